From an optimization exercise on the open Yosys and OpenROAD flow, aimed at small area, a short achievable clock period and few clock cycles per item; shortcuts taken in it are not production practice. In this exercise RTL edits were held to simulation tests only and were not proved equivalent to the original. Runs are listed by start time; runs that overlapped did not see each other's results, and the first one shown may already differ from the original design. Some runs may be left out. An edit can pass the tests and still lose a function that they never use. Power figures rest on the tool's default switching activity, not on a simulated workload.

[flow/design.v]
`default_nettype none
package rau_pkg;
   localparam int FIELD_W = 32;
   localparam int DEN_W   = 31;
   localparam int MODE_W  = 3;
   localparam int STAT_W  = 2;
   localparam logic [MODE_W-1:0] MODE_ADD = 3'd0;
   localparam logic [MODE_W-1:0] MODE_SUB = 3'd1;
   localparam logic [MODE_W-1:0] MODE_MUL = 3'd2;
   localparam logic [MODE_W-1:0] MODE_DIV = 3'd3;
   localparam logic [STAT_W-1:0] ST_OK   = 2'd0;
   localparam logic [STAT_W-1:0] ST_ZDEN = 2'd1;
   localparam logic [STAT_W-1:0] ST_DIVZ = 2'd2;
   localparam logic [STAT_W-1:0] ST_OVF  = 2'd3;
endpackage
`default_nettype wire
`default_nettype none
module rau_reduce #(
   parameter int PW = 64
) (
   input  wire logic          clock,
   input  wire logic          reset,
   input  wire logic          start,
   input  wire logic [PW-1:0] num,
   input  wire logic [PW-1:0] den,
   output logic               done,
   output logic [PW-1:0]      q_num,
   output logic [PW-1:0]      q_den
);
   localparam int CW = $clog2(PW);
   typedef enum logic [4:0] {
      R_IDLE = 5'b00001,
      R_GCD  = 5'b00010,
      R_DIVN = 5'b00100,
      R_DIVD = 5'b01000,
      R_DONE = 5'b10000
   } red_state_type;
   red_state_type state_ff, state_in;
   logic [PW-1:0] x_ff, x_in, y_ff, y_in;
   logic [PW-1:0] n_ff, n_in, d_ff, d_in;
   logic [PW-1:0] rem_ff, rem_in, quo_ff, quo_in;
   logic [CW-1:0] cnt_ff, cnt_in;
   logic [PW:0]   sub_a;
   logic [PW-1:0] sub_b;
   logic [PW+1:0] diff;
   logic          borrow;
   logic [PW-1:0] quo_shift;
   always_comb begin
      case (state_ff)
         R_GCD: begin
            sub_a = {1'b0, x_ff};
            sub_b = y_ff;
         end
         default: begin
            sub_a = {rem_ff, quo_ff[PW-1]};
            sub_b = x_ff;
         end
      endcase
      diff      = {1'b0, sub_a} - {2'b00, sub_b};
      borrow    = diff[PW+1];
      quo_shift = {quo_ff[PW-2:0], ~borrow};
   end
   always_comb begin
      state_in = state_ff;
      x_in     = x_ff;
      y_in     = y_ff;
      n_in     = n_ff;
      d_in     = d_ff;
      rem_in   = rem_ff;
      quo_in   = quo_ff;
      cnt_in   = cnt_ff;
      case (state_ff)
         R_IDLE: begin
            if (start) begin
               x_in     = num;
               y_in     = den;
               n_in     = num;
               d_in     = den;
               state_in = R_GCD;
            end
         end
         R_GCD: begin
            if (y_ff == '0) begin
               quo_in   = n_ff;
               rem_in   = '0;
               cnt_in   = '0;
               state_in = R_DIVN;
            end else if (!x_ff[0] && !y_ff[0]) begin
               x_in = x_ff >> 1;
               y_in = y_ff >> 1;
               n_in = n_ff >> 1;
               d_in = d_ff >> 1;
            end else if (!x_ff[0]) begin
               x_in = x_ff >> 1;
            end else if (!y_ff[0]) begin
               y_in = y_ff >> 1;
            end else if (borrow) begin
               y_in = '0 - diff[PW-1:0];
            end else begin
               x_in = y_ff;
               y_in = diff[PW-1:0];
            end
         end
         R_DIVN, R_DIVD: begin
            rem_in = borrow ? sub_a[PW-1:0] : diff[PW-1:0];
            quo_in = quo_shift;
            cnt_in = cnt_ff + 1'b1;
            if (cnt_ff == CW'(PW - 1)) begin
               rem_in = '0;
               cnt_in = '0;
               if (state_ff == R_DIVN) begin
                  n_in     = quo_shift;
                  quo_in   = d_ff;
                  state_in = R_DIVD;
               end else begin
                  d_in     = quo_shift;
                  state_in = R_DONE;
               end
            end
         end
         R_DONE: begin
            state_in = R_IDLE;
         end
         default: begin
            state_in = R_IDLE;
         end
      endcase
   end
   always_ff @(posedge clock) begin
      if (reset) begin
         state_ff <= R_IDLE;
      end else begin
         state_ff <= state_in;
      end
      x_ff   <= x_in;
      y_ff   <= y_in;
      n_ff   <= n_in;
      d_ff   <= d_in;
      rem_ff <= rem_in;
      quo_ff <= quo_in;
      cnt_ff <= cnt_in;
   end
   assign done  = (state_ff == R_DONE);
   assign q_num = n_ff;
   assign q_den = d_ff;
endmodule
`default_nettype wire
`default_nettype none
module rational_arithmetic_unit_core #(
   parameter int OPERAND_WIDTH = 32
) (
   input  wire logic         clock,
   input  wire logic         reset,
   input  wire logic         req_tvalid,
   output logic              req_tready,
   input  wire logic [127:0] req_tdata,    
   input  wire logic [2:0]   req_tuser,    
   output logic              rsp_tvalid,
   input  wire logic         rsp_tready,
   output logic [63:0]       rsp_tdata,    
   output logic [1:0]        rsp_tuser     
);
   localparam int W  = OPERAND_WIDTH;
   localparam int PW = 2 * OPERAND_WIDTH;
   localparam logic [PW-1:0] LIM = {{(PW-1){1'b0}}, 1'b1} << (W - 1);
   typedef enum logic [6:0] {
      S_IDLE    = 7'b0000001,
      S_PROD_P  = 7'b0000010,
      S_PROD_Q  = 7'b0000100,
      S_PROD_D  = 7'b0001000,
      S_COMBINE = 7'b0010000,
      S_REDUCE  = 7'b0100000,
      S_OUT     = 7'b1000000
   } core_state_type;
   function automatic logic [W:0] split_fn(input logic [rau_pkg::FIELD_W-1:0] raw);
      logic [W-1:0] v;
      begin
         v        = raw[W-1:0];
         split_fn = {v[W-1], v[W-1] ? (~v + 1'b1) : v};
      end
   endfunction
   core_state_type state_ff, state_in;
   logic [rau_pkg::MODE_W-1:0] mode_ff, mode_in;
   logic an_ff, an_in, ad_ff, ad_in, bn_ff, bn_in, bd_ff, bd_in;
   logic [W-1:0] anm_ff, anm_in, adm_ff, adm_in, bnm_ff, bnm_in, bdm_ff, bdm_in;
   logic [PW-1:0] p_ff, p_in, q_ff, q_in, dm_ff, dm_in;
   logic neg_ff, neg_in;
   logic [rau_pkg::FIELD_W-1:0] fin_num_ff, fin_num_in, rsp_num_ff, rsp_num_in;
   logic [rau_pkg::DEN_W-1:0]   fin_den_ff, fin_den_in, rsp_den_ff, rsp_den_in;
   logic [rau_pkg::STAT_W-1:0]  fin_st_ff, fin_st_in, rsp_st_ff, rsp_st_in;
   logic rsp_valid_ff, rsp_valid_in;
   logic in_an, in_ad, in_bn, in_bd;
   logic [W-1:0] in_anm, in_adm, in_bnm, in_bdm;
   logic [rau_pkg::MODE_W-1:0] in_mode;
   logic accept, out_load;
   logic is_sub, is_mul, is_div, is_addsub;
   logic [W-1:0]  mul_a, mul_b;
   logic [PW-1:0] prod;
   logic          pneg, qneg, nneg_c, dneg_c;
   logic [PW-1:0] psum;
   logic [PW:0]   pdiff;
   logic [PW-1:0] nm_c;
   logic          red_start, red_done;
   logic [PW-1:0] red_num, red_den;
   logic          ovf;
   logic [rau_pkg::FIELD_W-1:0] mag32;
   always_comb begin
      in_mode         = req_tuser;
      {in_an, in_anm} = split_fn(req_tdata[31:0]);
      {in_ad, in_adm} = split_fn(req_tdata[63:32]);
      {in_bn, in_bnm} = split_fn(req_tdata[95:64]);
      {in_bd, in_bdm} = split_fn(req_tdata[127:96]);
   end
   assign req_tready = (state_ff == S_IDLE);
   assign accept     = req_tvalid && req_tready;
   assign out_load   = (state_ff == S_OUT) && (!rsp_valid_ff || rsp_tready);
   always_comb begin
      is_sub    = (mode_ff == rau_pkg::MODE_SUB);
      is_mul    = (mode_ff == rau_pkg::MODE_MUL);
      is_div    = (mode_ff == rau_pkg::MODE_DIV);
      is_addsub = (mode_ff == rau_pkg::MODE_ADD) || is_sub;
   end
   always_comb begin
      case (state_ff)
         S_PROD_P: begin
            mul_a = anm_ff;
            mul_b = is_mul ? bnm_ff : bdm_ff;
         end
         S_PROD_Q: begin
            mul_a = bnm_ff;
            mul_b = adm_ff;
         end
         default: begin
            mul_a = adm_ff;
            mul_b = is_div ? bnm_ff : bdm_ff;
         end
      endcase
      prod = {{W{1'b0}}, mul_a} * {{W{1'b0}}, mul_b};
   end
   always_comb begin
      pneg  = an_ff ^ bd_ff;
      qneg  = bn_ff ^ ad_ff ^ is_sub;
      psum  = p_ff + q_ff;
      pdiff = {1'b0, p_ff} - {1'b0, q_ff};
      if (is_addsub) begin
         dneg_c = ad_ff ^ bd_ff;
         if (pneg == qneg) begin
            nm_c   = psum;
            nneg_c = pneg;
         end else if (!pdiff[PW]) begin
            nm_c   = pdiff[PW-1:0];
            nneg_c = pneg;
         end else begin
            nm_c   = '0 - pdiff[PW-1:0];
            nneg_c = qneg;
         end
      end else if (is_mul) begin
         nm_c   = p_ff;
         nneg_c = an_ff ^ bn_ff;
         dneg_c = ad_ff ^ bd_ff;
      end else if (is_div) begin
         nm_c   = p_ff;
         nneg_c = an_ff ^ bd_ff;
         dneg_c = ad_ff ^ bn_ff;
      end else begin
         nm_c   = p_ff;
         nneg_c = an_ff;
         dneg_c = ad_ff;
      end
   end
   assign red_start = (state_ff == S_COMBINE) && (nm_c != '0);
   rau_reduce #(
      .PW(PW)
   ) u_reduce (
      .clock (clock),
      .reset (reset),
      .start (red_start),
      .num   (nm_c),
      .den   (dm_ff),
      .done  (red_done),
      .q_num (red_num),
      .q_den (red_den)
   );
   always_comb begin
      ovf   = (red_den >= LIM) || (neg_ff ? (red_num > LIM) : (red_num >= LIM));
      mag32 = rau_pkg::FIELD_W'(red_num[W-1:0]);
   end
   always_comb begin
      state_in   = state_ff;
      mode_in    = mode_ff;
      an_in      = an_ff;
      ad_in      = ad_ff;
      bn_in      = bn_ff;
      bd_in      = bd_ff;
      anm_in     = anm_ff;
      adm_in     = adm_ff;
      bnm_in     = bnm_ff;
      bdm_in     = bdm_ff;
      p_in       = p_ff;
      q_in       = q_ff;
      dm_in      = dm_ff;
      neg_in     = neg_ff;
      fin_num_in = fin_num_ff;
      fin_den_in = fin_den_ff;
      fin_st_in  = fin_st_ff;
      case (state_ff)
         S_IDLE: begin
            if (accept) begin
               mode_in    = in_mode;
               {an_in, ad_in, bn_in, bd_in} = {in_an, in_ad, in_bn, in_bd};
               {anm_in, adm_in, bnm_in, bdm_in} = {in_anm, in_adm, in_bnm, in_bdm};
               p_in       = {{W{1'b0}}, in_anm};
               dm_in      = {{W{1'b0}}, in_adm};
               fin_num_in = '0;
               fin_den_in = rau_pkg::DEN_W'(1);
               if (in_adm == '0 || (in_mode <= rau_pkg::MODE_DIV && in_bdm == '0)) begin
                  fin_st_in = rau_pkg::ST_ZDEN;
                  state_in  = S_OUT;
               end else if (in_mode == rau_pkg::MODE_DIV && in_bnm == '0) begin
                  fin_st_in = rau_pkg::ST_DIVZ;
                  state_in  = S_OUT;
               end else if (in_mode > rau_pkg::MODE_DIV) begin
                  state_in = S_COMBINE;
               end else begin
                  state_in = S_PROD_P;
               end
            end
         end
         S_PROD_P: begin
            p_in     = prod;
            state_in = is_addsub ? S_PROD_Q : S_PROD_D;
         end
         S_PROD_Q: begin
            q_in     = prod;
            state_in = S_PROD_D;
         end
         S_PROD_D: begin
            dm_in    = prod;
            state_in = S_COMBINE;
         end
         S_COMBINE: begin
            neg_in = nneg_c ^ dneg_c;
            if (nm_c == '0) begin
               fin_num_in = '0;
               fin_den_in = rau_pkg::DEN_W'(1);
               fin_st_in  = rau_pkg::ST_OK;
               state_in   = S_OUT;
            end else begin
               state_in = S_REDUCE;
            end
         end
         S_REDUCE: begin
            if (red_done) begin
               if (ovf) begin
                  fin_num_in = '0;
                  fin_den_in = rau_pkg::DEN_W'(1);
                  fin_st_in  = rau_pkg::ST_OVF;
               end else begin
                  fin_num_in = neg_ff ? ('0 - mag32) : mag32;
                  fin_den_in = rau_pkg::DEN_W'(red_den[W-2:0]);
                  fin_st_in  = rau_pkg::ST_OK;
               end
               state_in = S_OUT;
            end
         end
         S_OUT: begin
            if (out_load) begin
               state_in = S_IDLE;
            end
         end
         default: begin
            state_in = S_IDLE;
         end
      endcase
   end
   always_comb begin
      rsp_valid_in = rsp_valid_ff;
      rsp_num_in   = rsp_num_ff;
      rsp_den_in   = rsp_den_ff;
      rsp_st_in    = rsp_st_ff;
      if (out_load) begin
         rsp_valid_in = 1'b1;
         rsp_num_in   = fin_num_ff;
         rsp_den_in   = fin_den_ff;
         rsp_st_in    = fin_st_ff;
      end else if (rsp_tready) begin
         rsp_valid_in = 1'b0;
      end
   end
   always_ff @(posedge clock) begin
      if (reset) begin
         state_ff     <= S_IDLE;
         rsp_valid_ff <= 1'b0;
      end else begin
         state_ff     <= state_in;
         rsp_valid_ff <= rsp_valid_in;
      end
      mode_ff    <= mode_in;
      an_ff      <= an_in;
      ad_ff      <= ad_in;
      bn_ff      <= bn_in;
      bd_ff      <= bd_in;
      anm_ff     <= anm_in;
      adm_ff     <= adm_in;
      bnm_ff     <= bnm_in;
      bdm_ff     <= bdm_in;
      p_ff       <= p_in;
      q_ff       <= q_in;
      dm_ff      <= dm_in;
      neg_ff     <= neg_in;
      fin_num_ff <= fin_num_in;
      fin_den_ff <= fin_den_in;
      fin_st_ff  <= fin_st_in;
      rsp_num_ff <= rsp_num_in;
      rsp_den_ff <= rsp_den_in;
      rsp_st_ff  <= rsp_st_in;
   end
   assign rsp_tvalid = rsp_valid_ff;
   assign rsp_tdata  = {1'b0, rsp_den_ff, rsp_num_ff};
   assign rsp_tuser  = rsp_st_ff;
endmodule
`default_nettype wire
[flow/run.sh]
#!/bin/bash
# synth_recipe.tcl (not shown) runs the flow's synth.tcl, then flattens the netlist and writes it again
# the make line also repeats each setting of config.mk as NAME=value (left out here)
make -C /OpenROAD-flow-scripts/flow DESIGN_CONFIG=/design/flow/config.mk WORK_HOME=/design/flow/orfs CLKGATE_MAP_FILE= SYNTH_SCRIPT=/design/flow/synth_recipe.tcl finish
[flow/config.mk]
export PLATFORM = sky130hd
export DESIGN_NAME = rational_arithmetic_unit_core
export DESIGN_NICKNAME = rational_arithmetic_unit_core
export VERILOG_FILES = /design/flow/design.v
export SDC_FILE = /design/flow/constraint.sdc
export NUM_CORES = 4
export LEC_CHECK = 0
export CAP_MARGIN = 20
export CORE_MARGIN = 2
export CORE_UTILIZATION = 40
export SLEW_MARGIN = 20
[flow/constraint.sdc]
create_clock -name core_clock -period 13.0 [get_ports {clock}]
set_input_delay 2.6000 -clock core_clock [delete_from_list [all_inputs] [get_ports {clock}]]
set_output_delay 2.6000 -clock core_clock [all_outputs]
set_load 0.01 [all_outputs]
==> impl_metrics.ini, run 1 <==
[routing]
ant_nets = 0
avgRoutedWirePerCell_um = 27.3
dr.pass1.iters = 9
first_iter_violations = 9470
finalWirelength_mm = 359
vias_per_cell = 5.96
vias = 78180
remaining_drc_errors = 0

[run]
drv_cap = 0

[critical_path]
arrival_ns = 12.40
critPathMostFrequentCell = fa_1
cp.required_ns = 13.38
cp_max_fo = 119
crit_family = compound AO/OA/AOI/OAI gates
start_kind = flop
critPathSlowestCell = a221o_1
crit_type = reg -> reg
crit_buf_inv = 5
slowest_delay_ns = 0.67
critPathCaptureType = flop

[cts]
cts_htree_levels = 3
clock_sinks = 861
clock_latency_ns = 0.76
cts_buffers = 95
clk_pin_slew_ns = 0.06
cts_root_buf = clkbuf_16
holdBufCountCts = 0
tritoncts = built
cts_setup_buffers = 0
postCtsResizedCells = 0
cts.path.max_buffers = 3

[run_status]
outcome = complete, no violations

[cells_and_area]
ff_latch_area_um2 = 25700
nNetsFinal = 11544
layout_commonest_cell = nand2_1
drive_gt1_share_pct = 5.51
fin_util_pct = 44.5
layout_common_cells = 1339 x nand2_1, 1115 x inv_1, 1078 x nor2_1
areaGrowthSynthToFinish_pct = 10.2
fillers = 21895
multi_input_area_um2 = 59500

[die]
dieArea_um2 = 231000
fp.dieH_um = 481
coreArea_um2 = 225000
die_x_um = 481
std_cell_rows = 174
io_pins = 203
start_util_pct = 40.3

[synthesis]
synth-compound-area-share_pct = 15.4
synth-seq-area-share_pct = 28.3
synth_edf_count = 848
synth_area_um2 = 90900
synthCells = 10096
syn_nets = 11592
synth_comb_area_leader = adder cells
synthArstFlopShare_pct = 0
synthSimpleGateAreaFrac_pct = 16.8
synth_cell_types = 89
synth_adder_area_share_pct = 26.2
synthXorXnorAreaFrac_pct = 4.32
synth.avg_cell_area_um2 = 9.00
ys_warn_count = 2
ys.flop_type = edfxtp_1
ys_ff_latch = 861
muxShareOfSynthArea_pct = 2.09

[sta]
hold_viol_final = 0
setup_viol = 0
rsz0062_at_grt = no
skew_ns = 0.115
timing.setup.tns_ns = 0
maxSlewHeadroom_pct = 7.17
setup_ws_ns = 0.979
finalCritPeriodShare_pct = 92.5
slew_violations = 0
tightest_slew_ns = 1.38
fin_crit_ns = 12.02
fmax_ghz = 0.0832

[min_path]
min_path_type = reg -> reg

[grt]
antenna_found_initial = 14
grt_use_total_pct = 30.5
grt-ovfl-total = 0
grt_pass1_vias = 77505
grt_max_degree = 166
grt_pass1_wl_mm = 525

[place]
dp_slack_ns = 1.22
gp_congestion = 0.993
hpwlAfterDp_mm = 281
port_buffers = 201
metrics by stage:
stage               std cells  area [um^2]  hold WS (ns)
detailed placement      12943        97000         0.405
floorplan               10096        90900         0.400
global placement        12942        96900         0.402
CTS                     13118       100000         0.414
global route            13119       100000         0.421
finish                  13127       100000         0.415
area by class of cell:
cell class,instances,area share [%]
Antenna cell,9,0.0225
Clock inverter,60,0.753
Inverter,1117,4.19
Tap cell,2992,3.74
Sequential cell,861,25.7
Timing Repair Buffer,424,3.74
Clock buffer,115,2.45
Multi-Input combinational cell,7549,59.4
synth_stat cells (85+ instances only):
cell type,number,area (um^2)
nand3_1,106,531
xnor2_1,304,2660
a211oi_1,127,953
inv_1,1116,4190
and2_1,128,801
xor2_1,144,1260
mux2i_1,168,1680
nor2_1,1082,4060
nand2_1,1344,5040
o31ai_1,85,638
clkbuf_1,516,1940
o21ai_0,511,2560
ha_1,462,5780
nor2b_1,97,607
nor3_1,116,581
fa_1,899,18000
a21o_1,134,1010
edfxtp_1,848,25500
a21oi_1,597,2990
nor4_1,109,682
worst register-to-register path, delay by kind of cell, from the launching register on:
kind            cells  cell delay (ns)
buf+inv             5             1.04
fa+ha+maj           9             4.06
compound gates     14             4.66
xor+xnor            1             0.28
simple gates        6             1.31
flops               1             0.35
state kept, by name (all words and copies together), names as in the netlist, 3 cells and up:
register	count
dm_ff	64
p_ff	64
q_ff	64
u_reduce.d_ff	64
u_reduce.n_ff	64
u_reduce.quo_ff	64
u_reduce.rem_ff	64
u_reduce.x_ff	64
u_reduce.y_ff	64
adm_ff	32
anm_ff	32
bdm_ff	32
bnm_ff	32
fin_num_ff	32
rsp_num_ff	32
fin_den_ff	31
rsp_den_ff	31
state_ff	7
u_reduce.cnt_ff	6
u_reduce.state_ff	5
mode_ff	3
final timing paths:
| kind | startpoint | to | slack (ns) | cells past startpoint |
|---|---|---|---|---|
| worst min register to register | fin_den_ff[10] | rsp_den_ff[10] | 0.41 | 0 |
| worst min-delay path | fin_den_ff[10] | rsp_den_ff[10] | 0.41 | 0 |
| worst max-delay path | state_ff[3] | dm_ff[62] | 0.98 | 35 |
| worst max register to register | state_ff[3] | dm_ff[62] | 0.98 | 35 |
layer usage:
layer,vias up,track usage [%],wire [um]
met5,-,0,21
met4,4,13.4,18200
met3,707,4.76,30000
met2,3933,47.9,160000
met1,38993,41.7,150000
li1,34543,-,-
cells by family (layout without fill, tap and decap cells):
| group | count (synthesis) | in the layout |
|---|---|---|
| DFF | 861 | 861 |
| buffers and inverters | 1686 | 1716 |
| xor gates and xnor gates | 448 | 448 |
| muxes | 187 | 187 |
| and+or+nand+nor | 3407 | 3407 |
| other | 1 | 10 |
| adders and majority gates | 1361 | 1361 |
| AOI/OAI and AO/OA | 2145 | 2145 |
Testbench counts, summed over its fixed seeds: cycles 450,780, items 2,400.
Power of run 1 is not shown: default switching activity piles up to over one toggle a cycle in this logic, so the estimate is an artifact.
==> inputs of run 2 (changes only) <==
==> flow/design.v (replaced) <==
`default_nettype none
package rau_pkg;
   localparam int FIELD_W = 32;
   localparam int DEN_W   = 31;
   localparam int MODE_W  = 3;
   localparam int STAT_W  = 2;
   localparam logic [MODE_W-1:0] MODE_ADD = 3'd0;
   localparam logic [MODE_W-1:0] MODE_SUB = 3'd1;
   localparam logic [MODE_W-1:0] MODE_MUL = 3'd2;
   localparam logic [MODE_W-1:0] MODE_DIV = 3'd3;
   localparam logic [STAT_W-1:0] ST_OK   = 2'd0;
   localparam logic [STAT_W-1:0] ST_ZDEN = 2'd1;
   localparam logic [STAT_W-1:0] ST_DIVZ = 2'd2;
   localparam logic [STAT_W-1:0] ST_OVF  = 2'd3;
endpackage
`default_nettype wire
`default_nettype none
module rau_add #(
   parameter int W = 64
) (
   input  wire logic [W-1:0] a,
   input  wire logic [W-1:0] b,
   input  wire logic         cin,
   output logic [W-1:0]      s,
   output logic              cout
);
   localparam int L = $clog2(W);
   logic [W-1:0] g [0:L];
   logic [W-1:0] p [0:L];
   logic [W-1:0] hp;
   always_comb begin
      hp   = a ^ b;
      g[0] = a & b;
      p[0] = hp;
      g[0][0] = (a[0] & b[0]) | (hp[0] & cin);
      for (int l = 1; l <= L; l++) begin
         for (int i = 0; i < W; i++) begin
            if (((i >> (l - 1)) & 1) == 1) begin
               g[l][i] = g[l-1][i] | (p[l-1][i] & g[l-1][((i >> (l - 1)) << (l - 1)) - 1]);
               p[l][i] = p[l-1][i] & p[l-1][((i >> (l - 1)) << (l - 1)) - 1];
            end else begin
               g[l][i] = g[l-1][i];
               p[l][i] = p[l-1][i];
            end
         end
      end
      s[0] = hp[0] ^ cin;
      for (int i = 1; i < W; i++) s[i] = hp[i] ^ g[L][i-1];
      cout = g[L][W-1];
   end
endmodule
`default_nettype wire
`default_nettype none
module rational_arithmetic_unit_core (
   input  wire logic         clock,
   input  wire logic         reset,
   input  wire logic         req_tvalid,
   output logic              req_tready,
   input  wire logic [127:0] req_tdata,    
   input  wire logic [2:0]   req_tuser,    
   output logic              rsp_tvalid,
   input  wire logic         rsp_tready,
   output logic [63:0]       rsp_tdata,    
   output logic [1:0]        rsp_tuser     
);
   localparam int K   = 2;           
   localparam int NS  = 32 / K;      
   localparam int SH  = 4;           
   localparam int MW  = 36;          
   typedef enum logic [3:0] {
      A_IDLE = 4'b0001,    
      A_ABS  = 4'b0010,    
      A_MUL  = 4'b0100,
      A_WAIT = 4'b1000
   } ast_t;
   ast_t ast, ast_n;
   logic [31:0] r0, r1, r2, r3;    
   logic [35:0] hn;                
   logic [33:0] hd;                
   logic [3:0]  acnt;
   logic        a_add, a_sub, a_neg, a_force;
   logic [1:0]  a_code;
   logic        rdy;
   logic [31:0] f_an, f_ad, f_bn, f_bd, g_an, g_ad, g_bn, g_bd, m_an, m_ad, m_bn, m_bd;
   logic        s_an, s_ad, s_bn, s_bd;
   logic [2:0]  mode;
   always_comb begin
      f_an = r0;
      f_ad = r3;
      f_bn = r1;
      f_bd = r2;
      s_an = f_an[31]; s_ad = f_ad[31]; s_bn = f_bn[31]; s_bd = f_bd[31];
   end
   rau_add #(.W(32)) u_ng0 (.a(~f_an), .b(32'd0), .cin(1'b1), .s(g_an), .cout());
   rau_add #(.W(32)) u_ng1 (.a(~f_ad), .b(32'd0), .cin(1'b1), .s(g_ad), .cout());
   rau_add #(.W(32)) u_ng2 (.a(~f_bn), .b(32'd0), .cin(1'b1), .s(g_bn), .cout());
   rau_add #(.W(32)) u_ng3 (.a(~f_bd), .b(32'd0), .cin(1'b1), .s(g_bd), .cout());
   always_comb begin
      m_an = s_an ? g_an : f_an;
      m_ad = s_ad ? g_ad : f_ad;
      m_bn = s_bn ? g_bn : f_bn;
      m_bd = s_bd ? g_bd : f_bd;
   end
   logic [K-1:0] dp, dq, dd;
   logic [35:0]  mcp, mcq, tn;
   logic [35:0]  ns_, nc_;
   logic [35:0]  tdw, ds_, dc_;
   always_comb begin
      logic [35:0] r, s, c;
      dp  = r1[K-1:0];
      dq  = a_add ? r2[K-1:0] : '0;
      dd  = a_add ? r1[K-1:0] : r2[K-1:0];
      mcp = {4'b0, r0};
      mcq = a_sub ? ~{4'b0, r3} : {4'b0, r3};    
      begin
         logic [35:0] p0, p1, q0, q1, cr, a1, b1, a2, b2, a3, b3;
         p0 = dp[0] ? mcp : '0;
         p1 = dp[1] ? (mcp << 1) : '0;
         q0 = dq[0] ? mcq : '0;
         q1 = dq[1] ? (mcq << 1) : '0;
         cr = (a_sub && a_add) ? 36'(dq) : '0;
         a1 = hn ^ p0 ^ p1;
         b1 = ((hn & p0) | (hn & p1) | (p0 & p1)) << 1;
         a2 = q0 ^ q1 ^ cr;
         b2 = ((q0 & q1) | (q0 & cr) | (q1 & cr)) << 1;
         a3 = a1 ^ b1 ^ a2;
         b3 = ((a1 & b1) | (a1 & a2) | (b1 & a2)) << 1;
         ns_ = a3 ^ b3 ^ b2;
         nc_ = ((a3 & b3) | (a3 & b2) | (b3 & b2)) << 1;
      end
      s = {2'b0, hd};
      c = dd[0] ? {4'b0, r3} : '0;
      for (int i = 1; i < K; i++) begin
         r = dd[i] ? ({4'b0, r3} << i) : '0;
         {s, c} = {s ^ c ^ r, ((s & c) | (s & r) | (c & r)) << 1};
      end
      ds_ = s;
      dc_ = c;
   end
   rau_add #(.W(36)) u_nacc (.a(ns_), .b(nc_), .cin(1'b0), .s(tn),  .cout());
   rau_add #(.W(36)) u_dacc (.a(ds_), .b(dc_), .cin(1'b0), .s(tdw), .cout());
   logic [63:0] nval, nmag;
   logic        nneg;
   assign nval = {hn[31:0], r1};
   assign nneg = hn[35];
   rau_add #(.W(64)) u_nneg (.a(~nval), .b(64'd0), .cin(1'b1), .s(nmag), .cout());
   typedef enum logic [2:0] {
      B_IDLE = 3'b001,
      B_GCD  = 3'b010,
      B_DONE = 3'b100
   } bst_t;
   bst_t bst, bst_n;
   logic [MW-1:0] m0, m1, m2, m3;    
   logic [63:0]   x, y;
   logic          neg, force01;
   logic [1:0]    code;
   logic          rsp_valid;
   logic [31:0]   rsp_num;
   logic [30:0]   rsp_den;
   logic [1:0]    rsp_st;
   logic [63:0] dxy, dyx;
   logic        xgey, xeq;
   rau_add #(.W(64)) u_dxy (.a(x), .b(~y), .cin(1'b1), .s(dxy), .cout(xgey));
   rau_add #(.W(64)) u_dyx (.a(y), .b(~x), .cin(1'b1), .s(dyx), .cout());
   assign xeq = (x == y);
   logic [MW-1:0] s0, s1;
   rau_add #(.W(MW)) u_s0 (.a(m0), .b(m1), .cin(1'b0), .s(s0), .cout());
   rau_add #(.W(MW)) u_s1 (.a(m2), .b(m3), .cin(1'b0), .s(s1), .cout());
   function automatic logic big0(input logic [MW-1:0] v);    
      big0 = (v[MW-1:32] != '0) || (v[31] && (v[30:0] != 31'd0));
   endfunction
   function automatic logic big1(input logic [MW-1:0] v);    
      big1 = (v[MW-1:31] != '0);
   endfunction
   function automatic logic [2:0] tz(input logic [SH-1:0] v);
      logic z;
      tz = 3'd1;
      z  = 1'b1;
      for (int i = 1; i < SH; i++) begin
         z = z && !v[i];
         if (z) tz = 3'(i + 1);
      end
   endfunction
   function automatic logic [63:0] shr(input logic [63:0] v, input logic [2:0] k);
      shr = v >> k;
   endfunction
   function automatic logic [MW-1:0] shl(input logic [MW-1:0] v, input logic [2:0] k);
      shl = v << k;
   endfunction
   logic [2:0]  kx, ky, kd;
   logic        xz, mbig, fin_ovf;
   logic [31:0] n1neg;
   rau_add #(.W(32)) u_rneg (.a(~m0[31:0]), .b(32'd0), .cin(1'b1), .s(n1neg), .cout());
   always_comb begin
      logic [2:0] a, b;
      a = tz(x[SH-1:0]);
      b = tz(y[SH-1:0]);
      kx  = (!y[0] && b < a) ? b : a;
      ky  = (!x[0] && a < b) ? a : b;
      kd  = tz(dxy[SH-1:0]);    
      xz     = (x == 64'd0);
      mbig   = big0(m0) || big0(m1) || big1(m2) || big1(m3);
      fin_ovf = big1(m2) || (neg ? big0(m0) : big1(m0));
   end
   logic handoff, rsp_load, rsp_valid_nx, b_free_nx;
   assign handoff = rdy && req_tvalid;
   always_ff @(posedge clock) begin
      ast_n    = ast;
      bst_n    = bst;
      rsp_load = 1'b0;
      case (ast)
         A_IDLE: begin
            r0   <= req_tdata[31:0];
            r3   <= req_tdata[63:32];
            r1   <= req_tdata[95:64];
            r2   <= req_tdata[127:96];
            mode <= req_tuser;
            if (req_tvalid) ast_n = A_ABS;
         end
         A_ABS: begin
            r0 <= m_an;
            r3 <= m_ad;
            if (mode[2]) begin
               r1 <= m_an; r2 <= m_ad;    
            end else if (mode == 3'd2) begin
               r1 <= m_bn; r2 <= m_bd;
            end else begin
               r1 <= m_bd; r2 <= m_bn;
            end
            hn      <= '0;
            hd      <= '0;
            acnt    <= '0;
            a_add   <= (mode[2:1] == 2'b00);
            a_sub   <= (s_an ^ s_bd) != (s_bn ^ s_ad ^ (mode == 3'd1));
            a_force <= 1'b0;
            a_code  <= 2'd0;
            case (mode)
               3'd0, 3'd1: a_neg <= s_an ^ s_ad;    
               3'd2:       a_neg <= s_an ^ s_bn ^ s_ad ^ s_bd;
               3'd3:       a_neg <= s_an ^ s_bd ^ s_ad ^ s_bn;
               default:    a_neg <= s_an ^ s_ad;
            endcase
            if (f_ad == 32'd0 || (!mode[2] && f_bd == 32'd0)) begin
               a_force <= 1'b1; a_code <= 2'd1; ast_n = A_WAIT;
            end else if (mode == 3'd3 && f_bn == 32'd0) begin
               a_force <= 1'b1; a_code <= 2'd2; ast_n = A_WAIT;
            end else if (mode[2]) begin
               ast_n = A_WAIT;
            end else begin
               ast_n = A_MUL;
            end
         end
         A_MUL: begin
            hn   <= {{K{tn[35]}}, tn[35:K]};
            r1   <= {tn[K-1:0], r1[31:K]};
            hd   <= tdw[33+K:K];
            r2   <= {tdw[K-1:0], r2[31:K]};
            acnt <= acnt + 4'd1;
            if (acnt == 4'(NS - 1)) ast_n = A_WAIT;
         end
         default: ;    
      endcase
      if (rdy) ast_n = A_IDLE;
      if (!req_tvalid) ast_n = A_IDLE;    
      case (bst)
         B_GCD: begin
            if (x[0] && y[0]) begin
               x  <= xgey ? y : x;
               y  <= shr(xgey ? dxy : dyx, kd);
               m0 <= s0;
               m2 <= s1;
               m1 <= shl(xgey ? m0 : m1, kd);
               m3 <= shl(xgey ? m2 : m3, kd);
            end else if (!x[0] && !y[0]) begin
               x <= shr(x, kx);
               y <= shr(y, ky);
            end else if (!x[0]) begin
               x  <= shr(x, kx);
               m0 <= shl(m0, kx);
               m2 <= shl(m2, kx);
            end else begin
               y  <= shr(y, ky);
               m1 <= shl(m1, ky);
               m3 <= shl(m3, ky);
            end
            if (xz || mbig || (x[0] && y[0] && xeq)) bst_n = B_DONE;
            if (xz) begin
               force01 <= 1'b1;
               code    <= 2'd0;
            end else if (mbig) begin
               force01 <= 1'b1;
               code    <= 2'd3;
            end
         end
         B_DONE: begin
            if (!rsp_valid || rsp_tready) begin
               rsp_load = 1'b1;
               bst_n    = B_IDLE;
            end
         end
         default: ;
      endcase
      if (rsp_load) begin
         if (force01 || fin_ovf) begin
            rsp_num <= 32'd0;
            rsp_den <= 31'd1;
            rsp_st  <= force01 ? code : 2'd3;
         end else begin
            rsp_num <= neg ? n1neg : m0[31:0];
            rsp_den <= m2[30:0];
            rsp_st  <= 2'd0;
         end
      end
      if (handoff) begin
         x       <= nneg ? nmag : nval;
         y       <= {hd[31:0], r2};
         neg     <= a_neg ^ nneg;
         force01 <= a_force;
         code    <= a_code;
         m0 <= MW'(1); m1 <= '0; m2 <= '0; m3 <= MW'(1);
         bst_n = a_force ? B_DONE : B_GCD;
      end
      rsp_valid_nx = rsp_load || (rsp_valid && !rsp_tready);
      b_free_nx    = (bst_n == B_IDLE) || (bst_n == B_DONE && !rsp_valid_nx);
      if (reset) begin
         ast       <= A_IDLE;
         bst       <= B_IDLE;
         rdy       <= 1'b0;
         rsp_valid <= 1'b0;
      end else begin
         ast       <= ast_n;
         bst       <= bst_n;
         rdy       <= (ast_n == A_WAIT) && b_free_nx;
         rsp_valid <= rsp_valid_nx;
      end
   end
   assign req_tready = rdy;
   assign rsp_tvalid = rsp_valid;
   assign rsp_tdata  = {1'b0, rsp_den, rsp_num};
   assign rsp_tuser  = rsp_st;
endmodule
`default_nettype wire
==> impl_metrics.ini, run 2 <==
[run_status]
outcome = complete, no violations

[synthesis]
ys.flop_type = edfxtp_1
synthArstFlopShare_pct = 0
synthSimpleGateAreaFrac_pct = 18.2
synth.avg_cell_area_um2 = 8.05
synth_edf_count = 405
synth-seq-area-share_pct = 26.4
yosysTopAreaCell = edfxtp_1
synth_top_area_share_pct = 21.1
synth_area_leaders = edfxtp_1 21%, mux2i_1 7.9%, ha_1 7.2%, nand2_1 6.5%, fa_1 5.7%
ys_top_cells_by_count = 997 x nand2_1, 674 x nor2_1, 648 x a21oi_1
synth_adder_area_share_pct = 12.9
ys_ff_latch = 558
synth_area_um2 = 57600
synth-compound-area-share_pct = 21.9
synthCells = 7153
ys_warn_count = 10
synthXorXnorAreaFrac_pct = 5.76
synth_comb_area_leader = compound AO/OA/AOI/OAI gates
syn_nets = 7784
muxShareOfSynthArea_pct = 8.42
yosysMostFrequentCell = nand2_1
synth_cell_types = 99

[grt]
antenna_found_initial = 8
grt_max_degree = 163
grt_pass1_wl_mm = 347
grt-ovfl-total = 0
grt_use_total_pct = 30.9
grt_pass1_vias = 52460

[routing]
dr.pass1.iters = 8
remaining_drc_errors = 0
ant_nets = 0
vias_per_cell = 6.23
finalWirelength_mm = 234
first_iter_violations = 6926
avgRoutedWirePerCell_um = 26.1
vias = 55956

[critical_path]
timing.rr.start = r1[0]
crit_type = reg -> reg
start_kind = flop
cp.required_ns = 13.38
critPathCaptureType = flop
reg2reg_to = hn[31]
cp_max_fo = 30
reg2regPathDepth = 25
arrival_ns = 7.48
r2r_slack_ns = 5.90

[cts]
cts_root_buf = clkbuf_16
clk_pin_slew_ns = 0.06
holdBufCountCts = 0
cts_htree_levels = 3
cts_setup_buffers = 0
postCtsResizedCells = 0
clock_sinks = 558
tritoncts = built
cts.path.max_buffers = 3
cts_buffers = 75
clock_latency_ns = 0.71

[cells_and_area]
top_regs = x (64), y (64)
nNetsFinal = 7652
layout_common_cells = 991 x nand2_1, 663 x nor2_1, 645 x a21oi_1
drive_gt1_share_pct = 4.89
final_cells = 8983
layout_commonest_cell = nand2_1
areaGrowthSynthToFinish_pct = 10.8
antennaDiodeCount = 0

[die]
start_util_pct = 40.2
std_cell_rows = 139
die_x_um = 383
io_pins = 203
fp.dieH_um = 383
dieArea_um2 = 147000
coreArea_um2 = 143000

[sta]
fmax_ghz = 0.141
tightest_slew_ns = 1.13
timing.setup.tns_ns = 0
hold_viol_final = 0
finalCritPeriodShare_pct = 54.6
fin_crit_ns = 7.10
setup_viol = 0
maxSlewHeadroom_pct = 24.3
setup_ws_ns = 5.90
slew_violations = 0
skew_ns = 0.0656
rsz0062_at_grt = no

[run]
drv_cap = 0

[place]
port_buffers = 201
dp_slack_ns = 6.03
hpwlAfterDp_mm = 171
place_inst = 8845
gp_congestion = 0.999

[min_path]
hold_path_depth = 2
worstHoldStart = m3[16]
min_path_type = reg -> reg
holdPathEnd = m3[16]

[power]
ir_drop_mv = 0.0825
power.density_nw_per_um2 = 89.0
p_leak_nw = 26.9
-- run 2: cells by family (layout without fill, tap and decap cells) --
family,count (synthesis),after routing
and+or+nand+nor,2346,2346
AOI/OAI and AO/OA,1937,1937
buffers and inverters,955,882
DFF,558,558
adders and majority gates,496,496
muxes,481,481
xor gates and xnor gates,379,379
other,1,1
-- run 2: routing by layer --
metal | vias up | track usage [%] | share of wire (%) | wire [um]
met1 | 27131 | 42.8 | 42 | 99100
met5 | - | 0 | 0.0094 | 22
li1 | 25319 | - | - | -
met4 | 4 | 15.3 | 5.5 | 12900
met3 | 527 | 4.39 | 8.8 | 20700
met2 | 2975 | 47.1 | 43 | 102000
-- run 2: worst max-delay path by stage --
stage / cells past startpoint / end / slack [ns] / startpoint
global placement: 25 / hn[31] / 6.02 / r1[0]
finish: 25 / hn[31] / 5.90 / r1[0]
CTS: 25 / hn[31] / 5.95 / r1[0]
detailed placement: 25 / hn[31] / 6.03 / r1[0]
global route: 25 / hn[31] / 5.56 / r1[0]
floorplan: 16 / x[10] / 4.35 / x[11]
-- run 2: per-stage QoR --
| step | hold WS (ns) | cell area (um^2) | utilization, % | power (mW) |
|---|---|---|---|---|
| 6_report | 0.515 | 63800 | 44.5 | 5.68 |
| 5_1_grt | 0.547 | 63800 | 44.5 | 5.94 |
| 4_1_cts | 0.515 | 63700 | 44.5 | 5.70 |
| 3_5_place_dp | 0.506 | 61200 | 42.7 | 3.50 |
| 3_3_place_gp | 0.506 | 61200 | 42.7 | 3.49 |
| 2_1_floorplan | 0.478 | 57600 | - | 3.07 |
-- run 2: area by class of cell --
type | instances | area [um^2]
Fill cell | 14424 | 79500
Multi-Input combinational cell | 5640 | 39100
Sequential cell | 558 | 15200
Timing Repair Buffer | 311 | 2940
Tap cell | 1903 | 2380
Clock buffer | 99 | 2030
Inverter | 435 | 1640
Clock inverter | 37 | 484
-- run 2: critical path: stages, from the launching register on --
cell and delay, ns:
edfxtp_1 0.91, clkinv_1 0.69, nor2_1 0.32, fa_1 0.48, fa_1 0.54, inv_1 0.05, fa_1 0.46, inv_1 0.07
ha_1 0.14, inv_1 0.05, fa_1 0.40, nor2b_1 0.11, o21ai_0 0.10, a21boi_0 0.31, nor2_1 0.11, o211ai_1 0.35
a32o_1 0.27, o211a_1 0.27, o211ai_1 0.16, nand2_1 0.12, a21oi_1 0.10, nor2b_1 0.12, nor2_1 0.06, fa_1 0.38
xor2_1 0.16, nor2_1 0.05
-- run 2: power breakdown --
group          switching (mW)  internal (mW)
combinational           0.825          0.573
clock                   0.938           1.25
sequential              0.119           1.97
total                    1.88           3.79
Testbench counts for the RTL of run 2, summed over its fixed seeds: cycles 49,809, items 2,400.
==> inputs of run 3 (changes only) <==
--- a/flow/design.v
+++ b/flow/design.v
@@ -68,3 +68,3 @@
    localparam int SH  = 4;           
-   localparam int MW  = 36;          
+   localparam int MW  = 37;          
    typedef enum logic [3:0] {
@@ -81,4 +81,6 @@
    logic        a_add, a_sub, a_neg, a_force;
+   logic        a_zero;
    logic [1:0]  a_code;
-   logic        rdy;
+   logic        rdy;               
+   logic        hand;              
    logic [31:0] f_an, f_ad, f_bn, f_bd, g_an, g_ad, g_bn, g_bd, m_an, m_ad, m_bn, m_bd;
@@ -103,4 +105,4 @@
    end
-   logic [K-1:0] dp, dq, dd;
-   logic [35:0]  mcp, mcq, tn;
+   logic [K-1:0] dp, dq, dd;         
+   logic [35:0]  mcp, mcq, tn;       
    logic [35:0]  ns_, nc_;
@@ -109,7 +111,3 @@
       logic [35:0] r, s, c;
-      dp  = r1[K-1:0];
-      dq  = a_add ? r2[K-1:0] : '0;
-      dd  = a_add ? r1[K-1:0] : r2[K-1:0];
       mcp = {4'b0, r0};
-      mcq = a_sub ? ~{4'b0, r3} : {4'b0, r3};    
       begin
@@ -120,3 +118,3 @@
          q1 = dq[1] ? (mcq << 1) : '0;
-         cr = (a_sub && a_add) ? 36'(dq) : '0;
+         cr = a_sub ? 36'(dq) : '0;    
          a1 = hn ^ p0 ^ p1;
@@ -145,2 +143,3 @@
    assign nneg = hn[35];
+   assign a_zero = (nval == 64'd0);
    rau_add #(.W(64)) u_nneg (.a(~nval), .b(64'd0), .cin(1'b1), .s(nmag), .cout());
@@ -160,2 +159,3 @@
    logic [1:0]    rsp_st;
+   logic          rsp_zero;        
    logic [63:0] dxy, dyx;
@@ -190,3 +190,3 @@
    logic [2:0]  kx, ky, kd;
-   logic        xz, mbig, fin_ovf;
+   logic        mbig, fin_ovf;
    logic [31:0] n1neg;
@@ -197,11 +197,11 @@
       b = tz(y[SH-1:0]);
-      kx  = (!y[0] && b < a) ? b : a;
-      ky  = (!x[0] && a < b) ? a : b;
+      kx  = y[0] ? a : ((x[1] || y[1]) ? 3'd1 : ((x[2] || y[2]) ? 3'd2 : 3'd3));
+      ky  = x[0] ? b : ((x[1] || y[1]) ? 3'd1 : ((x[2] || y[2]) ? 3'd2 : 3'd3));
       kd  = tz(dxy[SH-1:0]);    
-      xz     = (x == 64'd0);
-      mbig   = big0(m0) || big0(m1) || big1(m2) || big1(m3);
-      fin_ovf = big1(m2) || (neg ? big0(m0) : big1(m0));
+      mbig   = (m0[MW-1:32] != '0) || (m1[MW-1:32] != '0) ||
+               (m2[MW-1:31] != '0) || (m3[MW-1:31] != '0);
+      fin_ovf = big1(m2) || (neg ? ((m0[MW-1:32] != '0) || !n1neg[31]) : big1(m0));
    end
    logic handoff, rsp_load, rsp_valid_nx, b_free_nx;
-   assign handoff = rdy && req_tvalid;
+   assign handoff = hand;
    always_ff @(posedge clock) begin
@@ -211,10 +211,3 @@
       case (ast)
-         A_IDLE: begin
-            r0   <= req_tdata[31:0];
-            r3   <= req_tdata[63:32];
-            r1   <= req_tdata[95:64];
-            r2   <= req_tdata[127:96];
-            mode <= req_tuser;
-            if (req_tvalid) ast_n = A_ABS;
-         end
+         A_IDLE: ;
          A_ABS: begin
@@ -229,2 +222,10 @@
             end
+            if (mode == 3'd2) begin
+               dp <= m_bn[K-1:0]; dq <= '0; dd <= m_bd[K-1:0];
+            end else if (mode == 3'd3) begin
+               dp <= m_bd[K-1:0]; dq <= '0; dd <= m_bn[K-1:0];
+            end else begin
+               dp <= m_bd[K-1:0]; dq <= m_bn[K-1:0]; dd <= m_bd[K-1:0];
+            end
+            mcq <= ((s_an ^ s_bd) != (s_bn ^ s_ad ^ (mode == 3'd1))) ? ~{4'b0, m_ad} : {4'b0, m_ad};
             hn      <= '0;
@@ -233,3 +234,3 @@
             a_add   <= (mode[2:1] == 2'b00);
-            a_sub   <= (s_an ^ s_bd) != (s_bn ^ s_ad ^ (mode == 3'd1));
+            a_sub   <= (mode[2:1] == 2'b00) && ((s_an ^ s_bd) != (s_bn ^ s_ad ^ (mode == 3'd1)));
             a_force <= 1'b0;
@@ -257,2 +258,5 @@
             r2   <= {tdw[K-1:0], r2[31:K]};
+            dp   <= r1[2*K-1:K];
+            dq   <= a_add ? r2[2*K-1:K] : '0;
+            dd   <= a_add ? r1[2*K-1:K] : r2[2*K-1:K];
             acnt <= acnt + 4'd1;
@@ -262,4 +266,11 @@
       endcase
-      if (rdy) ast_n = A_IDLE;
-      if (!req_tvalid) ast_n = A_IDLE;    
+      if (handoff) ast_n = A_IDLE;
+      if (rdy) begin
+         r0   <= req_tdata[31:0];
+         r3   <= req_tdata[63:32];
+         r1   <= req_tdata[95:64];
+         r2   <= req_tdata[127:96];
+         mode <= req_tuser;
+         if (req_tvalid) ast_n = A_ABS;
+      end
       case (bst)
@@ -268,7 +279,7 @@
                x  <= xgey ? y : x;
-               y  <= shr(xgey ? dxy : dyx, kd);
+               y  <= xgey ? shr(dxy, kd) : shr(dyx, kd);
                m0 <= s0;
                m2 <= s1;
-               m1 <= shl(xgey ? m0 : m1, kd);
-               m3 <= shl(xgey ? m2 : m3, kd);
+               m1 <= xgey ? shl(m0, kd) : shl(m1, kd);
+               m3 <= xgey ? shl(m2, kd) : shl(m3, kd);
             end else if (!x[0] && !y[0]) begin
@@ -285,7 +296,4 @@
             end
-            if (xz || mbig || (x[0] && y[0] && xeq)) bst_n = B_DONE;
-            if (xz) begin
-               force01 <= 1'b1;
-               code    <= 2'd0;
-            end else if (mbig) begin
+            if (mbig || (x[0] && y[0] && xeq)) bst_n = B_DONE;
+            if (mbig) begin
                force01 <= 1'b1;
@@ -303,11 +311,6 @@
       if (rsp_load) begin
-         if (force01 || fin_ovf) begin
-            rsp_num <= 32'd0;
-            rsp_den <= 31'd1;
-            rsp_st  <= force01 ? code : 2'd3;
-         end else begin
-            rsp_num <= neg ? n1neg : m0[31:0];
-            rsp_den <= m2[30:0];
-            rsp_st  <= 2'd0;
-         end
+         rsp_num  <= neg ? n1neg : m0[31:0];
+         rsp_den  <= m2[30:0];
+         rsp_zero <= force01 || fin_ovf;
+         rsp_st   <= force01 ? code : (fin_ovf ? 2'd3 : 2'd0);
       end
@@ -317,6 +320,6 @@
          neg     <= a_neg ^ nneg;
-         force01 <= a_force;
+         force01 <= a_force || a_zero;    
          code    <= a_code;
          m0 <= MW'(1); m1 <= '0; m2 <= '0; m3 <= MW'(1);
-         bst_n = a_force ? B_DONE : B_GCD;
+         bst_n = (a_force || a_zero) ? B_DONE : B_GCD;
       end
@@ -328,2 +331,3 @@
          rdy       <= 1'b0;
+         hand      <= 1'b0;
          rsp_valid <= 1'b0;
@@ -332,3 +336,4 @@
          bst       <= bst_n;
-         rdy       <= (ast_n == A_WAIT) && b_free_nx;
+         hand      <= (ast_n == A_WAIT) && b_free_nx;
+         rdy       <= (ast_n == A_IDLE) || ((ast_n == A_WAIT) && b_free_nx);
          rsp_valid <= rsp_valid_nx;
@@ -338,3 +343,3 @@
    assign rsp_tvalid = rsp_valid;
-   assign rsp_tdata  = {1'b0, rsp_den, rsp_num};
+   assign rsp_tdata  = {1'b0, rsp_zero ? 31'd1 : rsp_den, rsp_zero ? 32'd0 : rsp_num};
    assign rsp_tuser  = rsp_st;
==> impl_metrics.ini, run 3 <==
[min_path]
hold_path_depth = 2
min_path_type = reg -> reg
holdPathEnd = m0[36]
worstHoldStart = m0[36]

[power]
ir_drop_mv = 0.0943
p_int_mw = 4.35
seqPwrFrac_pct = 36.8
power.density_nw_per_um2 = 99.6
pwr-share-clk_pct = 36.1
combPwrFrac_pct = 27.1
power_switching_mw = 2.20
p_sw_share_pct = 33.6
p_leak_nw = 26.8

[critical_path]
cp_max_fo = 32
timing.rr.start = dp[0]
reg2reg_to = hn[31]
reg2regPathDepth = 22
r2r_slack_ns = 6.55
start_kind = flop
arrival_ns = 6.88
critPathCaptureType = flop
cp.required_ns = 13.42
crit_type = reg -> reg

[sta]
hold_viol_final = 0
fmax_ghz = 0.155
finalCritPeriodShare_pct = 49.6
rsz0062_at_grt = no
slew_violations = 0
setup_viol = 0
tightest_slew_ns = 1.22
fin_crit_ns = 6.45
maxSlewHeadroom_pct = 18.5
holdWs_ns = 0.510
timing.setup.tns_ns = 0
skew_ns = 0.0333

[cts]
postCtsResizedCells = 0
tritoncts = built
cts_buffers = 79
clk_pin_slew_ns = 0.06
holdBufCountCts = 0
cts_htree_levels = 3
cts_root_buf = clkbuf_16
clock_latency_ns = 0.70
clock_sinks = 603
cts_setup_buffers = 0
cts.path.max_buffers = 3

[synthesis]
synth_area_um2 = 59600
yosysTopAreaCell = edfxtp_1
synthArstFlopShare_pct = 0
synthCells = 7116
synth_edf_count = 445
synth.avg_cell_area_um2 = 8.38
ys_warn_count = 13
synth_area_leaders = edfxtp_1 22%, mux2i_1 9.3%, ha_1 6.9%, nand2_1 5.7%, fa_1 5.5%
ys_top_cells_by_count = 911 x nand2_1, 594 x a21oi_1, 557 x mux2i_1
yosysMostFrequentCell = nand2_1
synth_top_area_share_pct = 22.4
synth-seq-area-share_pct = 27.7
syn_nets = 7745
ys.flop_type = edfxtp_1
synth_cell_types = 98
ys_ff_latch = 603

[grt]
grt-ovfl-total = 0
antenna_found_initial = 5
grt_pass1_wl_mm = 327
grt_use_total_pct = 27.7
grt_pass1_vias = 52012
grt_max_degree = 160

[die]
io_pins = 203
dieArea_um2 = 152000
fp.dieH_um = 390
coreArea_um2 = 148000
std_cell_rows = 141
start_util_pct = 40.3
die_x_um = 390

[cells_and_area]
layout_common_cells = 907 x nand2_1, 590 x a21oi_1, 556 x mux2i_1
nNetsFinal = 7599
areaGrowthSynthToFinish_pct = 10.4
drive_gt1_share_pct = 5.50
final_cells = 8968
layout_commonest_cell = nand2_1
top_regs = x (64), y (64)

[routing]
vias = 54517
remaining_drc_errors = 0
dr.pass1.iters = 6
ant_nets = 0
avgRoutedWirePerCell_um = 24.2
finalWirelength_mm = 217
vias_per_cell = 6.08
first_iter_violations = 5526

[run_status]
outcome = complete, no violations

[place]
port_buffers = 201
hpwlAfterDp_mm = 158
gp_congestion = 0.980
place_inst = 8818

[run]
drv_cap = 0
-- run 3: cell types whose count changed in the layout (fill, tap and decap cells not counted), sizes merged, moves of 46 or more --
cell,change
a21oi,-53
and2,+124
mux2i,+101
nand2,-86
nor2,-205
xnor2,+46
-- run 3: area by class of cell --
class | count | area (um^2)
Antenna cell | 1 | 2.50
Clock buffer | 96 | 2130
Clock inverter | 52 | 598
Fill cell | 14591 | 82000
Inverter | 460 | 1730
Multi-Input combinational cell | 5536 | 39700
Sequential cell | 603 | 16500
Tap cell | 1930 | 2410
Timing Repair Buffer | 290 | 2730
-- run 3: critical path, stage by stage, from the launching register on --
cell and delay, ns:
edfxtp_1 0.98, nand2_1 0.18, fa_1 0.54, inv_1 0.05
fa_1 0.53, inv_1 0.06, fa_1 0.43, inv_1 0.07
ha_1 0.14, inv_1 0.05, fa_1 0.41, nor2b_1 0.13
o21a_1 0.14, o21ai_0 0.19, a211o_1 0.33, a21oi_1 0.35
o21ai_0 0.28, a21oi_1 0.33, o2111a_1 0.30, nor3_1 0.09
fa_1 0.38, xor2_1 0.14, nor2_1 0.05
-- run 3: how the worst max path moves through the flow --
stage                from  slack [ns]      to  cells after the start
floorplan            x[0]        5.97   x[10]                     19
global placement    dp[0]        6.59  hn[31]                     21
detailed placement  dp[0]        6.57  hn[31]                     21
CTS                 dp[0]        6.56  hn[31]                     21
global route         x[0]        6.15   y[16]                     16
finish              dp[0]        6.55  hn[31]                     22
-- run 3: power groups by stage --
stage	combinational [mW]	clock, mW	sequential (mW)
final	1.78	2.37	2.41
after CTS	1.77	2.40	2.41
after global placement	1.73	0	2.44
after detailed placement	1.75	0	2.45
after global routing	1.96	2.47	2.42
after floorplan	1.28	0	2.35
-- run 3: logic make-up after synthesis --
group                    after synthesis  share of synthesized area, %
adder cells (fa/ha/maj)              494                          12.4
multiplexers                         627                          10.7
other                                  1                       0.00629
buffers and inverters                977                          6.23
flip-flops                           603                          27.7
AO/OA/AOI/OAI                       1865                          20.3
XOR/XNOR                             388                          5.70
AND/OR/NAND/NOR                     2161                          16.9
-- run 3: per-layer routing --
layer,track usage [%],up-vias,routed length (um)
li1,-,25192,-
met1,37.8,26442,92800
met2,43.4,2441,96200
met3,4.23,440,17500
met4,12.2,2,10500
met5,0,-,11
-- run 3: per-stage QoR --
stage	setup slack (ns)	cell area [um^2]	total power, mW	utilization (%)
global placement	6.59	63100	4.18	42.7
floorplan	5.97	59600	3.63	-
detailed placement	6.57	63100	4.20	42.7
CTS	6.56	65800	6.57	44.5
finish	6.55	65800	6.56	44.5
global route	6.15	65800	6.85	44.5
Testbench counts for the RTL of run 3, summed over its fixed seeds: cycles 48,975, items 2,400.
==> inputs of run 4 (changes only) <==
--- a/flow/design.v
+++ b/flow/design.v
@@ -65,4 +65,2 @@
 );
-   localparam int K   = 2;           
-   localparam int NS  = 32 / K;      
    localparam int SH  = 4;           
@@ -70,4 +68,4 @@
    typedef enum logic [3:0] {
-      A_IDLE = 4'b0001,    
-      A_ABS  = 4'b0010,    
+      A_IDLE = 4'b0001,
+      A_PRE  = 4'b0010,    
       A_MUL  = 4'b0100,
@@ -76,65 +74,74 @@
    ast_t ast, ast_n;
-   logic [31:0] r0, r1, r2, r3;    
-   logic [35:0] hn;                
-   logic [33:0] hd;                
-   logic [3:0]  acnt;
-   logic        a_add, a_sub, a_neg, a_force;
-   logic        a_zero;
-   logic [1:0]  a_code;
-   logic        rdy;               
-   logic        hand;              
-   logic [31:0] f_an, f_ad, f_bn, f_bd, g_an, g_ad, g_bn, g_bd, m_an, m_ad, m_bn, m_bd;
-   logic        s_an, s_ad, s_bn, s_bd;
+   localparam int WN = 38;           
+   logic [31:0]   r0, r1, r2, r3;
+   logic [WN-1:0] hn, hd;
+   logic [2:0]    acnt;
+   logic          a_add, a_red, a_div, a_mul, a_neg, a_force, a_zero;
+   logic          fl_p, fl_q, fl_d;     
+   logic          z_bd, z_bn, z_ad;
+   logic [1:0]    a_code;
+   logic          rdy;               
+   logic          hand;              
+   logic [3:0]    bp0, bp1, bq0, bq1, bd0, bd1;
+   logic [3:0]    crn;               
+   logic [2:0]    crd;               
+   function automatic logic [3:0] booth(input logic [2:0] b, input logic flip);
+      logic one, two, neg;
+      one   = b[1] ^ b[0];
+      two   = (b[2] & ~b[1] & ~b[0]) | (~b[2] & b[1] & b[0]);
+      neg   = b[2] ^ flip;
+      booth = {two & neg, one & neg, two & ~neg, one & ~neg};
+   endfunction
+   function automatic logic [3:0] corr_n(input logic [3:0] p0, input logic [3:0] p1,
+                                         input logic [3:0] q0, input logic [3:0] q1);
+      logic np0, np1, nq0, nq1;
+      np0 = p0[2] | p0[3]; np1 = p1[2] | p1[3];
+      nq0 = q0[2] | q0[3]; nq1 = q1[2] | q1[3];
+      corr_n = {np1 & nq1, np1 ^ nq1, np0 & nq0, np0 ^ nq0};
+   endfunction
+   function automatic logic [WN-1:0] row(input logic [3:0] d, input logic [31:0] mc);
+      logic [WN-1:0] m1, m2;
+      m1  = {{(WN-32){mc[31]}}, mc};
+      m2  = m1 << 1;
+      row = ({WN{d[0]}} & m1) | ({WN{d[1]}} & m2) | ({WN{d[2]}} & ~m1) | ({WN{d[3]}} & ~m2);
+   endfunction
+   logic [31:0] i_an, i_ad, i_bn, i_bd, i_r1, i_r2;
    logic [2:0]  mode;
+   logic        a_sub, s_p, s_d;
    always_comb begin
-      f_an = r0;
-      f_ad = r3;
-      f_bn = r1;
-      f_bd = r2;
-      s_an = f_an[31]; s_ad = f_ad[31]; s_bn = f_bn[31]; s_bd = f_bd[31];
+      i_an  = req_tdata[31:0];
+      i_ad  = req_tdata[63:32];
+      i_bn  = req_tdata[95:64];
+      i_bd  = req_tdata[127:96];
+      mode  = req_tuser;
+      i_r1  = mode[2] ? 32'd1 : ((mode == 3'd2) ? i_bn : i_bd);
+      i_r2  = mode[2] ? 32'd1 : ((mode == 3'd2) ? i_bd : i_bn);
+      s_p   = r0[31] ^ r1[31];                         
+      s_d   = r3[31] ^ (a_add ? r1[31] : r2[31]);      
    end
-   rau_add #(.W(32)) u_ng0 (.a(~f_an), .b(32'd0), .cin(1'b1), .s(g_an), .cout());
-   rau_add #(.W(32)) u_ng1 (.a(~f_ad), .b(32'd0), .cin(1'b1), .s(g_ad), .cout());
-   rau_add #(.W(32)) u_ng2 (.a(~f_bn), .b(32'd0), .cin(1'b1), .s(g_bn), .cout());
-   rau_add #(.W(32)) u_ng3 (.a(~f_bd), .b(32'd0), .cin(1'b1), .s(g_bd), .cout());
+   logic [WN-1:0] tn, td, ns_, nc_, ds_, dc_;
    always_comb begin
-      m_an = s_an ? g_an : f_an;
-      m_ad = s_ad ? g_ad : f_ad;
-      m_bn = s_bn ? g_bn : f_bn;
-      m_bd = s_bd ? g_bd : f_bd;
+      logic [WN-1:0] p0, p1, q0, q1, cr, a1, b1, a2, b2, a3, b3, e0, e1, ce;
+      p0 = row(bp0, r0);
+      p1 = row(bp1, r0) << 2;
+      q0 = row(bq0, r3);
+      q1 = row(bq1, r3) << 2;
+      cr = WN'(crn);
+      a1 = hn ^ p0 ^ p1;
+      b1 = ((hn & p0) | (hn & p1) | (p0 & p1)) << 1;
+      a2 = q0 ^ q1 ^ cr;
+      b2 = ((q0 & q1) | (q0 & cr) | (q1 & cr)) << 1;
+      a3 = a1 ^ b1 ^ a2;
+      b3 = ((a1 & b1) | (a1 & a2) | (b1 & a2)) << 1;
+      ns_ = a3 ^ b3 ^ b2;
+      nc_ = ((a3 & b3) | (a3 & b2) | (b3 & b2)) << 1;
+      e0 = row(bd0, r3);
+      e1 = row(bd1, r3) << 2;
+      ce = WN'(crd);
+      ds_ = hd ^ e0 ^ e1;
+      dc_ = ((hd & e0) | (hd & e1) | (e0 & e1)) << 1;
+      {ds_, dc_} = {ds_ ^ dc_ ^ ce, ((ds_ & dc_) | (ds_ & ce) | (dc_ & ce)) << 1};
    end
-   logic [K-1:0] dp, dq, dd;         
-   logic [35:0]  mcp, mcq, tn;       
-   logic [35:0]  ns_, nc_;
-   logic [35:0]  tdw, ds_, dc_;
-   always_comb begin
-      logic [35:0] r, s, c;
-      mcp = {4'b0, r0};
-      begin
-         logic [35:0] p0, p1, q0, q1, cr, a1, b1, a2, b2, a3, b3;
-         p0 = dp[0] ? mcp : '0;
-         p1 = dp[1] ? (mcp << 1) : '0;
-         q0 = dq[0] ? mcq : '0;
-         q1 = dq[1] ? (mcq << 1) : '0;
-         cr = a_sub ? 36'(dq) : '0;    
-         a1 = hn ^ p0 ^ p1;
-         b1 = ((hn & p0) | (hn & p1) | (p0 & p1)) << 1;
-         a2 = q0 ^ q1 ^ cr;
-         b2 = ((q0 & q1) | (q0 & cr) | (q1 & cr)) << 1;
-         a3 = a1 ^ b1 ^ a2;
-         b3 = ((a1 & b1) | (a1 & a2) | (b1 & a2)) << 1;
-         ns_ = a3 ^ b3 ^ b2;
-         nc_ = ((a3 & b3) | (a3 & b2) | (b3 & b2)) << 1;
-      end
-      s = {2'b0, hd};
-      c = dd[0] ? {4'b0, r3} : '0;
-      for (int i = 1; i < K; i++) begin
-         r = dd[i] ? ({4'b0, r3} << i) : '0;
-         {s, c} = {s ^ c ^ r, ((s & c) | (s & r) | (c & r)) << 1};
-      end
-      ds_ = s;
-      dc_ = c;
-   end
-   rau_add #(.W(36)) u_nacc (.a(ns_), .b(nc_), .cin(1'b0), .s(tn),  .cout());
-   rau_add #(.W(36)) u_dacc (.a(ds_), .b(dc_), .cin(1'b0), .s(tdw), .cout());
+   rau_add #(.W(WN)) u_nacc (.a(ns_), .b(nc_), .cin(1'b0), .s(tn), .cout());
+   rau_add #(.W(WN)) u_dacc (.a(ds_), .b(dc_), .cin(1'b0), .s(td), .cout());
    logic [63:0] nval, nmag;
@@ -142,5 +149,8 @@
    assign nval = {hn[31:0], r1};
-   assign nneg = hn[35];
+   assign nneg = hn[WN-1];
    assign a_zero = (nval == 64'd0);
    rau_add #(.W(64)) u_nneg (.a(~nval), .b(64'd0), .cin(1'b1), .s(nmag), .cout());
+   assign z_ad    = (r3 == 32'd0);
+   assign a_force = z_ad || (!a_red && z_bd) || (a_div && z_bn);
+   assign a_code  = (z_ad || (!a_red && z_bd)) ? 2'd1 : ((a_div && z_bn) ? 2'd2 : 2'd0);
    typedef enum logic [2:0] {
@@ -199,3 +209,3 @@
       ky  = x[0] ? b : ((x[1] || y[1]) ? 3'd1 : ((x[2] || y[2]) ? 3'd2 : 3'd3));
-      kd  = tz(dxy[SH-1:0]);    
+      kd  = tz({x[SH-1:1] ^ y[SH-1:1], 1'b0});
       mbig   = (m0[MW-1:32] != '0) || (m1[MW-1:32] != '0) ||
@@ -211,54 +221,47 @@
       case (ast)
-         A_IDLE: ;
-         A_ABS: begin
-            r0 <= m_an;
-            r3 <= m_ad;
-            if (mode[2]) begin
-               r1 <= m_an; r2 <= m_ad;    
-            end else if (mode == 3'd2) begin
-               r1 <= m_bn; r2 <= m_bd;
-            end else begin
-               r1 <= m_bd; r2 <= m_bn;
-            end
-            if (mode == 3'd2) begin
-               dp <= m_bn[K-1:0]; dq <= '0; dd <= m_bd[K-1:0];
-            end else if (mode == 3'd3) begin
-               dp <= m_bd[K-1:0]; dq <= '0; dd <= m_bn[K-1:0];
-            end else begin
-               dp <= m_bd[K-1:0]; dq <= m_bn[K-1:0]; dd <= m_bd[K-1:0];
+         A_MUL: begin
+            hn   <= {{4{tn[WN-1]}}, tn[WN-1:4]};
+            r1   <= {tn[3:0], r1[31:4]};
+            hd   <= {{4{td[WN-1]}}, td[WN-1:4]};
+            r2   <= {td[3:0], r2[31:4]};
+            begin
+               logic [3:0] p0, p1, q0, q1, e0, e1;
+               p0 = booth(r1[5:3], fl_p);
+               p1 = booth(r1[7:5], fl_p);
+               q0 = a_add ? booth(r2[5:3], fl_q) : 4'd0;
+               q1 = a_add ? booth(r2[7:5], fl_q) : 4'd0;
+               e0 = booth(a_add ? r1[5:3] : r2[5:3], fl_d);
+               e1 = booth(a_add ? r1[7:5] : r2[7:5], fl_d);
+               bp0 <= p0; bp1 <= p1; bq0 <= q0; bq1 <= q1; bd0 <= e0; bd1 <= e1;
+               crn <= corr_n(p0, p1, q0, q1);
+               crd <= {e1[2] | e1[3], 1'b0, e0[2] | e0[3]};
             end
-            mcq <= ((s_an ^ s_bd) != (s_bn ^ s_ad ^ (mode == 3'd1))) ? ~{4'b0, m_ad} : {4'b0, m_ad};
-            hn      <= '0;
-            hd      <= '0;
-            acnt    <= '0;
-            a_add   <= (mode[2:1] == 2'b00);
-            a_sub   <= (mode[2:1] == 2'b00) && ((s_an ^ s_bd) != (s_bn ^ s_ad ^ (mode == 3'd1)));
-            a_force <= 1'b0;
-            a_code  <= 2'd0;
-            case (mode)
-               3'd0, 3'd1: a_neg <= s_an ^ s_ad;    
-               3'd2:       a_neg <= s_an ^ s_bn ^ s_ad ^ s_bd;
-               3'd3:       a_neg <= s_an ^ s_bd ^ s_ad ^ s_bn;
-               default:    a_neg <= s_an ^ s_ad;
-            endcase
-            if (f_ad == 32'd0 || (!mode[2] && f_bd == 32'd0)) begin
-               a_force <= 1'b1; a_code <= 2'd1; ast_n = A_WAIT;
-            end else if (mode == 3'd3 && f_bn == 32'd0) begin
-               a_force <= 1'b1; a_code <= 2'd2; ast_n = A_WAIT;
-            end else if (mode[2]) begin
-               ast_n = A_WAIT;
-            end else begin
-               ast_n = A_MUL;
+            acnt <= acnt + 3'd1;
+            if (acnt == 3'd0) begin
+               z_bd <= ((a_mul ? r2 : r1) == 32'd0);
+               z_bn <= ((a_mul ? r1 : r2) == 32'd0);
             end
+            if (acnt == 3'd7) ast_n = A_WAIT;
          end
-         A_MUL: begin
-            hn   <= {{K{tn[35]}}, tn[35:K]};
-            r1   <= {tn[K-1:0], r1[31:K]};
-            hd   <= tdw[33+K:K];
-            r2   <= {tdw[K-1:0], r2[31:K]};
-            dp   <= r1[2*K-1:K];
-            dq   <= a_add ? r2[2*K-1:K] : '0;
-            dd   <= a_add ? r1[2*K-1:K] : r2[2*K-1:K];
-            acnt <= acnt + 4'd1;
-            if (acnt == 4'(NS - 1)) ast_n = A_WAIT;
+         A_PRE: begin
+            begin
+               logic [3:0] p0, p1, q0, q1, e0, e1;
+               p0 = booth({r1[1:0], 1'b0}, s_p);
+               p1 = booth(r1[3:1], s_p);
+               q0 = a_add ? booth({r2[1:0], 1'b0}, s_p ^ a_sub) : 4'd0;
+               q1 = a_add ? booth(r2[3:1], s_p ^ a_sub) : 4'd0;
+               e0 = booth(a_add ? {r1[1:0], 1'b0} : {r2[1:0], 1'b0}, s_d);
+               e1 = booth(a_add ? r1[3:1] : r2[3:1], s_d);
+               bp0 <= p0; bp1 <= p1; bq0 <= q0; bq1 <= q1; bd0 <= e0; bd1 <= e1;
+               crn <= corr_n(p0, p1, q0, q1);
+               crd <= {e1[2] | e1[3], 1'b0, e0[2] | e0[3]};
+            end
+            fl_p  <= s_p;
+            fl_q  <= s_p ^ a_sub;    
+            fl_d  <= s_d;
+            a_neg <= s_p ^ s_d;
+            hn    <= '0;
+            hd    <= '0;
+            acnt  <= '0;
+            ast_n = A_MUL;
          end
@@ -268,8 +271,12 @@
       if (rdy) begin
-         r0   <= req_tdata[31:0];
-         r3   <= req_tdata[63:32];
-         r1   <= req_tdata[95:64];
-         r2   <= req_tdata[127:96];
-         mode <= req_tuser;
-         if (req_tvalid) ast_n = A_ABS;
+         r0    <= i_an;
+         r3    <= i_ad;
+         r1    <= i_r1;
+         r2    <= i_r2;
+         a_add <= (mode[2:1] == 2'b00);
+         a_sub <= (mode == 3'd1);
+         a_red <= mode[2];
+         a_div <= (mode == 3'd3);
+         a_mul <= (mode == 3'd2);
+         if (req_tvalid) ast_n = A_PRE;
       end
==> impl_metrics.ini, run 4 <==
[routing]
vias_per_cell = 6.01
vias = 54689
avgRoutedWirePerCell_um = 23.5
first_iter_violations = 5275
remaining_drc_errors = 0
finalWirelength_mm = 214
dr.pass1.iters = 8
ant_nets = 0

[cts]
postCtsResizedCells = 0
tritoncts = built
clk_pin_slew_ns = 0.06
cts_root_buf = clkbuf_16
clock_sinks = 596
cts_buffers = 79
cts_htree_levels = 3
holdBufCountCts = 0
clock_latency_ns = 0.73
cts_setup_buffers = 0
cts.path.max_buffers = 3

[grt]
antenna_found_initial = 6
grt_pass1_vias = 52287
grt_max_degree = 88
grt-ovfl-total = 0
grt_pass1_wl_mm = 324
grt_use_total_pct = 26.4

[synthesis]
synth_cell_types = 117
synth.avg_cell_area_um2 = 8.56
synth_area_leaders = edfxtp_1 21%, mux2i_1 15%, ha_1 7.3%, fa_1 5.7%, dfxtp_1 5.1%
yosysTopAreaCell = edfxtp_1
syn_nets = 7855
synth_edf_count = 438
ys_warn_count = 13
synth_top_area_share_pct = 21.4
synth-seq-area-share_pct = 26.5
ys.flop_type = edfxtp_1
synth_area_um2 = 61500
synthCells = 7185
synthArstFlopShare_pct = 0
ys_ff_latch = 596
ys_top_cells_by_count = 931 x mux2i_1, 835 x nand2_1, 599 x a21oi_1
yosysMostFrequentCell = mux2i_1

[cells_and_area]
top_regs = x (64), y (64)
areaGrowthSynthToFinish_pct = 9.97
layout_commonest_cell = mux2i_1
layout_common_cells = 930 x mux2i_1, 832 x nand2_1, 598 x a21oi_1
fillers = 14869
final_area_um2 = 67600
drive_gt1_share_pct = 6.18
nNetsFinal = 7674

[critical_path]
crit_family = compound AO/OA/AOI/OAI gates
path_cells = mux2_2, a211oi_1, fa_1, inv_1, fa_1, inv_1, fa_1, inv_1, ha_1, inv_1, fa_1, nor2b_1, o21a_1, o21ai_0, a21oi_1, a21oi_1, o211a_1, o41ai_1, and4_1, a2111oi_0, a21oi_1, xnor2_1, nor2_1
arrival_ns = 7.55
slowest_delay_ns = 1.07
cp_max_fo = 32
critPathSlowestCell = edfxtp_1
r2r_slack_ns = 5.90
critPathCaptureType = flop
cp.required_ns = 13.45
crit_type = reg -> reg
crit_buf_inv = 4
start_kind = flop

[die]
dieArea_um2 = 157000
coreArea_um2 = 152000
start_util_pct = 40.4
std_cell_rows = 143
die_x_um = 396
fp.dieH_um = 396
io_pins = 203

[place]
place_area_um2 = 64700
port_buffers = 201
hpwlAfterDp_mm = 155
gp_congestion = 0.932

[run_status]
outcome = complete, no violations

[sta]
hold_viol_final = 0
setup_viol = 0
tightest_slew_ns = 1.14
timing.setup.tns_ns = 0
maxSlewHeadroom_pct = 24.0
finalCritPeriodShare_pct = 54.6
fmax_ghz = 0.141
rsz0062_at_grt = no
holdWs_ns = 0.514
fin_crit_ns = 7.10
slew_violations = 0
skew_ns = 0.0582

[power]
power.density_nw_per_um2 = 98.7
p_leak_nw = 29.1
ir_drop_mv = 0.115
power.total_mw = 6.67

[min_path]
min_path_type = reg -> reg

[run]
drv_cap = 0
[run 4: layer usage]
| layer | GRT usage (%) | vias up | part of all wire (%) |
|---|---|---|---|
| met2 | 41.6 | 2323 | 45 |
| met4 | 9.57 | 6 | 3.9 |
| li1 | - | 25458 | - |
| met3 | 3.75 | 415 | 7.5 |
| met5 | 0 | - | 0.021 |
| met1 | 36.6 | 26487 | 44 |
[run 4: logic make-up (layout without fill, tap and decap cells)]
kind of cell               Yosys count  after routing  share of synthesized area (%)
and+or+nand+nor                   1994           1994                           14.6
adders and majority gates          535            535                           13.0
muxes                             1043           1043                           17.2
buffers and inverters             1021            904                           6.41
DFF                                596            596                           26.5
xor gates and xnor gates           272            272                           3.89
other                                1              3                        0.00610
AOI/OAI and AO/OA                 1723           1723                           18.3
[run 4: worst paths after layout]
path	from	endpoint	cells past startpoint
max	bp0[1]	hn[36]	23
min reg2reg	rsp_valid	rsp_valid	2
max reg2reg	bp0[1]	hn[36]	23
min	rsp_valid	rsp_valid	2
[run 4: through the flow]
step / utilization [%] / setup WS, ns / cells
after floorplan: - / 6.09 / 7185
after global placement: 42.5 / 5.86 / 8942
after detailed placement: 42.5 / 5.90 / 8942
after CTS: 44.3 / 5.83 / 9087
after global routing: 44.4 / 5.42 / 9098
final: 44.4 / 5.90 / 9100
[run 4: where the power goes]
group | switching [mW] | total [mW] | internal [mW]
Combinational | 1.07 | 1.91 | 0.840
Clock | 1.00 | 2.37 | 1.37
Sequential | 0.162 | 2.40 | 2.24
Total | 2.23 | 6.67 | 4.44
[run 4: worst reg2reg max path: stages, from the launching register on]
cell       delay [ns]
edfxtp_1         1.07
mux2_2           0.32
a211oi_1         0.07
fa_1             0.61
inv_1            0.07
fa_1             0.53
inv_1            0.06
fa_1             0.54
inv_1            0.05
ha_1             0.18
inv_1            0.06
fa_1             0.21
nor2b_1          0.06
o21a_1           0.17
o21ai_0          0.35
a21oi_1          0.17
a21oi_1          0.44
o211a_1          0.27
o41ai_1          0.14
and4_1           0.23
a2111oi_0        0.79
a21oi_1          0.18
xnor2_1          0.20
nor2_1           0.05
[run 4: area by class of cell]
class                      instances  area [um^2]  share of cell area [%]
antenna                            2         5.00                 0.00740
clock buffer                      93         2080                    3.08
clock inverter                    52          678                    1.00
inverter                         464         1750                    2.58
multi-input combinational       5568        41500                    61.3
sequential                       596        16300                    24.1
tap                             2030         2540                    3.76
timing repair buffer             295         2810                    4.15
Testbench counts for the RTL of run 4, summed over its fixed seeds: cycles 44,178, items 2,400.
==> inputs of run 5 (changes only) <==
--- a/flow/design.v
+++ b/flow/design.v
@@ -67,12 +67,18 @@
    localparam int MW  = 37;          
-   typedef enum logic [3:0] {
-      A_IDLE = 4'b0001,
-      A_PRE  = 4'b0010,    
-      A_MUL  = 4'b0100,
-      A_WAIT = 4'b1000
+   typedef enum logic [4:0] {
+      A_IDLE = 5'b00001,
+      A_PRE  = 5'b00010,    
+      A_MUL  = 5'b00100,
+      A_FIN  = 5'b01000,    
+      A_WAIT = 5'b10000
    } ast_t;
    ast_t ast, ast_n;
-   localparam int WN = 38;           
+   localparam int WS = 40;
+   localparam logic [WS-1:0] GN   = WS'(55) << 30;     
+   localparam logic [WS-1:0] GD   = WS'(115) << 29;    
+   localparam logic [WS-1:0] VN0  = WS'(9) << 30;      
+   localparam logic [WS-1:0] VD0  = WS'(13) << 29;     
    logic [31:0]   r0, r1, r2, r3;
-   logic [WN-1:0] hn, hd;
+   logic [WS-1:0] ns, nc, ds, dc;    
+   logic          cyn, cyd;          
    logic [2:0]    acnt;
@@ -101,7 +107,8 @@
    endfunction
-   function automatic logic [WN-1:0] row(input logic [3:0] d, input logic [31:0] mc);
-      logic [WN-1:0] m1, m2;
-      m1  = {{(WN-32){mc[31]}}, mc};
+   function automatic logic [WS-1:0] row(input logic [3:0] d, input logic [31:0] mc);
+      logic [33:0] m1, m2, r;
+      m1  = {{2{mc[31]}}, mc};
       m2  = m1 << 1;
-      row = ({WN{d[0]}} & m1) | ({WN{d[1]}} & m2) | ({WN{d[2]}} & ~m1) | ({WN{d[3]}} & ~m2);
+      r   = ({34{d[0]}} & m1) | ({34{d[1]}} & m2) | ({34{d[2]}} & ~m1) | ({34{d[3]}} & ~m2);
+      row = WS'({~r[33], r[32:0]});     
    endfunction
@@ -121,31 +128,38 @@
    end
-   logic [WN-1:0] tn, td, ns_, nc_, ds_, dc_;
+   function automatic logic [2*WS-1:0] csa(input logic [WS-1:0] a, input logic [WS-1:0] b,
+                                           input logic [WS-1:0] c);
+      csa = {a ^ b ^ c, ((a & b) | (a & c) | (b & c)) << 1};
+   endfunction
+   logic [WS-1:0] ns_, nc_, ds_, dc_, tn, td;
+   logic [4:0]    ln, ld;           
    always_comb begin
-      logic [WN-1:0] p0, p1, q0, q1, cr, a1, b1, a2, b2, a3, b3, e0, e1, ce;
+      logic [WS-1:0] p0, p1, q0, q1, kk, a1, b1, a2, b2, a3, b3, a4, b4, e0, e1, ke, f1, g1, f2, g2;
       p0 = row(bp0, r0);
-      p1 = row(bp1, r0) << 2;
+      p1 = (row(bp1, r0) << 2) | WS'(cyn);
       q0 = row(bq0, r3);
       q1 = row(bq1, r3) << 2;
-      cr = WN'(crn);
-      a1 = hn ^ p0 ^ p1;
-      b1 = ((hn & p0) | (hn & p1) | (p0 & p1)) << 1;
-      a2 = q0 ^ q1 ^ cr;
-      b2 = ((q0 & q1) | (q0 & cr) | (q1 & cr)) << 1;
-      a3 = a1 ^ b1 ^ a2;
-      b3 = ((a1 & b1) | (a1 & a2) | (b1 & a2)) << 1;
-      ns_ = a3 ^ b3 ^ b2;
-      nc_ = ((a3 & b3) | (a3 & b2) | (b3 & b2)) << 1;
+      kk = GN | WS'(crn);
+      {a1, b1} = csa(ns, nc, kk);
+      {a2, b2} = csa(p0, p1, q0);
+      {a3, b3} = csa(a1, b1, a2);
+      {a4, b4} = csa(b2, q1, a3);
+      {ns_, nc_} = csa(a4, b4, b3);
       e0 = row(bd0, r3);
-      e1 = row(bd1, r3) << 2;
-      ce = WN'(crd);
-      ds_ = hd ^ e0 ^ e1;
-      dc_ = ((hd & e0) | (hd & e1) | (e0 & e1)) << 1;
-      {ds_, dc_} = {ds_ ^ dc_ ^ ce, ((ds_ & dc_) | (ds_ & ce) | (dc_ & ce)) << 1};
+      e1 = (row(bd1, r3) << 2) | WS'(cyd);
+      ke = GD | WS'(crd);
+      {f1, g1} = csa(ds, dc, ke);
+      {f2, g2} = csa(e0, e1, f1);
+      {ds_, dc_} = csa(f2, g2, g1);
+      ln = {1'b0, ns_[3:0]} + {1'b0, nc_[3:0]};
+      ld = {1'b0, ds_[3:0]} + {1'b0, dc_[3:0]};
    end
-   rau_add #(.W(WN)) u_nacc (.a(ns_), .b(nc_), .cin(1'b0), .s(tn), .cout());
-   rau_add #(.W(WN)) u_dacc (.a(ds_), .b(dc_), .cin(1'b0), .s(td), .cout());
+   logic [WS-1:0] fns, fnc, fds, fdc;
+   assign {fns, fnc} = csa(ns, nc, -VN0);
+   assign {fds, fdc} = csa(ds, dc, -VD0);
+   rau_add #(.W(WS)) u_nacc (.a(fns), .b(fnc), .cin(cyn), .s(tn), .cout());
+   rau_add #(.W(WS)) u_dacc (.a(fds), .b(fdc), .cin(cyd), .s(td), .cout());
    logic [63:0] nval, nmag;
    logic        nneg;
-   assign nval = {hn[31:0], r1};
-   assign nneg = hn[WN-1];
+   assign nval = {ns[31:0], r1};
+   assign nneg = ns[WS-1];
    assign a_zero = (nval == 64'd0);
@@ -222,6 +236,10 @@
          A_MUL: begin
-            hn   <= {{4{tn[WN-1]}}, tn[WN-1:4]};
-            r1   <= {tn[3:0], r1[31:4]};
-            hd   <= {{4{td[WN-1]}}, td[WN-1:4]};
-            r2   <= {td[3:0], r2[31:4]};
+            ns   <= ns_ >> 4;
+            nc   <= nc_ >> 4;
+            cyn  <= ln[4];
+            r1   <= {ln[3:0], r1[31:4]};
+            ds   <= ds_ >> 4;
+            dc   <= dc_ >> 4;
+            cyd  <= ld[4];
+            r2   <= {ld[3:0], r2[31:4]};
             begin
@@ -243,3 +261,8 @@
             end
-            if (acnt == 3'd7) ast_n = A_WAIT;
+            if (acnt == 3'd7) ast_n = A_FIN;
+         end
+         A_FIN: begin
+            ns <= tn;
+            ds <= td;
+            ast_n = A_WAIT;
          end
@@ -262,4 +285,8 @@
             a_neg <= s_p ^ s_d;
-            hn    <= '0;
-            hd    <= '0;
+            ns    <= VN0;
+            nc    <= '0;
+            cyn   <= 1'b0;
+            ds    <= VD0;
+            dc    <= '0;
+            cyd   <= 1'b0;
             acnt  <= '0;
@@ -325,3 +352,3 @@
          x       <= nneg ? nmag : nval;
-         y       <= {hd[31:0], r2};
+         y       <= {ds[31:0], r2};
          neg     <= a_neg ^ nneg;
==> impl_metrics.ini, run 5 <==
[synthesis]
synth_area_um2 = 66700
synth_cell_types = 102
ys_warn_count = 13
yosysMostFrequentCell = mux2i_1
synth.avg_cell_area_um2 = 9.03
syn_nets = 8147
ys.flop_type = edfxtp_1
synth_top_area_share_pct = 23.5
ys_top_cells_by_count = 903 x mux2i_1, 766 x nand2_1, 536 x a21oi_1
ys_ff_latch = 680
synth-seq-area-share_pct = 28.2
yosysTopAreaCell = edfxtp_1
synth_edf_count = 521
synthCells = 7388
synth_area_leaders = edfxtp_1 23%, mux2i_1 14%, fa_1 7.5%, ha_1 7.0%, dfxtp_1 4.8%
synthArstFlopShare_pct = 0

[power]
seqPwrFrac_pct = 41.4
power.density_nw_per_um2 = 87.9
p_sw_share_pct = 30.6
p_leak_nw = 31.3
p_int_mw = 4.49
pwr-share-clk_pct = 39.8
power_switching_mw = 1.98
power.total_mw = 6.47
combPwrFrac_pct = 18.8
ir_drop_mv = 0.102

[cells_and_area]
fin_util_pct = 44.5
antennaDiodeCount = 0
top_regs = x (64), y (64)
layout_commonest_cell = mux2i_1
drive_gt1_share_pct = 7.48
areaGrowthSynthToFinish_pct = 10.4
nNetsFinal = 8027
layout_common_cells = 903 x mux2i_1, 760 x nand2_1, 534 x a21oi_1

[sta]
tightest_slew_ns = 1.25
hold_viol_final = 0
rsz0062_at_grt = no
fin_crit_ns = 6.45
fmax_ghz = 0.155
timing.setup.tns_ns = 0
setup_viol = 0
slew_violations = 0
setup_ws_ns = 6.55
finalCritPeriodShare_pct = 49.7
maxSlewHeadroom_pct = 16.0
skew_ns = 0.0647
holdWs_ns = 0.493

[cts]
clock_latency_ns = 0.77
cts_buffers = 91
tritoncts = built
holdBufCountCts = 0
postCtsResizedCells = 0
clock_sinks = 680
cts_htree_levels = 3
clk_pin_slew_ns = 0.06
cts.path.max_buffers = 3
cts_setup_buffers = 0
cts_root_buf = clkbuf_16

[routing]
first_iter_violations = 5797
remaining_drc_errors = 0
dr.pass1.iters = 8
vias_per_cell = 6.04
ant_nets = 0
avgRoutedWirePerCell_um = 24.6
finalWirelength_mm = 235
vias = 57565

[grt]
grt_pass1_vias = 56618
grt_max_degree = 83
antenna_found_initial = 1
grt-ovfl-total = 0
grt_pass1_wl_mm = 354
grt_use_total_pct = 27.0

[place]
port_buffers = 201
gp_congestion = 0.937
hpwlAfterDp_mm = 170
dp_slack_ns = 6.72

[die]
std_cell_rows = 149
coreArea_um2 = 165000
start_util_pct = 40.3
fp.dieH_um = 412
io_pins = 203
die_x_um = 412
dieArea_um2 = 170000

[critical_path]
reg2regPathDepth = 16
cp-endpoint = y[45]
start_kind = flop
cp.required_ns = 13.48
timing.rr.start = x[0]
startpoint = x[0]
critPathCaptureType = flop
r2r_slack_ns = 6.55
arrival_ns = 6.93
reg2reg_to = y[45]
crit_type = reg -> reg
cp_max_fo = 45

[run]
drv_cap = 0

[min_path]
min_path_type = reg -> reg

[run_status]
outcome = complete, no violations
[run 5: kinds of logic (layout without fill, tap and decap cells)]
kind of cell | count (synthesis) | count (layout) | synth area share [%]
buffers and inverters | 1055 | 1010 | 6.03
AO/OA/AOI/OAI | 1835 | 1835 | 18.2
other | 1 | 1 | 0.00562
AND/OR/NAND/NOR | 1831 | 1831 | 12.8
multiplexers | 1074 | 1074 | 16.5
flip-flops | 680 | 680 | 28.2
adder cells (fa/ha/maj) | 624 | 624 | 14.5
XOR/XNOR | 288 | 288 | 3.78
[run 5: worst min path at each step]
stage	from	end	slack, ns	cells after the start
after floorplan	m2[1]	rsp_den[1]	0.45	0
after global placement	m2[1]	rsp_den[1]	0.47	0
after global routing	m2[1]	rsp_den[1]	0.52	0
after detailed placement	m2[1]	rsp_den[1]	0.48	0
after CTS	m2[1]	rsp_den[1]	0.49	0
final	m2[1]	rsp_den[1]	0.49	0
[run 5: final cells by class]
cell class	count	area (um^2)
Clock buffer	114	2430
Clock inverter	54	558
Inverter	516	1940
Timing Repair Buffer	326	3000
Multi-Input combinational cell	5653	44100
Fill cell	16016	91700
Tap cell	2189	2740
Sequential cell	680	18800
[run 5: worst max-delay path, cell delays in order (launching register included)]
cell and delay, ns:
edfxtp_1 0.89, inv_1 0.27, ha_1 0.29, fa_1 0.39, or3b_2 0.49, a21oi_1 0.24, o31a_1 0.26, o21ai_0 0.23
o2111a_1 0.25, nor2_4 0.47, buf_4 0.75, mux2_2 0.45, a221o_1 0.33, nor3_1 0.23, a211oi_1 0.09, a2111oi_0 0.40
a2bb2oi_1 0.10
[run 5: power by group through the flow]
stage | combinational, mW | clock (mW) | sequential, mW
after detailed placement | 1.21 | 0 | 2.72
after global placement | 1.18 | 0 | 2.72
after floorplan | 0.890 | 0 | 2.61
after global routing | 1.37 | 2.70 | 2.69
after CTS | 1.22 | 2.62 | 2.67
final | 1.22 | 2.58 | 2.68
[run 5: through the flow]
stage | instances | instance area, um^2
floorplan | 7388 | 66700
global placement | 9359 | 70600
detailed placement | 9359 | 70600
CTS | 9527 | 73500
global route | 9532 | 73600
finish | 9532 | 73600
[run 5: per-layer routing]
| metal | up-vias | track usage, % | part of all wire [%] |
|---|---|---|---|
| li1 | 26485 | - | - |
| met1 | 28307 | 35.1 | 42 |
| met2 | 2286 | 44.5 | 47 |
| met3 | 487 | 4.32 | 6.9 |
| met4 | 0 | 11.1 | 4.4 |
| met5 | - | 0 | 0 |
Testbench counts for the RTL of run 5, summed over its fixed seeds: cycles 44,539, items 2,400.
==> inputs of run 6 (changes only) <==
--- a/flow/design.v
+++ b/flow/design.v
@@ -77,8 +77,7 @@
    localparam logic [WS-1:0] GN   = WS'(55) << 30;     
-   localparam logic [WS-1:0] GD   = WS'(115) << 29;    
    localparam logic [WS-1:0] VN0  = WS'(9) << 30;      
-   localparam logic [WS-1:0] VD0  = WS'(13) << 29;     
    logic [31:0]   r0, r1, r2, r3;
-   logic [WS-1:0] ns, nc, ds, dc;    
-   logic          cyn, cyd;          
+   logic [WS-1:0] ns, nc;            
+   logic          cyn;               
+   logic [WS-1:0] hd;                
    logic [2:0]    acnt;
@@ -107,2 +106,9 @@
    endfunction
+   function automatic logic [WS-1:0] srow(input logic [3:0] d, input logic [31:0] mc);
+      logic [33:0] m1, m2, r;
+      m1   = {{2{mc[31]}}, mc};
+      m2   = m1 << 1;
+      r    = ({34{d[0]}} & m1) | ({34{d[1]}} & m2) | ({34{d[2]}} & ~m1) | ({34{d[3]}} & ~m2);
+      srow = {{(WS-34){r[33]}}, r};
+   endfunction
    function automatic logic [WS-1:0] row(input logic [3:0] d, input logic [31:0] mc);
@@ -133,5 +139,5 @@
    logic [WS-1:0] ns_, nc_, ds_, dc_, tn, td;
-   logic [4:0]    ln, ld;           
+   logic [4:0]    ln;               
    always_comb begin
-      logic [WS-1:0] p0, p1, q0, q1, kk, a1, b1, a2, b2, a3, b3, a4, b4, e0, e1, ke, f1, g1, f2, g2;
+      logic [WS-1:0] p0, p1, q0, q1, kk, a1, b1, a2, b2, a3, b3, a4, b4, e0, e1, ke, f1, g1;
       p0 = row(bp0, r0);
@@ -146,16 +152,13 @@
       {ns_, nc_} = csa(a4, b4, b3);
-      e0 = row(bd0, r3);
-      e1 = (row(bd1, r3) << 2) | WS'(cyd);
-      ke = GD | WS'(crd);
-      {f1, g1} = csa(ds, dc, ke);
-      {f2, g2} = csa(e0, e1, f1);
-      {ds_, dc_} = csa(f2, g2, g1);
+      e0 = srow(bd0, r3);
+      e1 = srow(bd1, r3) << 2;
+      ke = WS'(crd);
+      {f1, g1} = csa(hd, e0, e1);
+      {ds_, dc_} = csa(f1, g1, ke);
       ln = {1'b0, ns_[3:0]} + {1'b0, nc_[3:0]};
-      ld = {1'b0, ds_[3:0]} + {1'b0, dc_[3:0]};
    end
-   logic [WS-1:0] fns, fnc, fds, fdc;
+   logic [WS-1:0] fns, fnc;
    assign {fns, fnc} = csa(ns, nc, -VN0);
-   assign {fds, fdc} = csa(ds, dc, -VD0);
    rau_add #(.W(WS)) u_nacc (.a(fns), .b(fnc), .cin(cyn), .s(tn), .cout());
-   rau_add #(.W(WS)) u_dacc (.a(fds), .b(fdc), .cin(cyd), .s(td), .cout());
+   rau_add #(.W(WS)) u_dacc (.a(ds_), .b(dc_), .cin(1'b0), .s(td), .cout());
    logic [63:0] nval, nmag;
@@ -216,3 +219,6 @@
    logic [31:0] n1neg;
-   rau_add #(.W(32)) u_rneg (.a(~m0[31:0]), .b(32'd0), .cin(1'b1), .s(n1neg), .cout());
+   logic [MW-1:0] fn_n, fn_d;
+   assign fn_n = (bst == B_GCD) ? s0 : m0;
+   assign fn_d = (bst == B_GCD) ? s1 : m2;
+   rau_add #(.W(32)) u_rneg (.a(~fn_n[31:0]), .b(32'd0), .cin(1'b1), .s(n1neg), .cout());
    always_comb begin
@@ -226,6 +232,8 @@
                (m2[MW-1:31] != '0) || (m3[MW-1:31] != '0);
-      fin_ovf = big1(m2) || (neg ? ((m0[MW-1:32] != '0) || !n1neg[31]) : big1(m0));
+      fin_ovf = big1(fn_d) || (neg ? ((fn_n[MW-1:32] != '0) || !n1neg[31]) : big1(fn_n));
    end
-   logic handoff, rsp_load, rsp_valid_nx, b_free_nx;
-   assign handoff = hand;
+   logic handoff, rsp_load, rsp_valid_nx, b_free_nx, fast_fin, gbig;
+   assign gbig     = (bst == B_GCD) && mbig;
+   assign fast_fin = (bst == B_GCD) && !rsp_valid && (mbig || (x[0] && y[0] && xeq));
+   assign handoff  = hand || ((ast == A_WAIT) && fast_fin);
    always_ff @(posedge clock) begin
@@ -240,6 +248,4 @@
             r1   <= {ln[3:0], r1[31:4]};
-            ds   <= ds_ >> 4;
-            dc   <= dc_ >> 4;
-            cyd  <= ld[4];
-            r2   <= {ld[3:0], r2[31:4]};
+            hd   <= {{4{td[WS-1]}}, td[WS-1:4]};
+            r2   <= {td[3:0], r2[31:4]};
             begin
@@ -265,3 +271,2 @@
             ns <= tn;
-            ds <= td;
             ast_n = A_WAIT;
@@ -288,5 +293,3 @@
             cyn   <= 1'b0;
-            ds    <= VD0;
-            dc    <= '0;
-            cyd   <= 1'b0;
+            hd    <= '0;
             acnt  <= '0;
@@ -330,3 +333,10 @@
             end
-            if (mbig || (x[0] && y[0] && xeq)) bst_n = B_DONE;
+            if (mbig || (x[0] && y[0] && xeq)) begin
+               if (fast_fin) begin
+                  rsp_load = 1'b1;
+                  bst_n    = B_IDLE;
+               end else begin
+                  bst_n    = B_DONE;
+               end
+            end
             if (mbig) begin
@@ -345,6 +355,6 @@
       if (rsp_load) begin
-         rsp_num  <= neg ? n1neg : m0[31:0];
-         rsp_den  <= m2[30:0];
-         rsp_zero <= force01 || fin_ovf;
-         rsp_st   <= force01 ? code : (fin_ovf ? 2'd3 : 2'd0);
+         rsp_num  <= neg ? n1neg : fn_n[31:0];
+         rsp_den  <= fn_d[30:0];
+         rsp_zero <= force01 || fin_ovf || gbig;
+         rsp_st   <= force01 ? code : ((fin_ovf || gbig) ? 2'd3 : 2'd0);
       end
@@ -352,3 +362,3 @@
          x       <= nneg ? nmag : nval;
-         y       <= {ds[31:0], r2};
+         y       <= {hd[31:0], r2};
          neg     <= a_neg ^ nneg;
==> impl_metrics.ini, run 6 <==
[power]
power_switching_mw = 2.03
ir_drop_mv = 0.0983
p_sw_share_pct = 31.4
pwr-share-clk_pct = 38.4
combPwrFrac_pct = 22.1
power.density_nw_per_um2 = 88.9
p_leak_nw = 30.7
p_int_mw = 4.43
seqPwrFrac_pct = 39.5

[sta]
slew_violations = 0
skew_ns = 0.0340
hold_viol_final = 0
setup_ws_ns = 6.68
finalCritPeriodShare_pct = 48.6
tightest_slew_ns = 1.17
fmax_ghz = 0.158
timing.setup.tns_ns = 0
rsz0062_at_grt = no
maxSlewHeadroom_pct = 21.4
setup_viol = 0
fin_crit_ns = 6.32

[critical_path]
reg2regPathDepth = 15
critPathCaptureType = flop
startpoint = x[2]
critPathMostFrequentCell = a21oi_1
crit_type = reg -> reg
cp.required_ns = 13.51
start_kind = flop
arrival_ns = 6.83
critPathSlowestCell = buf_4
slowest_delay_ns = 0.81
timing.rr.start = x[2]
crit_family = compound AO/OA/AOI/OAI gates
path_cells = inv_1, ha_1, or3b_2, a21oi_1, o31ai_1, and2_1, o22a_1, nand2_4, buf_4, mux2i_1, a21oi_1, nor3b_1, a221oi_1, o221ai_1, a22oi_1
cp_max_fo = 63
crit_buf_inv = 2
cp.depth = 15

[cells_and_area]
final_area_um2 = 72600
fillers = 16170
areaGrowthSynthToFinish_pct = 9.86
layout_commonest_cell = nand2_1
final_cells = 9894
fin_util_pct = 44.1
drive_gt1_share_pct = 6.27
nNetsFinal = 8357
layout_common_cells = 1037 x nand2_1, 864 x mux2i_1, 631 x a21oi_1
top_regs = x (64), y (64), ns (40)

[cts]
holdBufCountCts = 0
clock_latency_ns = 0.71
cts_buffers = 84
cts_root_buf = clkbuf_16
cts.path.max_buffers = 3
cts_setup_buffers = 0
tritoncts = built
cts_htree_levels = 3
clock_sinks = 641
postCtsResizedCells = 0
clk_pin_slew_ns = 0.06

[die]
die_x_um = 411
start_util_pct = 40.2
coreArea_um2 = 165000
std_cell_rows = 149
dieArea_um2 = 169000
io_pins = 203
fp.dieH_um = 411

[synthesis]
synth_area_um2 = 66100
synth_edf_count = 482
synth-seq-area-share_pct = 26.7
synth_top_area_share_pct = 21.9
yosysMostFrequentCell = nand2_1
yosysTopAreaCell = edfxtp_1
ys_top_cells_by_count = 1041 x nand2_1, 865 x mux2i_1, 634 x a21oi_1
ys_ff_latch = 641
syn_nets = 8551
synthCells = 7831
synth.avg_cell_area_um2 = 8.44
synth_area_leaders = edfxtp_1 22%, mux2i_1 13%, ha_1 7.1%, fa_1 6.4%, nand2_1 5.9%
ys.flop_type = edfxtp_1
synthArstFlopShare_pct = 0
ys_warn_count = 13
synth_cell_types = 103

[routing]
avgRoutedWirePerCell_um = 24.2
dr.pass1.iters = 9
first_iter_violations = 6312
vias_per_cell = 6.07
ant_nets = 0
finalWirelength_mm = 239
remaining_drc_errors = 0
vias = 60106

[place]
gp_congestion = 0.945
place_area_um2 = 69800
port_buffers = 201
dp_slack_ns = 6.82
hpwlAfterDp_mm = 172
place_inst = 9739

[grt]
grt-ovfl-total = 0
grt_pass1_wl_mm = 361
grt_max_degree = 109
grt_pass1_vias = 57603
antenna_found_initial = 4
grt_use_total_pct = 27.5

[min_path]
hold_path_depth = 2
min_path_type = reg -> reg
worstHoldStart = m3[36]

[run]
drv_cap = 0

[run_status]
outcome = complete, no violations
run 6: cell count changes in the layout (fill, tap and decap cells not counted), moves of 51 or more:
cell      change
inv_1        -55
nand2_1     +277
nand3_1      +84
a221o_1      -56
and3_1       +51
nor2_1      +124
a211oi_1     +57
a21oi_1      +97
run 6: path summary, 6_finish.rpt:
path	slack [ns]	end
worst max register to register	6.68	y[12]
worst min register to register	0.53	m3[36]
worst max-delay path	6.68	y[12]
worst min-delay path	0.53	m3[36]
run 6: power by group through the flow:
stage          registers [mW]  clock network (mW)  logic, mW
6_report                 2.55                2.48       1.43
5_1_grt                  2.56                2.59       1.60
4_1_cts                  2.54                2.52       1.42
3_5_place_dp             2.59                   0       1.42
3_3_place_gp             2.58                   0       1.38
2_1_floorplan            2.49                   0       1.04
run 6: cell families after synthesis:
kind of cell	count (synthesis)	synth area share, %
DFF	641	26.7
adders and majority gates	585	13.5
muxes	992	15.3
AOI/OAI and AO/OA	1897	18.3
xor gates and xnor gates	282	3.74
other	1	0.00567
buffers and inverters	1053	6.05
and+or+nand+nor	2380	16.5
run 6: worst register-to-register path, delay by kind of cell, from the launching register on:
family	cells	cell delay [ns]
simple gates	4	1.62
fa+ha+maj	1	0.67
compound gates	7	1.76
buf+inv	2	1.02
flops	1	0.51
mux	1	0.56
run 6: final cells by class:
| type | instances | area, um^2 | area share (%) |
|---|---|---|---|
| inverter | 462 | 1740 | 2.40 |
| multi-input combinational | 6137 | 44800 | 61.7 |
| timing repair buffer | 311 | 2870 | 3.95 |
| clock inverter | 52 | 563 | 0.775 |
| tap | 2189 | 2740 | 3.77 |
| clock buffer | 101 | 2280 | 3.14 |
| antenna | 1 | 2.50 | 0.00344 |
| sequential | 641 | 17700 | 24.3 |
run 6: per-layer routing:
metal  track usage, %  up-vias  share of wire [%]  wire length [um]
met5                0        -             0.0054                13
met4             10.0        2                3.9              9400
met3             5.10      482                8.3             19700
met2             43.7     2648                 45            108000
met1             37.2    29296                 43            102000
li1                 -    27678                  -                 -
run 6: metrics by stage:
step                      hold slack (ns)  power (mW)
final                               0.534        6.46
after global routing                0.571        6.76
after CTS                           0.533        6.48
after detailed placement            0.526        4.00
after global placement              0.508        3.97
after floorplan                     0.487        3.53
Testbench counts for the RTL of run 6, summed over its fixed seeds: cycles 42,960, items 2,400.
==> inputs of run 7 (changes only) <==
--- a/flow/design.v
+++ b/flow/design.v
@@ -218,3 +218,2 @@
    logic        mbig, fin_ovf;
-   logic [31:0] n1neg;
    logic [MW-1:0] fn_n, fn_d;
@@ -222,3 +221,2 @@
    assign fn_d = (bst == B_GCD) ? s1 : m2;
-   rau_add #(.W(32)) u_rneg (.a(~fn_n[31:0]), .b(32'd0), .cin(1'b1), .s(n1neg), .cout());
    always_comb begin
@@ -230,5 +228,6 @@
       kd  = tz({x[SH-1:1] ^ y[SH-1:1], 1'b0});
-      mbig   = (m0[MW-1:32] != '0) || (m1[MW-1:32] != '0) ||
+      mbig   = (neg ? (m0[MW-1] && (m0[MW-2:32] != '1)) : (m0[MW-1:32] != '0)) ||
+               (neg ? (m1[MW-1] && (m1[MW-2:32] != '1)) : (m1[MW-1:32] != '0)) ||
                (m2[MW-1:31] != '0) || (m3[MW-1:31] != '0);
-      fin_ovf = big1(fn_d) || (neg ? ((fn_n[MW-1:32] != '0) || !n1neg[31]) : big1(fn_n));
+      fin_ovf = big1(fn_d) || (neg ? (fn_n[MW-1:31] != '1) : big1(fn_n));
    end
@@ -355,3 +354,3 @@
       if (rsp_load) begin
-         rsp_num  <= neg ? n1neg : fn_n[31:0];
+         rsp_num  <= fn_n[31:0];
          rsp_den  <= fn_d[30:0];
@@ -366,3 +365,3 @@
          code    <= a_code;
-         m0 <= MW'(1); m1 <= '0; m2 <= '0; m3 <= MW'(1);
+         m0 <= (a_neg ^ nneg) ? '1 : MW'(1); m1 <= '0; m2 <= '0; m3 <= MW'(1);
          bst_n = (a_force || a_zero) ? B_DONE : B_GCD;
==> impl_metrics.ini, run 7 <==
[cells_and_area]
layout_commonest_cell = mux2i_1
top_regs = x (64), y (64), ns (40)
nNetsFinal = 8124
final_area_um2 = 72400
antennaDiodeCount = 0
drive_gt1_share_pct = 6.82
layout_common_cells = 933 x mux2i_1, 891 x nand2_1, 585 x a21oi_1
areaGrowthSynthToFinish_pct = 9.77

[place]
gp_congestion = 0.942
dp_slack_ns = 6.89
hpwlAfterDp_mm = 167
place_area_um2 = 69600
port_buffers = 201

[critical_path]
path_cells = clkinv_1, ha_1, fa_1, or3b_1, a21o_1, a21o_2, a2111oi_4, a211oi_2, nand2_2, buf_4, mux2_2, a21oi_4, mux2_2, a21oi_1, a32oi_1
slowest_delay_ns = 0.68
arrival_ns = 6.61
crit_type = reg -> reg
start_kind = flop
cp_max_fo = 30
crit_buf_inv = 2
critPathMostFrequentCell = mux2_2
critPathSlowestCell = edfxtp_1
cp.required_ns = 13.44
critPathCaptureType = flop
crit_family = compound AO/OA/AOI/OAI gates

[cts]
holdBufCountCts = 0
postCtsResizedCells = 0
cts_htree_levels = 3
cts_buffers = 85
cts.path.max_buffers = 3
cts_root_buf = clkbuf_16
clock_latency_ns = 0.73
clk_pin_slew_ns = 0.06
clock_sinks = 641
cts_setup_buffers = 0
tritoncts = built

[routing]
avgRoutedWirePerCell_um = 24.2
remaining_drc_errors = 0
finalWirelength_mm = 234
vias = 58460
first_iter_violations = 5702
ant_nets = 0
vias_per_cell = 6.04
dr.pass1.iters = 7

[synthesis]
synth_top_area_share_pct = 23.6
synth_area_um2 = 66000
ys.flop_type = edfxtp_1
synth_edf_count = 519
synth_cell_types = 110
synth.avg_cell_area_um2 = 8.71
yosysMostFrequentCell = mux2i_1
synthCells = 7577
ys_ff_latch = 641
syn_nets = 8292
ys_warn_count = 10
ys_top_cells_by_count = 933 x mux2i_1, 897 x nand2_1, 589 x a21oi_1
synthArstFlopShare_pct = 0
synth-seq-area-share_pct = 27.3
synth_area_leaders = edfxtp_1 24%, mux2i_1 14%, ha_1 7.0%, fa_1 6.4%, nand2_1 5.1%
yosysTopAreaCell = edfxtp_1

[power]
ir_drop_mv = 0.0925
p_leak_nw = 30.5
power.density_nw_per_um2 = 83.9
power.total_mw = 6.08

[grt]
grt_use_total_pct = 27.0
grt_max_degree = 188
antenna_found_initial = 5
grt_pass1_vias = 56620
grt-ovfl-total = 0
grt_pass1_wl_mm = 353

[sta]
setup_ws_ns = 6.83
maxSlewHeadroom_pct = 8.47
fmax_ghz = 0.162
fin_crit_ns = 6.17
timing.setup.tns_ns = 0
slew_violations = 0
tightest_slew_ns = 1.37
rsz0062_at_grt = no
setup_viol = 0
skew_ns = 0.0543
finalCritPeriodShare_pct = 47.5
hold_viol_final = 0

[min_path]
min_path_type = reg -> reg

[die]
die_x_um = 410
coreArea_um2 = 164000
start_util_pct = 40.1
io_pins = 203
std_cell_rows = 149
dieArea_um2 = 168000
fp.dieH_um = 410

[run]
drv_cap = 0

[run_status]
outcome = complete, no violations
-- run 7: cell count changes in the layout (fill, tap and decap cells not counted), moves of 39 or more --
cell and change:
a21oi_1 -46, nor2b_1 +39, a31oi_1 -45, nand2_1 -146
and3_1 -41, nor2_1 -74, mux2i_1 +69, inv_1 +53
-- run 7: cell families (layout without fill, tap and decap cells) --
| group | after synthesis | in the layout | synth area share [%] |
|---|---|---|---|
| other | 1 | 1 | 0.00568 |
| flip-flops | 641 | 641 | 27.3 |
| XOR/XNOR | 255 | 255 | 3.40 |
| adder cells (fa/ha/maj) | 580 | 580 | 13.4 |
| buffers and inverters | 1071 | 976 | 6.33 |
| AO/OA/AOI/OAI | 1843 | 1843 | 18.0 |
| AND/OR/NAND/NOR | 2102 | 2102 | 14.7 |
| multiplexers | 1084 | 1084 | 16.8 |
-- run 7: routing by layer --
metal | routed length (um) | part of all wire, % | up-vias | track usage [%]
met1 | 99500 | 42 | 28526 | 36.5
met4 | 9750 | 4.2 | 2 | 10.7
met2 | 107000 | 46 | 2538 | 43.2
met5 | 13 | 0.0056 | - | 0
met3 | 18200 | 7.8 | 488 | 4.15
li1 | - | - | 26906 | -
-- run 7: power by group --
part	switching [mW]	total [mW]	internal, mW
clock	1.04	2.45	1.42
combinational	0.652	1.15	0.502
sequential	0.125	2.47	2.35
total	1.81	6.08	4.26
-- run 7: final timing paths --
path,depth (start not counted),end,startpoint,slack (ns)
worst max-delay path,15,y[9],x[0],6.83
worst min-delay path,2,m3[35],m3[35],0.52
worst max register to register,15,y[9],x[0],6.83
worst min register to register,2,m3[35],m3[35],0.52
-- run 7: layout make-up --
cell class,instances,area [um^2]
fill,16091,92000
multi-input combinational,5865,44100
sequential,641,18000
timing repair buffer,301,2830
tap,2189,2740
clock buffer,115,2310
inverter,515,1940
clock inverter,45,509
-- run 7: worst reg2reg max path: cells and delay by family, from the launching register on --
family,cells,cell delay [ns]
muxes,2,0.84
DFF,1,0.68
AOI/OAI and AO/OA,7,1.45
and+or+nand+nor,2,1.06
adders and majority gates,2,0.78
buffers and inverters,2,1.10
-- run 7: through the flow --
stage	cells	hold slack, ns	utilization (%)
3_5_place_dp	9508	0.509	42.3
6_report	9671	0.515	44.1
2_1_floorplan	7577	0.473	-
3_3_place_gp	9508	0.507	42.3
4_1_cts	9668	0.517	44.0
5_1_grt	9671	0.541	44.1
Testbench counts for the RTL of run 7, summed over its fixed seeds: cycles 42,966, items 2,400.
==> inputs of run 8 (changes only) <==
--- a/flow/config.mk
+++ b/flow/config.mk
@@ -9,3 +9,3 @@
 export CORE_MARGIN = 2
-export CORE_UTILIZATION = 40
+export CORE_UTILIZATION = 60
 export SLEW_MARGIN = 20
==> impl_metrics.ini, run 8 <==
[run_status]
outcome = complete, no violations

[die]
fp.dieH_um = 336
coreArea_um2 = 109000
dieArea_um2 = 113000
die_x_um = 336
start_util_pct = 60.5
io_pins = 203
std_cell_rows = 121

[cts]
cts_root_buf = clkbuf_16
clock_latency_ns = 0.69
tritoncts = built
clk_pin_slew_ns = 0.06
postCtsResizedCells = 0
cts.path.max_buffers = 3
cts_buffers = 82
cts_htree_levels = 3
holdBufCountCts = 0
cts_setup_buffers = 0
clock_sinks = 641

[synthesis]
ys_warn_count = 10
synthCells = 7577
ys_ff_latch = 641
synth_area_um2 = 66000
ys_top_cells_by_count = 933 x mux2i_1, 897 x nand2_1, 589 x a21oi_1
synth_area_leaders = edfxtp_1 24%, mux2i_1 14%, ha_1 7.0%, fa_1 6.4%, nand2_1 5.1%
synth_edf_count = 519
synth_cell_types = 110
synth-seq-area-share_pct = 27.3
synth.avg_cell_area_um2 = 8.71
ys.flop_type = edfxtp_1
yosysTopAreaCell = edfxtp_1
synthArstFlopShare_pct = 0
yosysMostFrequentCell = mux2i_1
syn_nets = 8292
synth_top_area_share_pct = 23.6

[place]
place_inst = 8728
hpwlAfterDp_mm = 160
port_buffers = 201
gp_congestion = 0.982

[sta]
finalCritPeriodShare_pct = 47.8
fin_crit_ns = 6.22
holdWs_ns = 0.524
rsz0062_at_grt = no
hold_viol_final = 0
skew_ns = 0.0230
timing.setup.tns_ns = 0
slew_violations = 0
setup_viol = 0
tightest_slew_ns = 1.20
maxSlewHeadroom_pct = 19.8
fmax_ghz = 0.161

[power]
seqPwrFrac_pct = 40.6
p_leak_nw = 30.6
p_sw_share_pct = 29.1
ir_drop_mv = 0.104
combPwrFrac_pct = 18.7
p_int_mw = 4.32
power_switching_mw = 1.77
power.density_nw_per_um2 = 85.0
pwr-share-clk_pct = 40.6

[critical_path]
slowest_delay_ns = 0.71
timing.rr.start = x[0]
cp_max_fo = 31
reg2regPathDepth = 15
crit_buf_inv = 2
crit_family = compound AO/OA/AOI/OAI gates
arrival_ns = 6.60
start_kind = flop
critPathCaptureType = flop
path_cells = clkinv_1, ha_1, fa_1, or3b_1, a21o_1, a21o_2, a2111oi_4, a211oi_2, nand2_2, buf_4, mux2_2, a21oi_4, mux2_2, a21oi_1, a32oi_1
critPathMostFrequentCell = mux2_2
critPathSlowestCell = nand2_2
r2r_slack_ns = 6.78
cp.required_ns = 13.38
crit_type = reg -> reg
reg2reg_to = y[9]

[min_path]
min_path_type = reg -> reg
hold_path_depth = 2
worstHoldStart = m3[35]
holdPathEnd = m3[35]

[cells_and_area]
nNetsFinal = 8124
layout_commonest_cell = mux2i_1
drive_gt1_share_pct = 6.94
final_cells = 8894
layout_common_cells = 933 x mux2i_1, 891 x nand2_1, 585 x a21oi_1
areaGrowthSynthToFinish_pct = 8.46
top_regs = x (64), y (64), ns (40)

[grt]
antenna_found_initial = 5
grt_max_degree = 156
grt_pass1_wl_mm = 341
grt_use_total_pct = 39.0
grt_pass1_vias = 57005
grt-ovfl-total = 0

[run]
drv_cap = 0

[routing]
ant_nets = 0
remaining_drc_errors = 0
avgRoutedWirePerCell_um = 25.3
vias_per_cell = 6.65
dr.pass1.iters = 8
finalWirelength_mm = 225
vias = 59148
first_iter_violations = 6129
## run 8: cell counts after synthesis
Identical to the previous run, type by type.
## run 8: worst max-delay path by stage
stage	start	end	slack, ns	cells past startpoint
finish	x[0]	y[9]	6.78	15
global route	x[0]	y[9]	6.55	15
CTS	x[0]	y[9]	6.86	15
detailed placement	x[0]	y[9]	6.86	15
global placement	x[0]	y[9]	7.00	15
floorplan	y[2]	rdy	5.32	14
## run 8: through the flow
step | area (um^2) | total power, mW | utilization [%] | worst slack [ns]
after floorplan | 66000 | 3.27 | - | 5.32
after CTS | 71400 | 6.08 | 65.5 | 6.86
final | 71600 | 6.09 | 65.7 | 6.78
after global routing | 71600 | 6.32 | 65.7 | 6.55
after global placement | 68500 | 3.60 | 62.9 | 7.00
after detailed placement | 68500 | 3.63 | 62.9 | 6.86
## run 8: layer usage
layer | part of all wire, % | GRT usage (%) | wire [um]
met1 | 40 | 50.2 | 89600
met2 | 45 | 62.0 | 101000
met3 | 10 | 8.88 | 22500
met4 | 5.2 | 18.7 | 11700
met5 | 0.0049 | 0 | 11
## run 8: cells by family after synthesis
| logic type | after synthesis | share of synthesized area [%] |
|---|---|---|
| AOI/OAI and AO/OA | 1843 | 18.0 |
| xor gates and xnor gates | 255 | 3.40 |
| adders and majority gates | 580 | 13.4 |
| buffers and inverters | 1071 | 6.33 |
| DFF | 641 | 27.3 |
| muxes | 1084 | 16.8 |
| other | 1 | 0.00568 |
| and+or+nand+nor | 2102 | 14.7 |
## run 8: power by group through the flow
stage	sequential, mW	clock [mW]	combinational [mW]
detailed placement	2.51	0	1.12
CTS	2.47	2.48	1.13
global route	2.48	2.56	1.28
finish	2.47	2.47	1.14
global placement	2.51	0	1.09
floorplan	2.43	0	0.834
## run 8: worst min-delay path: cells and delay by family (launching register included)
kind | cells | cell delay [ns]
flip-flops | 1 | 0.35
AND/OR/NAND/NOR | 1 | 0.07
AO/OA/AOI/OAI | 1 | 0.05
## run 8: area by class of cell
class	count	area [um^2]
Tap cell	1414	1770
Clock inverter	53	643
Multi-Input combinational cell	5865	44100
Antenna cell	3	7.51
Timing Repair Buffer	304	2900
Fill cell	9275	37400
Clock buffer	99	2200
Sequential cell	641	18000
Inverter	515	1940
==> inputs of run 9 (changes only) <==
--- a/flow/design.v
+++ b/flow/design.v
@@ -313,2 +313,6 @@
          B_GCD: begin
+            if (x[0]) begin
+               m1 <= shl((y[0] && xgey) ? m0 : m1, y[0] ? kd : ky);
+               m3 <= shl((y[0] && xgey) ? m2 : m3, y[0] ? kd : ky);
+            end
             if (x[0] && y[0]) begin
@@ -318,4 +322,2 @@
                m2 <= s1;
-               m1 <= xgey ? shl(m0, kd) : shl(m1, kd);
-               m3 <= xgey ? shl(m2, kd) : shl(m3, kd);
             end else if (!x[0] && !y[0]) begin
@@ -329,4 +331,2 @@
                y  <= shr(y, ky);
-               m1 <= shl(m1, ky);
-               m3 <= shl(m3, ky);
             end
--- a/flow/config.mk
+++ b/flow/config.mk
@@ -9,3 +9,3 @@
 export CORE_MARGIN = 2
-export CORE_UTILIZATION = 60
+export CORE_UTILIZATION = 40
 export SLEW_MARGIN = 20
==> impl_metrics.ini, run 9 <==
[run_status]
outcome = complete, no violations

[power]
pwr-share-clk_pct = 39.4
seqPwrFrac_pct = 41.2
p_int_mw = 4.27
p_sw_share_pct = 29.8
power.total_mw = 6.08
p_leak_nw = 29.3
power_switching_mw = 1.81
combPwrFrac_pct = 19.4
ir_drop_mv = 0.105
power.density_nw_per_um2 = 88.2

[sta]
tightest_slew_ns = 1.17
timing.setup.tns_ns = 0
maxSlewHeadroom_pct = 21.6
holdWs_ns = 0.471
slew_violations = 0
skew_ns = 0.0431
rsz0062_at_grt = no
hold_viol_final = 0
finalCritPeriodShare_pct = 56.0
fmax_ghz = 0.137
fin_crit_ns = 7.29
setup_viol = 0

[synthesis]
synth.avg_cell_area_um2 = 8.78
yosysMostFrequentCell = nand2_1
ys_top_cells_by_count = 919 x nand2_1, 702 x mux2i_1, 608 x a21oi_1
synth_area_leaders = edfxtp_1 25%, mux2i_1 11%, ha_1 7.4%, fa_1 6.8%, nand2_1 5.5%
synthArstFlopShare_pct = 0
synth_area_um2 = 62500
synth_top_area_share_pct = 24.9
synth_cell_types = 103
syn_nets = 7830
synth-seq-area-share_pct = 28.8
yosysTopAreaCell = edfxtp_1
ys_ff_latch = 641
synthCells = 7115
ys_warn_count = 10
ys.flop_type = edfxtp_1
synth_edf_count = 519

[cells_and_area]
layout_common_cells = 914 x nand2_1, 702 x mux2i_1, 606 x a21oi_1
layout_commonest_cell = nand2_1
areaGrowthSynthToFinish_pct = 10.3
top_regs = x (64), y (64), ns (40)
nNetsFinal = 7721
final_cells = 9133
drive_gt1_share_pct = 7.04

[cts]
cts_setup_buffers = 0
postCtsResizedCells = 0
tritoncts = built
cts_buffers = 84
cts_root_buf = clkbuf_16
clock_latency_ns = 0.73
clk_pin_slew_ns = 0.05
holdBufCountCts = 0
cts_htree_levels = 3
clock_sinks = 641
cts.path.max_buffers = 3

[die]
io_pins = 203
fp.dieH_um = 399
std_cell_rows = 145
start_util_pct = 40.2
coreArea_um2 = 156000
dieArea_um2 = 159000
die_x_um = 399

[place]
port_buffers = 201
hpwlAfterDp_mm = 156
gp_congestion = 0.979
place_inst = 8977

[grt]
grt_pass1_wl_mm = 325
grt_use_total_pct = 26.2
antenna_found_initial = 3
grt_max_degree = 199
grt_pass1_vias = 53284
grt-ovfl-total = 0

[routing]
maxUsedRoutingLayer = met5
remaining_drc_errors = 0
drt-met1-wl_mm = 91.7
finalWirelength_mm = 214
dr.pass1.iters = 6
avgRoutedWirePerCell_um = 23.4
vias = 54766
met2_length_mm = 98.7
first_iter_violations = 5311
wl_met3_mm = 15.6
vias_per_cell = 6.00
ant_nets = 0

[critical_path]
cp_max_fo = 115
arrival_ns = 7.72
critPathCaptureType = flop
start_kind = flop
cp.required_ns = 13.44
r2r_slack_ns = 5.71
crit_type = reg -> reg

[run]
drv_cap = 0

[min_path]
min_path_type = reg -> reg
==> run 9: cell count changes in the layout (fill, tap and decap cells not counted), sizes merged, moves of 22 or more <==
cell,delta
mux2i,-231
nor3,-46
mux2,+29
nand3,-43
a211oi,-52
o22ai,-22
nor2,-36
o211ai,+32
o21ai,-23
==> run 9: power by group through the flow <==
stage | clock network [mW] | registers, mW | logic (mW)
after floorplan | 0 | 2.45 | 0.875
after global placement | 0 | 2.54 | 1.15
after detailed placement | 0 | 2.54 | 1.17
after CTS | 2.44 | 2.50 | 1.18
after global routing | 2.51 | 2.51 | 1.33
final | 2.40 | 2.51 | 1.18
==> run 9: through the flow <==
stage | worst slack, ns | area [um^2] | utilization (%)
4_1_cts | 5.87 | 68900 | 44.3
5_1_grt | 5.40 | 68900 | 44.3
2_1_floorplan | 5.06 | 62500 | -
6_report | 5.71 | 68900 | 44.3
3_5_place_dp | 5.90 | 66100 | 42.5
3_3_place_gp | 6.23 | 66100 | 42.5
==> run 9: final timing paths <==
check              start  depth (start not counted)      to
setup reg to reg    x[1]                         17   y[17]
setup / recovery    x[1]                         17   y[17]
hold / removal    m3[10]                          2  m3[10]
hold reg to reg   m3[10]                          2  m3[10]
==> run 9: metal layers <==
metal | up-vias | GRT usage (%)
met2 | 2390 | 42.6
li1 | 25202 | -
met3 | 436 | 3.74
met1 | 26734 | 35.4
met5 | - | 0
met4 | 4 | 9.39
==> run 9: logic make-up (layout without fill, tap and decap cells) <==
logic type                 after synthesis  count (layout)  synth area share [%]
buffers and inverters                 1018             977                  6.34
muxes                                  885             885                  14.7
xor gates and xnor gates               259             259                  3.63
AOI/OAI and AO/OA                     1764            1764                  17.9
and+or+nand+nor                       1967            1967                  14.5
other                                    1               2               0.00600
DFF                                    641             641                  28.8
adders and majority gates              580             580                  14.1
==> run 9: layout make-up <==
| class | instances | area, um^2 |
|---|---|---|
| diodes | 1 | 2.50 |
| clock buffers | 108 | 2270 |
| clock inverters | 46 | 465 |
| fillers | 15257 | 86800 |
| inverters | 524 | 1970 |
| multi-input cells | 5456 | 40800 |
| flip-flops and latches | 641 | 18000 |
| well taps | 2058 | 2570 |
| repair buffers | 299 | 2790 |
==> run 9: worst max-delay path, stage by stage (launching register included) <==
cell and delay [ns]:
edfxtp_1 0.54, inv_1 0.19, ha_1 0.34, buf_4 0.29
inv_1 0.51, nand2_1 0.32, nor2_2 0.19, nand4_1 0.12
o31ai_1 0.97, a41oi_4 0.48, inv_8 0.61, buf_4 0.64
buf_4 0.70, nor2_1 0.46, o21ai_0 0.20, a21oi_1 0.06
o21ai_0 0.10, o21ai_0 0.13
Testbench counts for the RTL of run 9, summed over its fixed seeds: cycles 42,966, items 2,400.
==> inputs of run 10 (changes only) <==
--- a/flow/design.v
+++ b/flow/design.v
@@ -92,2 +92,3 @@
    logic [2:0]    crd;               
+   logic          pv1, pv2;          
    function automatic logic [3:0] booth(input logic [2:0] b, input logic flip);
@@ -141,2 +142,9 @@
    always_comb begin
+      bp0 = booth({r1[1:0], pv1}, fl_p);
+      bp1 = booth(r1[3:1], fl_p);
+      bq0 = a_add ? booth({r2[1:0], pv2}, fl_q) : 4'd0;
+      bq1 = a_add ? booth(r2[3:1], fl_q) : 4'd0;
+      crn = corr_n(bp0, bp1, bq0, bq1);
+   end
+   always_comb begin
       logic [WS-1:0] p0, p1, q0, q1, kk, a1, b1, a2, b2, a3, b3, a4, b4, e0, e1, ke, f1, g1;
@@ -249,12 +257,9 @@
             r2   <= {td[3:0], r2[31:4]};
+            pv1  <= r1[3];
+            pv2  <= r2[3];
             begin
-               logic [3:0] p0, p1, q0, q1, e0, e1;
-               p0 = booth(r1[5:3], fl_p);
-               p1 = booth(r1[7:5], fl_p);
-               q0 = a_add ? booth(r2[5:3], fl_q) : 4'd0;
-               q1 = a_add ? booth(r2[7:5], fl_q) : 4'd0;
+               logic [3:0] e0, e1;
                e0 = booth(a_add ? r1[5:3] : r2[5:3], fl_d);
                e1 = booth(a_add ? r1[7:5] : r2[7:5], fl_d);
-               bp0 <= p0; bp1 <= p1; bq0 <= q0; bq1 <= q1; bd0 <= e0; bd1 <= e1;
-               crn <= corr_n(p0, p1, q0, q1);
+               bd0 <= e0; bd1 <= e1;
                crd <= {e1[2] | e1[3], 1'b0, e0[2] | e0[3]};
@@ -273,12 +278,9 @@
          A_PRE: begin
+            pv1   <= 1'b0;
+            pv2   <= 1'b0;
             begin
-               logic [3:0] p0, p1, q0, q1, e0, e1;
-               p0 = booth({r1[1:0], 1'b0}, s_p);
-               p1 = booth(r1[3:1], s_p);
-               q0 = a_add ? booth({r2[1:0], 1'b0}, s_p ^ a_sub) : 4'd0;
-               q1 = a_add ? booth(r2[3:1], s_p ^ a_sub) : 4'd0;
+               logic [3:0] e0, e1;
                e0 = booth(a_add ? {r1[1:0], 1'b0} : {r2[1:0], 1'b0}, s_d);
                e1 = booth(a_add ? r1[3:1] : r2[3:1], s_d);
-               bp0 <= p0; bp1 <= p1; bq0 <= q0; bq1 <= q1; bd0 <= e0; bd1 <= e1;
-               crn <= corr_n(p0, p1, q0, q1);
+               bd0 <= e0; bd1 <= e1;
                crd <= {e1[2] | e1[3], 1'b0, e0[2] | e0[3]};
==> impl_metrics.ini, run 10 <==
[run_status]
outcome = complete, no violations

[synthesis]
ys_top_cells_by_count = 883 x nand2_1, 655 x a21oi_1, 518 x inv_1
synth_edf_count = 501
synth_area_um2 = 60400
ys.flop_type = edfxtp_1
yosysMostFrequentCell = nand2_1
synth_area_leaders = edfxtp_1 25%, mux2i_1 8.1%, ha_1 7.6%, fa_1 7.0%, nand2_1 5.5%
ys_warn_count = 10
synth_cell_types = 108
ys_ff_latch = 623
synthCells = 7078
syn_nets = 7792
synth.avg_cell_area_um2 = 8.54
yosysTopAreaCell = edfxtp_1
synth_top_area_share_pct = 24.9
synthArstFlopShare_pct = 0
synth-seq-area-share_pct = 28.9

[power]
p_leak_nw = 27.9
pwr-share-clk_pct = 35.2
seqPwrFrac_pct = 35.7
power.density_nw_per_um2 = 104
p_int_mw = 4.66
combPwrFrac_pct = 29.1
p_sw_share_pct = 33.0
power_switching_mw = 2.30
ir_drop_mv = 0.111

[routing]
first_iter_violations = 5426
vias = 53817
remaining_drc_errors = 0
dr.pass1.iters = 8
vias_per_cell = 5.96
ant_nets = 0
avgRoutedWirePerCell_um = 22.9
finalWirelength_mm = 207

[cts]
cts_htree_levels = 3
cts_buffers = 83
cts.path.max_buffers = 3
clock_sinks = 623
clk_pin_slew_ns = 0.05
cts_root_buf = clkbuf_16
tritoncts = built
postCtsResizedCells = 0
clock_latency_ns = 0.72
holdBufCountCts = 0
cts_setup_buffers = 0

[critical_path]
critPathSlowestCell = buf_4
cp_max_fo = 73
crit_family = buffers and inverters
arrival_ns = 7.73
path_cells = inv_1, ha_1, buf_4, clkinv_1, nand2_1, nor2_2, nand4_1, o21ai_0, a31oi_4, buf_4, buf_4, nand2_1, o21bai_1, or3_1, o22ai_1
slowest_delay_ns = 0.80
cp.required_ns = 13.56
start_kind = flop
critPathCaptureType = flop
critPathMostFrequentCell = buf_4
crit_buf_inv = 5
crit_type = reg -> reg

[grt]
grt_pass1_wl_mm = 317
grt-ovfl-total = 0
antenna_found_initial = 10
grt_pass1_vias = 52189
grt_use_total_pct = 26.3
grt_max_degree = 98

[min_path]
min_path_type = reg -> reg

[cells_and_area]
drive_gt1_share_pct = 5.66
final_area_um2 = 66900
final_cells = 9037
nNetsFinal = 7665
fin_util_pct = 44.6
top_regs = x (64), y (64), ns (40)
layout_common_cells = 879 x nand2_1, 651 x a21oi_1, 515 x inv_1
layout_commonest_cell = nand2_1
areaGrowthSynthToFinish_pct = 10.7
fillers = 14764

[place]
place_inst = 8882
place_area_um2 = 64000
gp_congestion = 0.967
hpwlAfterDp_mm = 151
port_buffers = 201

[sta]
rsz0062_at_grt = no
maxSlewHeadroom_pct = 22.9
timing.setup.tns_ns = 0
slew_violations = 0
finalCritPeriodShare_pct = 55.2
tightest_slew_ns = 1.16
fmax_ghz = 0.139
skew_ns = 0.0440
fin_crit_ns = 7.17
setup_viol = 0
hold_viol_final = 0
holdWs_ns = 0.462

[run]
drv_cap = 0

[die]
dieArea_um2 = 154000
start_util_pct = 40.3
coreArea_um2 = 150000
die_x_um = 393
io_pins = 203
std_cell_rows = 142
fp.dieH_um = 393
-- run 10: cell types whose count changed after synthesis, sizes merged, moves of 26 or more --
cell    before  now
mux2i      704  494
a211oi     227  114
nand3       83  196
mux2       176   67
a221oi      33  132
xnor2      148  231
nor2b      211  139
o21ai      317  387
nor2       402  451
a21oi      612  660
xor2       111  148
nand2      920  884
o22ai       92  126
o221ai      27   53
-- run 10: per-stage QoR --
| stage | setup slack [ns] | power [mW] |
|---|---|---|
| floorplan | 5.25 | 3.88 |
| global placement | 6.15 | 4.50 |
| detailed placement | 6.07 | 4.54 |
| CTS | 6.04 | 7.01 |
| global route | 5.59 | 7.36 |
| finish | 5.83 | 6.96 |
-- run 10: cell type report --
class,instances,area (um^2),share of cell area (%)
diodes,3,7.51,0.0112
repair buffers,300,2760,4.12
multi-input cells,5424,39300,58.8
well taps,2016,2520,3.77
inverters,519,1960,2.92
flip-flops and latches,623,17500,26.1
clock inverters,58,716,1.07
clock buffers,94,2130,3.18
-- run 10: power by group through the flow --
stage	registers, mW	logic, mW	clock network, mW
2_1_floorplan	2.44	1.44	0
3_3_place_gp	2.52	1.98	0
3_5_place_dp	2.52	2.02	0
4_1_cts	2.48	2.04	2.49
5_1_grt	2.49	2.32	2.56
6_report	2.49	2.02	2.45
-- run 10: final timing paths --
check,start,to,slack [ns],depth (start not counted)
worst max register to register,x[1],y[16],5.83,15
worst min register to register,m3[0],m3[0],0.46,2
worst max-delay path,x[1],y[16],5.83,15
worst min-delay path,m3[0],m3[0],0.46,2
-- run 10: logic make-up (layout without fill, tap and decap cells) --
logic type / count (synthesis) / after routing / share of synthesized area, %
AO/OA/AOI/OAI: 1880 / 1880 / 19.7
XOR/XNOR: 379 / 379 / 5.49
adder cells (fa/ha/maj): 579 / 579 / 14.6
buffers and inverters: 1031 / 971 / 6.62
flip-flops: 623 / 623 / 28.9
multiplexers: 564 / 564 / 9.57
other: 1 / 4 / 0.00620
AND/OR/NAND/NOR: 2021 / 2021 / 15.1
-- run 10: worst reg2reg max path: stages (launching register included) --
cell	delay, ns
edfxtp_1	0.51
inv_1	0.18
ha_1	0.31
buf_4	0.43
clkinv_1	0.76
nand2_1	0.67
nor2_2	0.07
nand4_1	0.10
o21ai_0	0.39
a31oi_4	0.41
buf_4	0.64
buf_4	0.82
nand2_1	0.85
o21bai_1	0.39
or3_1	0.33
o22ai_1	0.16
-- run 10: routing by layer --
layer | GRT usage (%) | up-vias | wire length [um]
met1 | 35.3 | 26165 | 88400
met2 | 42.9 | 2179 | 94600
met3 | 4.00 | 432 | 15800
li1 | - | 25035 | -
met4 | 9.41 | 6 | 8120
met5 | 0 | - | 40
Testbench counts for the RTL of run 10, summed over its fixed seeds: cycles 42,966, items 2,400.
==> inputs of run 11 (changes only) <==
--- a/flow/design.v
+++ b/flow/design.v
@@ -315,6 +315,2 @@
          B_GCD: begin
-            if (x[0]) begin
-               m1 <= shl((y[0] && xgey) ? m0 : m1, y[0] ? kd : ky);
-               m3 <= shl((y[0] && xgey) ? m2 : m3, y[0] ? kd : ky);
-            end
             if (x[0] && y[0]) begin
@@ -324,2 +320,4 @@
                m2 <= s1;
+               m1 <= xgey ? shl(m0, kd) : shl(m1, kd);
+               m3 <= xgey ? shl(m2, kd) : shl(m3, kd);
             end else if (!x[0] && !y[0]) begin
@@ -333,2 +331,4 @@
                y  <= shr(y, ky);
+               m1 <= shl(m1, ky);
+               m3 <= shl(m3, ky);
             end
==> impl_metrics.ini, run 11 <==
[die]
dieArea_um2 = 162000
die_x_um = 402
coreArea_um2 = 158000
std_cell_rows = 146
start_util_pct = 40.2
fp.dieH_um = 402
io_pins = 203

[sta]
rsz0062_at_grt = no
timing.setup.tns_ns = 0
fmax_ghz = 0.157
fin_crit_ns = 6.36
slew_violations = 0
hold_viol_final = 0
holdWs_ns = 0.556
setup_viol = 0
finalCritPeriodShare_pct = 48.9
tightest_slew_ns = 1.21
maxSlewHeadroom_pct = 19.0
skew_ns = 0.0404

[routing]
avgRoutedWirePerCell_um = 24.1
dr.pass1.iters = 8
vias_per_cell = 6.07
vias = 57690
finalWirelength_mm = 229
ant_nets = 0
first_iter_violations = 5727
remaining_drc_errors = 0

[cts]
cts_setup_buffers = 0
clock_sinks = 623
cts_htree_levels = 3
tritoncts = built
cts_buffers = 82
clock_latency_ns = 0.71
clk_pin_slew_ns = 0.06
postCtsResizedCells = 0
cts_root_buf = clkbuf_16
cts.path.max_buffers = 3
holdBufCountCts = 0

[critical_path]
crit_type = reg -> reg
path_cells = clkinv_1, ha_1, fa_1, o21bai_1, a21oi_1, o211a_1, o21a_1, inv_2, a2bb2oi_2, nand3_4, buf_4, mux2i_1, o22ai_2, o211a_1, a311o_1, or3_1, a22oi_1
cp_max_fo = 67
critPathCaptureType = flop
arrival_ns = 6.88
critPathSlowestCell = edfxtp_1
start_kind = flop
slowest_delay_ns = 0.80
cp.required_ns = 13.52
critPathMostFrequentCell = o211a_1

[synthesis]
yosysTopAreaCell = edfxtp_1
ys_warn_count = 10
synth_cell_types = 95
ys.flop_type = edfxtp_1
synth.avg_cell_area_um2 = 8.43
synthArstFlopShare_pct = 0
synth_area_um2 = 63500
synth_edf_count = 501
ys_top_cells_by_count = 1077 x nand2_1, 696 x mux2i_1, 621 x a21oi_1
synth_area_leaders = edfxtp_1 24%, mux2i_1 11%, ha_1 7.3%, fa_1 6.7%, nand2_1 6.4%
synthCells = 7533
yosysMostFrequentCell = nand2_1
syn_nets = 8247
synth-seq-area-share_pct = 27.5
ys_ff_latch = 623
synth_top_area_share_pct = 23.7

[cells_and_area]
drive_gt1_share_pct = 5.36
layout_commonest_cell = nand2_1
areaGrowthSynthToFinish_pct = 10.2
final_area_um2 = 70000
antennaDiodeCount = 0
layout_common_cells = 1071 x nand2_1, 695 x mux2i_1, 618 x a21oi_1
nNetsFinal = 8085
top_regs = x (64), y (64), ns (40)
fin_util_pct = 44.3

[place]
port_buffers = 201
place_area_um2 = 67100
gp_congestion = 0.963
hpwlAfterDp_mm = 165

[grt]
grt_pass1_vias = 54764
grt_pass1_wl_mm = 346
grt-ovfl-total = 0
grt_use_total_pct = 27.4
antenna_found_initial = 4
grt_max_degree = 165

[run]
drv_cap = 0

[power]
p_leak_nw = 29.5
ir_drop_mv = 0.113
power.total_mw = 6.94
power.density_nw_per_um2 = 99.1

[run_status]
outcome = complete, no violations

[min_path]
min_path_type = reg -> reg
-- run 11: changes by cell type after synthesis, sizes merged, moves of 25 or more --
cell	delta
mux2i	+204
a211oi	+52
nand2	+193
o22ai	-25
clkbuf	+35
o211ai	-32
a31oi	+80
and3	+79
xnor2	-31
a21o	+32
nand3	-82
xor2	+27
a21oi	-36
-- run 11: final cells by class --
| class | count | area [um^2] |
|---|---|---|
| multi-input cells | 5845 | 42300 |
| well taps | 2072 | 2590 |
| inverters | 515 | 1940 |
| repair buffers | 304 | 2800 |
| clock inverters | 36 | 460 |
| clock buffers | 115 | 2370 |
| fillers | 15502 | 88000 |
| flip-flops and latches | 623 | 17500 |
-- run 11: logic make-up (layout without fill, tap and decap cells) --
group                    after synthesis  count (layout)  share of synthesized area, %
XOR/XNOR                             375             375                          5.17
multiplexers                         770             770                          12.3
other                                  1               1                       0.00591
buffers and inverters               1065             970                          6.42
AO/OA/AOI/OAI                       1960            1960                          19.5
AND/OR/NAND/NOR                     2160            2160                          15.1
flip-flops                           623             623                          27.5
adder cells (fa/ha/maj)              579             579                          13.9
-- run 11: power breakdown --
part           leakage [nW]  internal, mW  switching, mW
clock network          1.37          1.46          0.998
registers              5.67          2.35          0.131
logic                  22.4         0.853           1.15
-- run 11: worst paths after layout --
kind	startpoint	endpoint	slack, ns	depth (start not counted)
hold / removal	m2[33]	m2[33]	0.56	2
hold reg to reg	m2[33]	m2[33]	0.56	2
setup / recovery	x[0]	y[20]	6.64	17
setup reg to reg	x[0]	y[20]	6.64	17
-- run 11: metal layers --
metal	part of all wire, %	vias up	global-route usage, %
met5	0.0061	-	0
met2	45	2588	43.5
met1	43	28063	37.6
li1	-	26576	-
met3	7.9	461	4.49
met4	4.0	2	9.91
-- run 11: per-stage QoR --
step / cells / setup slack (ns)
2_1_floorplan: 7533 / 4.59
4_1_cts: 9510 / 6.71
6_report: 9510 / 6.64
5_1_grt: 9510 / 6.37
3_5_place_dp: 9359 / 6.75
3_3_place_gp: 9359 / 6.82
-- run 11: critical path: cells and delay by family, from the launching register on --
family,cells,cell delay (ns)
flops,1,0.80
mux,1,0.38
simple gates,2,0.68
fa+ha+maj,2,0.78
buf+inv,3,1.47
compound gates,9,2.01
Testbench counts for the RTL of run 11, summed over its fixed seeds: cycles 42,966, items 2,400.
==> inputs of run 12 (changes only) <==
--- a/flow/design.v
+++ b/flow/design.v
@@ -67,8 +67,7 @@
    localparam int MW  = 37;          
-   typedef enum logic [4:0] {
-      A_IDLE = 5'b00001,
-      A_PRE  = 5'b00010,    
-      A_MUL  = 5'b00100,
-      A_FIN  = 5'b01000,    
-      A_WAIT = 5'b10000
+   typedef enum logic [3:0] {
+      A_IDLE = 4'b0001,
+      A_MUL  = 4'b0010,
+      A_FIN  = 4'b0100,    
+      A_WAIT = 4'b1000
    } ast_t;
@@ -123,3 +122,3 @@
    logic [2:0]  mode;
-   logic        a_sub, s_p, s_d;
+   logic        a_sub, c_add, cs_p, cs_d;
    always_comb begin
@@ -132,4 +131,5 @@
       i_r2  = mode[2] ? 32'd1 : ((mode == 3'd2) ? i_bd : i_bn);
-      s_p   = r0[31] ^ r1[31];                         
-      s_d   = r3[31] ^ (a_add ? r1[31] : r2[31]);      
+      c_add = (mode[2:1] == 2'b00);
+      cs_p  = i_an[31] ^ i_r1[31];                         
+      cs_d  = i_ad[31] ^ (c_add ? i_r1[31] : i_r2[31]);    
    end
@@ -277,23 +277,2 @@
          end
-         A_PRE: begin
-            pv1   <= 1'b0;
-            pv2   <= 1'b0;
-            begin
-               logic [3:0] e0, e1;
-               e0 = booth(a_add ? {r1[1:0], 1'b0} : {r2[1:0], 1'b0}, s_d);
-               e1 = booth(a_add ? r1[3:1] : r2[3:1], s_d);
-               bd0 <= e0; bd1 <= e1;
-               crd <= {e1[2] | e1[3], 1'b0, e0[2] | e0[3]};
-            end
-            fl_p  <= s_p;
-            fl_q  <= s_p ^ a_sub;    
-            fl_d  <= s_d;
-            a_neg <= s_p ^ s_d;
-            ns    <= VN0;
-            nc    <= '0;
-            cyn   <= 1'b0;
-            hd    <= '0;
-            acnt  <= '0;
-            ast_n = A_MUL;
-         end
          default: ;    
@@ -311,3 +290,21 @@
          a_mul <= (mode == 3'd2);
-         if (req_tvalid) ast_n = A_PRE;
+         pv1   <= 1'b0;
+         pv2   <= 1'b0;
+         begin
+            logic [3:0] e0, e1;
+            e0 = booth(c_add ? {i_r1[1:0], 1'b0} : {i_r2[1:0], 1'b0}, cs_d);
+            e1 = booth(c_add ? i_r1[3:1] : i_r2[3:1], cs_d);
+            bd0 <= e0; bd1 <= e1;
+            crd <= {e1[2] | e1[3], 1'b0, e0[2] | e0[3]};
+         end
+         fl_p  <= cs_p;
+         fl_q  <= cs_p ^ (mode == 3'd1);    
+         fl_d  <= cs_d;
+         a_neg <= cs_p ^ cs_d;
+         ns    <= VN0;
+         nc    <= '0;
+         cyn   <= 1'b0;
+         hd    <= '0;
+         acnt  <= '0;
+         if (req_tvalid) ast_n = A_MUL;
       end
==> impl_metrics.ini, run 12 <==
[cts]
tritoncts = built
cts_htree_levels = 3
clock_latency_ns = 0.72
cts_setup_buffers = 0
clock_sinks = 621
cts_buffers = 81
postCtsResizedCells = 0
cts.path.max_buffers = 3
clk_pin_slew_ns = 0.06
cts_root_buf = clkbuf_16
holdBufCountCts = 0

[die]
fp.dieH_um = 403
dieArea_um2 = 162000
std_cell_rows = 146
io_pins = 203
coreArea_um2 = 158000
start_util_pct = 40.3
die_x_um = 403

[routing]
avgRoutedWirePerCell_um = 23.2
vias_per_cell = 6.06
remaining_drc_errors = 0
dr.pass1.iters = 7
finalWirelength_mm = 227
vias = 59315
ant_nets = 0
first_iter_violations = 6108

[power]
seqPwrFrac_pct = 31.6
pwr-share-clk_pct = 31.7
p_leak_nw = 29.5
power_switching_mw = 2.85
ir_drop_mv = 0.120
p_sw_share_pct = 36.9
p_int_mw = 4.88
power.total_mw = 7.72
combPwrFrac_pct = 36.8
power.density_nw_per_um2 = 110

[synthesis]
synth_area_um2 = 63700
synth_edf_count = 383
synth_cell_types = 107
synthArstFlopShare_pct = 0
yosysTopAreaCell = edfxtp_1
yosysMostFrequentCell = nand2_1
synth_area_leaders = edfxtp_1 18%, mux2i_1 11%, dfxtp_1 7.5%, ha_1 7.2%, fa_1 6.6%
ys_ff_latch = 621
synthCells = 7831
synth_top_area_share_pct = 18.1
syn_nets = 8545
synth-seq-area-share_pct = 25.5
ys_warn_count = 10
synth.avg_cell_area_um2 = 8.13
ys_top_cells_by_count = 1095 x nand2_1, 756 x a21oi_1, 682 x mux2i_1
ys.flop_type = edfxtp_1

[cells_and_area]
multi_input_area_um2 = 43600
top_regs = x (64), y (64), ns (40)
ff_latch_area_um2 = 16300
fin_util_pct = 44.4
nNetsFinal = 8366
fillers = 15678
final_area_um2 = 70200
layout_commonest_cell = nand2_1
drive_gt1_share_pct = 5.70
layout_common_cells = 1092 x nand2_1, 752 x a21oi_1, 680 x mux2i_1
antennaDiodeCount = 0
areaGrowthSynthToFinish_pct = 10.2

[critical_path]
reg2regPathDepth = 14
timing.rr.start = x[46]
cp.depth = 14
critPathCaptureType = flop
crit_type = reg -> reg
reg2reg_to = y[43]
cp_max_fo = 78
cp.required_ns = 13.43
critPathSlowestCell = buf_4
arrival_ns = 6.94
path_cells = inv_1, ha_1, nand4_1, nor4_2, nand2_1, or3_1, o32a_1, nand2_4, buf_4, mux2i_1, o221ai_2, a21o_1, o311ai_0, a21oi_1
crit_buf_inv = 2
start_kind = flop
slowest_delay_ns = 0.86
crit_family = simple AND/OR/NAND/NOR gates
cp-endpoint = y[43]
startpoint = x[46]
r2r_slack_ns = 6.48

[sta]
holdWs_ns = 0.448
slew_violations = 0
hold_viol_final = 0
tightest_slew_ns = 1.14
fmax_ghz = 0.153
fin_crit_ns = 6.52
finalCritPeriodShare_pct = 50.1
rsz0062_at_grt = no
skew_ns = 0.0336
setup_viol = 0
maxSlewHeadroom_pct = 24.2
timing.setup.tns_ns = 0

[run]
drv_cap = 0

[place]
gp_congestion = 0.953
port_buffers = 201
hpwlAfterDp_mm = 162
place_area_um2 = 67300

[grt]
grt_pass1_vias = 57406
grt_pass1_wl_mm = 346
grt_max_degree = 170
antenna_found_initial = 2
grt-ovfl-total = 0
grt_use_total_pct = 27.0

[min_path]
min_path_type = reg -> reg
hold_path_depth = 2

[run_status]
outcome = complete, no violations
-- run 12: cell types whose count changed after synthesis, moves of 60 or more --
| cell | change |
|---|---|
| a21oi_1 | +135 |
| and3_1 | -60 |
| o21ai_0 | -60 |
| dfxtp_1 | +116 |
| a31oi_1 | -70 |
| nor2_1 | +126 |
| edfxtp_1 | -118 |
-- run 12: kinds of logic (layout without fill, tap and decap cells) --
kind of cell             Yosys count  count (layout)  synth area share, %
buffers and inverters           1106             996                 6.60
XOR/XNOR                         382             382                 5.25
AO/OA/AOI/OAI                   2079            2079                 20.6
flip-flops                       621             621                 25.5
adder cells (fa/ha/maj)          579             579                 13.9
AND/OR/NAND/NOR                 2295            2295                 15.9
other                              1               1              0.00589
multiplexers                     768             768                 12.3
-- run 12: power by group through the flow --
| stage | Clock, mW | Sequential, mW | Combinational, mW |
|---|---|---|---|
| floorplan | 0 | 2.36 | 2.12 |
| global placement | 0 | 2.48 | 2.78 |
| detailed placement | 0 | 2.48 | 2.81 |
| CTS | 2.49 | 2.44 | 2.84 |
| global route | 2.56 | 2.45 | 3.21 |
| finish | 2.45 | 2.44 | 2.84 |
-- run 12: how the worst min path moves through the flow --
| stage | from | slack, ns | to |
|---|---|---|---|
| 2_1_floorplan | hd[13] | 0.43 | hd[13] |
| 3_3_place_gp | hd[3] | 0.44 | hd[3] |
| 3_5_place_dp | hd[3] | 0.44 | hd[3] |
| 4_1_cts | hd[8] | 0.45 | hd[8] |
| 5_1_grt | hd[8] | 0.46 | hd[8] |
| 6_report | hd[8] | 0.45 | hd[8] |
-- run 12: worst min-delay path, cell delays in order, from the launching register on --
cell     delay (ns)
dfxtp_1        0.30
nand2_1        0.05
a21oi_1        0.05
-- run 12: per-stage QoR --
| stage | setup slack (ns) | std cells |
|---|---|---|
| floorplan | 6.48 | 7831 |
| global placement | 6.82 | 9638 |
| detailed placement | 6.73 | 9638 |
| CTS | 6.69 | 9790 |
| global route | 6.17 | 9793 |
| finish | 6.48 | 9793 |
-- run 12: area by class of cell --
class	count	share of cell area [%]
repair buffers	315	4.21
inverters	529	2.84
clock inverters	50	0.866
clock buffers	102	3.15
multi-input cells	6104	62.1
flip-flops and latches	621	23.2
well taps	2072	3.69
-- run 12: metal layers --
| metal | vias to the layer above | track usage, % | part of all wire (%) | wire, um |
|---|---|---|---|---|
| li1 | 27533 | - | - | - |
| met1 | 28653 | 35.6 | 42 | 94700 |
| met2 | 2627 | 44.2 | 46 | 104000 |
| met3 | 502 | 4.36 | 8.0 | 18100 |
| met4 | 0 | 10.9 | 4.2 | 9580 |
| met5 | - | 0 | 0 | 0 |
Testbench counts for the RTL of run 12, summed over its fixed seeds: cycles 42,484, items 2,400.

[port drivers added, routing unchanged]
No port has a modelled driver above. Below, the same layouts with a new extraction and two added sets of constraints. Step 1 assumes that a clkbuf_16 drives the clock port and a buf_2 every other input. Step 2 times the ports against the registers' clock, not the clock port: input delays grow and output delays shrink by t, the midpoint of the rising clock arrivals with the driver on. Three values: ideal, step 1, step 2; two values: the first two.
run	t, ns	setup WS [ns]	worst hold slack (ns)	worst register clock-pin slew, ns	worst data-port slew with drivers (ns)
run 1	0.791	0.979 / 0.979 / 0.979	0.415 / 0.415 / 0.415	0.11 / 0.11	0.10
run 2	0.770	5.905 / 5.905 / 5.905	0.515 / 0.515 / 0.515	0.07 / 0.07	0.11
run 3	0.772	6.549 / 6.549 / 6.549	0.510 / 0.510 / 0.510	0.07 / 0.07	0.09
run 4	0.786	5.898 / 5.898 / 5.898	0.514 / 0.514 / 0.514	0.07 / 0.07	0.06
run 5	0.821	6.545 / 6.545 / 6.545	0.493 / 0.493 / 0.493	0.07 / 0.07	0.06
run 6	0.781	6.684 / 6.684 / 6.684	0.534 / 0.534 / 0.534	0.07 / 0.07	0.20
run 7	0.792	6.829 / 6.829 / 6.829	0.515 / 0.515 / 0.515	0.06 / 0.06	0.10
run 8	0.754	6.782 / 6.782 / 6.782	0.524 / 0.524 / 0.524	0.07 / 0.07	0.06
run 9	0.788	5.715 / 5.715 / 5.715	0.471 / 0.471 / 0.471	0.07 / 0.07	0.07
run 10	0.778	5.830 / 5.830 / 5.830	0.462 / 0.462 / 0.462	0.07 / 0.07	0.09
run 11	0.778	6.640 / 6.640 / 6.640	0.556 / 0.556 / 0.556	0.06 / 0.06	0.08
run 12	0.785	6.484 / 6.484 / 6.484	0.448 / 0.448 / 0.448	0.07 / 0.07	0.07
After both steps every run listed still meets setup and hold.
